What follows belongs to an exercise in optimizing a design on an open flow for small area; a production flow would make more cautious choices. The RTL was checked by simulation tests, not by an equivalence proof against the original design. The runs stand in the order in which they began. Some may have run side by side, so a run need not build on the results above it, and the first need not be the original design. Not every run is shown, and edits may drop behaviour that the tests do not exercise. Power is estimated from default activity; no workload was simulated.

==> design.v <==
module core_btb #(
  parameter int         ENTRIES   = 16,
  parameter int         RAS_DEPTH = 4,
  parameter logic [1:0] br_type   = 2'b00,
  parameter logic [1:0] j_type    = 2'b01,
  parameter logic [1:0] jal_type  = 2'b10,
  parameter logic [1:0] jr_type   = 2'b11
) (
  input  logic        clk,
  input  logic        rst,
  input  logic [31:0] pc_in,
  input  logic        pc_go,
  input  logic        update_v,
  input  logic [31:0] update_pc,
  input  logic [31:0] update_target,
  input  logic [1:0]  update_type,
  input  logic        update_taken,
  input  logic        update_kill,
  output logic        btb_v,
  output logic [1:0]  btb_type,
  output logic [31:0] btb_target,
  output logic [31:0] ras_target
);
  localparam int IW = $clog2(ENTRIES);
  localparam int PW = (RAS_DEPTH > 1) ? $clog2(RAS_DEPTH) : 1;
  localparam int CW = $clog2(RAS_DEPTH + 1);
  localparam logic [CW-1:0] CNT_FULL = CW'(RAS_DEPTH);
  localparam logic [PW-1:0] TOP_LAST = PW'(RAS_DEPTH - 1);
  logic          r_valid  [ENTRIES];
  logic [25:0]   r_tag    [ENTRIES];
  logic [1:0]    r_type   [ENTRIES];
  logic [1:0]    r_ctr    [ENTRIES];
  logic [31:0]   r_target [ENTRIES];
  logic [31:0]   r_stack  [RAS_DEPTH];
  logic [PW-1:0] r_top;
  logic [CW-1:0] r_cnt;
  logic [IW-1:0] w_idx;
  logic [IW-1:0] w_u_idx;
  logic          w_hit;
  logic          w_u_match;
  logic          w_ras_nonempty;
  logic          w_push;
  logic          w_pop;
  logic [PW-1:0] w_top_inc;
  logic [PW-1:0] w_top_dec;
  logic          w_unused;
  assign w_unused = &{1'b0, pc_in[1:0], update_pc[1:0]};
  assign w_idx          = pc_in[2 +: IW];
  assign w_u_idx        = update_pc[2 +: IW];
  assign w_hit          = r_valid[w_idx] && (r_tag[w_idx] == pc_in[31:6]);
  assign w_u_match      = r_valid[w_u_idx] && (r_tag[w_u_idx] == update_pc[31:6]);
  assign w_ras_nonempty = (r_cnt != '0);
  assign w_push    = pc_go && w_hit && (r_type[w_idx] == jal_type);
  assign w_pop     = pc_go && w_hit && (r_type[w_idx] == jr_type) && w_ras_nonempty;
  assign w_top_inc = (r_top == TOP_LAST) ? '0 : r_top + 1'b1;
  assign w_top_dec = (r_top == '0) ? TOP_LAST : r_top - 1'b1;
  assign ras_target = w_ras_nonempty ? r_stack[r_top] : 32'h0;
  always_comb begin
    btb_v      = 1'b0;
    btb_type   = 2'b00;
    btb_target = 32'h0;
    if (w_hit) begin
      btb_type   = r_type[w_idx];
      btb_target = r_target[w_idx];
      unique case (r_type[w_idx])
        j_type, jal_type: btb_v = 1'b1;
        br_type:          btb_v = r_ctr[w_idx][1];
        default:          btb_v = w_ras_nonempty;
      endcase
    end
  end
  always_ff @(posedge clk) begin
    if (rst) begin
      for (int i = 0; i < ENTRIES; i++) begin
        r_valid[i]  <= 1'b0;
        r_tag[i]    <= '0;
        r_type[i]   <= 2'b00;
        r_ctr[i]    <= 2'b00;
        r_target[i] <= 32'h0;
      end
      for (int i = 0; i < RAS_DEPTH; i++) r_stack[i] <= 32'h0;
      r_top <= '0;
      r_cnt <= '0;
    end else begin
      if (update_kill) begin
        r_valid[w_u_idx] <= 1'b0;
      end else if (update_v) begin
        if (w_u_match) begin
          r_type[w_u_idx]   <= update_type;
          r_target[w_u_idx] <= update_target;
          if (update_type == br_type) begin
            if (update_taken && r_ctr[w_u_idx] != 2'b11)
              r_ctr[w_u_idx] <= r_ctr[w_u_idx] + 2'b01;
            else if (!update_taken && r_ctr[w_u_idx] != 2'b00)
              r_ctr[w_u_idx] <= r_ctr[w_u_idx] - 2'b01;
          end
        end else if (update_type != br_type || update_taken) begin
          r_valid[w_u_idx]  <= 1'b1;
          r_tag[w_u_idx]    <= update_pc[31:6];
          r_type[w_u_idx]   <= update_type;
          r_target[w_u_idx] <= update_target;
          if (update_type == br_type) r_ctr[w_u_idx] <= 2'b10;
        end
      end
      if (w_push) begin
        r_stack[w_top_inc] <= pc_in + 32'd4;
        r_top              <= w_top_inc;
        if (r_cnt != CNT_FULL) r_cnt <= r_cnt + 1'b1;
      end else if (w_pop) begin
        r_top <= w_top_dec;
        r_cnt <= r_cnt - 1'b1;
      end
    end
  end
endmodule
==> run.sh <==
#!/bin/bash
# synth_recipe.tcl (not shown) runs the flow's synth.tcl, then flattens the netlist and writes it again
# the make line also repeats each setting of config.mk as NAME=value (left out here)
make -C /OpenROAD-flow-scripts/flow DESIGN_CONFIG=/design/flow/config.mk WORK_HOME=/design/flow/orfs CLKGATE_MAP_FILE= SYNTH_SCRIPT=/design/flow/synth_recipe.tcl finish
==> config.mk <==
export PLATFORM = sky130hd
export DESIGN_NAME = core_btb
export DESIGN_NICKNAME = core_btb
export VERILOG_FILES = /design/flow/design.v
export SDC_FILE = /design/flow/constraint.sdc
export NUM_CORES = 4
export LEC_CHECK = 0
export CAP_MARGIN = 20
export CORE_MARGIN = 2
export CORE_UTILIZATION = 40
export SLEW_MARGIN = 20
==> constraint.sdc <==
create_clock -name core_clock -period 6.5 [get_ports {clk}]
set_input_delay 1.3000 -clock core_clock [delete_from_list [all_inputs] [get_ports {clk}]]
set_output_delay 1.3000 -clock core_clock [all_outputs]
set_load 0.01 [all_outputs]
==> key figures, run 1 <==
Run status
  – Status: finished clean

Synth
  – Asr flop ratio synth: 0%
  – Area contributors post-synth: edfxtp_1, mux4_2, and3_1
  – Synth top area share: 58.7%
  – Post-Syn Area: 58100 um^2
  – Avg Inst Size Synth: 14.5 um^2
  – FF+latch count, synth: 1143
  – Compound-Gate Fraction of Synth Area: 3.52%
  – Seq/Total Area, Yosys: 58.9%
  – Main combinational cell family by area after synthesis: multiplexers
  – Synth Flop Type: edfxtp_1
  – Yosys cell types: 80
  – Synth warnings: 1
  – Synthesized-area fraction occupied by and/or/nand/nor cells: 15.3%
  – Syn nets: 4123
  – Mux contribution to synthesized area: 17.8%
  – Area share of fa/ha/maj cells after synthesis: 0.185%
  – EDFF count, synth: 1136
  – Synth area leader: edfxtp_1
  – Post-Syn Instances: 4011
  – Post-synthesis xor/xnor area fraction: 1.08%

Worst setup path
  – R2R Path Start: r_tag[13][25]
  – Slowest cell on crit path: or4_4
  – CP bufs+invs: 5
  – Crit-path cells: buf_8 > buf_4 > buf_6 > nand2b_1 > o22ai_1 > a221oi_1 > xor2_1 > nor4_1 > a32oi_1 > or4_4 > buf_12 > nor2b_1 > clkdlybuf4s50_1
  – Worst Path Max Fanout: 34
  – CP Class: primary input to primary output
  – Arr. time, crit path: 5.09 ns
  – Critical Path RT: 5.20 ns
  – Crit. Startpoint: pc_in[3]
  – CP endpoint kind: primary output
  – Critical path startpoint category: primary input
  – Worst path top cell family by delay: buffers and inverters
  – CP max stage delay: 0.61 ns

STA
  – Endpoints failing hold: 0
  – Final Worst Setup Slack: 0.111 ns
  – Min Clock Period, post-route: 6.39 ns
  – Clk_skew: 0.0329 ns
  – Fin Hold WS: 0.517 ns
  – Slew margin rel.: 30.0%
  – Pins Over Slew Limit: 0
  – Final period utilization: 98.3%
  – Worst-Margin Slew: 1.04 ns
  – Final setup vio count: 0
  – RSZ-0062 raised after global routing: no
  – Highest Clock Rate: 157 MHz

Global routing
  – Initial antenna violation count: 22
  – Pin count of the biggest net entering global routing: 117
  – GRT Util Overall: 26.5%
  – First-pass GRT wire length: 279000 um
  – Overflow after GRT: 0
  – Vias in the first global route: 37600

Power
  – P_sw: 4390 uW
  – Leak pwr: 0.0251 uW
  – Pwr Density: 261 nW/um^2
  – Sw frac: 24.7%
  – Part of the power in combinational logic: 11.4%
  – Clk network pwr share: 40.0%
  – Max VDD drop: 0.308 mV
  – Internal power: 13400 uW
  – Sequential Power Share: 48.5%

Floorplan
  – Top-level I/O count: 171
  – Initial Util: 40.4%
  – Rows: 139
  – Die X: 385 um
  – Core area: 144000 um^2
  – Die height: 385 um
  – DIE AREA: 148000 um^2

Hold path
  – Worst Hold Class: register to register
  – Worst Min Path Start: r_cnt[2]

Clock tree
  – Worst skew pair latency: 0.78 ns
  – CTS clk-pin slew, worst paths: 0.06 ns
  – H-tree Lvls: 4
  – Root Driver: clkbuf_16
  – Clock Path Buffers: 3
  – Clock sinks: 1143
  – Total CTS buffers: 130
  – CTS tree: done

Route
  – Routed vias: 38400
  – Drt pass-1 iters: 5
  – Total Wirelength: 198000 um
  – Drt drc: 0
  – ANT nets after route: 0
  – Via density: 6.18
  – WL/cell: 31.9 um
  – Starting DRT DRC Count: 5370

Job
  – Max Cap Viol: 0

Placed design
  – GPL Wtd Cong: 0.995
  – Post-DP Area: 63900 um^2
  – Placed wire-length estimate: 122000 um
  – PortBufs: 168
  – Pre-CTS WS: -0.0816 ns

Layout
  – Share of cells above drive strength 1: 23.3%
  – Post-layout instance area: 68000 um^2
  – Final Util: 47.2%
  – Fin nets: 4323
  – Area growth syn-to-layout: 17.0%
## cell type report
cell class,count,area (um^2)
diodes,8,20.0
clock buffers,157,3380
clock inverters,68,633
fillers,12400,76000
inverters,37,141
multi-input cells,2416,22300
flip-flops and latches,1143,34300
well taps,1903,2380
repair buffers,483,4930
## flip-flops by register name (all words and copies together), names as in the netlist, named ones only
name and count:
r_stack 128, r_tag 416, r_ctr 32, r_cnt 3
r_top 2, r_target 512, r_type 32, r_valid 16
## synthesized netlist by cell type, types with 25 or more instances
cell      instances
a22o_1           26
a22oi_1          29
and2_1          395
and3_1          519
buf_1            34
buf_2            54
clkbuf_1        299
edfxtp_1       1136
inv_1            32
mux2_2           32
mux2i_1         201
mux4_2          352
nand2_1          60
nand3_1          29
nor2_1          162
nor2b_1          80
nor3_1           88
nor4_1           34
nor4b_2          27
o21ai_0          25
o22ai_1          26
xnor2_1          53
## power groups by stage
stage / logic [uW] / registers, uW / clock network (uW)
2_1_floorplan: 1110 / 8700 / 0
3_5_place_dp: 1990 / 8760 / 0
6_report: 2030 / 8610 / 7110
3_3_place_gp: 1980 / 8750 / 0
4_1_cts: 1990 / 8610 / 7180
5_1_grt: 2090 / 8640 / 7440
## through the flow
| stage | TNS (ns) | std cells | total power (uW) |
|---|---|---|---|
| 3_3_place_gp | -0.00180 | 5976 | 10700 |
| 2_1_floorplan | -5.99 | 4011 | 9810 |
| 3_5_place_dp | -1.28 | 5976 | 10700 |
| 5_1_grt | 0 | 6211 | 18200 |
| 6_report | 0 | 6215 | 17700 |
| 4_1_cts | 0 | 6201 | 17800 |
## layer usage
metal	GRT usage [%]	vias to the layer above	wire (um)
li1	-	16000	-
met1	37.3	19900	81300
met2	41.0	2123	91000
met3	5.76	385	19400
met4	8.53	10	6550
met5	0	-	58
## logic make-up (layout without fill, tap and decap cells)
| kind of cell | count (synthesis) | after routing |
|---|---|---|
| other | 0 | 8 |
| AO/OA/AOI/OAI | 274 | 274 |
| flip-flops | 1143 | 1143 |
| XOR/XNOR | 72 | 72 |
| buffers and inverters | 452 | 745 |
| multiplexers | 587 | 587 |
| adder cells (fa/ha/maj) | 8 | 8 |
| AND/OR/NAND/NOR | 1475 | 1475 |
## worst min-delay path, stage by stage (launching register included)
cell	delay (ns)
dfxtp_1	0.34
o31ai_1	0.08
a21oi_1	0.06
## what timing repair did
item                                   CTS  global route
endpoints found under the hold margin    0             0
resized for setup                        2             6
setup endpoints to repair               35            13
hold buffers                             0             0
setup buffers                            0             6
pin swaps                                0             1
## layout by cell type (no fill, tap or decap), types with 18 or more instances in the layout
| cell type | instances |
|---|---|
| edfxtp_1 | 1136 |
| and3_1 | 519 |
| and2_1 | 395 |
| mux4_2 | 352 |
| buf_4 | 244 |
| mux2i_1 | 201 |
| clkdlybuf4s50_1 | 158 |
| nor2_1 | 152 |
| clkbuf_16 | 131 |
| nor2b_1 | 80 |
| nor3_1 | 78 |
| buf_12 | 68 |
| nand2_1 | 60 |
| xnor2_1 | 53 |
| nor4_1 | 33 |
| inv_1 | 32 |
| mux2_2 | 32 |
| nand3_1 | 29 |
| a22oi_1 | 29 |
| clkinv_1 | 29 |
| nor4b_2 | 27 |
| a22o_1 | 26 |
| o22ai_1 | 26 |
| clkbuf_1 | 26 |
| o21ai_0 | 25 |
| xor2_1 | 19 |
| or2_2 | 19 |
| clkinv_2 | 18 |
## worst paths after layout
check / end / slack, ns / cells after the start
max: btb_target[9] / 0.11 / 13
min: r_cnt[2] / 0.52 / 2
max reg2reg: r_stack[1][14] / 1.99 / 13
min reg2reg: r_cnt[2] / 0.52 / 2
==> run 2: changes to the inputs <==
==> design.v (replaced) <==
module core_btb (
  input  logic        clk,
  input  logic        rst,
  input  logic [31:0] pc_in,
  input  logic        pc_go,
  input  logic        update_v,
  input  logic [31:0] update_pc,
  input  logic [31:0] update_target,
  input  logic [1:0]  update_type,
  input  logic        update_taken,
  input  logic        update_kill,
  output logic        btb_v,
  output logic [1:0]  btb_type,
  output logic [31:0] btb_target,
  output logic [31:0] ras_target
);
  localparam logic [1:0] BR  = 2'b00;
  localparam logic [1:0] JAL = 2'b10;
  localparam logic [1:0] JR  = 2'b11;
  logic [15:0] r_valid;
  logic [25:0] r_tag    [16];
  logic [1:0]  r_type   [16];
  logic [1:0]  r_ctr    [16];
  logic [31:0] r_target [16];
  logic [31:0] r_stack  [4];
  logic [1:0]  r_top;
  logic [2:0]  r_cnt;
  logic        w_unused;
  assign w_unused = &{1'b0, pc_in[1:0], update_pc[1:0]};
  logic [15:0] w_sel, w_usel;
  always_comb begin
    for (int i = 0; i < 16; i++) begin
      w_sel[i]  = (pc_in[5:2] == 4'(i));
      w_usel[i] = (update_pc[5:2] == 4'(i));
    end
  end
  logic [25:0] w_tag;
  logic [1:0]  w_type;
  logic        w_ctr1;
  logic [31:0] w_target;
  logic        w_valid;
  always_comb begin
    w_tag = '0; w_type = '0; w_ctr1 = 1'b0; w_target = '0; w_valid = 1'b0;
    for (int i = 0; i < 16; i++) begin
      w_tag    = w_tag    | ({26{w_sel[i]}} & r_tag[i]);
      w_type   = w_type   | ({2{w_sel[i]}}  & r_type[i]);
      w_ctr1   = w_ctr1   | (w_sel[i] & r_ctr[i][1]);
      w_target = w_target | ({32{w_sel[i]}} & r_target[i]);
      w_valid  = w_valid  | (w_sel[i] & r_valid[i]);
    end
  end
  logic [25:0] w_utag;
  logic [1:0]  w_uctr;
  logic        w_uvalid;
  always_comb begin
    w_utag = '0; w_uctr = '0; w_uvalid = 1'b0;
    for (int i = 0; i < 16; i++) begin
      w_utag   = w_utag   | ({26{w_usel[i]}} & r_tag[i]);
      w_uctr   = w_uctr   | ({2{w_usel[i]}}  & r_ctr[i]);
      w_uvalid = w_uvalid | (w_usel[i] & r_valid[i]);
    end
  end
  logic w_hit, w_nonempty, w_push, w_pop;
  assign w_hit      = w_valid && (w_tag == pc_in[31:6]);
  assign w_nonempty = (r_cnt != 3'd0);
  assign w_push     = pc_go && w_hit && (w_type == JAL);
  assign w_pop      = pc_go && w_hit && (w_type == JR) && w_nonempty;
  assign btb_type   = w_hit ? w_type : 2'b00;
  assign btb_target = w_hit ? w_target : 32'h0;
  assign btb_v      = w_hit && (w_type[0] ? (w_type[1] ? w_nonempty : 1'b1)
                                          : (w_type[1] ? 1'b1 : w_ctr1));
  always_comb begin
    ras_target = '0;
    for (int k = 0; k < 4; k++)
      ras_target = ras_target | ({32{w_nonempty && (r_top == 2'(k))}} & r_stack[k]);
  end
  logic w_umatch, w_br, w_upd, w_alloc_ok, w_data_we, w_ctr_we;
  logic [1:0] w_ctr_new;
  assign w_umatch   = w_uvalid && (w_utag == update_pc[31:6]);
  assign w_br       = (update_type == BR);
  assign w_upd      = !update_kill && update_v;
  assign w_alloc_ok = w_upd && (!w_br || update_taken);
  assign w_data_we  = w_alloc_ok || (w_upd && w_umatch);
  assign w_ctr_we   = w_upd && w_br && (w_umatch || update_taken);
  always_comb begin
    if (!w_umatch)                            w_ctr_new = 2'b10;
    else if (update_taken && w_uctr != 2'b11)  w_ctr_new = w_uctr + 2'b01;
    else if (!update_taken && w_uctr != 2'b00) w_ctr_new = w_uctr - 2'b01;
    else                                       w_ctr_new = w_uctr;
  end
  always_ff @(posedge clk) begin
    for (int i = 0; i < 16; i++) begin
      if (w_alloc_ok && w_usel[i]) r_tag[i] <= update_pc[31:6];
      if (w_data_we && w_usel[i]) begin
        r_type[i]   <= update_type;
        r_target[i] <= update_target;
      end
      if (rst) begin
        r_valid[i] <= 1'b0;
        r_ctr[i]   <= 2'b00;
      end else begin
        if ((update_kill || w_alloc_ok) && w_usel[i]) r_valid[i] <= !update_kill;
        if (w_ctr_we && w_usel[i])                    r_ctr[i]   <= w_ctr_new;
      end
    end
  end
  logic [1:0] w_top_inc;
  logic       w_full;
  assign w_top_inc = r_top + 2'd1;
  assign w_full    = r_cnt[2];
  always_ff @(posedge clk) begin
    for (int k = 0; k < 4; k++)
      if (w_top_inc == 2'(k) && (w_push || !w_full)) r_stack[k] <= pc_in + 32'd4;
    if (rst) begin
      r_top <= 2'd0;
      r_cnt <= 3'd0;
    end else if (w_push) begin
      r_top <= w_top_inc;
      if (!w_full) r_cnt <= r_cnt + 3'd1;
    end else if (w_pop) begin
      r_top <= r_top - 2'd1;
      r_cnt <= r_cnt - 3'd1;
    end
  end
endmodule
--- a/config.mk
+++ b/config.mk
@@ -5,7 +5,8 @@
 export SDC_FILE = /design/flow/constraint.sdc
 export NUM_CORES = 4
 export LEC_CHECK = 0
-export CAP_MARGIN = 20
+export CAP_MARGIN = 0
 export CORE_MARGIN = 2
 export CORE_UTILIZATION = 40
-export SLEW_MARGIN = 20
+export CTS_BUF_LIST = sky130_fd_sc_hd__clkbuf_4 sky130_fd_sc_hd__clkbuf_8
+export SLEW_MARGIN = 0
==> key figures, run 2 <==
Hold path
  – Worst Min Path Start: r_ctr[3][0]
  – Hold path depth: 2
  – Worst Hold Endpoint: r_ctr[3][0]
  – Worst Hold Class: register to register

Synth
  – Yosys cell types: 87
  – Synth warnings: 6
  – Synth cell count leaders: edfxtp_1, a22oi_1, nand2_1, clkbuf_1, a22o_1
  – Area contributors post-synth: edfxtp_1, a22oi_1, a22o_1
  – Seq/Total Area, Yosys: 68.8%
  – Synth Flop Type: edfxtp_1
  – FF+latch count, synth: 1141
  – Post-Syn Instances: 3399
  – Synth area leader: edfxtp_1
  – Synthesized-area fraction occupied by and/or/nand/nor cells: 8.82%
  – EDFF count, synth: 1088
  – Asr flop ratio synth: 0%
  – Cell with the most instances after synthesis: edfxtp_1
  – Post-synthesis xor/xnor area fraction: 0.607%
  – Compound-Gate Fraction of Synth Area: 15.3%
  – Main combinational cell family by area after synthesis: compound AO/OA/AOI/OAI gates
  – Synth top area share: 66.6%
  – Mux contribution to synthesized area: 3.51%
  – Syn nets: 3516
  – Post-Syn Area: 49000 um^2
  – Avg Inst Size Synth: 14.4 um^2
  – Area share of fa/ha/maj cells after synthesis: 0.332%

Worst setup path
  – CP Class: primary input to primary output
  – R2R Path Start: r_tag[12][21]
  – Worst Path Max Fanout: 16
  – Arr. time, crit path: 5.13 ns
  – Critical Path RT: 5.20 ns
  – R2R depth: 11
  – Flop2flop setup slack: 2.26 ns
  – R2R Path End: r_ctr[6][1]
  – CP endpoint kind: primary output
  – Critical path startpoint category: primary input

Layout
  – Share of cells above drive strength 1: 22.2%
  – Area growth syn-to-layout: 21.6%
  – Biggest register: r_target
  – Max reg flops: 512
  – Most frequent cells in the layout: edfxtp_1, buf_4, a22oi_1
  – Registers with the most flip-flops: r_target x512, r_tag x416, r_stack x128
  – Commonest non-fill, non-tap cell in the layout: edfxtp_1
  – Fill cells: 10500
  – Fin nets: 3996

Clock tree
  – Root Driver: clkbuf_8
  – Clock sinks: 1141
  – CTS tree: done
  – Worst skew pair latency: 0.96 ns
  – Clock Path Buffers: 3
  – CTS clk-pin slew, worst paths: 0.05 ns
  – H-tree Lvls: 4
  – Total CTS buffers: 186

Route
  – Total Wirelength: 179000 um
  – Starting DRT DRC Count: 5491
  – Routed vias: 36000
  – Drt drc: 0
  – ANT nets after route: 0
  – Drt pass-1 iters: 9
  – WL/cell: 31.7 um
  – Via density: 6.37

STA
  – Pins Over Slew Limit: 0
  – Final Worst Setup Slack: 0.0718 ns
  – Min Clock Period, post-route: 6.43 ns
  – Setup_tns: 0 ns
  – Final setup vio count: 0
  – Worst-Margin Slew: 1.11 ns
  – Slew margin rel.: 26.1%
  – Highest Clock Rate: 156 MHz
  – Final period utilization: 98.9%
  – Clk_skew: 0.0702 ns
  – Fin Hold WS: 0.476 ns
  – RSZ-0062 raised after global routing: no
  – Endpoints failing hold: 0

Global routing
  – Pin count of the biggest net entering global routing: 69
  – Overflow after GRT: 0
  – GRT Util Overall: 27.9%
  – Initial antenna violation count: 20
  – First-pass GRT wire length: 252000 um
  – Vias in the first global route: 34500

Run status
  – Status: finished clean

Floorplan
  – Core area: 122000 um^2
  – DIE AREA: 125000 um^2
  – Rows: 128
  – Top-level I/O count: 171
  – Initial Util: 40.3%
  – Die X: 354 um
  – Die height: 354 um

Placed design
  – PortBufs: 168
  – Pre-CTS WS: -0.509 ns
  – Placed wire-length estimate: 113000 um
  – GPL Wtd Cong: 1.01

Power
  – Max VDD drop: 0.211 mV
  – Leak pwr: 0.0200 uW
  – Pwr Density: 266 nW/um^2

Job
  – Max Cap Viol: 0
[run 2: logic make-up (layout without fill, tap and decap cells)]
group                    count (synthesis)  after routing
multiplexers                           148            148
buffers and inverters                  297            916
adder cells (fa/ha/maj)                 13             13
XOR/XNOR                                34             34
AO/OA/AOI/OAI                          969            969
AND/OR/NAND/NOR                        797            797
other                                    0              6
flip-flops                            1141           1141
[run 2: what timing repair did]
action / 4_1_cts / 5_1_grt
hold buffers: 0 / 0
setup buffers: 12 / 1
gates resized for setup: 36 / 29
pin swaps: 5 / 10
endpoints found under the setup margin: 35 / 23
endpoints found under the hold margin: 0 / 0
gates cloned: 1 / 0
[run 2: power by group]
group | internal (uW) | leakage [uW] | switching (uW)
Combinational | 454 | 0.00778 | 812
Sequential | 8130 | 0.0103 | 29.6
Clock | 3360 | 0.00199 | 3030
[run 2: worst max-delay path by stage]
stage | endpoint | from
2_1_floorplan | r_target[0][0] | update_pc[5]
3_3_place_gp | btb_v | pc_in[3]
3_5_place_dp | btb_v | pc_in[3]
4_1_cts | btb_target[1] | pc_in[2]
5_1_grt | btb_target[7] | pc_in[2]
6_report | btb_target[7] | pc_in[2]
[run 2: per-layer routing]
layer	GRT usage, %	wire [um]
met1	38.0	69800
met5	0	133
met3	7.24	21300
met2	41.4	78400
met4	13.8	9320
[run 2: worst max-delay path, cell delays in order]
cell and delay (ns):
dlygate4sd2_1 0.28, buf_4 0.18, ha_4 0.21, nor3b_2 0.21, buf_12 0.18, a32o_1 0.21
a311oi_2 0.53, a21o_1 0.22, nand4_1 0.11, nor4_2 0.35, nand4_1 0.21, buf_12 0.20
buf_12 0.13, buf_12 0.14, nor2_1 0.10, clkdlybuf4s50_1 0.54
[run 2: cell type report]
class | count | area, um^2 | area share [%]
Inverter | 25 | 93.8 | 0.157
Multi-Input combinational cell | 1961 | 14500 | 24.4
Timing Repair Buffer | 564 | 5440 | 9.13
Clock buffer | 258 | 3160 | 5.31
Sequential cell | 1141 | 33700 | 56.6
Tap cell | 1625 | 2030 | 3.41
Antenna cell | 6 | 15.0 | 0.0252
Clock inverter | 69 | 592 | 0.993
[run 2: metrics by stage]
step	area [um^2]	util, %	cells	power (uW)
finish	59600	49.0	5649	15800
global route	59600	49.0	5646	16300
CTS	59500	48.9	5642	15900
detailed placement	55500	45.6	5302	9520
global placement	55500	45.6	5302	9510
floorplan	49000	-	3399	8840
==> run 3: changes to the inputs <==
==> config.mk (replaced) <==
export PLATFORM = sky130hd
export DESIGN_NAME = core_btb
export DESIGN_NICKNAME = core_btb
export VERILOG_FILES = /design/flow/design.v
export SDC_FILE = /design/flow/constraint.sdc
export NUM_CORES = 4
export LEC_CHECK = 0
export CAP_MARGIN = 20
export CORE_MARGIN = 2
export CORE_UTILIZATION = 40
export SLEW_MARGIN = 20
==> key figures, run 3 <==
Run status
  – Status: finished clean

Power
  – Pwr Density: 278 nW/um^2
  – Part of the power in combinational logic: 7.6%
  – Leak pwr: 0.0201 uW
  – P_sw: 3820 uW
  – Max VDD drop: 0.297 mV
  – Sequential Power Share: 49.0%
  – Clk network pwr share: 43.4%
  – Sw frac: 22.9%
  – Internal power: 12800 uW

STA
  – Final Worst Setup Slack: 0.200 ns
  – Slew margin rel.: 24.6%
  – Clk_skew: 0.0399 ns
  – Worst-Margin Slew: 1.13 ns
  – Final setup vio count: 0
  – Min Clock Period, post-route: 6.30 ns
  – Pins Over Slew Limit: 0
  – Endpoints failing hold: 0
  – Highest Clock Rate: 159 MHz
  – Final period utilization: 96.9%
  – Setup_tns: 0 ns
  – RSZ-0062 raised after global routing: no

Global routing
  – GRT Util Overall: 27.6%
  – Pin count of the biggest net entering global routing: 69
  – Overflow after GRT: 0
  – First-pass GRT wire length: 250000 um
  – Initial antenna violation count: 13
  – Vias in the first global route: 34000

Route
  – Routed vias: 35800
  – Drt drc: 0
  – Via density: 6.45
  – Drt pass-1 iters: 9
  – Total Wirelength: 178000 um
  – WL/cell: 32.1 um
  – Starting DRT DRC Count: 5409
  – ANT nets after route: 0

Worst setup path
  – Critical Path Most Common Cell: buf_12
  – CP bufs+invs: 8
  – Critical Path RT: 5.20 ns
  – Slowest cell on crit path: o22ai_1
  – CP endpoint kind: primary output
  – Arr. time, crit path: 5.00 ns
  – CP max stage delay: 0.49 ns
  – CP Class: primary input to primary output
  – Crit-path cells: dlygate4sd2_1 > buf_4 > ha_4 > buf_12 > buf_4 > a221oi_1 > a21oi_1 > o22ai_1 > a21o_1 > nand4_1 > nor4_1 > nand4_1 > buf_12 > buf_12 > buf_12 > a31oi_1 > dlygate4sd2_1
  – Worst Path Max Fanout: 16
  – Critical path startpoint category: primary input
  – Worst path top cell family by delay: buffers and inverters

Synth
  – Synth cell count leaders: edfxtp_1, a22oi_1, nand2_1, clkbuf_1, a22o_1
  – Post-Syn Area: 49000 um^2
  – Synth area leader: edfxtp_1
  – Area contributors post-synth: edfxtp_1, a22oi_1, a22o_1
  – Synth Flop Type: edfxtp_1
  – Synth top area share: 66.6%
  – Synth warnings: 6
  – Yosys cell types: 87
  – FF+latch count, synth: 1141
  – Post-Syn Instances: 3399
  – Asr flop ratio synth: 0%
  – Avg Inst Size Synth: 14.4 um^2
  – Seq/Total Area, Yosys: 68.8%
  – Cell with the most instances after synthesis: edfxtp_1
  – Syn nets: 3516
  – EDFF count, synth: 1088

Layout
  – Commonest non-fill, non-tap cell in the layout: edfxtp_1
  – Post-layout instance area: 60000 um^2
  – Post-route insts no fill: 5546
  – Area growth syn-to-layout: 22.3%
  – Share of cells above drive strength 1: 19.8%
  – Final Util: 49.3%
  – Most frequent cells in the layout: edfxtp_1, buf_4, a22oi_1
  – Max reg flops: 512
  – Fin nets: 3927
  – Registers with the most flip-flops: r_target x512, r_tag x416, r_stack x128
  – Biggest register: r_target

Floorplan
  – DIE AREA: 125000 um^2
  – Die height: 354 um
  – Die X: 354 um
  – Initial Util: 40.3%
  – Core area: 122000 um^2
  – Top-level I/O count: 171
  – Rows: 128

Clock tree
  – Root Driver: clkbuf_16
  – Clock Path Buffers: 3
  – H-tree Lvls: 3
  – Worst skew pair latency: 0.75 ns
  – Hold Buf Count CTS: 0
  – Total CTS buffers: 118
  – CTS clk-pin slew, worst paths: 0.06 ns
  – CTS tree: done
  – Clock sinks: 1141

Placed design
  – Pre-CTS WS: -0.509 ns
  – Dpl cells: 5302
  – Post-DP Area: 55500 um^2
  – Placed wire-length estimate: 113000 um
  – PortBufs: 168
  – GPL Wtd Cong: 1.01

Hold path
  – Worst Hold Class: register to register

Job
  – Max Cap Viol: 0
## run 3: cell counts after synthesis
No cell type changed its count.
## run 3: cells by family after synthesis
logic type | Yosys count | synth area share (%)
AOI/OAI and AO/OA | 969 | 15.3
adders and majority gates | 13 | 0.332
buffers and inverters | 297 | 2.60
and+or+nand+nor | 797 | 8.82
xor gates and xnor gates | 34 | 0.607
DFF | 1141 | 68.8
muxes | 148 | 3.51
## run 3: final timing paths
check	from	to	slack (ns)	cells past startpoint
worst min-delay path	r_ctr[8][0]	r_ctr[8][0]	0.48	2
worst max-delay path	pc_in[2]	btb_target[11]	0.20	17
worst max register to register	r_tag[12][21]	r_ctr[9][1]	2.21	11
worst min register to register	r_ctr[8][0]	r_ctr[8][0]	0.48	2
## run 3: metrics by stage
step,hold slack (ns),total power (uW)
6_report,0.480,16600
5_1_grt,0.499,17000
4_1_cts,0.478,16700
3_5_place_dp,0.468,9520
3_3_place_gp,0.461,9510
2_1_floorplan,0.449,8840
## run 3: final cells by class
| type | instances | area, um^2 |
|---|---|---|
| tap | 1625 | 2030 |
| antenna | 5 | 12.5 |
| sequential | 1141 | 33700 |
| clock buffer | 134 | 3030 |
| fill | 10400 | 61800 |
| inverter | 25 | 93.8 |
| multi-input combinational | 1961 | 14500 |
| timing repair buffer | 563 | 5430 |
| clock inverter | 92 | 1140 |
## run 3: power groups by stage
stage / registers [uW] / clock network (uW) / logic (uW)
2_1_floorplan: 8310 / 0 / 536
3_3_place_gp: 8310 / 0 / 1200
3_5_place_dp: 8320 / 0 / 1200
6_report: 8160 / 7220 / 1260
4_1_cts: 8160 / 7290 / 1220
5_1_grt: 8160 / 7570 / 1300
## run 3: worst reg2reg max path, delay by kind of cell (launching register included)
kind / cells / cell delay [ns]
buffers and inverters: 2 / 0.74
and+or+nand+nor: 5 / 1.76
muxes: 2 / 0.74
DFF: 1 / 0.42
AOI/OAI and AO/OA: 2 / 0.59
## run 3: repair_timing
action,in CTS,in global routing
setup buffers,12,0
hold endpoints to repair,0,0
gates resized for setup,36,23
pin swaps,5,5
gates cloned,1,0
setup endpoints to repair,35,18
## run 3: per-layer routing
layer | wire length, um | global-route usage, %
met1 | 70000 | 38.2
met2 | 78000 | 41.2
met3 | 20700 | 6.45
met4 | 9180 | 12.6
met5 | 92 | 0
==> run 4: changes to the inputs <==
==> flow/run.sh (new file) <==
#!/bin/bash
# Own layout flow: the standard ORFS flow, with only Yosys's ABC mapping script replaced by an
# area-oriented one (flow/abc.script). Registers are mapped exactly as in the standard synthesis.
set -euo pipefail
here=$(pwd)
rm -rf "$here/scripts_local"
cp -r "$FLOW_HOME/scripts" "$here/scripts_local"
cp "$here/flow/abc.script" "$here/scripts_local/abc_speed.script"
export SCRIPTS_DIR="$here/scripts_local"
bash standard.sh > "$here/orfs_make.log" 2>&1
==> flow/abc.script (new file) <==
&get -n
&st
&dch
&nf
&put
topo
==> standard.sh (new file) <==
#!/bin/bash
# synth_recipe.tcl (not shown) runs the flow's synth.tcl, then flattens the netlist and writes it again
# the make line also repeats each setting of config.mk as NAME=value (left out here)
make -C /OpenROAD-flow-scripts/flow DESIGN_CONFIG=/design/flow/config.mk WORK_HOME=/design/flow/orfs CLKGATE_MAP_FILE= SYNTH_SCRIPT=/design/flow/synth_recipe.tcl "${@:-finish}"
removed: run.sh
==> key figures, run 4 <==
Global routing
  – Overflow after GRT: 0
  – Vias in the first global route: 30600
  – Initial antenna violation count: 7
  – Pin count of the biggest net entering global routing: 36
  – GRT Util Overall: 25.8%
  – First-pass GRT wire length: 216000 um

STA
  – Final setup vio count: 0
  – Endpoints failing hold: 0
  – Clk_skew: 0.0718 ns
  – Final period utilization: 98.7%
  – Highest Clock Rate: 156 MHz
  – Slew margin rel.: 26.2%
  – Final Worst Setup Slack: 0.0825 ns
  – Worst-Margin Slew: 1.10 ns
  – Min Clock Period, post-route: 6.42 ns
  – RSZ-0062 raised after global routing: no
  – Pins Over Slew Limit: 0

Layout
  – Share of cells above drive strength 1: 17.2%
  – Fin nets: 3542
  – Final Util: 50.7%
  – Fill cells: 9417
  – Commonest non-fill, non-tap cell in the layout: edfxtp_1
  – Area growth syn-to-layout: 25.6%
  – Registers with the most flip-flops: r_target x512, r_tag x416, r_stack x128
  – Most frequent cells in the layout: edfxtp_1, nand2_1, a22oi_1
  – Biggest register: r_target
  – Post-layout instance area: 56100 um^2
  – Max reg flops: 512
  – Post-route insts no fill: 5017

Route
  – Metal-1 WL: 59300 um
  – Met3 WL: 17600 um
  – Top Metal Used: met5
  – Drt drc: 0
  – Starting DRT DRC Count: 5116
  – ANT nets after route: 0
  – Met2 WL: 70200 um
  – Routed vias: 31700
  – Total Wirelength: 153000 um
  – Drt pass-1 iters: 8
  – WL/cell: 30.4 um
  – Via density: 6.32

Placed design
  – Placed wire-length estimate: 95000 um
  – Pre-CTS WS: -0.529 ns
  – GPL Wtd Cong: 0.956
  – Post-DP Area: 51700 um^2
  – Dpl cells: 4776
  – PortBufs: 168

Worst setup path
  – Critical Path RT: 5.20 ns
  – Crit-path cells: clkdlybuf4s50_1 > buf_12 > buf_12 > and3b_4 > buf_4 > a22oi_1 > and4_1 > a21oi_1 > a2111oi_1 > nand4_1 > nor4_2 > buf_4 > nand4_1 > buf_4 > buf_12 > nor2_2 > buf_4 > clkbuf_2
  – Slowest cell on crit path: clkdlybuf4s50_1
  – Critical path startpoint category: primary input
  – Arr. time, crit path: 5.12 ns
  – CP endpoint kind: primary output
  – CP Class: primary input to primary output
  – CP max stage delay: 0.51 ns
  – Worst Path Max Fanout: 18
  – Critical Path Most Common Cell: buf_4

Clock tree
  – CTS tree: done
  – Clock sinks: 1141
  – Total CTS buffers: 117
  – Root Driver: clkbuf_16
  – Clock Path Buffers: 3
  – Worst skew pair latency: 0.75 ns
  – H-tree Lvls: 3
  – CTS clk-pin slew, worst paths: 0.06 ns

Synth
  – Syn nets: 2956
  – Synth Flop Type: edfxtp_1
  – Synth top area share: 73.1%
  – Synth cell count leaders: edfxtp_1, nand2_1, a22oi_1, a222oi_1, nand4_1
  – EDFF count, synth: 1088
  – Cell with the most instances after synthesis: edfxtp_1
  – FF+latch count, synth: 1141
  – Yosys cell types: 53
  – Post-Syn Instances: 2839
  – Asr flop ratio synth: 0%
  – Avg Inst Size Synth: 15.7 um^2
  – Seq/Total Area, Yosys: 75.4%
  – Post-Syn Area: 44700 um^2
  – Synth warnings: 6
  – Synth area leader: edfxtp_1
  – Area contributors post-synth: edfxtp_1, a22oi_1, nand2_1

Floorplan
  – Die X: 338 um
  – Core area: 111000 um^2
  – Rows: 122
  – Top-level I/O count: 171
  – DIE AREA: 114000 um^2
  – Initial Util: 40.3%
  – Die height: 338 um

Job
  – Max Cap Viol: 0

Power
  – Post-layout power: 16100 uW
  – Max VDD drop: 0.238 mV
  – Pwr Density: 287 nW/um^2
  – Leak pwr: 0.0179 uW

Run status
  – Status: finished clean

Hold path
  – Worst Hold Class: register to register
run 4: worst max-delay path: cells and delay by family:
family,cells,cell delay (ns)
buf+inv,9,1.68
simple gates,6,1.44
compound gates,3,0.62
run 4: through the flow:
stage                     hold WS [ns]  TNS, ns
after floorplan                  0.457   -84.48
after global placement           0.477   -13.45
after detailed placement         0.491   -12.86
after CTS                        0.499  -0.0557
after global routing             0.524        0
final                            0.502        0
run 4: layout make-up:
class                   instances  area, um^2  area share [%]
repair buffers                466        4820            8.58
multi-input cells            1669       11600            20.6
flip-flops and latches       1141       33700            60.1
inverters                      30         140           0.250
diodes                          3        7.51          0.0134
clock buffers                 134        2990            5.33
clock inverters                86        1030            1.83
well taps                    1488        1860            3.32
run 4: layer usage:
metal  vias up  global-route usage, %
li1      13300                      -
met1     15900                   35.4
met2      2112                   41.0
met3       367                   5.17
met4        10                   8.94
met5         -                      0
run 4: power breakdown:
part           leakage [uW]  internal [uW]  switching (uW)
clock network       0.00196           4080            2900
registers            0.0103           8130            28.2
logic               0.00571            352             611
total                0.0179          12600            3540
run 4: kinds of logic after synthesis:
| family | Yosys count | share of synthesized area, % |
|---|---|---|
| buffers and inverters | 30 | 0.252 |
| DFF | 1141 | 75.4 |
| AOI/OAI and AO/OA | 724 | 13.1 |
| adders and majority gates | 13 | 0.364 |
| and+or+nand+nor | 888 | 9.98 |
| xor gates and xnor gates | 43 | 0.842 |
run 4: worst paths after layout:
path                              startpoint                to  slack, ns  cells after the start
worst min register to register    r_valid[1]        r_valid[1]       0.50                      2
worst max register to register  r_tag[2][25]  r_target[14][23]       2.14                     14
worst max-delay path                pc_in[5]     btb_target[7]       0.08                     18
worst min-delay path              r_valid[1]        r_valid[1]       0.50                      2
run 4: timing repair:
item | CTS | global route
endpoints found under the setup margin | 35 | 35
setup buffers | 6 | 9
pin swaps | 20 | 12
hold buffers | 0 | 0
cloned | 3 | 1
gates resized for setup | 86 | 86
==> run 5: changes to the inputs <==
==> flow/run.sh (replaced) <==
#!/bin/bash
set -euo pipefail
here=$(pwd)
rm -rf "$here/scripts_local"
cp -r "$FLOW_HOME/scripts" "$here/scripts_local"
cp "$here/flow/abc.script" "$here/scripts_local/abc_speed.script"
export SCRIPTS_DIR="$here/scripts_local"
export BUFFER_PORTS_ARGS="-buffer_cell sky130_fd_sc_hd__buf_2"
export CTS_ARGS="-sink_clustering_enable -repair_clock_nets -dont_use_dummy_load"
bash standard.sh > "$here/orfs_make.log" 2>&1
==> key figures, run 5 <==
Global routing
  – Met2 Use GR: 38.8%
  – Pin count of the biggest net entering global routing: 45
  – Met1 usage: 33.4%
  – Initial antenna violation count: 18
  – First-pass GRT wire length: 207000 um
  – Overflow after GRT: 0
  – Met3 usage in global routing: 5.00%
  – Vias in the first global route: 29700
  – GRT Util Overall: 24.6%
  – GRT busiest layer: met2

Route
  – WL/cell: 30.1 um
  – Drt drc: 0
  – Via density: 6.36
  – Total Wirelength: 145000 um
  – Drt pass-1 iters: 11
  – Routed vias: 30600
  – ANT nets after route: 0
  – Starting DRT DRC Count: 4586

Worst setup path
  – CP endpoint kind: primary output
  – Critical path startpoint category: primary input
  – CP max stage delay: 0.39 ns
  – Arr. time, crit path: 4.99 ns
  – CP Class: primary input to primary output
  – Slowest cell on crit path: a222oi_1
  – Worst Path Max Fanout: 14
  – Crit-path cells: buf_2 > clkinv_16 > ha_2 > nor3b_4 > buf_12 > buf_4 > buf_12 > buf_4 > a222oi_1 > nand4_1 > a221o_1 > a221o_1 > a221o_1 > a221o_1 > a221oi_1 > buf_4 > nor2_1 > buf_2
  – Critical Path Most Common Cell: a221o_1
  – Critical Path RT: 5.20 ns
  – R2R depth: 14

Synth
  – Cell with the most instances after synthesis: edfxtp_1
  – Seq/Total Area, Yosys: 75.4%
  – EDFF count, synth: 1088
  – Avg Inst Size Synth: 15.7 um^2
  – Post-Syn Area: 44700 um^2
  – Yosys cell types: 53
  – Asr flop ratio synth: 0%
  – Synth top area share: 73.1%
  – Synth cell count leaders: edfxtp_1, nand2_1, a22oi_1, a222oi_1, nand4_1
  – Post-Syn Instances: 2839
  – Area contributors post-synth: edfxtp_1, a22oi_1, nand2_1
  – Synth warnings: 6
  – Synth Flop Type: edfxtp_1
  – FF+latch count, synth: 1141
  – Syn nets: 2956
  – Synth area leader: edfxtp_1

Clock tree
  – Post-CTS sizing: 0
  – Worst skew pair latency: 0.73 ns
  – Clock sinks: 1141
  – CTS clk-pin slew, worst paths: 0.05 ns
  – Hold Buf Count CTS: 0
  – Clock Path Buffers: 3
  – H-tree Lvls: 3
  – CTS tree: done
  – Total CTS buffers: 115
  – Root Driver: clkbuf_16

STA
  – Pins Over Slew Limit: 0
  – Min Clock Period, post-route: 6.29 ns
  – Endpoints failing hold: 0
  – RSZ-0062 raised after global routing: no
  – Final setup vio count: 0
  – Setup_tns: 0 ns
  – Final period utilization: 96.8%
  – Slew margin rel.: 23.9%
  – Worst-Margin Slew: 1.13 ns
  – Clk_skew: 0.0771 ns
  – Highest Clock Rate: 159 MHz

Power
  – Post-layout power: 14600 uW
  – Sw frac: 21.2%
  – Clk network pwr share: 38.2%
  – Sequential Power Share: 56.0%
  – Max VDD drop: 0.284 mV
  – Pwr Density: 276 nW/um^2
  – Part of the power in combinational logic: 5.7%
  – Internal power: 11500 uW
  – Leak pwr: 0.0168 uW
  – P_sw: 3090 uW

Layout
  – Commonest non-fill, non-tap cell in the layout: edfxtp_1
  – Share of cells above drive strength 1: 16.7%
  – Max reg flops: 512
  – Registers with the most flip-flops: r_target x512, r_tag x416, r_stack x128
  – Biggest register: r_target
  – Fin nets: 3439
  – Area growth syn-to-layout: 18.1%
  – Most frequent cells in the layout: edfxtp_1, nand2_1, a22oi_1

Placed design
  – Placed wire-length estimate: 90200 um
  – PortBufs: 168
  – GPL Wtd Cong: 0.922

Floorplan
  – Rows: 122
  – Top-level I/O count: 171
  – Die X: 338 um
  – Initial Util: 40.3%
  – Core area: 111000 um^2
  – Die height: 338 um
  – DIE AREA: 114000 um^2

Job
  – Max Cap Viol: 0

Hold path
  – Worst Hold Class: register to register
  – Hold path depth: 2

Run status
  – Status: finished clean
[run 5: cell counts after synthesis]
No cell type changed its count.
[run 5: cells by family (layout without fill, tap and decap cells)]
kind of cell / count (synthesis) / after routing / share of synthesized area (%)
simple gates: 888 / 888 / 9.98
compound gates: 724 / 724 / 13.1
other cells: 0 / 5 / 0
xor+xnor: 43 / 43 / 0.842
buf+inv: 30 / 511 / 0.252
flops: 1141 / 1141 / 75.4
fa+ha+maj: 13 / 13 / 0.364
[run 5: area by class of cell]
class                   instances  area [um^2]
fillers                      9570        58000
flip-flops and latches       1141        33700
multi-input cells            1668        11300
clock buffers                 115         2880
repair buffers                366         2850
well taps                    1488         1860
inverters                      30          139
diodes                          5         12.5
[run 5: worst max-delay path, delay by kind of cell]
| family | cells | cell delay, ns |
|---|---|---|
| AND/OR/NAND/NOR | 3 | 0.35 |
| AO/OA/AOI/OAI | 6 | 1.76 |
| adder cells (fa/ha/maj) | 1 | 0.25 |
| buffers and inverters | 8 | 1.31 |
[run 5: worst paths after layout]
check	start	end	slack [ns]
setup / recovery	pc_in[2]	btb_target[7]	0.21
hold / removal	r_valid[14]	r_valid[14]	0.50
hold reg to reg	r_valid[14]	r_valid[14]	0.50
setup reg to reg	r_tag[1][4]	r_target[9][15]	2.00
[run 5: repair_timing]
action	4_1_cts	5_1_grt
endpoints found under the hold margin	0	0
setup buffers	0	3
endpoints found under the setup margin	0	3
[run 5: power groups by stage]
stage               sequential (uW)  combinational [uW]  clock (uW)
floorplan                      8310                 363           0
global placement               8310                 816           0
detailed placement             8310                 818           0
CTS                            8160                 822        5630
global route                   8160                 882        5900
finish                         8160                 836        5560
[run 5: metal layers]
metal / vias up / routed length [um]
met5: - / 116
met4: 18 / 5540
met3: 331 / 15100
met2: 1818 / 66900
met1: 15500 / 57300
li1: 13000 / -
[run 5: stage by stage]
step | utilization (%) | instance area [um^2] | cells | worst slack [ns] | hold WS, ns
global placement | 45.0 | 49900 | 4690 | 0.180 | 0.475
CTS | 47.6 | 52800 | 4805 | 0.190 | 0.496
floorplan | - | 45000 | 2839 | -0.199 | 0.457
global route | 47.7 | 52800 | 4811 | 0.0581 | 0.525
detailed placement | 45.0 | 49900 | 4690 | 0.212 | 0.487
finish | 47.7 | 52800 | 4813 | 0.206 | 0.500
==> run 6: changes to the inputs <==
--- a/flow/run.sh
+++ b/flow/run.sh
@@ -1,4 +1,12 @@
 #!/bin/bash
+# Own layout flow: the standard ORFS flow (standard.sh) with three changes:
+#  - Yosys's ABC mapping script is replaced by a delay-oriented mapping without ORFS's extra
+#    restructuring rounds and buffering (flow/abc.script); registers map exactly as in the
+#    standard synthesis, which only runs ABC on the combinational logic;
+#  - every input and output port still gets a buffer, but a plain buf_2 instead of the clock
+#    delay cell buffer_ports picks by default;
+#  - clock tree synthesis runs with ORFS's arguments plus -dont_use_dummy_load.
+# All make/ORFS output goes to orfs_make.log here and ORFS's own logs under orfs/logs.
 set -euo pipefail
 here=$(pwd)
 rm -rf "$here/scripts_local"
==> key figures, run 6 <==
Route
  – WL/cell: 30.1 um
  – Drt drc: 0
  – Metal-1 WL: 57300 um
  – Met2 WL: 66900 um
  – Starting DRT DRC Count: 4586
  – ANT nets after route: 0
  – Top Metal Used: met5
  – Via density: 6.36
  – Met3 WL: 15100 um
  – Total Wirelength: 145000 um
  – Drt pass-1 iters: 11
  – Routed vias: 30600

Layout
  – Post-route insts no fill: 4813
  – Post-layout instance area: 52800 um^2
  – Fin nets: 3439
  – Registers with the most flip-flops: r_target x512, r_tag x416, r_stack x128
  – Share of cells above drive strength 1: 16.7%
  – Fill cells: 9570
  – Final Util: 47.7%
  – Most frequent cells in the layout: edfxtp_1, nand2_1, a22oi_1
  – Commonest non-fill, non-tap cell in the layout: edfxtp_1
  – Area growth syn-to-layout: 18.1%
  – Max reg flops: 512
  – Biggest register: r_target

Synth
  – Synth area leader: edfxtp_1
  – Synth top area share: 73.1%
  – Avg Inst Size Synth: 15.7 um^2
  – Synth Flop Type: edfxtp_1
  – FF+latch count, synth: 1141
  – Post-Syn Area: 44700 um^2
  – Seq/Total Area, Yosys: 75.4%
  – Syn nets: 2956
  – Cell with the most instances after synthesis: edfxtp_1
  – Synth cell count leaders: edfxtp_1, nand2_1, a22oi_1, a222oi_1, nand4_1
  – Area contributors post-synth: edfxtp_1, a22oi_1, nand2_1
  – Yosys cell types: 53
  – Post-Syn Instances: 2839
  – EDFF count, synth: 1088
  – Synth warnings: 6
  – Asr flop ratio synth: 0%

Worst setup path
  – R2R depth: 14
  – CP endpoint kind: primary output
  – R2R Path Start: r_tag[1][4]
  – Worst path top cell family by delay: compound AO/OA/AOI/OAI gates
  – Arr. time, crit path: 4.99 ns
  – Slowest cell on crit path: a222oi_1
  – Flop2flop setup slack: 2.00 ns
  – R2R Path End: r_target[9][15]
  – Critical Path RT: 5.20 ns
  – Critical path startpoint category: primary input
  – CP max stage delay: 0.39 ns
  – Crit-path cells: buf_2 > clkinv_16 > ha_2 > nor3b_4 > buf_12 > buf_4 > buf_12 > buf_4 > a222oi_1 > nand4_1 > a221o_1 > a221o_1 > a221o_1 > a221o_1 > a221oi_1 > buf_4 > nor2_1 > buf_2
  – Critical Path Most Common Cell: a221o_1
  – Worst Path Max Fanout: 14
  – CP bufs+invs: 8
  – CP Class: primary input to primary output

Floorplan
  – Rows: 122
  – DIE AREA: 114000 um^2
  – Core area: 111000 um^2
  – Initial Util: 40.3%
  – Die X: 338 um
  – Top-level I/O count: 171
  – Die height: 338 um

STA
  – Worst-Margin Slew: 1.13 ns
  – Min Clock Period, post-route: 6.29 ns
  – Pins Over Slew Limit: 0
  – Final period utilization: 96.8%
  – Endpoints failing hold: 0
  – Fin Hold WS: 0.500 ns
  – Final setup vio count: 0
  – RSZ-0062 raised after global routing: no
  – Final Worst Setup Slack: 0.206 ns
  – Clk_skew: 0.0771 ns
  – Highest Clock Rate: 159 MHz
  – Slew margin rel.: 23.9%

Power
  – Pwr Density: 276 nW/um^2
  – Max VDD drop: 0.284 mV
  – Leak pwr: 0.0168 uW

Clock tree
  – H-tree Lvls: 3
  – Worst skew pair latency: 0.73 ns
  – Hold Buf Count CTS: 0
  – Clock Path Buffers: 3
  – CTS clk-pin slew, worst paths: 0.05 ns
  – Root Driver: clkbuf_16
  – Total CTS buffers: 115
  – CTS tree: done
  – Setup bufs post-CTS: 0
  – Clock sinks: 1141
  – Post-CTS sizing: 0

Hold path
  – Worst Hold Endpoint: r_valid[14]
  – Worst Hold Class: register to register
  – Worst Min Path Start: r_valid[14]
  – Hold path depth: 2

Global routing
  – GRT Util Overall: 24.6%
  – First-pass GRT wire length: 207000 um
  – Initial antenna violation count: 18
  – Vias in the first global route: 29700
  – Pin count of the biggest net entering global routing: 45
  – Overflow after GRT: 0

Placed design
  – PortBufs: 168
  – Placed wire-length estimate: 90200 um
  – GPL Wtd Cong: 0.922
  – Post-DP Area: 49900 um^2
  – Dpl cells: 4690
  – Pre-CTS WS: 0.212 ns

Run status
  – Status: finished clean

Job
  – Max Cap Viol: 0
## run 6: cell counts after synthesis
Identical to the previous run, type by type.
## run 6: worst reg2reg max path, cell delays in order, from the launching register on
cell and delay (ns):
edfxtp_1 0.39, a222oi_1 0.43, nand4_1 0.16, and4b_1 0.26, nand4_1 0.11, a221o_1 0.29
nor4_1 0.49, o211ai_1 0.21, or4_1 0.64, nor3_1 0.22, buf_4 0.18, o21ai_4 0.10
buf_12 0.21, nor2_4 0.21, buf_4 0.25
## run 6: routing by layer
layer | GRT usage (%) | vias up
li1 | - | 13000
met1 | 33.4 | 15500
met2 | 38.8 | 1818
met3 | 5.00 | 331
met4 | 9.67 | 18
met5 | 0 | -
## run 6: logic make-up (layout without fill, tap and decap cells)
family	Yosys count	in the layout	share of synthesized area (%)
fa+ha+maj	13	13	0.364
other cells	0	5	0
xor+xnor	43	43	0.842
compound gates	724	724	13.1
flops	1141	1141	75.4
simple gates	888	888	9.98
buf+inv	30	511	0.252
## run 6: how the worst max path moves through the flow
stage | startpoint | end | slack [ns] | cells past startpoint
3_5_place_dp | pc_in[2] | btb_target[25] | 0.21 | 16
6_report | pc_in[2] | btb_target[7] | 0.21 | 18
2_1_floorplan | update_pc[4] | r_target[13][0] | -0.20 | 12
5_1_grt | pc_in[2] | btb_target[29] | 0.06 | 16
4_1_cts | pc_in[2] | btb_target[25] | 0.19 | 16
3_3_place_gp | pc_in[2] | btb_target[25] | 0.18 | 15
## run 6: final cells by class
type,instances,area [um^2],share of cell area (%)
Tap cell,1488,1860,3.52
Sequential cell,1141,33700,63.9
Clock buffer,115,2880,5.45
Inverter,30,139,0.263
Antenna cell,5,12.5,0.0237
Timing Repair Buffer,366,2850,5.40
Multi-Input combinational cell,1668,11300,21.5
## run 6: through the flow
stage | setup TNS [ns] | power [uW]
2_1_floorplan | -84.48 | 8670
3_3_place_gp | 0 | 9120
3_5_place_dp | 0 | 9130
4_1_cts | 0 | 14600
5_1_grt | 0 | 14900
6_report | 0 | 14600
## run 6: power breakdown
| group | total, uW | switching, uW | internal [uW] |
|---|---|---|---|
| clock | 5560 | 2490 | 3070 |
| combinational | 836 | 572 | 264 |
| sequential | 8160 | 27.4 | 8130 |
==> run 7: changes to the inputs <==
--- a/flow/run.sh
+++ b/flow/run.sh
@@ -14,5 +14,5 @@
 cp "$here/flow/abc.script" "$here/scripts_local/abc_speed.script"
 export SCRIPTS_DIR="$here/scripts_local"
 export BUFFER_PORTS_ARGS="-buffer_cell sky130_fd_sc_hd__buf_2"
-export CTS_ARGS="-sink_clustering_enable -repair_clock_nets -dont_use_dummy_load"
+export CTS_ARGS="-sink_clustering_enable -repair_clock_nets -dont_use_dummy_load -sink_clustering_size 25 -sink_clustering_max_diameter 70"
 bash standard.sh > "$here/orfs_make.log" 2>&1
==> key figures, run 7 <==
Synth
  – Yosys cell types: 53
  – EDFF count, synth: 1088
  – Post-Syn Instances: 2839
  – FF+latch count, synth: 1141
  – Seq/Total Area, Yosys: 75.4%
  – Synth area leader: edfxtp_1
  – Synth top area share: 73.1%
  – Area contributors post-synth: edfxtp_1, a22oi_1, nand2_1
  – Synth cell count leaders: edfxtp_1, nand2_1, a22oi_1, a222oi_1, nand4_1
  – Synth warnings: 6
  – Syn nets: 2956
  – Synth Flop Type: edfxtp_1
  – Cell with the most instances after synthesis: edfxtp_1
  – Post-Syn Area: 44700 um^2
  – Avg Inst Size Synth: 15.7 um^2
  – Asr flop ratio synth: 0%

Global routing
  – Vias in the first global route: 29300
  – GRT Util Overall: 24.4%
  – Initial antenna violation count: 18
  – Overflow after GRT: 0
  – Pin count of the biggest net entering global routing: 45
  – First-pass GRT wire length: 205000 um

Layout
  – Area growth syn-to-layout: 15.5%
  – Fin nets: 3392
  – Biggest register: r_target
  – Commonest non-fill, non-tap cell in the layout: edfxtp_1
  – Max reg flops: 512
  – Final Util: 46.6%
  – Post-layout instance area: 51700 um^2
  – Most frequent cells in the layout: edfxtp_1, nand2_1, a22oi_1
  – Share of cells above drive strength 1: 15.5%
  – Post-route insts no fill: 4768
  – Registers with the most flip-flops: r_target x512, r_tag x416, r_stack x128

Placed design
  – GPL Wtd Cong: 0.922
  – Placed wire-length estimate: 90200 um
  – Pre-CTS WS: 0.212 ns
  – Post-DP Area: 49900 um^2
  – Dpl cells: 4690
  – PortBufs: 168

Floorplan
  – Rows: 122
  – Initial Util: 40.3%
  – Core area: 111000 um^2
  – Die height: 338 um
  – Top-level I/O count: 171
  – DIE AREA: 114000 um^2
  – Die X: 338 um

Worst setup path
  – R2R Path End: r_type[6][0]
  – Worst Path Max Fanout: 43
  – CP endpoint kind: primary output
  – Arr. time, crit path: 5.03 ns
  – Setup crit end: btb_target[25]
  – CP Class: primary input to primary output
  – R2R Path Start: r_tag[1][4]
  – Flop2flop setup slack: 2.08 ns
  – R2R depth: 14
  – Critical path startpoint category: primary input
  – Crit. Startpoint: pc_in[2]
  – Critical Path RT: 5.20 ns

Power
  – Max VDD drop: 0.172 mV
  – Leak pwr: 0.0162 uW
  – Pwr Density: 254 nW/um^2

Clock tree
  – Clock Path Buffers: 3
  – Hold Buf Count CTS: 0
  – Post-CTS sizing: 0
  – Clock sinks: 1141
  – H-tree Lvls: 3
  – Root Driver: clkbuf_16
  – Worst skew pair latency: 0.67 ns
  – Total CTS buffers: 68
  – CTS tree: done
  – CTS clk-pin slew, worst paths: 0.07 ns

Run status
  – Status: finished clean

STA
  – Final setup vio count: 0
  – Final Worst Setup Slack: 0.171 ns
  – Min Clock Period, post-route: 6.33 ns
  – Worst-Margin Slew: 1.15 ns
  – RSZ-0062 raised after global routing: no
  – Clk_skew: 0.0829 ns
  – Endpoints failing hold: 0
  – Pins Over Slew Limit: 0
  – Slew margin rel.: 23.1%
  – Highest Clock Rate: 158 MHz
  – Final period utilization: 97.4%

Route
  – Drt drc: 0
  – WL/cell: 30.2 um
  – Total Wirelength: 144000 um
  – Via density: 6.36
  – ANT nets after route: 0
  – Routed vias: 30300
  – Starting DRT DRC Count: 4646
  – Drt pass-1 iters: 9

Hold path
  – Worst Hold Class: register to register
  – Hold path depth: 2

Job
  – Max Cap Viol: 0
[run 7: cell counts after synthesis]
Identical to the previous run, type by type.
[run 7: logic make-up (layout without fill, tap and decap cells)]
| family | Yosys count | in the layout | synth area share (%) |
|---|---|---|---|
| buffers and inverters | 30 | 464 | 0.252 |
| adders and majority gates | 13 | 13 | 0.364 |
| xor gates and xnor gates | 43 | 43 | 0.842 |
| and+or+nand+nor | 888 | 888 | 9.98 |
| DFF | 1141 | 1141 | 75.4 |
| other | 0 | 7 | 0 |
| AOI/OAI and AO/OA | 724 | 724 | 13.1 |
[run 7: layout make-up]
class                   instances  area, um^2
fillers                      9690       59200
flip-flops and latches       1141       33700
multi-input cells            1668       11300
repair buffers                366        2850
well taps                    1488        1860
clock buffers                  68        1700
inverters                      30         139
diodes                          7        17.5
[run 7: worst min-delay path by stage]
stage / startpoint / endpoint / slack, ns
2_1_floorplan: r_valid[3] / r_valid[3] / 0.46
5_1_grt: r_valid[7] / r_valid[7] / 0.53
3_3_place_gp: r_valid[15] / r_valid[15] / 0.48
6_report: r_valid[14] / r_valid[14] / 0.50
4_1_cts: r_valid[2] / r_valid[2] / 0.50
3_5_place_dp: r_valid[2] / r_valid[2] / 0.49
[run 7: worst max-delay path, stage by stage]
cell       delay (ns)
buf_2            0.24
clkinv_16        0.09
ha_2             0.25
nor4bb_1         0.14
a2111oi_0        0.45
and4_1           0.28
nand4_1          0.11
and4b_1          0.25
nand4_1          0.24
xor2_1           0.22
nor4_1           0.33
buf_4            0.19
nand4_1          0.16
buf_12           0.22
a21oi_1          0.25
buf_2            0.17
[run 7: report_power, final]
group	leakage [uW]	internal, uW	total, uW	switching [uW]
logic	0.00509	264	837	573
registers	0.0103	8120	8140	27.5
clock network	0.000838	1870	4120	2250
total	0.0162	10200	13100	2850
[run 7: metrics by stage]
step | TNS [ns] | total power (uW) | hold WS (ns)
2_1_floorplan | -84.48 | 8670 | 0.457
4_1_cts | 0 | 13100 | 0.499
3_5_place_dp | 0 | 9130 | 0.487
3_3_place_gp | 0 | 9120 | 0.475
6_report | 0 | 13100 | 0.502
5_1_grt | 0 | 13400 | 0.529
[run 7: routing by layer]
metal  GRT usage (%)  share of wire [%]  up-vias
met1            33.5                 40    15400
met3            4.36                 10      302
met2            38.9                 47     1757
met5               0               0.10        -
li1                -                  -    12900
met4            8.91                3.7       20
[run 7: what timing repair did]
action / 4_1_cts / 5_1_grt
setup buffers: 0 / 3
hold endpoints to repair: 0 / 0
setup endpoints to repair: 0 / 2
==> run 8: changes to the inputs <==
--- a/flow/run.sh
+++ b/flow/run.sh
@@ -14,5 +14,5 @@
 cp "$here/flow/abc.script" "$here/scripts_local/abc_speed.script"
 export SCRIPTS_DIR="$here/scripts_local"
 export BUFFER_PORTS_ARGS="-buffer_cell sky130_fd_sc_hd__buf_2"
-export CTS_ARGS="-sink_clustering_enable -repair_clock_nets -dont_use_dummy_load -sink_clustering_size 25 -sink_clustering_max_diameter 70"
+export CTS_ARGS="-sink_clustering_enable -repair_clock_nets -dont_use_dummy_load -buf_list sky130_fd_sc_hd__clkbuf_8 -sink_clustering_size 16 -sink_clustering_max_diameter 60"
 bash standard.sh > "$here/orfs_make.log" 2>&1
==> key figures, run 8 <==
Synth
  – Cell with the most instances after synthesis: edfxtp_1
  – Main combinational cell family by area after synthesis: compound AO/OA/AOI/OAI gates
  – FF+latch count, synth: 1141
  – Post-Syn Instances: 2839
  – Seq/Total Area, Yosys: 75.4%
  – Mux contribution to synthesized area: 0%
  – Synth area leader: edfxtp_1
  – Post-synthesis xor/xnor area fraction: 0.842%
  – Compound-Gate Fraction of Synth Area: 13.1%
  – Asr flop ratio synth: 0%
  – Synth Flop Type: edfxtp_1
  – EDFF count, synth: 1088
  – Avg Inst Size Synth: 15.7 um^2
  – Synthesized-area fraction occupied by and/or/nand/nor cells: 9.98%
  – Post-Syn Area: 44700 um^2
  – Synth warnings: 6
  – Synth cell count leaders: edfxtp_1, nand2_1, a22oi_1, a222oi_1, nand4_1
  – Area contributors post-synth: edfxtp_1, a22oi_1, nand2_1
  – Yosys cell types: 53
  – Syn nets: 2956
  – Area share of fa/ha/maj cells after synthesis: 0.364%
  – Synth top area share: 73.1%

Global routing
  – First-pass GRT wire length: 206000 um
  – Initial antenna violation count: 20
  – Vias in the first global route: 29500
  – Pin count of the biggest net entering global routing: 45
  – GRT Util Overall: 24.5%
  – Overflow after GRT: 0

Power
  – Internal power: 9660 uW
  – Leak pwr: 0.0160 uW
  – Pwr Density: 244 nW/um^2
  – Max VDD drop: 0.267 mV
  – Part of the power in combinational logic: 6.7%
  – Sequential Power Share: 65.3%
  – Clk network pwr share: 28.0%
  – P_sw: 2820 uW
  – Sw frac: 22.6%

STA
  – Min Clock Period, post-route: 6.31 ns
  – Clk_skew: 0.139 ns
  – Pins Over Slew Limit: 0
  – Endpoints failing hold: 0
  – RSZ-0062 raised after global routing: no
  – Highest Clock Rate: 159 MHz
  – Final period utilization: 97.0%
  – Final setup vio count: 0
  – Slew margin rel.: 23.2%
  – Worst-Margin Slew: 1.15 ns

Placed design
  – Placed wire-length estimate: 90200 um
  – Post-DP Area: 49900 um^2
  – Dpl cells: 4690
  – GPL Wtd Cong: 0.922
  – PortBufs: 168

Worst setup path
  – Critical Path RT: 5.20 ns
  – Worst Path Max Fanout: 14
  – CP Class: primary input to primary output
  – Critical path startpoint category: primary input
  – CP endpoint kind: primary output
  – Arr. time, crit path: 5.01 ns
  – Flop2flop setup slack: 2.03 ns

Clock tree
  – Clock sinks: 1141
  – Root Driver: clkbuf_8
  – Total CTS buffers: 93
  – Worst skew pair latency: 0.82 ns
  – Clock Path Buffers: 3
  – Post-CTS sizing: 0
  – CTS tree: done
  – CTS clk-pin slew, worst paths: 0.11 ns
  – Setup bufs post-CTS: 0
  – H-tree Lvls: 3
  – Hold Buf Count CTS: 0

Layout
  – Most frequent cells in the layout: edfxtp_1, nand2_1, a22oi_1
  – Share of cells above drive strength 1: 16.1%
  – Fin nets: 3417
  – Post-route insts no fill: 4796
  – Registers with the most flip-flops: r_target x512, r_tag x416, r_stack x128
  – Post-layout instance area: 51200 um^2
  – Final Util: 46.2%
  – Commonest non-fill, non-tap cell in the layout: edfxtp_1
  – Max reg flops: 512
  – Biggest register: r_target
  – Fill cells: 9743
  – Area growth syn-to-layout: 14.6%

Floorplan
  – Die X: 338 um
  – Core area: 111000 um^2
  – Top-level I/O count: 171
  – Die height: 338 um
  – DIE AREA: 114000 um^2
  – Rows: 122
  – Initial Util: 40.3%

Route
  – Total Wirelength: 145000 um
  – Drt drc: 0
  – Starting DRT DRC Count: 4725
  – WL/cell: 30.1 um
  – ANT nets after route: 0
  – Drt pass-1 iters: 9
  – Routed vias: 30500
  – Via density: 6.35

Job
  – Max Cap Viol: 0

Hold path
  – Worst Hold Class: register to register

Run status
  – Status: finished clean
[run 8: cell count changes in the layout (fill, tap and decap cells not counted), sizes merged]
| cell | previous run | this run |
|---|---|---|
| diode | 7 | 10 |
| clkbuf | 68 | 93 |
[run 8: worst max-delay path: stages]
cell,delay (ns)
buf_2,0.24
clkinv_16,0.09
ha_2,0.25
nor3b_4,0.18
buf_12,0.16
buf_4,0.14
buf_12,0.13
buf_4,0.21
a222oi_1,0.40
nand4_1,0.13
a221o_1,0.28
a221o_1,0.27
a221o_1,0.27
a221o_1,0.27
a221oi_1,0.26
buf_4,0.21
nor2_1,0.04
buf_2,0.15
[run 8: power groups by stage]
| stage | combinational [uW] | clock (uW) | sequential [uW] |
|---|---|---|---|
| floorplan | 363 | 0 | 8310 |
| global placement | 816 | 0 | 8310 |
| detailed placement | 818 | 0 | 8310 |
| CTS | 822 | 3530 | 8140 |
| global route | 883 | 3780 | 8150 |
| finish | 837 | 3500 | 8140 |
[run 8: layout make-up]
cell class / instances / area (um^2) / area share (%)
clock buffers: 93 / 1280 / 2.50
multi-input cells: 1668 / 11300 / 22.1
well taps: 1488 / 1860 / 3.63
inverters: 30 / 139 / 0.271
repair buffers: 366 / 2850 / 5.57
diodes: 10 / 25.0 / 0.0488
flip-flops and latches: 1141 / 33700 / 65.8
[run 8: kinds of logic (layout without fill, tap and decap cells)]
kind of cell    count (synthesis)  in the layout
xor+xnor                       43             43
flops                        1141           1141
buf+inv                        30            489
fa+ha+maj                      13             13
other cells                     0             10
compound gates                724            724
simple gates                  888            888
[run 8: metrics by stage]
stage,TNS [ns],worst slack (ns),hold slack (ns),power [uW]
floorplan,-84.48,-0.199,0.457,8670
global placement,0,0.180,0.475,9120
detailed placement,0,0.212,0.487,9130
CTS,0,0.190,0.500,12500
global route,0,0.0504,0.534,12800
finish,0,0.195,0.506,12500
[run 8: metal layers]
| metal | part of all wire (%) | global-route usage (%) | wire length (um) | vias up |
|---|---|---|---|---|
| li1 | - | - | - | 12900 |
| met5 | 0.10 | 0 | 148 | - |
| met2 | 46 | 38.8 | 67000 | 1716 |
| met1 | 40 | 33.5 | 57600 | 15500 |
| met3 | 9.9 | 4.98 | 14400 | 325 |
| met4 | 3.7 | 8.97 | 5380 | 22 |
[run 8: worst paths after layout]
| kind | endpoint | cells past startpoint | from |
|---|---|---|---|
| worst max register to register | r_target[15][0] | 14 | r_tag[2][4] |
| worst min-delay path | r_valid[14] | 2 | r_valid[14] |
| worst max-delay path | btb_target[7] | 18 | pc_in[2] |
| worst min register to register | r_valid[14] | 2 | r_valid[14] |
==> run 9: changes to the inputs <==
--- a/flow/run.sh
+++ b/flow/run.sh
@@ -13,6 +13,6 @@
 cp -r "$FLOW_HOME/scripts" "$here/scripts_local"
 cp "$here/flow/abc.script" "$here/scripts_local/abc_speed.script"
 export SCRIPTS_DIR="$here/scripts_local"
-export BUFFER_PORTS_ARGS="-buffer_cell sky130_fd_sc_hd__buf_2"
+export BUFFER_PORTS_ARGS="-buffer_cell sky130_fd_sc_hd__buf_1"
 export CTS_ARGS="-sink_clustering_enable -repair_clock_nets -dont_use_dummy_load -buf_list sky130_fd_sc_hd__clkbuf_8 -sink_clustering_size 16 -sink_clustering_max_diameter 60"
 bash standard.sh > "$here/orfs_make.log" 2>&1
==> key figures, run 9 <==
Run status
  – Status: finished clean

Job
  – Max Cap Viol: 0

Synth
  – Synth Flop Type: edfxtp_1
  – Synth area leader: edfxtp_1
  – Cell with the most instances after synthesis: edfxtp_1
  – Synth warnings: 6
  – Asr flop ratio synth: 0%
  – Seq/Total Area, Yosys: 75.4%
  – Synth top area share: 73.1%
  – FF+latch count, synth: 1141
  – Syn nets: 2956
  – EDFF count, synth: 1088
  – Post-Syn Instances: 2839
  – Yosys cell types: 53
  – Synth cell count leaders: edfxtp_1, nand2_1, a22oi_1, a222oi_1, nand4_1
  – Avg Inst Size Synth: 15.7 um^2
  – Post-Syn Area: 44700 um^2
  – Area contributors post-synth: edfxtp_1, a22oi_1, nand2_1

STA
  – Highest Clock Rate: 156 MHz
  – Slew margin rel.: 34.7%
  – Endpoints failing hold: 0
  – RSZ-0062 raised after global routing: no
  – Final period utilization: 98.8%
  – Pins Over Slew Limit: 0
  – Final setup vio count: 0
  – Clk_skew: 0.0686 ns
  – Worst-Margin Slew: 0.979 ns
  – Min Clock Period, post-route: 6.42 ns

Global routing
  – First-pass GRT wire length: 209000 um
  – Overflow after GRT: 0
  – Vias in the first global route: 29800
  – GRT Util Overall: 24.9%
  – Initial antenna violation count: 13
  – Pin count of the biggest net entering global routing: 43

Worst setup path
  – R2R Path End: r_target[12][23]
  – R2R depth: 14
  – Crit-path cells: buf_1 > buf_6 > clkinv_16 > ha_2 > buf_4 > and3b_4 > buf_4 > a22oi_1 > and4_4 > a21oi_1 > nor2_1 > nand4_1 > nor4_4 > buf_4 > nand4_1 > clkbuf_16 > a31oi_2 > buf_1
  – Critical Path RT: 5.20 ns
  – Critical path startpoint category: primary input
  – Slowest cell on crit path: nor4_4
  – CP Class: primary input to primary output
  – R2R Path Start: r_tag[2][25]
  – Arr. time, crit path: 5.12 ns
  – Critical Path Most Common Cell: buf_4
  – Flop2flop setup slack: 1.96 ns
  – CP max stage delay: 0.42 ns
  – CP endpoint kind: primary output
  – Worst Path Max Fanout: 21

Placed design
  – PortBufs: 168
  – Placed wire-length estimate: 90100 um
  – GPL Wtd Cong: 0.914

Power
  – Pwr Density: 244 nW/um^2
  – Max VDD drop: 0.196 mV
  – Post-layout power: 12500 uW
  – Leak pwr: 0.0157 uW

Route
  – Routed vias: 30700
  – Starting DRT DRC Count: 4995
  – Drt pass-1 iters: 7
  – ANT nets after route: 0
  – Via density: 6.38
  – Total Wirelength: 147000 um
  – WL/cell: 30.5 um
  – Drt drc: 0

Layout
  – Share of cells above drive strength 1: 12.4%
  – Area growth syn-to-layout: 14.9%
  – Registers with the most flip-flops: r_target x512, r_tag x416, r_stack x128
  – Final Util: 46.4%
  – Biggest register: r_target
  – Fin nets: 3446
  – Commonest non-fill, non-tap cell in the layout: edfxtp_1
  – Max reg flops: 512
  – Most frequent cells in the layout: edfxtp_1, nand2_1, a22oi_1

Clock tree
  – CTS clk-pin slew, worst paths: 0.10 ns
  – Root Driver: clkbuf_8
  – Clock Path Buffers: 3
  – Total CTS buffers: 93
  – Clock sinks: 1141
  – H-tree Lvls: 3
  – Hold Buf Count CTS: 0
  – CTS tree: done
  – Worst skew pair latency: 0.78 ns

Floorplan
  – Rows: 122
  – Core area: 111000 um^2
  – Initial Util: 40.3%
  – DIE AREA: 114000 um^2
  – Die height: 338 um
  – Die X: 338 um
  – Top-level I/O count: 171

Hold path
  – Worst Hold Class: register to register
  – Worst Hold Endpoint: r_valid[12]
  – Worst Min Path Start: r_valid[12]
  – Hold path depth: 2
run 9: cell count changes in the layout (fill, tap and decap cells not counted), sizes merged:
cell	before	now
and3b	8	9
buf	366	384
clkbuf	93	103
diode	10	4
run 9: routing by layer:
metal	share of wire [%]	GRT usage, %	up-vias
met5	0.12	0	-
met4	4.1	9.18	18
met1	39	33.9	15500
li1	-	-	13000
met2	46	39.0	1945
met3	11	5.67	341
run 9: cell families after synthesis:
family	Yosys count	share of synthesized area, %
AO/OA/AOI/OAI	724	13.1
XOR/XNOR	43	0.842
adder cells (fa/ha/maj)	13	0.364
buffers and inverters	30	0.252
flip-flops	1141	75.4
AND/OR/NAND/NOR	888	9.98
run 9: how the worst max path moves through the flow:
| stage | start | end | slack [ns] |
|---|---|---|---|
| 2_1_floorplan | update_pc[4] | r_target[13][0] | -0.20 |
| 3_3_place_gp | pc_in[3] | btb_v | -0.16 |
| 3_5_place_dp | pc_in[3] | btb_v | -0.22 |
| 4_1_cts | pc_in[3] | btb_v | 0.02 |
| 5_1_grt | pc_in[3] | btb_target[9] | 0.005 |
| 6_report | pc_in[2] | btb_target[9] | 0.08 |
run 9: worst max-delay path: cells and delay by family:
| family | cells | cell delay, ns |
|---|---|---|
| compound gates | 3 | 0.61 |
| buf+inv | 8 | 1.35 |
| fa+ha+maj | 1 | 0.21 |
| simple gates | 6 | 1.55 |
run 9: through the flow:
step           hold slack [ns]  setup slack, ns  instance area (um^2)  cells  TNS [ns]
4_1_cts                  0.498           0.0177                 51200   4808         0
2_1_floorplan            0.457           -0.199                 45000   2839    -84.48
3_3_place_gp             0.474           -0.158                 49900   4715     -1.15
6_report                 0.504           0.0798                 51400   4819         0
3_5_place_dp             0.485           -0.218                 49900   4715     -3.40
5_1_grt                  0.520          0.00511                 51400   4816         0
run 9: layout make-up:
| type | count | area [um^2] |
|---|---|---|
| timing repair buffer | 394 | 2930 |
| antenna | 4 | 10.0 |
| fill | 9788 | 59400 |
| clock buffer | 93 | 1280 |
| tap | 1488 | 1860 |
| inverter | 30 | 139 |
| sequential | 1141 | 33700 |
| multi-input combinational | 1669 | 11400 |
run 9: report_power, final:
group	total, uW	internal, uW	switching [uW]
clock	3510	1280	2230
sequential	8150	8120	27.3
combinational	863	275	588
total	12500	9670	2850
run 9: what timing repair did:
action | 4_1_cts | 5_1_grt
resized for setup | 3 | 33
setup endpoints to repair | 35 | 35
gates cloned | 0 | 2
pin swaps | 0 | 8
setup buffers | 0 | 5
==> run 10: changes to the inputs <==
--- a/flow/run.sh
+++ b/flow/run.sh
@@ -13,6 +13,6 @@
 cp -r "$FLOW_HOME/scripts" "$here/scripts_local"
 cp "$here/flow/abc.script" "$here/scripts_local/abc_speed.script"
 export SCRIPTS_DIR="$here/scripts_local"
-export BUFFER_PORTS_ARGS="-buffer_cell sky130_fd_sc_hd__buf_1"
+export BUFFER_PORTS_ARGS="-buffer_cell sky130_fd_sc_hd__buf_2"
 export CTS_ARGS="-sink_clustering_enable -repair_clock_nets -dont_use_dummy_load -buf_list sky130_fd_sc_hd__clkbuf_8 -sink_clustering_size 16 -sink_clustering_max_diameter 60"
 bash standard.sh > "$here/orfs_make.log" 2>&1
--- a/config.mk
+++ b/config.mk
@@ -8,4 +8,5 @@
 export CAP_MARGIN = 20
 export CORE_MARGIN = 2
 export CORE_UTILIZATION = 40
+export GPL_TIMING_DRIVEN = 0
 export SLEW_MARGIN = 20
==> key figures, run 10 <==
Global routing
  – Pin count of the biggest net entering global routing: 36
  – First-pass GRT wire length: 212000 um
  – Vias in the first global route: 29400
  – GRT Util Overall: 25.4%
  – Overflow after GRT: 0
  – Initial antenna violation count: 22

Power
  – Post-layout power: 12500 uW
  – Leak pwr: 0.0162 uW
  – Max VDD drop: 0.179 mV
  – Pwr Density: 239 nW/um^2

Layout
  – Fin nets: 3378
  – Max reg flops: 512
  – Area growth syn-to-layout: 16.7%
  – Post-route insts no fill: 4756
  – Biggest register: r_target
  – Share of cells above drive strength 1: 16.2%
  – Commonest non-fill, non-tap cell in the layout: edfxtp_1
  – Registers with the most flip-flops: r_target x512, r_tag x416, r_stack x128
  – Most frequent cells in the layout: edfxtp_1, nand2_1, a22oi_1

Synth
  – Asr flop ratio synth: 0%
  – Synth area leader: edfxtp_1
  – Compound-Gate Fraction of Synth Area: 13.1%
  – FF+latch count, synth: 1141
  – Synth cell count leaders: edfxtp_1, nand2_1, a22oi_1, a222oi_1, nand4_1
  – Seq/Total Area, Yosys: 75.4%
  – Avg Inst Size Synth: 15.7 um^2
  – Syn nets: 2956
  – Post-synthesis xor/xnor area fraction: 0.842%
  – Post-Syn Instances: 2839
  – Synth top area share: 73.1%
  – Area share of fa/ha/maj cells after synthesis: 0.364%
  – EDFF count, synth: 1088
  – Yosys cell types: 53
  – Synth Flop Type: edfxtp_1
  – Main combinational cell family by area after synthesis: compound AO/OA/AOI/OAI gates
  – Synthesized-area fraction occupied by and/or/nand/nor cells: 9.98%
  – Post-Syn Area: 44700 um^2
  – Area contributors post-synth: edfxtp_1, a22oi_1, nand2_1
  – Cell with the most instances after synthesis: edfxtp_1
  – Synth warnings: 6
  – Mux contribution to synthesized area: 0%

Floorplan
  – Core area: 111000 um^2
  – Die height: 338 um
  – Initial Util: 40.3%
  – Die X: 338 um
  – Rows: 122
  – Top-level I/O count: 171
  – DIE AREA: 114000 um^2

Job
  – Max Cap Viol: 0

Worst setup path
  – CP endpoint kind: primary output
  – Critical path startpoint category: primary input
  – CP Class: primary input to primary output
  – Critical Path RT: 5.20 ns
  – Worst Path Max Fanout: 10
  – Arr. time, crit path: 5.21 ns

Route
  – Drt drc: 0
  – Drt pass-1 iters: 9
  – ANT nets after route: 0
  – Routed vias: 31100
  – WL/cell: 31.6 um
  – Starting DRT DRC Count: 5895
  – Total Wirelength: 150000 um
  – Via density: 6.54

STA
  – Final period utilization: 100%
  – Setup_tns: -0.00792 ns
  – Pins Over Slew Limit: 0
  – Min Clock Period, post-route: 6.51 ns
  – Slew margin rel.: 26.8%
  – Final Worst Setup Slack: -0.00792 ns
  – Clk_skew: 0.102 ns
  – Highest Clock Rate: 154 MHz
  – Final setup vio count: 1
  – Endpoints failing hold: 0
  – Worst-Margin Slew: 1.09 ns
  – Fin Hold WS: 0.507 ns

Clock tree
  – Hold Buf Count CTS: 0
  – Clock sinks: 1141
  – Clock Path Buffers: 3
  – Worst skew pair latency: 0.77 ns
  – Root Driver: clkbuf_8
  – CTS tree: done
  – CTS clk-pin slew, worst paths: 0.07 ns
  – Total CTS buffers: 91
  – H-tree Lvls: 3

Placed design
  – Dpl cells: 4637
  – PortBufs: 168
  – GPL Wtd Cong: 0.834
  – Placed wire-length estimate: 94300 um

Run status
  – SO Viols: negative setup slack
  – Status: complete, but fails checks

Hold path
  – Worst Hold Class: register to register
-- run 10: cell counts after synthesis --
Identical to the previous run, type by type.
-- run 10: per-stage QoR --
| stage | setup WS [ns] | area (um^2) | utilization, % |
|---|---|---|---|
| 2_1_floorplan | -0.199 | 45000 | - |
| 3_3_place_gp | -6.18 | 47700 | 43.0 |
| 3_5_place_dp | -1.29 | 50500 | 45.6 |
| 4_1_cts | -0.0629 | 51900 | 46.9 |
| 5_1_grt | -0.00751 | 52100 | 47.1 |
| 6_report | -0.00792 | 52200 | 47.1 |
-- run 10: worst paths after layout --
check                                   from         endpoint  slack, ns  cells after the start
worst max-delay path                pc_in[3]   btb_target[21]     -0.008                     19
worst min-delay path              r_valid[1]       r_valid[1]       0.51                      2
worst max register to register  r_tag[2][20]  r_target[0][16]       1.19                     12
worst min register to register    r_valid[1]       r_valid[1]       0.51                      2
-- run 10: cell type report --
class | count | area, um^2
Timing Repair Buffer | 328 | 3630
Inverter | 30 | 158
Tap cell | 1488 | 1860
Multi-Input combinational cell | 1669 | 11500
Fill cell | 9558 | 58700
Sequential cell | 1141 | 33700
Clock buffer | 91 | 1250
Antenna cell | 9 | 22.5
-- run 10: layer usage --
layer	GRT usage, %	part of all wire [%]	up-vias
met2	38.5	45	2212
met3	5.76	13	376
met1	36.1	39	15600
met4	8.40	3.5	22
li1	-	-	12900
met5	0	0.090	-
-- run 10: cell families after synthesis --
kind of cell | count (synthesis)
buf+inv | 30
fa+ha+maj | 13
xor+xnor | 43
flops | 1141
compound gates | 724
simple gates | 888
-- run 10: critical path: stages --
cell	delay (ns)
buf_2	0.15
inv_2	0.08
ha_4	0.19
nor3b_4	0.20
buf_8	0.19
a2111oi_0	0.35
and4_1	0.27
nand4_1	0.12
and4b_1	0.26
nand4_1	0.24
xor2_1	0.26
nor4_2	0.40
nand4_1	0.16
buf_6	0.17
buf_6	0.15
buf_8	0.15
buf_8	0.16
nor2_1	0.17
buf_2	0.17
-- run 10: what timing repair did --
action,in CTS,in global routing
pin swaps,10,10
resized for setup,20,24
gates cloned,1,0
setup endpoints to repair,368,119
setup buffers,8,11
-- run 10: power breakdown --
group          internal [uW]  total (uW)  switching (uW)  leakage (uW)
clock network           1250        3470            2220      0.000654
logic                    281         871             590       0.00529
registers               8120        8140            26.9        0.0103
total                   9650       12500            2840        0.0162
==> run 11: changes to the inputs <==
--- a/flow/run.sh
+++ b/flow/run.sh
@@ -1,4 +1,13 @@
 #!/bin/bash
+# Own layout flow: the standard ORFS flow (standard.sh) with these changes:
+#  - Yosys's ABC mapping script is replaced by a delay-oriented mapping without ORFS's extra
+#    restructuring rounds and buffering (flow/abc.script); registers map exactly as in the
+#    standard synthesis, which only runs ABC on the combinational logic;
+#  - every input and output port still gets a buffer, but a plain buf_2 instead of the clock
+#    delay cell buffer_ports picks by default;
+#  - clock tree synthesis uses clkbuf_8 buffers, sink clusters of up to 16 flip-flops within
+#    60 um, and no dummy loads.
+# All make/ORFS output goes to orfs_make.log here and ORFS's own logs under orfs/logs.
 # Own layout flow: the standard ORFS flow (standard.sh) with three changes:
 #  - Yosys's ABC mapping script is replaced by a delay-oriented mapping without ORFS's extra
 #    restructuring rounds and buffering (flow/abc.script); registers map exactly as in the
--- a/config.mk
+++ b/config.mk
@@ -8,5 +8,4 @@
 export CAP_MARGIN = 20
 export CORE_MARGIN = 2
 export CORE_UTILIZATION = 40
-export GPL_TIMING_DRIVEN = 0
 export SLEW_MARGIN = 20
==> key figures, run 11 <==
Run status
  – Status: finished clean

Floorplan
  – Die X: 338 um
  – Die height: 338 um
  – Top-level I/O count: 171
  – Rows: 122
  – Core area: 111000 um^2
  – DIE AREA: 114000 um^2
  – Initial Util: 40.3%

Worst setup path
  – Critical Path Most Common Cell: a221o_1
  – Crit-path cells: buf_2 > clkinv_16 > ha_2 > nor3b_4 > buf_12 > buf_4 > buf_12 > buf_4 > a222oi_1 > nand4_1 > a221o_1 > a221o_1 > a221o_1 > a221o_1 > a221oi_1 > buf_4 > nor2_1 > buf_2
  – Critical path startpoint category: primary input
  – Critical Path RT: 5.20 ns
  – CP Class: primary input to primary output
  – Worst Path Max Fanout: 14
  – Slowest cell on crit path: a222oi_1
  – CP max stage delay: 0.40 ns
  – Arr. time, crit path: 5.01 ns
  – CP endpoint kind: primary output

Placed design
  – GPL Wtd Cong: 0.922
  – Placed wire-length estimate: 90200 um
  – Pre-CTS WS: 0.212 ns
  – PortBufs: 168

STA
  – Fin Hold WS: 0.506 ns
  – Final Worst Setup Slack: 0.195 ns
  – Worst-Margin Slew: 1.15 ns
  – Slew margin rel.: 23.2%
  – Clk_skew: 0.139 ns
  – RSZ-0062 raised after global routing: no
  – Highest Clock Rate: 159 MHz
  – Final setup vio count: 0
  – Min Clock Period, post-route: 6.31 ns
  – Pins Over Slew Limit: 0
  – Endpoints failing hold: 0
  – Final period utilization: 97.0%

Synth
  – EDFF count, synth: 1088
  – Post-Syn Area: 44700 um^2
  – Avg Inst Size Synth: 15.7 um^2
  – Post-Syn Instances: 2839
  – Seq/Total Area, Yosys: 75.4%
  – Cell with the most instances after synthesis: edfxtp_1
  – Area contributors post-synth: edfxtp_1, a22oi_1, nand2_1
  – Yosys cell types: 53
  – Synth warnings: 6
  – Asr flop ratio synth: 0%
  – Synth top area share: 73.1%
  – FF+latch count, synth: 1141
  – Synth area leader: edfxtp_1
  – Synth Flop Type: edfxtp_1
  – Synth cell count leaders: edfxtp_1, nand2_1, a22oi_1, a222oi_1, nand4_1
  – Syn nets: 2956

Layout
  – Share of cells above drive strength 1: 16.1%
  – Max reg flops: 512
  – Registers with the most flip-flops: r_target x512, r_tag x416, r_stack x128
  – Most frequent cells in the layout: edfxtp_1, nand2_1, a22oi_1
  – Biggest register: r_target
  – Area growth syn-to-layout: 14.6%
  – Fin nets: 3417
  – Fill cells: 9743
  – Commonest non-fill, non-tap cell in the layout: edfxtp_1

Power
  – Pwr Density: 244 nW/um^2
  – Max VDD drop: 0.267 mV
  – Leak pwr: 0.0160 uW

Route
  – WL/cell: 30.1 um
  – Routed vias: 30500
  – Via density: 6.35
  – Drt pass-1 iters: 9
  – Starting DRT DRC Count: 4725
  – Total Wirelength: 145000 um
  – ANT nets after route: 0
  – Drt drc: 0

Clock tree
  – Clock sinks: 1141
  – Clock Path Buffers: 3
  – Hold Buf Count CTS: 0
  – Total CTS buffers: 93
  – H-tree Lvls: 3
  – Worst skew pair latency: 0.82 ns
  – Root Driver: clkbuf_8
  – CTS clk-pin slew, worst paths: 0.11 ns
  – Post-CTS sizing: 0
  – CTS tree: done

Global routing
  – Initial antenna violation count: 20
  – First-pass GRT wire length: 206000 um
  – Overflow after GRT: 0
  – GRT Util Overall: 24.5%
  – Vias in the first global route: 29500
  – Pin count of the biggest net entering global routing: 45

Hold path
  – Worst Hold Class: register to register

Job
  – Max Cap Viol: 0
-- run 11: cell types whose count changed in the layout (fill, tap and decap cells not counted), moves of 3 or more --
cell,before,now
a2111oi_0,2,6
buf_12,48,42
buf_16,34,0
buf_2,164,168
buf_4,24,156
buf_6,36,0
buf_8,22,0
clkinv_1,13,29
clkinv_2,15,0
nor2_1,66,75
nor2_2,4,0
nor2_4,28,23
nor4_1,6,9
-- run 11: worst paths after layout --
check / depth (start not counted) / slack [ns] / startpoint / to
worst min-delay path: 2 / 0.51 / r_valid[14] / r_valid[14]
worst max register to register: 14 / 2.03 / r_tag[2][4] / r_target[15][0]
worst max-delay path: 18 / 0.19 / pc_in[2] / btb_target[7]
worst min register to register: 2 / 0.51 / r_valid[14] / r_valid[14]
-- run 11: power by group --
part / total [uW] / switching [uW] / internal [uW] / leakage, uW
clock network: 3500 / 2220 / 1270 / 0.000669
registers: 8140 / 27.4 / 8120 / 0.0103
logic: 837 / 573 / 264 / 0.00509
-- run 11: kinds of logic (layout without fill, tap and decap cells) --
family	count (synthesis)	in the layout	synth area share [%]
DFF	1141	1141	75.4
and+or+nand+nor	888	888	9.98
xor gates and xnor gates	43	43	0.842
buffers and inverters	30	489	0.252
adders and majority gates	13	13	0.364
AOI/OAI and AO/OA	724	724	13.1
other	0	10	0
-- run 11: critical path, delay by kind of cell --
family          cells  cell delay, ns
simple gates        3            0.35
compound gates      6            1.75
fa+ha+maj           1            0.25
buf+inv             8            1.33
-- run 11: layout make-up --
| cell class | count | area, um^2 | area share, % |
|---|---|---|---|
| flip-flops and latches | 1141 | 33700 | 65.8 |
| multi-input cells | 1668 | 11300 | 22.1 |
| repair buffers | 366 | 2850 | 5.57 |
| inverters | 30 | 139 | 0.271 |
| well taps | 1488 | 1860 | 3.63 |
| diodes | 10 | 25.0 | 0.0488 |
| clock buffers | 93 | 1280 | 2.50 |
-- run 11: through the flow --
stage | TNS (ns) | power (uW) | instances | instance area [um^2] | utilization [%]
floorplan | -84.48 | 8670 | 2839 | 45000 | -
global placement | 0 | 9120 | 4690 | 49900 | 45.0
detailed placement | 0 | 9130 | 4690 | 49900 | 45.0
CTS | 0 | 12500 | 4783 | 51200 | 46.2
global route | 0 | 12800 | 4792 | 51200 | 46.2
finish | 0 | 12500 | 4796 | 51200 | 46.2
-- run 11: repair_timing --
action                                 CTS  global route
endpoints found under the hold margin    0             0
setup endpoints to repair                0             3
setup buffers                            0             3
-- run 11: metal layers --
layer / global-route usage, % / routed length, um
met1: 33.5 / 57600
met2: 38.8 / 67000
met3: 4.98 / 14400
met4: 8.97 / 5380
met5: 0 / 148
==> run 12: changes to the inputs <==
--- a/config.mk
+++ b/config.mk
@@ -5,7 +5,7 @@
 export SDC_FILE = /design/flow/constraint.sdc
 export NUM_CORES = 4
 export LEC_CHECK = 0
-export CAP_MARGIN = 20
+export CAP_MARGIN = 0
 export CORE_MARGIN = 2
 export CORE_UTILIZATION = 40
-export SLEW_MARGIN = 20
+export SLEW_MARGIN = 0
==> key figures, run 12 <==
STA
  – Endpoints failing hold: 0
  – RSZ-0062 raised after global routing: no
  – Min Clock Period, post-route: 6.31 ns
  – Worst-Margin Slew: 1.15 ns
  – Clk_skew: 0.139 ns
  – Final setup vio count: 0
  – Final Worst Setup Slack: 0.195 ns
  – Highest Clock Rate: 159 MHz
  – Slew margin rel.: 23.2%
  – Pins Over Slew Limit: 0
  – Final period utilization: 97.0%
  – Fin Hold WS: 0.506 ns

Route
  – Starting DRT DRC Count: 4725
  – WL/cell: 30.1 um
  – Total Wirelength: 145000 um
  – ANT nets after route: 0
  – Via density: 6.35
  – Routed vias: 30500
  – Drt drc: 0
  – Drt pass-1 iters: 9

Job
  – Max Cap Viol: 0

Synth
  – Synth area leader: edfxtp_1
  – Avg Inst Size Synth: 15.7 um^2
  – Post-Syn Area: 44700 um^2
  – Asr flop ratio synth: 0%
  – EDFF count, synth: 1088
  – Synth Flop Type: edfxtp_1
  – Synth cell count leaders: edfxtp_1, nand2_1, a22oi_1, a222oi_1, nand4_1
  – Post-Syn Instances: 2839
  – Syn nets: 2956
  – Seq/Total Area, Yosys: 75.4%
  – FF+latch count, synth: 1141
  – Yosys cell types: 53
  – Synth top area share: 73.1%
  – Cell with the most instances after synthesis: edfxtp_1
  – Synth warnings: 6
  – Area contributors post-synth: edfxtp_1, a22oi_1, nand2_1

Layout
  – Most frequent cells in the layout: edfxtp_1, nand2_1, a22oi_1
  – Area growth syn-to-layout: 14.6%
  – Commonest non-fill, non-tap cell in the layout: edfxtp_1
  – Post-route insts no fill: 4796
  – Fin nets: 3417
  – Share of cells above drive strength 1: 16.1%
  – Registers with the most flip-flops: r_target x512, r_tag x416, r_stack x128
  – Max reg flops: 512
  – Biggest register: r_target

Floorplan
  – Core area: 111000 um^2
  – Initial Util: 40.3%
  – Die height: 338 um
  – Rows: 122
  – DIE AREA: 114000 um^2
  – Top-level I/O count: 171
  – Die X: 338 um

Global routing
  – Initial antenna violation count: 20
  – Pin count of the biggest net entering global routing: 45
  – First-pass GRT wire length: 206000 um
  – GRT Util Overall: 24.5%
  – Overflow after GRT: 0
  – Vias in the first global route: 29500

Clock tree
  – Root Driver: clkbuf_8
  – Clock Path Buffers: 3
  – CTS clk-pin slew, worst paths: 0.11 ns
  – Worst skew pair latency: 0.82 ns
  – Clock sinks: 1141
  – H-tree Lvls: 3
  – Total CTS buffers: 93
  – Post-CTS sizing: 0
  – CTS tree: done
  – Hold Buf Count CTS: 0

Worst setup path
  – Crit. Startpoint: pc_in[2]
  – Critical path startpoint category: primary input
  – CP endpoint kind: primary output
  – Worst Path Max Fanout: 14
  – Setup crit end: btb_target[7]
  – R2R depth: 14
  – Flop2flop setup slack: 2.03 ns
  – Critical Path RT: 5.20 ns
  – Arr. time, crit path: 5.01 ns
  – R2R Path End: r_target[15][0]
  – R2R Path Start: r_tag[2][4]
  – CP Class: primary input to primary output

Placed design
  – PortBufs: 168
  – Dpl cells: 4690
  – Pre-CTS WS: 0.212 ns
  – Placed wire-length estimate: 90200 um
  – GPL Wtd Cong: 0.922

Power
  – Max VDD drop: 0.267 mV
  – Pwr Density: 244 nW/um^2
  – Leak pwr: 0.0160 uW

Hold path
  – Worst Hold Class: register to register

Run status
  – Status: finished clean
==> run 12: cell counts after synthesis <==
Identical to the previous run, type by type.
==> run 12: report_power, final <==
| part | total, uW | switching, uW | internal [uW] |
|---|---|---|---|
| registers | 8140 | 27.4 | 8120 |
| clock network | 3500 | 2220 | 1270 |
| logic | 837 | 573 | 264 |
| total | 12500 | 2820 | 9660 |
==> run 12: final cells by class <==
type                    count  area [um^2]
repair buffers            366         2850
well taps                1488         1860
fillers                  9743        59600
clock buffers              93         1280
flip-flops and latches   1141        33700
multi-input cells        1668        11300
diodes                     10         25.0
inverters                  30          139
==> run 12: worst min path at each step <==
stage,slack [ns],endpoint,cells after the start,startpoint
after floorplan,0.46,r_valid[3],2,r_valid[3]
after global placement,0.48,r_valid[15],2,r_valid[15]
after detailed placement,0.49,r_valid[2],2,r_valid[2]
after CTS,0.50,r_valid[2],2,r_valid[2]
after global routing,0.53,r_valid[7],2,r_valid[7]
final,0.51,r_valid[14],2,r_valid[14]
==> run 12: per-stage QoR <==
step	area [um^2]	power, uW	util [%]	TNS (ns)
final	51200	12500	46.2	0
after global routing	51200	12800	46.2	0
after CTS	51200	12500	46.2	0
after detailed placement	49900	9130	45.0	0
after global placement	49900	9120	45.0	0
after floorplan	45000	8670	-	-84.48
==> run 12: layer usage <==
layer | up-vias | track usage, % | wire length [um]
li1 | 12900 | - | -
met1 | 15500 | 33.5 | 57600
met2 | 1716 | 38.8 | 67000
met3 | 325 | 4.98 | 14400
met4 | 22 | 8.97 | 5380
met5 | - | 0 | 148
==> run 12: cells by family (layout without fill, tap and decap cells) <==
kind of cell,Yosys count,count (layout),synth area share (%)
AOI/OAI and AO/OA,724,724,13.1
xor gates and xnor gates,43,43,0.842
buffers and inverters,30,489,0.252
DFF,1141,1141,75.4
and+or+nand+nor,888,888,9.98
adders and majority gates,13,13,0.364
other,0,10,0
==> run 12: what timing repair did <==
item,4_1_cts,5_1_grt
hold endpoints to repair,0,0
setup buffers,0,3
setup endpoints to repair,0,3
==> run 12: worst max-delay path, stage by stage <==
cell and delay [ns]:
buf_2 0.24, clkinv_16 0.09, ha_2 0.25, nor3b_4 0.18
buf_12 0.16, buf_4 0.14, buf_12 0.13, buf_4 0.21
a222oi_1 0.40, nand4_1 0.13, a221o_1 0.28, a221o_1 0.27
a221o_1 0.27, a221o_1 0.27, a221oi_1 0.26, buf_4 0.21
nor2_1 0.04, buf_2 0.15
==> run 13: changes to the inputs <==
--- a/config.mk
+++ b/config.mk
@@ -5,7 +5,8 @@
 export SDC_FILE = /design/flow/constraint.sdc
 export NUM_CORES = 4
 export LEC_CHECK = 0
-export CAP_MARGIN = 0
+export CAP_MARGIN = 20
 export CORE_MARGIN = 2
 export CORE_UTILIZATION = 40
-export SLEW_MARGIN = 0
+export PLACE_DENSITY = 0.75
+export SLEW_MARGIN = 20
==> key figures, run 13 <==
Layout
  – Final Util: 45.8%
  – Fin nets: 3363
  – Max reg flops: 512
  – Registers with the most flip-flops: r_target x512, r_tag x416, r_stack x128
  – Share of cells above drive strength 1: 14.6%
  – Biggest register: r_target
  – Commonest non-fill, non-tap cell in the layout: edfxtp_1
  – Area growth syn-to-layout: 13.5%
  – Most frequent cells in the layout: edfxtp_1, nand2_1, a22oi_1
  – Post-route insts no fill: 4739
  – Post-layout instance area: 50700 um^2

Route
  – ANT nets after route: 0
  – Routed vias: 31100
  – Via density: 6.56
  – Drt drc: 0
  – Total Wirelength: 135000 um
  – WL/cell: 28.4 um
  – Starting DRT DRC Count: 6016
  – Drt pass-1 iters: 10

Worst setup path
  – Critical path startpoint category: primary input
  – Slowest cell on crit path: nor3b_4
  – Critical Path RT: 5.20 ns
  – Crit-path cells: buf_2 > clkinv_16 > ha_2 > nor3b_4 > buf_4 > a22oi_1 > and4_1 > a31oi_1 > nand4_1 > nor4_1 > nand4_1 > buf_4 > buf_12 > a21oi_1 > buf_2
  – CP max stage delay: 0.75 ns
  – Worst Path Max Fanout: 20
  – CP bufs+invs: 6
  – Arr. time, crit path: 5.06 ns
  – R2R Path Start: r_tag[2][25]
  – Setup crit end: btb_target[30]
  – Crit. Startpoint: pc_in[2]
  – R2R depth: 14
  – Crit. path cell count: 15
  – Worst path top cell family by delay: simple AND/OR/NAND/NOR gates
  – R2R Path End: r_target[3][31]
  – CP endpoint kind: primary output
  – Flop2flop setup slack: 2.06 ns
  – CP Class: primary input to primary output

Placed design
  – PortBufs: 168
  – Post-DP Area: 49500 um^2
  – Dpl cells: 4647
  – Placed wire-length estimate: 84000 um
  – GPL Wtd Cong: 1.02

Floorplan
  – Die X: 338 um
  – Top-level I/O count: 171
  – Core area: 111000 um^2
  – DIE AREA: 114000 um^2
  – Die height: 338 um
  – Initial Util: 40.3%
  – Rows: 122

Power
  – Max VDD drop: 0.190 mV
  – Pwr Density: 242 nW/um^2
  – Leak pwr: 0.0157 uW

Global routing
  – Vias in the first global route: 29500
  – Initial antenna violation count: 16
  – Pin count of the biggest net entering global routing: 44
  – First-pass GRT wire length: 194000 um
  – GRT Util Overall: 22.6%
  – Overflow after GRT: 0

Clock tree
  – H-tree Lvls: 3
  – Total CTS buffers: 84
  – Root Driver: clkbuf_8
  – CTS clk-pin slew, worst paths: 0.11 ns
  – Setup bufs post-CTS: 0
  – Clock Path Buffers: 3
  – CTS tree: done
  – Clock sinks: 1141
  – Worst skew pair latency: 0.78 ns

STA
  – RSZ-0062 raised after global routing: no
  – Worst-Margin Slew: 0.964 ns
  – Setup_tns: 0 ns
  – Final period utilization: 97.8%
  – Highest Clock Rate: 157 MHz
  – Slew margin rel.: 35.7%
  – Clk_skew: 0.129 ns
  – Final setup vio count: 0
  – Min Clock Period, post-route: 6.36 ns
  – Endpoints failing hold: 0
  – Pins Over Slew Limit: 0
  – Fin Hold WS: 0.502 ns

Synth
  – Area contributors post-synth: edfxtp_1, a22oi_1, nand2_1
  – Asr flop ratio synth: 0%
  – Synth area leader: edfxtp_1
  – Post-Syn Instances: 2839
  – Main combinational cell family by area after synthesis: compound AO/OA/AOI/OAI gates
  – Synth Flop Type: edfxtp_1
  – Compound-Gate Fraction of Synth Area: 13.1%
  – EDFF count, synth: 1088
  – Post-Syn Area: 44700 um^2
  – Avg Inst Size Synth: 15.7 um^2
  – Seq/Total Area, Yosys: 75.4%
  – Post-synthesis xor/xnor area fraction: 0.842%
  – Yosys cell types: 53
  – Synth top area share: 73.1%
  – Synth cell count leaders: edfxtp_1, nand2_1, a22oi_1, a222oi_1, nand4_1
  – Cell with the most instances after synthesis: edfxtp_1
  – Synth warnings: 6
  – Syn nets: 2956
  – Mux contribution to synthesized area: 0%
  – Synthesized-area fraction occupied by and/or/nand/nor cells: 9.98%
  – FF+latch count, synth: 1141
  – Area share of fa/ha/maj cells after synthesis: 0.364%

Hold path
  – Worst Hold Class: register to register

Job
  – Max Cap Viol: 0

Run status
  – Status: finished clean
## run 13: final cells by class
class / instances / area (um^2)
multi-input combinational: 1668 / 11300
timing repair buffer: 321 / 2500
clock buffer: 84 / 1160
fill: 9565 / 60100
sequential: 1141 / 33700
tap: 1488 / 1860
inverter: 30 / 139
antenna: 7 / 17.5
## run 13: worst min path at each step
stage,startpoint,end,slack [ns],depth (start not counted)
final,r_valid[15],r_valid[15],0.50,2
after global routing,r_valid[11],r_valid[11],0.52,2
after CTS,r_valid[4],r_valid[4],0.50,2
after detailed placement,r_valid[4],r_valid[4],0.49,2
after global placement,r_valid[14],r_valid[14],0.48,2
after floorplan,r_valid[3],r_valid[3],0.46,2
## run 13: stage by stage
| stage | worst slack, ns | power (uW) |
|---|---|---|
| floorplan | -0.199 | 8670 |
| global placement | 0.319 | 9070 |
| detailed placement | 0.214 | 9090 |
| CTS | 0.185 | 12200 |
| global route | 0.0121 | 12600 |
| finish | 0.141 | 12300 |
## run 13: kinds of logic after synthesis
| group | Yosys count |
|---|---|
| AO/OA/AOI/OAI | 724 |
| buffers and inverters | 30 |
| adder cells (fa/ha/maj) | 13 |
| flip-flops | 1141 |
| AND/OR/NAND/NOR | 888 |
| XOR/XNOR | 43 |
## run 13: repair_timing
action	in CTS	in global routing
hold buffers	0	0
setup endpoints to repair	0	6
resized for setup	0	1
## run 13: where the power goes
group | switching [uW] | total, uW | internal [uW]
clock network | 2150 | 3310 | 1160
registers | 28.1 | 8140 | 8120
logic | 556 | 808 | 252
total | 2730 | 12300 | 9530
## run 13: worst register-to-register path: cells and delay by family, from the launching register on
| family | cells | cell delay (ns) |
|---|---|---|
| AOI/OAI and AO/OA | 3 | 0.65 |
| buffers and inverters | 3 | 0.66 |
| and+or+nand+nor | 8 | 2.43 |
| DFF | 1 | 0.42 |
## run 13: routing by layer
layer / routed length, um / GRT usage (%)
met1: 48900 / 30.1
met2: 62000 / 35.7
met3: 18000 / 5.60
met4: 5480 / 8.77
met5: 118 / 0
==> run 14: changes to the inputs <==
--- a/flow/run.sh
+++ b/flow/run.sh
@@ -23,5 +23,5 @@
 cp "$here/flow/abc.script" "$here/scripts_local/abc_speed.script"
 export SCRIPTS_DIR="$here/scripts_local"
 export BUFFER_PORTS_ARGS="-buffer_cell sky130_fd_sc_hd__buf_2"
-export CTS_ARGS="-sink_clustering_enable -repair_clock_nets -dont_use_dummy_load -buf_list sky130_fd_sc_hd__clkbuf_8 -sink_clustering_size 16 -sink_clustering_max_diameter 60"
+export CTS_ARGS="-sink_clustering_enable -repair_clock_nets -dont_use_dummy_load -buf_list sky130_fd_sc_hd__clkbuf_8 -sink_clustering_size 20 -sink_clustering_max_diameter 50"
 bash standard.sh > "$here/orfs_make.log" 2>&1
--- a/config.mk
+++ b/config.mk
@@ -8,5 +8,4 @@
 export CAP_MARGIN = 20
 export CORE_MARGIN = 2
 export CORE_UTILIZATION = 40
-export PLACE_DENSITY = 0.75
 export SLEW_MARGIN = 20
==> key figures, run 14 <==
Route
  – ANT nets after route: 0
  – Routed vias: 30600
  – Starting DRT DRC Count: 4886
  – Total Wirelength: 144000 um
  – WL/cell: 30.0 um
  – Via density: 6.37
  – Drt pass-1 iters: 9
  – Drt drc: 0

Hold path
  – Worst Hold Endpoint: r_valid[14]
  – Hold path depth: 2
  – Worst Min Path Start: r_valid[14]
  – Worst Hold Class: register to register

Clock tree
  – Worst skew pair latency: 0.81 ns
  – CTS tree: done
  – Total CTS buffers: 107
  – Clock Path Buffers: 3
  – H-tree Lvls: 3
  – Clock sinks: 1141
  – Hold Buf Count CTS: 0
  – Root Driver: clkbuf_8
  – Post-CTS sizing: 0
  – CTS clk-pin slew, worst paths: 0.07 ns
  – Setup bufs post-CTS: 0

Layout
  – Max reg flops: 512
  – Share of cells above drive strength 1: 16.5%
  – Final Util: 46.4%
  – Most frequent cells in the layout: edfxtp_1, nand2_1, a22oi_1
  – Registers with the most flip-flops: r_target x512, r_tag x416, r_stack x128
  – Post-route insts no fill: 4808
  – Biggest register: r_target
  – Fin nets: 3431
  – Area growth syn-to-layout: 15.0%
  – Commonest non-fill, non-tap cell in the layout: edfxtp_1

Synth
  – FF+latch count, synth: 1141
  – Post-Syn Instances: 2839
  – Synth warnings: 6
  – Asr flop ratio synth: 0%
  – Post-Syn Area: 44700 um^2
  – Synth area leader: edfxtp_1
  – Syn nets: 2956
  – Area contributors post-synth: edfxtp_1, a22oi_1, nand2_1
  – Synth cell count leaders: edfxtp_1, nand2_1, a22oi_1, a222oi_1, nand4_1
  – Seq/Total Area, Yosys: 75.4%
  – EDFF count, synth: 1088
  – Yosys cell types: 53
  – Avg Inst Size Synth: 15.7 um^2
  – Synth top area share: 73.1%
  – Cell with the most instances after synthesis: edfxtp_1
  – Synth Flop Type: edfxtp_1

STA
  – Highest Clock Rate: 158 MHz
  – Worst-Margin Slew: 1.16 ns
  – RSZ-0062 raised after global routing: no
  – Final period utilization: 97.1%
  – Final setup vio count: 0
  – Min Clock Period, post-route: 6.31 ns
  – Endpoints failing hold: 0
  – Setup_tns: 0 ns
  – Slew margin rel.: 22.0%
  – Pins Over Slew Limit: 0
  – Clk_skew: 0.118 ns

Worst setup path
  – Arr. time, crit path: 5.01 ns
  – Critical Path Most Common Cell: a221o_1
  – R2R Path End: r_target[15][12]
  – CP Class: primary input to primary output
  – Flop2flop setup slack: 1.99 ns
  – Critical Path RT: 5.20 ns
  – Crit-path cells: buf_2 > clkinv_16 > ha_2 > nor3b_4 > buf_12 > buf_4 > buf_12 > buf_4 > a222oi_1 > nand4_1 > a221o_1 > a221o_1 > a221o_1 > a221o_1 > a221oi_1 > buf_4 > nor2_1 > buf_2
  – Slowest cell on crit path: a222oi_1
  – CP endpoint kind: primary output
  – Critical path startpoint category: primary input
  – CP max stage delay: 0.40 ns
  – Worst Path Max Fanout: 14
  – R2R depth: 14
  – R2R Path Start: r_tag[2][4]

Floorplan
  – Top-level I/O count: 171
  – Die X: 338 um
  – Initial Util: 40.3%
  – Die height: 338 um
  – Core area: 111000 um^2
  – Rows: 122
  – DIE AREA: 114000 um^2

Power
  – Leak pwr: 0.0161 uW
  – Max VDD drop: 0.203 mV
  – Pwr Density: 246 nW/um^2

Placed design
  – GPL Wtd Cong: 0.922
  – Dpl cells: 4690
  – PortBufs: 168
  – Placed wire-length estimate: 90200 um

Global routing
  – Pin count of the biggest net entering global routing: 45
  – Overflow after GRT: 0
  – First-pass GRT wire length: 206000 um
  – GRT Util Overall: 24.5%
  – Initial antenna violation count: 20
  – Vias in the first global route: 29600

Job
  – Max Cap Viol: 0

Run status
  – Status: finished clean
[run 14: logic make-up (layout without fill, tap and decap cells)]
group | count (synthesis) | in the layout | share of synthesized area [%]
other | 0 | 8 | 0
DFF | 1141 | 1141 | 75.4
adders and majority gates | 13 | 13 | 0.364
buffers and inverters | 30 | 503 | 0.252
AOI/OAI and AO/OA | 724 | 724 | 13.1
and+or+nand+nor | 888 | 888 | 9.98
xor gates and xnor gates | 43 | 43 | 0.842
[run 14: layout make-up]
cell class                      instances  area [um^2]
Fill cell                            9743        59400
Multi-Input combinational cell       1668        11300
Clock buffer                          107         1470
Tap cell                             1488         1860
Sequential cell                      1141        33700
Antenna cell                            8         20.0
Inverter                               30          139
Timing Repair Buffer                  366         2850
[run 14: power breakdown]
part / internal, uW / total (uW) / switching (uW)
registers: 8120 / 8150 / 27.6
logic: 264 / 837 / 573
clock network: 1460 / 3680 / 2220
[run 14: per-layer routing]
layer	vias up	GRT usage [%]	part of all wire [%]	routed length, um
li1	13000	-	-	-
met5	-	0	0.10	151
met2	1756	38.7	46	66600
met4	22	9.39	3.9	5620
met1	15600	33.5	40	57800
met3	320	4.92	9.9	14300
[run 14: worst max path at each step]
stage | start | endpoint | cells past startpoint
CTS | pc_in[2] | btb_target[25] | 16
global placement | pc_in[2] | btb_target[25] | 15
global route | pc_in[2] | btb_target[29] | 16
detailed placement | pc_in[2] | btb_target[25] | 16
finish | pc_in[2] | btb_target[7] | 18
floorplan | update_pc[4] | r_target[13][0] | 12
[run 14: through the flow]
| step | hold WS, ns | total power, uW | area (um^2) | setup WS (ns) |
|---|---|---|---|---|
| 2_1_floorplan | 0.457 | 8670 | 45000 | -0.199 |
| 3_3_place_gp | 0.475 | 9120 | 49900 | 0.180 |
| 3_5_place_dp | 0.487 | 9130 | 49900 | 0.212 |
| 4_1_cts | 0.501 | 12700 | 51400 | 0.190 |
| 5_1_grt | 0.528 | 13000 | 51400 | 0.0613 |
| 6_report | 0.500 | 12700 | 51400 | 0.189 |
[run 14: worst max-delay path, delay by kind of cell]
family / cells / cell delay (ns)
compound gates: 6 / 1.76
fa+ha+maj: 1 / 0.25
buf+inv: 8 / 1.33
simple gates: 3 / 0.35
==> run 15: changes to the inputs <==
--- a/flow/run.sh
+++ b/flow/run.sh
@@ -22,6 +22,7 @@
 cp -r "$FLOW_HOME/scripts" "$here/scripts_local"
 cp "$here/flow/abc.script" "$here/scripts_local/abc_speed.script"
 export SCRIPTS_DIR="$here/scripts_local"
+export REMOVE_ABC_BUFFERS=1
 export BUFFER_PORTS_ARGS="-buffer_cell sky130_fd_sc_hd__buf_2"
-export CTS_ARGS="-sink_clustering_enable -repair_clock_nets -dont_use_dummy_load -buf_list sky130_fd_sc_hd__clkbuf_8 -sink_clustering_size 20 -sink_clustering_max_diameter 50"
+export CTS_ARGS="-sink_clustering_enable -repair_clock_nets -dont_use_dummy_load -buf_list sky130_fd_sc_hd__clkbuf_8 -sink_clustering_size 16 -sink_clustering_max_diameter 60"
 bash standard.sh > "$here/orfs_make.log" 2>&1
==> key figures, run 15 <==
Synth
  – Avg Inst Size Synth: 15.7 um^2
  – Post-Syn Instances: 2839
  – Asr flop ratio synth: 0%
  – Area contributors post-synth: edfxtp_1, a22oi_1, nand2_1
  – Post-Syn Area: 44700 um^2
  – Seq/Total Area, Yosys: 75.4%
  – Synth top area share: 73.1%
  – Synth area leader: edfxtp_1
  – FF+latch count, synth: 1141
  – Synth cell count leaders: edfxtp_1, nand2_1, a22oi_1, a222oi_1, nand4_1
  – EDFF count, synth: 1088
  – Synth warnings: 6
  – Yosys cell types: 53
  – Synth Flop Type: edfxtp_1
  – Cell with the most instances after synthesis: edfxtp_1

Layout
  – Fin nets: 3411
  – Commonest non-fill, non-tap cell in the layout: edfxtp_1
  – Registers with the most flip-flops: r_target x512, r_tag x416, r_stack x128
  – Max reg flops: 512
  – Biggest register: r_target
  – Fill cells: 9777
  – Share of cells above drive strength 1: 15.7%
  – Register area: 33700 um^2
  – Final Util: 46.1%
  – Area growth syn-to-layout: 14.2%
  – Multi-input gate area: 11300 um^2
  – Most frequent cells in the layout: edfxtp_1, nand2_1, a22oi_1

Global routing
  – Vias in the first global route: 29800
  – GRT Util Overall: 24.5%
  – Pin count of the biggest net entering global routing: 46
  – Overflow after GRT: 0
  – Initial antenna violation count: 20
  – First-pass GRT wire length: 207000 um

Clock tree
  – Clock Path Buffers: 3
  – H-tree Lvls: 3
  – Clock sinks: 1141
  – Worst skew pair latency: 0.79 ns
  – Root Driver: clkbuf_8
  – Hold Buf Count CTS: 0
  – CTS tree: done
  – CTS clk-pin slew, worst paths: 0.07 ns
  – Total CTS buffers: 100

Route
  – Total Wirelength: 144000 um
  – Drt pass-1 iters: 7
  – WL/cell: 30.2 um
  – Via density: 6.38
  – Drt drc: 0
  – ANT nets after route: 0
  – Routed vias: 30500
  – Starting DRT DRC Count: 4876

STA
  – Min Clock Period, post-route: 6.32 ns
  – Pins Over Slew Limit: 0
  – Slew margin rel.: 40.8%
  – Final Worst Setup Slack: 0.179 ns
  – Worst-Margin Slew: 0.888 ns
  – Final period utilization: 97.2%
  – Final setup vio count: 0
  – Highest Clock Rate: 158 MHz
  – Endpoints failing hold: 0
  – Clk_skew: 0.0858 ns
  – Fin Hold WS: 0.498 ns

Worst setup path
  – Arr. time, crit path: 5.02 ns
  – CP endpoint kind: primary output
  – Worst Path Max Fanout: 25
  – CP Class: primary input to primary output
  – Critical Path RT: 5.20 ns
  – Critical path startpoint category: primary input

Run status
  – Status: finished clean

Floorplan
  – Die X: 338 um
  – Rows: 122
  – DIE AREA: 114000 um^2
  – Top-level I/O count: 171
  – Core area: 111000 um^2
  – Initial Util: 40.3%
  – Die height: 338 um

Power
  – Pwr Density: 246 nW/um^2
  – Max VDD drop: 0.185 mV
  – Leak pwr: 0.0160 uW

Placed design
  – Pre-CTS WS: -0.0323 ns
  – GPL Wtd Cong: 0.919
  – PortBufs: 168
  – Placed wire-length estimate: 88000 um

Job
  – Max Cap Viol: 0

Hold path
  – Worst Hold Class: register to register
[run 15: cell counts after synthesis]
No cell type changed its count.
[run 15: repair_timing]
item,4_1_cts,5_1_grt
endpoints found under the setup margin,2,35
setup buffers,0,0
pin swaps,0,3
gates resized for setup,1,15
[run 15: through the flow]
step                setup TNS (ns)  power [uW]  instances  instance area, um^2
global route               -0.0132       12900       4782                51100
global placement          -0.00479        9110       4679                49600
floorplan                 -1760.12        8670       2839                44700
finish                           0       12600       4787                51100
detailed placement         -0.0323        9120       4679                49600
CTS                              0       12600       4779                51000
[run 15: routing by layer]
| layer | up-vias | share of wire [%] | GRT usage, % |
|---|---|---|---|
| met5 | - | 0.097 | 0 |
| met4 | 26 | 3.6 | 8.14 |
| met3 | 338 | 11 | 4.20 |
| met2 | 1869 | 46 | 39.1 |
| met1 | 15400 | 39 | 34.1 |
| li1 | 12900 | - | - |
[run 15: cells by family after synthesis]
group | share of synthesized area (%)
AND/OR/NAND/NOR | 9.98
flip-flops | 75.4
AO/OA/AOI/OAI | 13.1
XOR/XNOR | 0.842
adder cells (fa/ha/maj) | 0.364
buffers and inverters | 0.252
[run 15: power breakdown]
part           switching, uW  total, uW  internal (uW)
clock network           2230       3600           1370
registers               27.2       8150           8120
logic                    571        834            264
total                   2830      12600           9750
[run 15: critical path: stages]
cell,delay (ns)
buf_2,0.13
clkinv_1,0.06
ha_2,0.24
nor3b_4,0.58
buf_4,0.26
buf_12,0.22
a22oi_1,0.12
and4_1,0.24
and3_1,0.18
a31oi_1,0.21
nand4_1,0.14
nor4_2,0.22
buf_4,0.17
nand4_1,0.13
buf_8,0.24
buf_4,0.17
a221oi_1,0.19
buf_2,0.19
[run 15: worst paths after layout]
kind | start | endpoint | slack, ns | cells past startpoint
worst max-delay path | pc_in[3] | btb_v | 0.18 | 18
worst min-delay path | r_valid[9] | r_valid[9] | 0.50 | 2
worst min register to register | r_valid[9] | r_valid[9] | 0.50 | 2
worst max register to register | r_tag[1][25] | r_target[13][3] | 1.91 | 14
[run 15: layout make-up]
cell class | count | area share, %
repair buffers | 353 | 5.28
multi-input cells | 1668 | 22.1
well taps | 1488 | 3.65
clock buffers | 100 | 2.70
diodes | 7 | 0.0343
inverters | 30 | 0.221
flip-flops and latches | 1141 | 66.1
==> run 16: changes to the inputs <==
--- a/config.mk
+++ b/config.mk
@@ -8,4 +8,5 @@
 export CAP_MARGIN = 20
 export CORE_MARGIN = 2
 export CORE_UTILIZATION = 40
+export PLACE_DENSITY = 0.75
 export SLEW_MARGIN = 20
==> key figures, run 16 <==
Run status
  – Status: finished clean

Layout
  – Max reg flops: 512
  – Post-route insts no fill: 4750
  – Fill cells: 9583
  – Area growth syn-to-layout: 13.1%
  – Most frequent cells in the layout: edfxtp_1, nand2_1, a22oi_1
  – Registers with the most flip-flops: r_target x512, r_tag x416, r_stack x128
  – Post-layout instance area: 50600 um^2
  – Share of cells above drive strength 1: 14.5%
  – Final Util: 45.6%
  – Register area: 33700 um^2
  – Commonest non-fill, non-tap cell in the layout: edfxtp_1
  – Fin nets: 3372
  – Multi-input gate area: 11300 um^2
  – Biggest register: r_target

Placed design
  – Pre-CTS WS: 0.0987 ns
  – GPL Wtd Cong: 0.951
  – Placed wire-length estimate: 82600 um
  – Post-DP Area: 49400 um^2
  – Dpl cells: 4657
  – PortBufs: 168

Hold path
  – Worst Hold Class: register to register
  – Hold path depth: 2

Global routing
  – Vias in the first global route: 29600
  – Overflow after GRT: 0
  – Pin count of the biggest net entering global routing: 39
  – GRT Util Overall: 22.9%
  – First-pass GRT wire length: 196000 um
  – Initial antenna violation count: 22

Route
  – Drt drc: 0
  – ANT nets after route: 0
  – Via density: 6.53
  – WL/cell: 28.8 um
  – Drt pass-1 iters: 10
  – Routed vias: 31000
  – Starting DRT DRC Count: 6567
  – Total Wirelength: 137000 um

Clock tree
  – Hold Buf Count CTS: 0
  – Clock Path Buffers: 3
  – Post-CTS sizing: 0
  – Setup bufs post-CTS: 0
  – Clock sinks: 1141
  – Worst skew pair latency: 0.76 ns
  – H-tree Lvls: 3
  – Root Driver: clkbuf_8
  – CTS tree: done
  – CTS clk-pin slew, worst paths: 0.09 ns
  – Total CTS buffers: 82

Synth
  – Synth cell count leaders: edfxtp_1, nand2_1, a22oi_1, a222oi_1, nand4_1
  – Asr flop ratio synth: 0%
  – FF+latch count, synth: 1141
  – Synth top area share: 73.1%
  – Post-Syn Area: 44700 um^2
  – Synth Flop Type: edfxtp_1
  – Synth warnings: 6
  – Area contributors post-synth: edfxtp_1, a22oi_1, nand2_1
  – Yosys cell types: 53
  – EDFF count, synth: 1088
  – Synth area leader: edfxtp_1
  – Avg Inst Size Synth: 15.7 um^2
  – Cell with the most instances after synthesis: edfxtp_1
  – Post-Syn Instances: 2839
  – Seq/Total Area, Yosys: 75.4%

STA
  – Highest Clock Rate: 156 MHz
  – Setup_tns: 0 ns
  – Worst-Margin Slew: 1.01 ns
  – Endpoints failing hold: 0
  – Final setup vio count: 0
  – Pins Over Slew Limit: 0
  – Clk_skew: 0.0958 ns
  – Final Worst Setup Slack: 0.103 ns
  – Slew margin rel.: 32.4%
  – Final period utilization: 98.4%
  – Min Clock Period, post-route: 6.40 ns

Worst setup path
  – CP endpoint kind: primary output
  – Crit-path cells: buf_2 > buf_4 > and3_4 > buf_4 > nand2_1 > and4b_1 > a32o_1 > nor4_1 > buf_4 > nand4_1 > buf_6 > buf_12 > a21oi_1 > buf_2
  – R2R depth: 13
  – Worst Path Max Fanout: 25
  – Critical path startpoint category: primary input
  – CP max stage delay: 0.57 ns
  – Slowest cell on crit path: and3_4
  – CP Class: primary input to primary output
  – Critical Path RT: 5.20 ns
  – Critical Path Most Common Cell: buf_4
  – Arr. time, crit path: 5.10 ns

Floorplan
  – Top-level I/O count: 171
  – DIE AREA: 114000 um^2
  – Die X: 338 um
  – Initial Util: 40.3%
  – Core area: 111000 um^2
  – Die height: 338 um
  – Rows: 122

Job
  – Max Cap Viol: 0

Power
  – Max VDD drop: 0.226 mV
  – Pwr Density: 241 nW/um^2
  – Leak pwr: 0.0157 uW
==> run 16: critical path: cells and delay by family <==
family	cells	cell delay (ns)
compound gates	2	0.43
buf+inv	7	1.96
simple gates	5	1.34
==> run 16: per-stage QoR <==
step,hold slack (ns),power [uW]
final,0.510,12200
after global placement,0.477,9060
after detailed placement,0.491,9080
after global routing,0.530,12500
after CTS,0.505,12200
after floorplan,0.457,8670
==> run 16: final timing paths <==
kind	start	endpoint	slack, ns
worst min-delay path	r_valid[2]	r_valid[2]	0.51
worst max-delay path	pc_in[5]	btb_target[30]	0.10
worst max register to register	r_tag[2][20]	r_target[14][8]	1.96
worst min register to register	r_valid[2]	r_valid[2]	0.51
==> run 16: final cells by class <==
type,count,share of cell area (%)
multi-input combinational,1670,22.3
inverter,30,0.223
timing repair buffer,330,4.87
sequential,1141,66.7
clock buffer,82,2.23
tap,1488,3.68
antenna,9,0.0445
==> run 16: metal layers <==
metal / part of all wire, % / vias up / GRT usage (%)
met5: 0.079 / - / 0
met1: 36 / 15100 / 30.3
met2: 45 / 2544 / 35.5
li1: - / 12800 / -
met3: 14 / 466 / 6.23
met4: 4.5 / 18 / 9.76
==> run 16: power breakdown <==
part / leakage (uW) / internal, uW / switching, uW
Combinational: 0.00484 / 250 / 555
Sequential: 0.0103 / 8120 / 28.1
Clock: 0.000590 / 1130 / 2130
==> run 16: cell families (layout without fill, tap and decap cells) <==
kind of cell             after synthesis  after routing  share of synthesized area [%]
AO/OA/AOI/OAI                        724            724                           13.1
AND/OR/NAND/NOR                      888            890                           9.98
buffers and inverters                 30            442                          0.252
other                                  0              9                              0
XOR/XNOR                              43             43                          0.842
adder cells (fa/ha/maj)               13             13                          0.364
flip-flops                          1141           1141                           75.4
==> run 17: changes to the inputs <==
--- a/config.mk
+++ b/config.mk
@@ -8,5 +8,6 @@
 export CAP_MARGIN = 20
 export CORE_MARGIN = 2
 export CORE_UTILIZATION = 40
+export GPL_ROUTABILITY_DRIVEN = 0
 export PLACE_DENSITY = 0.75
 export SLEW_MARGIN = 20
==> key figures, run 17 <==
Clock tree
  – Worst skew pair latency: 0.76 ns
  – Clock Path Buffers: 3
  – CTS tree: done
  – Root Driver: clkbuf_8
  – H-tree Lvls: 3
  – Post-CTS sizing: 0
  – Hold Buf Count CTS: 0
  – CTS clk-pin slew, worst paths: 0.09 ns
  – Total CTS buffers: 82
  – Clock sinks: 1141
  – Setup bufs post-CTS: 0

Worst setup path
  – Arr. time, crit path: 5.10 ns
  – CP Class: primary input to primary output
  – Crit-path cells: buf_2 > buf_4 > and3_4 > buf_4 > nand2_1 > and4b_1 > a32o_1 > nor4_1 > buf_4 > nand4_1 > buf_6 > buf_12 > a21oi_1 > buf_2
  – CP max stage delay: 0.57 ns
  – CP endpoint kind: primary output
  – Slowest cell on crit path: and3_4
  – Critical Path Most Common Cell: buf_4
  – Critical path startpoint category: primary input
  – Critical Path RT: 5.20 ns
  – Worst Path Max Fanout: 25

Synth
  – EDFF count, synth: 1088
  – Compound-Gate Fraction of Synth Area: 13.1%
  – Synth area leader: edfxtp_1
  – Avg Inst Size Synth: 15.7 um^2
  – Post-Syn Instances: 2839
  – Synth warnings: 6
  – Synth top area share: 73.1%
  – Synth cell count leaders: edfxtp_1, nand2_1, a22oi_1, a222oi_1, nand4_1
  – Area contributors post-synth: edfxtp_1, a22oi_1, nand2_1
  – Post-Syn Area: 44700 um^2
  – FF+latch count, synth: 1141
  – Post-synthesis xor/xnor area fraction: 0.842%
  – Synthesized-area fraction occupied by and/or/nand/nor cells: 9.98%
  – Synth Flop Type: edfxtp_1
  – Asr flop ratio synth: 0%
  – Yosys cell types: 53
  – Mux contribution to synthesized area: 0%
  – Area share of fa/ha/maj cells after synthesis: 0.364%
  – Main combinational cell family by area after synthesis: compound AO/OA/AOI/OAI gates
  – Cell with the most instances after synthesis: edfxtp_1
  – Seq/Total Area, Yosys: 75.4%

Floorplan
  – DIE AREA: 114000 um^2
  – Core area: 111000 um^2
  – Die height: 338 um
  – Die X: 338 um
  – Top-level I/O count: 171
  – Initial Util: 40.3%
  – Rows: 122

Layout
  – Most frequent cells in the layout: edfxtp_1, nand2_1, a22oi_1
  – Post-route insts no fill: 4750
  – Post-layout instance area: 50600 um^2
  – Max reg flops: 512
  – Registers with the most flip-flops: r_target x512, r_tag x416, r_stack x128
  – Area growth syn-to-layout: 13.1%
  – Fill cells: 9583
  – Final Util: 45.6%
  – Biggest register: r_target
  – Share of cells above drive strength 1: 14.5%
  – Fin nets: 3372
  – Commonest non-fill, non-tap cell in the layout: edfxtp_1

Hold path
  – Worst Hold Class: register to register

Route
  – Routed vias: 31000
  – ANT nets after route: 0
  – Starting DRT DRC Count: 6567
  – Drt drc: 0
  – Drt pass-1 iters: 10
  – Total Wirelength: 137000 um
  – WL/cell: 28.8 um
  – Via density: 6.53

STA
  – Highest Clock Rate: 156 MHz
  – Worst-Margin Slew: 1.01 ns
  – Pins Over Slew Limit: 0
  – Min Clock Period, post-route: 6.40 ns
  – Endpoints failing hold: 0
  – Final period utilization: 98.4%
  – Slew margin rel.: 32.4%
  – Clk_skew: 0.0958 ns
  – Final Worst Setup Slack: 0.103 ns
  – Fin Hold WS: 0.510 ns
  – Final setup vio count: 0

Placed design
  – Placed wire-length estimate: 82600 um
  – PortBufs: 168
  – Dpl cells: 4657
  – Post-DP Area: 49400 um^2
  – Pre-CTS WS: 0.0987 ns

Power
  – Max VDD drop: 0.226 mV
  – Leak pwr: 0.0157 uW
  – Pwr Density: 241 nW/um^2

Global routing
  – Initial antenna violation count: 22
  – First-pass GRT wire length: 196000 um
  – Vias in the first global route: 29600
  – Overflow after GRT: 0
  – GRT Util Overall: 22.9%
  – Pin count of the biggest net entering global routing: 39

Job
  – Max Cap Viol: 0

Run status
  – Status: finished clean
## run 17: cell counts in the layout (fill, tap and decap cells not counted)
Identical to the previous run, type by type.
## run 17: final cells by class
class | instances | area, um^2 | share of cell area, %
multi-input cells | 1670 | 11300 | 22.3
diodes | 9 | 22.5 | 0.0445
well taps | 1488 | 1860 | 3.68
repair buffers | 330 | 2460 | 4.87
flip-flops and latches | 1141 | 33700 | 66.7
inverters | 30 | 113 | 0.223
clock buffers | 82 | 1130 | 2.23
## run 17: cell families after synthesis
group	after synthesis
buffers and inverters	30
AOI/OAI and AO/OA	724
and+or+nand+nor	888
xor gates and xnor gates	43
DFF	1141
adders and majority gates	13
## run 17: critical path: cells and delay by family
family | cells | cell delay [ns]
AO/OA/AOI/OAI | 2 | 0.43
AND/OR/NAND/NOR | 5 | 1.34
buffers and inverters | 7 | 1.96
## run 17: where the power goes
| group | switching, uW | internal (uW) | total [uW] |
|---|---|---|---|
| Combinational | 555 | 250 | 806 |
| Clock | 2130 | 1130 | 3260 |
| Sequential | 28.1 | 8120 | 8140 |
## run 17: worst paths after layout
kind | from | to | slack [ns] | cells after the start
hold reg to reg | r_valid[2] | r_valid[2] | 0.51 | 2
setup reg to reg | r_tag[2][20] | r_target[14][8] | 1.96 | 13
hold / removal | r_valid[2] | r_valid[2] | 0.51 | 2
setup / recovery | pc_in[5] | btb_target[30] | 0.10 | 14
## run 17: routing by layer
layer / up-vias / routed length (um) / global-route usage (%)
li1: 12800 / - / -
met4: 18 / 6230 / 9.76
met2: 2544 / 62200 / 35.5
met3: 466 / 19300 / 6.23
met1: 15100 / 49100 / 30.3
met5: - / 108 / 0
## run 17: stage by stage
step / power [uW] / TNS (ns)
5_1_grt: 12500 / -0.00779
3_5_place_dp: 9080 / 0
4_1_cts: 12200 / 0
2_1_floorplan: 8670 / -1760.12
6_report: 12200 / 0
3_3_place_gp: 9060 / 0
==> run 18: changes to the inputs <==
==> flow/run.sh (replaced) <==
#!/bin/bash
# Own layout flow: the standard ORFS flow (standard.sh) with these changes:
#  - Yosys's ABC mapping script is replaced by a delay-oriented mapping without ORFS's extra
#    restructuring rounds and buffering (flow/abc.script); registers map exactly as in the
#    standard synthesis, which only runs ABC on the combinational logic;
#  - the floorplan step skips its pre-placement timing repair (REMOVE_ABC_BUFFERS=1; the mapped
#    netlist holds no buffers to remove);
#  - every input and output port still gets a buffer, but a plain buf_2 instead of the clock
#    delay cell buffer_ports picks by default;
set -euo pipefail
here=$(pwd)
rm -rf "$here/scripts_local"
cp -r "$FLOW_HOME/scripts" "$here/scripts_local"
cp "$here/flow/abc.script" "$here/scripts_local/abc_speed.script"
export SCRIPTS_DIR="$here/scripts_local"
export REMOVE_ABC_BUFFERS=1
export BUFFER_PORTS_ARGS="-buffer_cell sky130_fd_sc_hd__buf_2"
export CTS_ARGS="-sink_clustering_enable -repair_clock_nets -dont_use_dummy_load -buf_list sky130_fd_sc_hd__clkbuf_8 -sink_clustering_size 16 -sink_clustering_max_diameter 60"
bash standard.sh > "$here/orfs_make.log" 2>&1
--- a/config.mk
+++ b/config.mk
@@ -8,6 +8,5 @@
 export CAP_MARGIN = 20
 export CORE_MARGIN = 2
 export CORE_UTILIZATION = 40
-export GPL_ROUTABILITY_DRIVEN = 0
 export PLACE_DENSITY = 0.75
 export SLEW_MARGIN = 20
==> key figures, run 18 <==
Power
  – P_sw: 2710 uW
  – Sequential Power Share: 66.7%
  – Part of the power in combinational logic: 6.6%
  – Clk network pwr share: 26.7%
  – Internal power: 9500 uW
  – Leak pwr: 0.0157 uW
  – Sw frac: 22.2%
  – Pwr Density: 241 nW/um^2
  – Max VDD drop: 0.226 mV

Worst setup path
  – Crit-path cells: buf_2 > buf_4 > and3_4 > buf_4 > nand2_1 > and4b_1 > a32o_1 > nor4_1 > buf_4 > nand4_1 > buf_6 > buf_12 > a21oi_1 > buf_2
  – CP Class: primary input to primary output
  – Worst path top cell family by delay: buffers and inverters
  – R2R Path Start: r_tag[2][20]
  – Worst Path Max Fanout: 25
  – Arr. time, crit path: 5.10 ns
  – Slowest cell on crit path: and3_4
  – Setup crit end: btb_target[30]
  – R2R depth: 13
  – Critical Path RT: 5.20 ns
  – CP max stage delay: 0.57 ns
  – Crit. Startpoint: pc_in[5]
  – Critical Path Most Common Cell: buf_4
  – Flop2flop setup slack: 1.96 ns
  – CP bufs+invs: 7
  – CP endpoint kind: primary output
  – Critical path startpoint category: primary input
  – R2R Path End: r_target[14][8]
  – Crit. path cell count: 14

Route
  – WL/cell: 28.8 um
  – Met2 WL: 62200 um
  – Starting DRT DRC Count: 6567
  – ANT nets after route: 0
  – Total Wirelength: 137000 um
  – Drt pass-1 iters: 10
  – Via density: 6.53
  – Metal-1 WL: 49100 um
  – Met3 WL: 19300 um
  – Drt drc: 0
  – Routed vias: 31000
  – Top Metal Used: met5

Layout
  – Share of cells above drive strength 1: 14.5%
  – Max reg flops: 512
  – Fin nets: 3372
  – Final Util: 45.6%
  – Commonest non-fill, non-tap cell in the layout: edfxtp_1
  – Biggest register: r_target
  – Registers with the most flip-flops: r_target x512, r_tag x416, r_stack x128
  – Post-route insts no fill: 4750
  – Area growth syn-to-layout: 13.1%
  – Most frequent cells in the layout: edfxtp_1, nand2_1, a22oi_1
  – Post-layout instance area: 50600 um^2

Floorplan
  – DIE AREA: 114000 um^2
  – Die height: 338 um
  – Initial Util: 40.3%
  – Core area: 111000 um^2
  – Top-level I/O count: 171
  – Rows: 122
  – Die X: 338 um

STA
  – Worst-Margin Slew: 1.01 ns
  – Clk_skew: 0.0958 ns
  – Highest Clock Rate: 156 MHz
  – Final period utilization: 98.4%
  – Final Worst Setup Slack: 0.103 ns
  – Endpoints failing hold: 0
  – Pins Over Slew Limit: 0
  – Min Clock Period, post-route: 6.40 ns
  – Fin Hold WS: 0.510 ns
  – Final setup vio count: 0
  – Slew margin rel.: 32.4%

Clock tree
  – Total CTS buffers: 82
  – Setup bufs post-CTS: 0
  – H-tree Lvls: 3
  – Worst skew pair latency: 0.76 ns
  – Clock sinks: 1141
  – CTS clk-pin slew, worst paths: 0.09 ns
  – CTS tree: done
  – Root Driver: clkbuf_8
  – Hold Buf Count CTS: 0
  – Post-CTS sizing: 0
  – Clock Path Buffers: 3

Global routing
  – Overflow after GRT: 0
  – GRT Util Overall: 22.9%
  – Vias in the first global route: 29600
  – First-pass GRT wire length: 196000 um
  – Pin count of the biggest net entering global routing: 39
  – Initial antenna violation count: 22

Synth
  – Avg Inst Size Synth: 15.7 um^2
  – Seq/Total Area, Yosys: 75.4%
  – Synth top area share: 73.1%
  – Asr flop ratio synth: 0%
  – Synth cell count leaders: edfxtp_1, nand2_1, a22oi_1, a222oi_1, nand4_1
  – FF+latch count, synth: 1141
  – Synth warnings: 6
  – Synth Flop Type: edfxtp_1
  – EDFF count, synth: 1088
  – Post-Syn Instances: 2839
  – Yosys cell types: 53
  – Area contributors post-synth: edfxtp_1, a22oi_1, nand2_1
  – Post-Syn Area: 44700 um^2
  – Cell with the most instances after synthesis: edfxtp_1
  – Synth area leader: edfxtp_1

Placed design
  – GPL Wtd Cong: 0.951
  – PortBufs: 168
  – Placed wire-length estimate: 82600 um
  – Dpl cells: 4657
  – Post-DP Area: 49400 um^2
  – Pre-CTS WS: 0.0987 ns

Job
  – Max Cap Viol: 0

Run status
  – Status: finished clean

Hold path
  – Worst Hold Class: register to register
run 18: cell counts after synthesis:
No cell type changed its count.
run 18: cell type report:
type	instances	area [um^2]
inverters	30	113
well taps	1488	1860
fillers	9583	60200
clock buffers	82	1130
repair buffers	330	2460
multi-input cells	1670	11300
flip-flops and latches	1141	33700
diodes	9	22.5
run 18: power by group through the flow:
stage / registers, uW / clock network [uW] / logic (uW)
after detailed placement: 8310 / 0 / 768
after global routing: 8150 / 3520 / 843
final: 8140 / 3260 / 806
after CTS: 8140 / 3280 / 772
after floorplan: 8310 / 0 / 359
after global placement: 8310 / 0 / 756
run 18: per-stage QoR:
stage                     setup TNS [ns]  power [uW]
final                                  0       12200
after global placement                 0        9060
after global routing            -0.00779       12500
after CTS                              0       12200
after detailed placement               0        9080
after floorplan                 -1760.12        8670
run 18: cells by family after synthesis:
family,count (synthesis),synth area share (%)
buffers and inverters,30,0.252
XOR/XNOR,43,0.842
flip-flops,1141,75.4
adder cells (fa/ha/maj),13,0.364
AO/OA/AOI/OAI,724,13.1
AND/OR/NAND/NOR,888,9.98
run 18: worst min-delay path, cell delays in order (launching register included):
cell,delay (ns)
dfxtp_1,0.33
o21ai_0,0.07
a21oi_1,0.06
run 18: how the worst min path moves through the flow:
stage / from / to / slack, ns / cells past startpoint
after CTS: r_valid[7] / r_valid[7] / 0.50 / 2
after global placement: r_valid[14] / r_valid[14] / 0.48 / 2
final: r_valid[2] / r_valid[2] / 0.51 / 2
after floorplan: r_valid[3] / r_valid[3] / 0.46 / 2
after global routing: r_valid[14] / r_valid[14] / 0.53 / 2
after detailed placement: r_valid[7] / r_valid[7] / 0.49 / 2
run 18: layer usage:
layer,up-vias,GRT usage [%]
met1,15100,30.3
met5,-,0
met3,466,6.23
li1,12800,-
met4,18,9.76
met2,2544,35.5
==> run 19: changes to the inputs <==
--- a/config.mk
+++ b/config.mk
@@ -7,6 +7,6 @@
 export LEC_CHECK = 0
 export CAP_MARGIN = 20
 export CORE_MARGIN = 2
-export CORE_UTILIZATION = 40
+export CORE_UTILIZATION = 45
 export PLACE_DENSITY = 0.75
 export SLEW_MARGIN = 20
==> key figures, run 19 <==
Synth
  – Synth top area share: 73.1%
  – Cell with the most instances after synthesis: edfxtp_1
  – Yosys cell types: 53
  – EDFF count, synth: 1088
  – Synth Flop Type: edfxtp_1
  – Seq/Total Area, Yosys: 75.4%
  – Area contributors post-synth: edfxtp_1, a22oi_1, nand2_1
  – Post-Syn Area: 44700 um^2
  – Synth area leader: edfxtp_1
  – Post-Syn Instances: 2839
  – FF+latch count, synth: 1141
  – Asr flop ratio synth: 0%
  – Avg Inst Size Synth: 15.7 um^2
  – Synth warnings: 6
  – Synth cell count leaders: edfxtp_1, nand2_1, a22oi_1, a222oi_1, nand4_1

Global routing
  – Initial antenna violation count: 18
  – First-pass GRT wire length: 197000 um
  – Pin count of the biggest net entering global routing: 59
  – GRT Util Overall: 26.1%
  – Met2 Use GR: 41.4%
  – Overflow after GRT: 0
  – Met1 usage: 34.7%
  – Met3 usage in global routing: 6.72%
  – Vias in the first global route: 29800
  – GRT busiest layer: met2

Route
  – ANT nets after route: 0
  – Drt pass-1 iters: 10
  – Starting DRT DRC Count: 6050
  – Routed vias: 30900
  – WL/cell: 30.1 um
  – Via density: 6.79
  – Total Wirelength: 137000 um
  – Drt drc: 0

STA
  – Setup_tns: 0 ns
  – Clk_skew: 0.0617 ns
  – Endpoints failing hold: 0
  – Pins Over Slew Limit: 0
  – Worst-Margin Slew: 1.13 ns
  – Fin Hold WS: 0.509 ns
  – RSZ-0062 raised after global routing: no
  – Final setup vio count: 0
  – Slew margin rel.: 24.6%
  – Highest Clock Rate: 158 MHz
  – Min Clock Period, post-route: 6.33 ns
  – Final period utilization: 97.4%

Clock tree
  – Root Driver: clkbuf_8
  – Hold Buf Count CTS: 0
  – Worst skew pair latency: 0.73 ns
  – CTS tree: done
  – Total CTS buffers: 86
  – Clock sinks: 1141
  – Setup bufs post-CTS: 0
  – CTS clk-pin slew, worst paths: 0.10 ns
  – Clock Path Buffers: 3
  – Post-CTS sizing: 0
  – H-tree Lvls: 3

Layout
  – Commonest non-fill, non-tap cell in the layout: edfxtp_1
  – Registers with the most flip-flops: r_target x512, r_tag x416, r_stack x128
  – Area growth syn-to-layout: 12.7%
  – Most frequent cells in the layout: edfxtp_1, nand2_1, a22oi_1
  – Max reg flops: 512
  – Biggest register: r_target
  – Share of cells above drive strength 1: 14.6%
  – Fin nets: 3381
  – Post-route insts no fill: 4555

Power
  – Part of the power in combinational logic: 6.6%
  – Clk network pwr share: 27.1%
  – Sequential Power Share: 66.3%
  – Max VDD drop: 0.197 mV
  – P_sw: 2730 uW
  – Pwr Density: 244 nW/um^2
  – Leak pwr: 0.0157 uW
  – Internal power: 9550 uW
  – Sw frac: 22.2%

Worst setup path
  – CP Class: primary input to primary output
  – R2R Path End: r_target[2][14]
  – Slowest cell on crit path: a2111oi_1
  – R2R Path Start: r_tag[1][25]
  – CP bufs+invs: 5
  – CP max stage delay: 0.39 ns
  – Worst path top cell family by delay: simple AND/OR/NAND/NOR gates
  – R2R depth: 13
  – Crit-path cells: buf_2 > clkinv_1 > ha_1 > nor4bb_1 > a2111oi_1 > and4_1 > nand4_1 > and4b_1 > nand4_1 > xor2_1 > nor4_1 > nand4_1 > buf_12 > a221oi_1 > buf_4 > buf_2
  – Flop2flop setup slack: 1.86 ns
  – Critical Path RT: 5.20 ns
  – Critical path startpoint category: primary input
  – Worst Path Max Fanout: 20
  – CP endpoint kind: primary output
  – Critical Path Most Common Cell: nand4_1
  – Arr. time, crit path: 5.03 ns

Floorplan
  – Initial Util: 45.4%
  – Rows: 115
  – Core area: 98400 um^2
  – Top-level I/O count: 171
  – Die X: 319 um
  – DIE AREA: 102000 um^2
  – Die height: 319 um

Job
  – Max Cap Viol: 0

Placed design
  – Dpl cells: 4463
  – GPL Wtd Cong: 0.965
  – PortBufs: 168
  – Placed wire-length estimate: 84300 um

Hold path
  – Worst Min Path Start: r_valid[9]
  – Worst Hold Class: register to register
  – Hold path depth: 2
  – Worst Hold Endpoint: r_valid[9]

Run status
  – Status: finished clean
==> run 19: cell counts after synthesis <==
Identical to the previous run, type by type.
==> run 19: cells by family after synthesis <==
family | Yosys count | share of synthesized area (%)
xor gates and xnor gates | 43 | 0.842
adders and majority gates | 13 | 0.364
AOI/OAI and AO/OA | 724 | 13.1
buffers and inverters | 30 | 0.252
DFF | 1141 | 75.4
and+or+nand+nor | 888 | 9.98
==> run 19: per-stage QoR <==
step                      power [uW]  setup WS, ns  instance area [um^2]  util (%)
after floorplan                 8670         -2.96                 44700         -
after global placement          9080        0.0644                 49200      50.0
after detailed placement        9100        0.0663                 49200      50.0
after CTS                      12300        0.0325                 50300      51.2
after global routing           12600       0.00109                 50400      51.2
final                          12300         0.167                 50400      51.2
==> run 19: power by group through the flow <==
stage	Clock, uW	Combinational (uW)	Sequential [uW]
floorplan	0	359	8310
global placement	0	773	8310
detailed placement	0	784	8310
CTS	3350	788	8140
global route	3620	850	8150
finish	3330	810	8150
==> run 19: how the worst max path moves through the flow <==
stage | start | to | slack (ns) | depth (start not counted)
after floorplan | pc_in[2] | r_stack[0][0] | -2.96 | 14
after global placement | pc_in[2] | btb_v | 0.06 | 16
after detailed placement | pc_in[2] | btb_v | 0.07 | 16
after CTS | pc_in[2] | btb_v | 0.03 | 16
after global routing | pc_in[2] | btb_v | 0.001 | 16
final | pc_in[2] | btb_v | 0.17 | 16
==> run 19: per-layer routing <==
layer	part of all wire, %	up-vias
met5	0.094	-
met4	4.1	20
met3	14	405
met2	46	2439
met1	36	15200
li1	-	12800
==> run 19: cell type report <==
class,count,area [um^2]
fill,8051,48000
sequential,1141,33700
multi-input combinational,1668,11200
timing repair buffer,337,2500
tap,1287,1610
clock buffer,86,1180
inverter,30,113
antenna,6,15.0
==> run 19: worst register-to-register path, stage by stage (launching register included) <==
cell	delay, ns
edfxtp_1	0.42
a222oi_1	0.32
nand4_1	0.18
and4b_1	0.32
nand4_1	0.12
and4b_1	0.36
a21oi_1	0.11
or4b_1	0.54
or4_1	0.68
nor3_1	0.20
buf_4	0.17
o21ai_4	0.27
nor2_4	0.40
buf_4	0.26
==> run 20: changes to the inputs <==
--- a/flow/run.sh
+++ b/flow/run.sh
@@ -15,5 +15,5 @@
 export SCRIPTS_DIR="$here/scripts_local"
 export REMOVE_ABC_BUFFERS=1
 export BUFFER_PORTS_ARGS="-buffer_cell sky130_fd_sc_hd__buf_2"
-export CTS_ARGS="-sink_clustering_enable -repair_clock_nets -dont_use_dummy_load -buf_list sky130_fd_sc_hd__clkbuf_8 -sink_clustering_size 16 -sink_clustering_max_diameter 60"
+export CTS_ARGS="-sink_clustering_enable -repair_clock_nets -dont_use_dummy_load -buf_list sky130_fd_sc_hd__clkbuf_4 -sink_clustering_size 10 -sink_clustering_max_diameter 40"
 bash standard.sh > "$here/orfs_make.log" 2>&1
--- a/config.mk
+++ b/config.mk
@@ -7,6 +7,6 @@
 export LEC_CHECK = 0
 export CAP_MARGIN = 20
 export CORE_MARGIN = 2
-export CORE_UTILIZATION = 45
+export CORE_UTILIZATION = 40
 export PLACE_DENSITY = 0.75
 export SLEW_MARGIN = 20
==> key figures, run 20 <==
Run status
  – Status: finished clean

Synth
  – Asr flop ratio synth: 0%
  – Synth area leader: edfxtp_1
  – Post-Syn Area: 44700 um^2
  – Synth top area share: 73.1%
  – Cell with the most instances after synthesis: edfxtp_1
  – EDFF count, synth: 1088
  – Synth warnings: 6
  – Synth Flop Type: edfxtp_1
  – Seq/Total Area, Yosys: 75.4%
  – Post-Syn Instances: 2839
  – Synth cell count leaders: edfxtp_1, nand2_1, a22oi_1, a222oi_1, nand4_1
  – Avg Inst Size Synth: 15.7 um^2
  – Area contributors post-synth: edfxtp_1, a22oi_1, nand2_1
  – FF+latch count, synth: 1141
  – Yosys cell types: 53

Floorplan
  – Core area: 111000 um^2
  – Die height: 338 um
  – Top-level I/O count: 171
  – Rows: 122
  – Initial Util: 40.3%
  – DIE AREA: 114000 um^2
  – Die X: 338 um

Placed design
  – Dpl cells: 4657
  – Post-DP Area: 49400 um^2
  – PortBufs: 168
  – Pre-CTS WS: 0.0987 ns
  – Placed wire-length estimate: 82600 um
  – GPL Wtd Cong: 0.951

Clock tree
  – Clock Path Buffers: 3
  – Root Driver: clkbuf_4
  – CTS clk-pin slew, worst paths: 0.11 ns
  – Clock sinks: 1141
  – Total CTS buffers: 142
  – Hold Buf Count CTS: 0
  – Worst skew pair latency: 1.06 ns
  – CTS tree: done
  – H-tree Lvls: 4

Worst setup path
  – Critical path startpoint category: primary input
  – R2R depth: 13
  – Worst Path Max Fanout: 25
  – CP bufs+invs: 7
  – CP endpoint kind: primary output
  – Worst path top cell family by delay: buffers and inverters
  – Flop2flop setup slack: 1.95 ns
  – Arr. time, crit path: 5.06 ns
  – CP Class: primary input to primary output
  – Slowest cell on crit path: and3_4
  – CP max stage delay: 0.57 ns
  – Crit-path cells: buf_2 > buf_4 > and3_4 > buf_4 > nand2_1 > and4b_1 > a32o_1 > nor4_1 > buf_4 > nand4_1 > buf_6 > buf_12 > a21oi_1 > buf_2
  – Crit. path cell count: 14
  – Critical Path RT: 5.20 ns
  – Critical Path Most Common Cell: buf_4

STA
  – Final period utilization: 97.8%
  – Highest Clock Rate: 157 MHz
  – Clk_skew: 0.0815 ns
  – Final setup vio count: 0
  – Min Clock Period, post-route: 6.36 ns
  – Worst-Margin Slew: 1.00 ns
  – Endpoints failing hold: 0
  – Slew margin rel.: 32.6%
  – Final Worst Setup Slack: 0.140 ns
  – Pins Over Slew Limit: 0
  – Setup_tns: 0 ns

Hold path
  – Hold path depth: 1
  – Worst Hold Class: primary input to register

Route
  – Via density: 6.55
  – WL/cell: 28.7 um
  – Drt drc: 0
  – Routed vias: 31500
  – Total Wirelength: 138000 um
  – Drt pass-1 iters: 10
  – Starting DRT DRC Count: 6177
  – ANT nets after route: 0

Power
  – Max VDD drop: 0.197 mV
  – Pwr Density: 241 nW/um^2
  – Leak pwr: 0.0158 uW

Layout
  – Biggest register: r_target
  – Most frequent cells in the layout: edfxtp_1, nand2_1, a22oi_1
  – Commonest non-fill, non-tap cell in the layout: edfxtp_1
  – Post-route insts no fill: 4816
  – Fill cells: 9650
  – Post-layout instance area: 50500 um^2
  – Fin nets: 3432
  – Share of cells above drive strength 1: 16.0%
  – Area growth syn-to-layout: 13.0%
  – Max reg flops: 512
  – Registers with the most flip-flops: r_target x512, r_tag x416, r_stack x128

Global routing
  – Vias in the first global route: 30200
  – First-pass GRT wire length: 198000 um
  – Initial antenna violation count: 22
  – Pin count of the biggest net entering global routing: 39
  – Overflow after GRT: 0
  – GRT Util Overall: 23.2%

Job
  – Max Cap Viol: 0
## run 20: cell types whose count changed in the layout (fill, tap and decap cells not counted), moves of 2 or more
cell	before	now
clkbuf_8	86	0
a2111oi_1	2	0
clkbuf_4	0	142
buf_4	138	129
diode_2	6	15
## run 20: worst paths after layout
check,startpoint,endpoint
max,pc_in[5],btb_target[30]
min,pc_in[1],r_stack[3][1]
max reg2reg,r_tag[2][20],r_target[14][20]
min reg2reg,r_valid[3],r_valid[3]
## run 20: routing by layer
layer	GRT usage (%)	routed length (um)	vias to the layer above
met5	0	101	-
met1	30.6	49800	15300
met2	35.6	61600	2716
met3	6.60	19900	532
met4	10.7	6960	16
li1	-	-	13000
## run 20: per-stage QoR
step	hold slack (ns)	total power [uW]	utilization, %
2_1_floorplan	0.457	8670	-
3_3_place_gp	0.477	9060	44.6
3_5_place_dp	0.491	9080	44.6
4_1_cts	0.404	12100	45.5
5_1_grt	0.410	12500	45.6
6_report	0.480	12200	45.6
## run 20: layout make-up
class / count / area [um^2] / share of cell area [%]
repair buffers: 330 / 2460 / 4.87
flip-flops and latches: 1141 / 33700 / 66.8
diodes: 15 / 37.5 / 0.0743
inverters: 30 / 113 / 0.223
well taps: 1488 / 1860 / 3.68
multi-input cells: 1670 / 11300 / 22.3
clock buffers: 142 / 1070 / 2.11
## run 20: kinds of logic after synthesis
kind of cell | synth area share [%]
compound gates | 13.1
xor+xnor | 0.842
fa+ha+maj | 0.364
buf+inv | 0.252
flops | 75.4
simple gates | 9.98
## run 20: where the power goes
| part | total [uW] | internal, uW | switching, uW |
|---|---|---|---|
| Clock | 3230 | 1010 | 2220 |
| Sequential | 8150 | 8120 | 28.2 |
| Combinational | 807 | 250 | 557 |
## run 20: what timing repair did
action | CTS | global route
setup endpoints to repair | 0 | 28
endpoints found under the hold margin | 0 | 0
setup buffers | 0 | 0
resized for setup | 0 | 9

## separate check: timing with driven ports
The results above use ideal ports. As a check the final layouts listed here were re-extracted and re-timed, cells and wires unchanged.
Step 1 assumes that a clkbuf_16 drives the clock port and a buf_2 every other input.
Step 2 times the ports against the registers' clock, not the clock port: input delays grow and output delays shrink by t, the midpoint of the rising clock arrivals with the driver on.
Three values: no drivers, after step 1, after step 2; two values: the first two.
| run | t (ns) | setup slack, ns | hold slack, ns | worst setup path at the end | worst slew at a driven data input, ns |
|---|---|---|---|---|---|
| run 1 | 0.844 | 0.111 / -0.030 / -0.030 | 0.517 / 0.517 / 0.517 | input to output | 0.17 |
| run 2 | 0.993 | 0.072 / 0.047 / 0.047 | 0.476 / 0.476 / 0.476 | input to output | 0.17 |
| run 3 | 0.799 | 0.200 / 0.175 / 0.175 | 0.480 / 0.480 / 0.480 | input to output | 0.17 |
| run 4 | 0.785 | 0.083 / 0.050 / -0.134 | 0.502 / 0.502 / 0.502 | input to register | 0.17 |
| run 5 | 0.759 | 0.206 / 0.179 / 0.083 | 0.500 / 0.500 / 0.500 | input to register | 0.18 |
| run 6 | 0.759 | 0.206 / 0.179 / 0.083 | 0.500 / 0.500 / 0.500 | input to register | 0.18 |
| run 7 | 0.704 | 0.171 / 0.145 / 0.115 | 0.502 / 0.502 / 0.502 | input to register | 0.18 |
| run 8 | 0.819 | 0.195 / 0.168 / 0.168 | 0.506 / 0.506 / 0.506 | input to output | 0.16 |
| run 9 | 0.818 | 0.080 / 0.050 / 0.010 | 0.504 / 0.504 / 0.504 | input to register | 0.18 |
| run 10 | 0.790 | -0.008 / -0.046 / -0.837 | 0.507 / 0.507 / 0.507 | input to register | 0.16 |
| run 11 | 0.819 | 0.195 / 0.168 / 0.168 | 0.506 / 0.506 / 0.506 | input to output | 0.16 |
| run 12 | 0.819 | 0.195 / 0.168 / 0.168 | 0.506 / 0.506 / 0.506 | input to output | 0.16 |
| run 13 | 0.780 | 0.141 / 0.116 / 0.116 | 0.502 / 0.502 / 0.502 | input to output | 0.17 |
| run 14 | 0.819 | 0.189 / 0.162 / 0.129 | 0.500 / 0.500 / 0.500 | input to register | 0.16 |
| run 15 | 0.818 | 0.179 / 0.159 / 0.149 | 0.498 / 0.498 / 0.498 | input to register | 0.15 |
| run 16 | 0.778 | 0.103 / 0.065 / 0.065 | 0.510 / 0.510 / 0.510 | input to output | 0.19 |
| run 17 | 0.778 | 0.103 / 0.065 / 0.065 | 0.510 / 0.510 / 0.510 | input to output | 0.19 |
| run 18 | 0.778 | 0.103 / 0.065 / 0.065 | 0.510 / 0.510 / 0.510 | input to output | 0.19 |
| run 19 | 0.762 | 0.167 / 0.143 / -0.009 | 0.509 / 0.509 / 0.509 | input to register | 0.14 |
| run 20 | 1.083 | 0.140 / 0.102 / 0.102 | 0.480 / 0.438 / 0.508 | input to output | 0.16 |
With both steps, setup timing fails in run 1, run 4 and run 19, where it was met with ideal ports. The setup slack of run 10, which loses most, moves by -0.038 ns with the drivers and by -0.829 ns with both steps.
